From an optimization exercise on the open Yosys and OpenROAD flow, aimed at small area, a short achievable clock period and few clock cycles per item; shortcuts taken in it are not production practice.
In this exercise RTL edits were held to simulation tests only and were not proved equivalent to the original.
Runs are listed by start time; runs that overlapped did not see each other's results, and the first one shown may already differ from the original design.
Not every run is shown, and edits may drop behaviour that the tests do not exercise.
Power is estimated from default activity; no workload was simulated.

==> flow/design.v <==
`default_nettype none
package fpu_pkg;
  typedef logic [32-1:0]          fp_word_t;
  typedef logic [8-1:0]      fp_exp_t;
  typedef logic [23:0]       fp_man_t;    
  typedef logic [23+1:0]     fp_sum_t;    
  typedef logic [2*23+1:0]   fp_prod_t;
  typedef enum logic [3-1:0] {
    OP_FADD  = 0,
    OP_FSUB  = 1,
    OP_FMUL  = 2,
    OP_FMADD = 3,
    OP_FMSUB = 4
  } fpu_op_e;
  typedef struct packed {
    logic                   sign;
    fp_exp_t                exp;
    logic [23-1:0]  frac;
  } fp_fields_t;
  typedef struct packed {
    fpu_op_e   op;
    fp_word_t  a;
    fp_word_t  b;
    fp_word_t  c;
  } fpu_cmd_t;
  typedef struct packed {
    logic      hit;
    fp_word_t  value;
  } fp_special_t;
  typedef struct packed {
    logic                  cyc;
    logic                  stb;
    logic                  we;
    logic [5-1:0]  adr;
    fp_word_t              dat;
  } wb_req_t;
endpackage
`default_nettype wire
`timescale 1ns/1ps
`default_nettype none
module fpu (
  input  logic        clk,
  input  logic        rst,
  input  logic        wb_cyc_i,
  input  logic        wb_stb_i,
  input  logic        wb_we_i,
  input  logic [4:0]  wb_adr_i,
  input  logic [31:0] wb_dat_i,
  output logic [31:0] wb_dat_o,
  output logic        wb_ack_o
);
  localparam logic [2:0] E_S0 = 3'd0, E_S1 = 3'd1, E_S2 = 3'd2, E_NORM = 3'd3, E_IDLE = 3'd4;
  localparam logic [1:0] F_IDLE = 2'd0, F_EVAL = 2'd1, F_WAITX = 2'd2, F_ADD2 = 2'd3;
  logic [31:0] reg_a, reg_b, reg_c, reg_res;
  logic        busy, done, illegal, overrun, res_nz;
  logic        res_we;
  logic [31:0] res_d;
  wire bus_req  = wb_cyc_i & wb_stb_i & ~wb_ack_o;
  wire wr_req   = bus_req & wb_we_i;
  wire cmd_wr   = wr_req & (wb_adr_i == 5'h0C);
  wire [2:0] wop = wb_dat_i[2:0];
  wire op_legal = (wop <= 3'd4);
  wire cmd_go   = cmd_wr & op_legal & ~busy;
  wire wr_a     = wr_req & (wb_adr_i == 5'h00);
  wire wr_b     = wr_req & (wb_adr_i == 5'h04);
  wire wr_c     = wr_req & (wb_adr_i == 5'h08);
  wire go_addsub = cmd_go & (wop[2:1] == 2'b00);
  always_ff @(posedge clk) begin
    if (wr_a) reg_a <= wb_dat_i;
    if (wr_b) reg_b <= wb_dat_i;
    if (wr_c) reg_c <= wb_dat_i;
  end
  always_ff @(posedge clk) begin
    if (rst) wb_ack_o <= 1'b0;
    else     wb_ack_o <= bus_req;
  end
  logic [31:0] rd_data;
  always_comb begin
    case (wb_adr_i)
      5'h00:   rd_data = reg_a;
      5'h04:   rd_data = reg_b;
      5'h08:   rd_data = reg_c;
      5'h10:   rd_data = res_nz ? reg_res : 32'h0;
      5'h14:   rd_data = {28'h0, overrun, illegal, done | res_we, busy & ~res_we};
      default: rd_data = 32'h0;
    endcase
  end
  always_ff @(posedge clk) wb_dat_o <= rd_data;
  logic [2:0]  eng_st;
  logic [31:0] acc;           
  logic [7:0]  esum;
  logic        psign;
  logic        xld;           
  logic [31:0] x_op, y_op;
  wire eng_restart = rst | wr_a | wr_b | go_addsub;
  wire [7:0]  a_e1 = (reg_a[30:23] == 8'd0) ? 8'd1 : reg_a[30:23];
  wire [7:0]  b_e1 = (reg_b[30:23] == 8'd0) ? 8'd1 : reg_b[30:23];
  wire [23:0] a_m  = {reg_a[30:23] != 8'd0, reg_a[22:0]};
  wire [23:0] b_m  = {reg_b[30:23] != 8'd0, reg_b[22:0]};
  logic [7:0] bdig;
  always_comb begin
    case (eng_st[1:0])
      2'd0:    bdig = b_m[7:0];
      2'd1:    bdig = b_m[15:8];
      default: bdig = b_m[23:16];
    endcase
  end
  wire [31:0] acc_in = (eng_st == E_S0) ? 32'd0 : {8'd0, acc[31:8]};
  wire [31:0] acc_nx = acc_in + a_m * bdig;
  always_ff @(posedge clk) begin
    acc <= acc_nx;
    if (eng_st == E_S0) begin
      esum  <= a_e1 + b_e1 - 8'd127;
      psign <= reg_a[31] ^ reg_b[31];
    end
  end
  always_ff @(posedge clk) begin
    if (eng_restart) eng_st <= E_S0;
    else begin
      case (eng_st)
        E_S0:    eng_st <= E_S1;
        E_S1:    eng_st <= E_S2;
        E_S2:    eng_st <= E_NORM;
        default: eng_st <= E_IDLE;
      endcase
    end
    xld <= (eng_st == E_NORM);
  end
  logic [2:0]  psh;
  logic [7:0]  pexp;
  logic [22:0] pfrac;
  logic [31:0] acc_sh;
  always_comb begin
    casez (acc[30:25])
      6'b01????: psh = 3'd1;
      6'b001???: psh = 3'd2;
      6'b0001??: psh = 3'd3;
      6'b00001?: psh = 3'd4;
      6'b000001: psh = 3'd5;
      default:   psh = 3'd0;
    endcase
    acc_sh = acc << psh;
    if (acc[31]) begin
      pexp  = esum + 8'd1;
      pfrac = acc[30:8];
    end else if (!acc[30] && (esum != 8'd0)) begin
      pexp  = esum - {5'd0, psh};
      pfrac = acc_sh[29:7];
    end else begin
      pexp  = esum;
      pfrac = acc[29:7];
    end
  end
  always_ff @(posedge clk) begin
    if (go_addsub)              x_op <= reg_a;
    else if (eng_st == E_NORM)  x_op <= {psign, pexp, pfrac};
  end
  always_ff @(posedge clk) begin
    if (cmd_go) begin
      case (wop)
        3'd0:    y_op <= reg_b;
        3'd1:    y_op <= {~reg_b[31], reg_b[30:0]};
        3'd4:    y_op <= {~reg_c[31], reg_c[30:0]};
        default: y_op <= reg_c;
      endcase
    end
  end
  wire        xs = x_op[31], ys = y_op[31];
  wire [7:0]  xe = (x_op[30:23] == 8'd0) ? 8'd1 : x_op[30:23];
  wire [7:0]  ye = (y_op[30:23] == 8'd0) ? 8'd1 : y_op[30:23];
  wire [23:0] xm = {x_op[30:23] != 8'd0, x_op[22:0]};
  wire [23:0] ym = {y_op[30:23] != 8'd0, y_op[22:0]};
  wire        x_big = {xe, xm} >= {ye, ym};
  wire [7:0]  e_big   = x_big ? xe : ye;
  wire [7:0]  e_small = x_big ? ye : xe;
  wire [23:0] m_big   = x_big ? xm : ym;
  wire [23:0] m_small = x_big ? ym : xm;
  wire [7:0]  ediff   = e_big - e_small;
  wire [23:0] m_align = m_small >> ediff;
  logic [23:0] s1_mbig, s1_malign;
  logic [7:0]  s1_ebig;
  logic        s1_sign, s1_sub;
  always_ff @(posedge clk) begin
    s1_mbig   <= m_big;
    s1_malign <= m_align;
    s1_ebig   <= e_big;
    s1_sign   <= x_big ? xs : ys;
    s1_sub    <= xs ^ ys;
  end
  wire [24:0] sum = s1_sub ? {1'b0, s1_mbig} - {1'b0, s1_malign}
                           : {1'b0, s1_mbig} + {1'b0, s1_malign};
  logic [4:0]  nsh;
  logic [24:0] nman;
  logic [31:0] add_out;
  always_comb begin
    nsh = 5'd0;
    for (int i = 3; i < 23; i++) begin
      if (sum[i]) nsh = 5'(23 - i);
    end
    nman = sum << nsh;
    if (sum == 25'd0)
      add_out = 32'h0;
    else if (sum[24])
      add_out = {s1_sign, s1_ebig + 8'd1, sum[23:1]};
    else if (!sum[23])
      add_out = {s1_sign, s1_ebig - {3'd0, nsh}, nman[22:0]};
    else
      add_out = {s1_sign, s1_ebig, sum[22:0]};
  end
  logic [2:0] op_q;
  logic [1:0] fsm;
  logic       mode_prod;
  wire a_emax = reg_a[30:23] == 8'hFF, b_emax = reg_b[30:23] == 8'hFF, c_emax = reg_c[30:23] == 8'hFF;
  wire a_e0 = reg_a[30:23] == 8'h00, b_e0 = reg_b[30:23] == 8'h00, c_e0 = reg_c[30:23] == 8'h00;
  wire a_f0 = reg_a[22:0] == 23'd0, b_f0 = reg_b[22:0] == 23'd0, c_f0 = reg_c[22:0] == 23'd0;
  wire a_nan = a_emax & ~a_f0, b_nan = b_emax & ~b_f0, c_nan = c_emax & ~c_f0;
  wire a_inf = a_emax & a_f0,  b_inf = b_emax & b_f0,  c_inf = c_emax & c_f0;
  wire a_zero = a_e0 & a_f0,   b_zero = b_e0 & b_f0,   c_zero = c_e0 & c_f0;
  wire xsgn = reg_a[31] ^ reg_b[31];
  logic        sp_hit, prod_only;
  logic [31:0] sp_val;
  always_comb begin
    sp_hit    = 1'b0;
    sp_val    = 32'h0;
    prod_only = 1'b0;
    case (op_q)
      3'd0, 3'd1: begin
        if (a_nan || b_zero) begin
          sp_hit = 1'b1; sp_val = reg_a;
        end else if (b_nan || a_zero) begin
          sp_hit = 1'b1; sp_val = {reg_b[31] ^ op_q[0], reg_b[30:0]};
        end else if (a_inf || b_inf) begin
          sp_hit = 1'b1; sp_val = {xsgn, 8'hFF, 23'd0};
        end else if (op_q[0] && reg_a == reg_b) begin
          sp_hit = 1'b1; sp_val = 32'h0;    
        end
      end
      3'd2: begin
        if (a_nan) begin
          sp_hit = 1'b1; sp_val = reg_a;
        end else if (b_nan) begin
          sp_hit = 1'b1; sp_val = reg_b;
        end else if (a_zero || b_zero) begin
          sp_hit = 1'b1; sp_val = {xsgn, 31'd0};
        end else if (a_inf || b_inf) begin
          sp_hit = 1'b1; sp_val = {xsgn, 8'hFF, 23'd0};
        end
      end
      default: begin
        if (a_nan) begin
          sp_hit = 1'b1; sp_val = reg_a;
        end else if (b_nan) begin
          sp_hit = 1'b1; sp_val = reg_b;
        end else if (c_zero) begin
          prod_only = 1'b1;
        end else if (a_zero || b_zero || c_nan) begin
          sp_hit = 1'b1; sp_val = {reg_c[31] ^ op_q[2], reg_c[30:0]};
        end else if (a_inf || b_inf) begin
          sp_hit = 1'b1; sp_val = {xsgn, 8'hFF, 23'd0};
        end else if (c_inf) begin
          sp_hit = 1'b1; sp_val = {xsgn ^ reg_c[31], 8'hFF, 23'd0};
        end
      end
    endcase
  end
  wire xrdy = (eng_st == E_IDLE) | xld;
  wire is_prod = (op_q == 3'd2) | prod_only;
  logic [1:0] fsm_nx;
  logic       mode_nx;
  always_comb begin
    res_we  = 1'b0;
    res_d   = add_out;
    fsm_nx  = fsm;
    mode_nx = mode_prod;
    case (fsm)
      F_EVAL: begin
        if (sp_hit) begin
          res_we = 1'b1; res_d = sp_val; fsm_nx = F_IDLE;
        end else if (is_prod) begin
          mode_nx = 1'b1;
          if (xrdy) begin
            res_we = 1'b1; res_d = x_op; fsm_nx = F_IDLE;
          end else begin
            fsm_nx = F_WAITX;
          end
        end else begin
          mode_nx = 1'b0;
          fsm_nx = (op_q[2:1] == 2'b00 || xrdy) ? F_ADD2 : F_WAITX;
        end
      end
      F_WAITX: begin
        if (xrdy) begin
          if (mode_prod) begin
            res_we = 1'b1; res_d = x_op; fsm_nx = F_IDLE;
          end else begin
            fsm_nx = F_ADD2;
          end
        end
      end
      F_ADD2: begin
        res_we = 1'b1; res_d = add_out; fsm_nx = F_IDLE;
      end
      default: ;
    endcase
  end
  always_ff @(posedge clk) begin
    if (rst) begin
      fsm     <= F_IDLE;
      busy    <= 1'b0;
      done    <= 1'b0;
      illegal <= 1'b0;
      overrun <= 1'b0;
      res_nz  <= 1'b0;
    end else begin
      fsm       <= fsm_nx;
      mode_prod <= mode_nx;
      if (cmd_go) begin
        fsm     <= F_EVAL;
        busy    <= 1'b1;
        done    <= 1'b0;
        illegal <= 1'b0;
        overrun <= 1'b0;
      end else if (cmd_wr && !op_legal) begin
        illegal <= 1'b1;
      end else if (cmd_wr) begin
        overrun <= 1'b1;
      end
      if (res_we) begin
        busy   <= 1'b0;
        done   <= 1'b1;
        res_nz <= 1'b1;
      end
    end
  end
  always_ff @(posedge clk) begin
    if (cmd_go) op_q <= wop;
    if (res_we) reg_res <= res_d;
  end
endmodule
`default_nettype wire
==> flow/run.sh <==
#!/bin/bash
# synth_recipe.tcl (not shown) runs the flow's synth.tcl, then flattens the netlist and writes it again
# the make line also repeats each setting of config.mk as NAME=value (left out here)
make -C /OpenROAD-flow-scripts/flow DESIGN_CONFIG=/design/flow/config.mk WORK_HOME=/design/flow/orfs CLKGATE_MAP_FILE= SYNTH_SCRIPT=/design/flow/synth_recipe.tcl finish
==> flow/config.mk <==
export PLATFORM = sky130hd
export DESIGN_NAME = fpu
export DESIGN_NICKNAME = fpu
export VERILOG_FILES = /design/flow/design.v
export SDC_FILE = /design/flow/constraint.sdc
export NUM_CORES = 4
export LEC_CHECK = 0
export ABC_CLOCK_PERIOD_IN_PS = 4000
export CAP_MARGIN = 20
export CORE_MARGIN = 2
export CORE_UTILIZATION = 40
export SETUP_SLACK_MARGIN = 5
export SLEW_MARGIN = 20
==> flow/constraint.sdc <==
create_clock -name core_clock -period 11.5 [get_ports {clk}]
set_input_delay 2.3000 -clock core_clock [delete_from_list [all_inputs] [get_ports {clk}]]
set_output_delay 2.3000 -clock core_clock [all_outputs]
set_load 0.01 [all_outputs]
==> results of run 1 <==
==> repair_timing <==
action	CTS	global route
pin swaps	2	9
setup buffers	13	40
gates resized for setup	10	45
endpoints found under the setup margin	14	18
cloned	1	2
==> power groups by stage <==
stage | clock (mW) | combinational [mW] | sequential [mW]
finish | 1.31 | 5.73 | 1.69
global route | 1.37 | 6.33 | 1.69
CTS | 1.32 | 5.53 | 1.68
detailed placement | 0 | 5.46 | 1.70
global placement | 0 | 5.45 | 1.71
floorplan | 0 | 4.18 | 1.60
==> metal layers <==
metal,up-vias,global-route usage,part of all wire
li1,11948,-,-
met1,12510,0.365,0.41
met2,1327,0.428,0.45
met3,292,0.0437,0.086
met4,0,0.131,0.051
met5,-,0,0
==> through the flow <==
stage                     hold slack [ns]  total power [mW]  std cells  utilization
after floorplan                     0.438              5.78       3356            -
after global placement              0.442              7.15       4217        0.426
after detailed placement            0.453              7.16       4217        0.426
after CTS                           0.464              8.53       4304        0.446
after global routing                0.493              9.39       4346        0.453
final                               0.463              8.72       4346        0.453
==> state kept, by name, summed over array words and instances (netlist names), 32 cells and up <==
name      flops
acc          32
reg_a        32
reg_b        32
reg_c        32
reg_res      32
wb_dat_o     32
x_op         32
y_op         32
==> cells in the final DEF (no fill, tap or decap), types with 11 or more instances in the layout <==
cell,synthesis,routed
a211oi_1,14,13
a21o_1,34,34
a21oi_1,270,261
a21oi_2,5,12
a221oi_1,27,27
a22oi_1,75,75
a311oi_1,19,19
a31oi_1,23,20
and2_1,49,48
and3_1,11,11
buf_4,4,98
clkbuf_16,0,41
clkdlybuf4s50_1,0,73
dfxtp_1,134,130
edfxtp_1,205,205
fa_1,160,160
ha_1,140,138
inv_1,239,238
mux2_2,49,49
mux2i_1,139,139
mux4_2,18,18
nand2_1,403,402
nand2b_1,32,32
nand3_1,35,35
nand4_1,27,27
nor2_1,233,227
nor2b_1,55,55
nor3_1,76,74
nor4_1,45,41
o211ai_1,23,23
o21a_1,21,21
o21ai_0,206,203
o21ai_1,17,17
o22ai_1,17,17
o31ai_1,15,15
or2_2,16,15
or3_1,13,13
xnor2_1,74,73
xor2_1,52,51
==> worst min path at each step <==
stage | cells past startpoint | to | start | slack, ns
4_1_cts | 1 | wb_ack_o | wb_ack_o | 0.46
6_report | 1 | wb_ack_o | wb_ack_o | 0.46
5_1_grt | 1 | overrun | overrun | 0.49
3_3_place_gp | 1 | wb_ack_o | wb_ack_o | 0.44
2_1_floorplan | 2 | wb_dat_o[1] | reg_res[1] | 0.44
3_5_place_dp | 1 | wb_ack_o | wb_ack_o | 0.45
==> final cells by class <==
| type | instances | share of cell area |
|---|---|---|
| Multi-Input combinational cell | 2552 | 0.581 |
| Timing Repair Buffer | 182 | 0.0478 |
| Sequential cell | 339 | 0.267 |
| Tap cell | 959 | 0.0362 |
| Clock buffer | 53 | 0.0339 |
| Inverter | 241 | 0.0276 |
| Clock inverter | 20 | 0.00616 |
==> worst max-delay path, delay by kind of cell (launching register included) <==
family	cells	cell delay [ns]
and+or+nand+nor	1	0.11
buffers and inverters	4	0.41
muxes	1	0.13
DFF	1	0.56
AOI/OAI and AO/OA	14	2.67
adders and majority gates	5	2.04
xor gates and xnor gates	1	0.14
==> logic make-up after synthesis <==
logic type / after synthesis / share of synthesized area
and+or+nand+nor: 1042 / 0.166
AOI/OAI and AO/OA: 875 / 0.190
buffers and inverters: 466 / 0.0603
DFF: 339 / 0.299
adders and majority gates: 300 / 0.167
muxes: 206 / 0.0794
xor gates and xnor gates: 128 / 0.0384
==> impl_results.md, run 1 <==
* Run status: timing/DRC/antenna clean
* Post-Syn Nets at ~3.7k
* Clk slew on worst S/H paths at 0.06 ns
* Crit Path Category: reg2reg
* Vias in the first global route at 24.8k
* Async set-reset flop share out of synthesis at 0
* Gate Count Post-Synth at 3,356
* Synth Flop Type: edfxtp_1
* Gpl congestion at 0.982
* Internal Power at roughly 4.6 mW
* Chip width at 276 um
* Share of cells above drive strength 1 at 0.101
* Final Cell Area at between 30,000 and 40,000 um^2
* Pins Over Slew Limit at 0
* Slowest cell on crit path: edfxtp_1
* Area of the multi-input gates at between 15,000 and 20,000 um^2
* Psw at 4.14 mW
* Area growth syn-to-layout at 11.9%
* Slew margin rel. at 0.238
* # rows at 99
* Synthesis-stage register bit count at 339
* Data arrival, critical path at 6.66 ns
* Crit Path Max Fanout at 24
* Period utilization at 0.540
* Max VDD drop at 0.488 mV
* Gr usage total at 0.272
* Ant. Diodes at 0
* Switching Fraction at 0.475
* Fill cells at 7,111
* CP Launch Point: reg_b[9]
* Final Hold Fails at 0
* Setup crit start kind: flip-flop
* Comb pwr share at 0.657
* Post-synth top area share at 0.208
* DRC errors left at 0
* Cell Area, Placed at 31,100 um^2
* # H-tree levels at 2
* Die area at between 70,000 and 80,000 um^2
* Worst hold path class: reg2reg
* CTS Buf Count at 40
* Synth area leaders: edfxtp_1 (21%), fa_1 (11%), dfxtp_1 (9.1%)
* Most frequent cell on the critical path: a21o_1
* Critical Path RT at 11.95 ns
* Avg Inst Size Synth at 8.82 um^2
* Worst R2R Setup Slack at 5.29 ns
* WL/cell at 24.0 um
* Initial antenna violation count at 5
* Cts hold-fix bufs at 0
* Largest net degree at the start of global routing at 62
* DRT iter0 DRCs at 2,678
* Reg-to-reg endpoint: acc[30]
* Part of the power in registers at 0.193
* Final wirelength at between 100,000 and 150,000 um
* Post-synth EDFFs at 205
* Post-layout minimum cycle time at approximately 6.2 ns
* Starting Density at 0.405
* First-pass GRT wire length at 157,000 um
* Mapped Area at approximately 30,000 um^2
* Max_cap viols at 0
* DR pass1 iterations at 5
* Ys Warns at 1
* Core area at 73,100 um^2
* Distinct cells, synth at 101
* Clock buffer depth at 3
* Power share of the clock group at 0.150
* Final HPWL DP at 77,700 um
* R2r startpoint: reg_b[9]
* Post-synth top cells: nand2_1 (403), a21oi_1 (270), inv_1 (239)
* Via count at 26.1k
* Sequential area share after synthesis at 0.299
* Final setup fails at 0
* Skew-Pair Late Insertion Delay at 0.59 ns
* Synth area leader: edfxtp_1
* Die height at 276 um
* Final #Nets at 3,698
* GRT overflow at 0
* I/O pins at 75
* I/O Buffers at 74
* Reg area at approximately 9000 um^2
* Worst setup margin at 5.29 ns
* Pwr dens at about 260 nW/um^2
* CTS tree: done
* Critical path endpoint category: flip-flop
* Root Buffer: clkbuf_16
* Final setup TNS at 0 ns
* Count leader, synth: nand2_1
* Crit path capture: acc[30]
* RSZ-0062 raised after global routing: yes
* Routed Antenna Nets at 0
* Clock sink total at 339
* Worst path max stage delay at between 0.5 and 0.6 ns
* Worst Max-Slew Pin Slew at approximately 1.1 ns
* Leak pwr at 13.0 nW
* Fmax at 161 MHz
* R2R depth at 26
* Layout Skew at 0.0394 ns
* Via density at 6.00
* Place WS at 4.44 ns
Testbench counts, summed over its fixed seeds: cycles 28,792, ops 2,400.
==> run 2, diff against run 1 <==
--- a/flow/design.v
+++ b/flow/design.v
@@ -88,5 +88,7 @@
   always_ff @(posedge clk) wb_dat_o <= rd_data;
   logic [2:0]  eng_st;
-  logic [31:0] acc;           
+  logic        st0;           
+  logic [31:0] acc_s, acc_c;
+  logic [7:0]  bd_q;          
   logic [7:0]  esum;
   logic        psign;
@@ -98,17 +100,30 @@
   wire [23:0] a_m  = {reg_a[30:23] != 8'd0, reg_a[22:0]};
   wire [23:0] b_m  = {reg_b[30:23] != 8'd0, reg_b[22:0]};
-  logic [7:0] bdig;
+  function automatic logic [63:0] csa(input logic [31:0] x, input logic [31:0] y, input logic [31:0] z);
+    logic [31:0] s, c;
+    s = x ^ y ^ z;
+    c = (x & y) | (x & z) | (y & z);
+    csa = {s, c[30:0], 1'b0};
+  endfunction
+  logic [31:0] pp [8];
   always_comb begin
-    case (eng_st[1:0])
-      2'd0:    bdig = b_m[7:0];
-      2'd1:    bdig = b_m[15:8];
-      default: bdig = b_m[23:16];
-    endcase
+    for (int j = 0; j < 8; j++) pp[j] = bd_q[j] ? ({8'd0, a_m} << j) : 32'd0;
   end
-  wire [31:0] acc_in = (eng_st == E_S0) ? 32'd0 : {8'd0, acc[31:8]};
-  wire [31:0] acc_nx = acc_in + a_m * bdig;
+  wire [31:0] sh = st0 ? 32'd0 : {8'd0, acc_s[31:8]};
+  wire [31:0] ch = st0 ? 32'd0 : {8'd0, acc_c[31:8]};
+  wire [8:0]  lo = {1'b0, acc_s[7:0]} + {1'b0, acc_c[7:0]};
+  wire        cin = ~st0 & lo[8];
+  wire [63:0] l1a = csa(pp[0], pp[1], pp[2]);
+  wire [63:0] l1b = csa(pp[3], pp[4], pp[5]);
+  wire [63:0] l1c = csa(pp[6], pp[7], sh);
+  wire [63:0] l2a = csa(l1a[63:32], l1a[31:0] | {31'd0, cin}, l1b[63:32]);
+  wire [63:0] l2b = csa(l1b[31:0], l1c[63:32], l1c[31:0]);
+  wire [63:0] l3a = csa(l2a[63:32], l2a[31:0], l2b[63:32]);
+  wire [63:0] l4a = csa(l3a[63:32], l3a[31:0], l2b[31:0]);
+  wire [63:0] l5a = csa(l4a[63:32], l4a[31:0], ch);
   always_ff @(posedge clk) begin
-    acc <= acc_nx;
-    if (eng_st == E_S0) begin
+    acc_s <= l5a[63:32];
+    acc_c <= l5a[31:0];
+    if (st0) begin
       esum  <= a_e1 + b_e1 - 8'd127;
       psign <= reg_a[31] ^ reg_b[31];
@@ -116,9 +131,13 @@
   end
   always_ff @(posedge clk) begin
-    if (eng_restart) eng_st <= E_S0;
-    else begin
+    if (eng_restart) begin
+      eng_st <= E_S0;
+      st0    <= 1'b1;
+      bd_q   <= wr_b ? wb_dat_i[7:0] : reg_b[7:0];
+    end else begin
+      st0 <= 1'b0;
       case (eng_st)
-        E_S0:    eng_st <= E_S1;
-        E_S1:    eng_st <= E_S2;
+        E_S0:    begin eng_st <= E_S1;   bd_q <= b_m[15:8];  end
+        E_S1:    begin eng_st <= E_S2;   bd_q <= b_m[23:16]; end
         E_S2:    eng_st <= E_NORM;
         default: eng_st <= E_IDLE;
@@ -127,4 +146,5 @@
     xld <= (eng_st == E_NORM);
   end
+  wire [31:0] acc = acc_s + acc_c;    
   logic [2:0]  psh;
   logic [7:0]  pexp;
@@ -171,18 +191,22 @@
   wire [23:0] xm = {x_op[30:23] != 8'd0, x_op[22:0]};
   wire [23:0] ym = {y_op[30:23] != 8'd0, y_op[22:0]};
-  wire        x_big = {xe, xm} >= {ye, ym};
-  wire [7:0]  e_big   = x_big ? xe : ye;
-  wire [7:0]  e_small = x_big ? ye : xe;
-  wire [23:0] m_big   = x_big ? xm : ym;
-  wire [23:0] m_small = x_big ? ym : xm;
-  wire [7:0]  ediff   = e_big - e_small;
-  wire [23:0] m_align = m_small >> ediff;
+  wire [8:0]  dxy = {1'b0, xe} - {1'b0, ye};
+  wire [7:0]  dyx = ye - xe;
+  wire        x_ege = ~dxy[8];
+  wire        e_eq  = (xe == ye);
+  wire        m_ge  = (xm >= ym);
+  wire        x_big = (x_ege & ~e_eq) | (e_eq & m_ge);
+  wire [7:0]  ediff = x_ege ? dxy[7:0] : dyx;
+  wire [23:0] m_keep = x_ege ? xm : ym;
+  wire [23:0] m_src  = x_ege ? ym : xm;
+  wire [23:0] m_sh   = m_src >> ediff;
+  wire        swp    = e_eq & ~m_ge;
   logic [23:0] s1_mbig, s1_malign;
   logic [7:0]  s1_ebig;
   logic        s1_sign, s1_sub;
   always_ff @(posedge clk) begin
-    s1_mbig   <= m_big;
-    s1_malign <= m_align;
-    s1_ebig   <= e_big;
+    s1_mbig   <= swp ? m_sh : m_keep;
+    s1_malign <= swp ? m_keep : m_sh;
+    s1_ebig   <= x_ege ? xe : ye;
     s1_sign   <= x_big ? xs : ys;
     s1_sub    <= xs ^ ys;
==> flow/flow/run.sh (new file) <==
#!/bin/bash
set -euo pipefail
bash standard.sh SETUP_SLACK_MARGIN=7.5 finish > standard_flow.log 2>&1
==> flow/standard.sh (new file) <==
#!/bin/bash
# synth_recipe.tcl (not shown) runs the flow's synth.tcl, then flattens the netlist and writes it again
# the make line also repeats each setting of config.mk as NAME=value (left out here)
make -C /OpenROAD-flow-scripts/flow DESIGN_CONFIG=/design/flow/config.mk WORK_HOME=/design/flow/orfs CLKGATE_MAP_FILE= SYNTH_SCRIPT=/design/flow/synth_recipe.tcl "${@:-finish}"
--- a/flow/config.mk
+++ b/flow/config.mk
@@ -6,8 +6,7 @@
 export NUM_CORES = 4
 export LEC_CHECK = 0
-export ABC_CLOCK_PERIOD_IN_PS = 4000
+export ABC_CLOCK_PERIOD_IN_PS = 3500
 export CAP_MARGIN = 20
 export CORE_MARGIN = 2
 export CORE_UTILIZATION = 40
-export SETUP_SLACK_MARGIN = 5
 export SLEW_MARGIN = 20
removed: flow/run.sh
==> impl_results.md, run 2 <==
* Run status: timing/DRC/antenna clean
* Final #Nets at about 4.4k
* Setup crit start kind: flip-flop
* Final wirelength at 139,000 um
* Chip width at 293 um
* Worst path max stage delay at 0.58 ns
* Ys Warns at 2
* Die area at 85,600 um^2
* DR pass1 iterations at 7
* Post-synth top area share at 0.192
* Final HPWL DP at 92,500 um
* Count leader, synth: nand2_1
* Worst R2R Setup Slack at just over 6 ns
* Hold Path Depth at 2
* DRC errors left at 0
* CTS Buf Count at 43
* Routed Antenna Nets at 0
* # H-tree levels at 2
* Layout Skew at 0.0546 ns
* Share of cells above drive strength 1 at 0.271
* Post-layout minimum cycle time at approximately 5.4 ns
* Initial antenna violation count at 5
* Fin cells at ~5k
* Post-Syn Nets at 4,123
* Clk slew on worst S/H paths at 0.06 ns
* Mapped Area at around 33,000 um^2
* Skew-Pair Late Insertion Delay at around 0.63 ns
* Cell Area, Placed at roughly 36,000 um^2
* Final Cell Area at 43,400 um^2
* Clock sink total at approximately 380
* Slowest cell on crit path: or4_4
* Crit Path Max Fanout at 14
* Gpl congestion at 1.02
* Pins Over Slew Limit at 0
* Fill cells at 7,380
* Die height at 293 um
* Worst hold path class: reg2reg
* Max_cap viols at 0
* Via count at 32.4k
* Avg Inst Size Synth at 8.91 um^2
* Synth Flop Type: edfxtp_1
* Worst-path cell chain: or4_4 > nor3_4 > nand2_2 > nor2_4 > nor2_2 > xnor2_1 > ha_2 > nor3_2 > a211o_1 > or3_4 > o21a_4 > o211ai_4 > nand4_1 > buf_4 > nor4_4 > and2_4 > inv_4 > ha_4 > o21ai_0 > nand2b_1 > a2111oi_2 > a21oi_1 > xor2_1 > o32ai_2
* Post-synth EDFFs at roughly 210
* Starting Density at 0.405
* Final Core Density at 0.527
* GRT overflow at 0
* Largest net degree at the start of global routing at 59
* Period utilization at 0.473
* First-pass GRT wire length at 200,000 um
* Final Hold Fails at 0
* RSZ-0062 raised after global routing: yes
* Via density at 6.32
* Post-synth top cells: nand2_1 (335), inv_1 (277), a21oi_1 (270)
* Vias in the first global route at roughly 30k
* R2r startpoint: s1_malign[9]
* Most frequent cells in the layout: nand2_1 (304), buf_4 (298), inv_1 (261), a21oi_1 (221), nor2_1 (216)
* DRT iter0 DRCs at 4,062
* Synthesis-stage register bit count at 378
* R2R depth at 24
* Critical path endpoint category: flip-flop
* # rows at roughly 110
* Slew margin rel. at 0.254
* Clock buffer depth at 3
* I/O Buffers at 74
* Root Buffer: clkbuf_16
* Commonest non-fill, non-tap cell in the layout: nand2_1
* CTS tree: done
* Crit Path Category: reg2reg
* Gr usage total at 0.308
* Core area at between 80,000 and 90,000 um^2
* Critical Path RT at 11.92 ns
* Reg-to-reg endpoint: reg_res[29]
* WL/cell at 27.0 um
* Placed cells at 4,676
* Worst Max-Slew Pin Slew at roughly 1.1 ns
* Async set-reset flop share out of synthesis at 0
* Synth area leader: edfxtp_1
* Synth area leaders: edfxtp_1 (19%), fa_1 (11%), dfxtp_1 (9.9%)
* Fmax at roughly 180 MHz
* Data arrival, critical path at ~6 ns
* I/O pins at 75
* Final setup TNS at 0 ns
* Area growth syn-to-layout at 30.3%
* Hold Crit Endpoint: illegal
* Distinct cells, synth at 97
* Gate Count Post-Synth at 3,738
* Sequential area share after synthesis at 0.291
* Final setup fails at 0
* Hold wc startpoint: illegal
run 2: cell count changes in the layout (fill, tap and decap cells not counted), moves of 27 or more:
cell / previous run / this run
buf_4: 98 / 298
nand2_1: 402 / 304
and2_1: 48 / 143
mux2i_1: 139 / 55
o21ai_0: 203 / 124
buf_6: 6 / 79
a221o_1: 5 / 72
a22oi_1: 75 / 26
a21oi_1: 261 / 221
a22o_1: 10 / 39
o21ai_2: 3 / 30
run 2: layout make-up:
type / count / area (um^2) / area share
repair inverters: 3 / 18.8 / 0.000433
clock buffers: 63 / 1280 / 0.0296
repair buffers: 490 / 4610 / 0.106
multi-input cells: 2829 / 25100 / 0.578
clock inverters: 17 / 179 / 0.00413
flip-flops and latches: 378 / 9720 / 0.224
diodes: 2 / 5.00 / 0.000115
inverters: 281 / 1130 / 0.0260
well taps: 1070 / 1340 / 0.0309
run 2: worst max-delay path by stage:
stage	from	endpoint	cells past startpoint	slack, ns
after floorplan	s1_malign[9]	reg_res[29]	24	6.06
after global placement	s1_malign[9]	reg_res[29]	23	4.75
after detailed placement	s1_malign[9]	reg_res[29]	23	4.74
after CTS	s1_malign[9]	reg_res[29]	24	6.10
after global routing	s1_malign[9]	reg_res[29]	25	5.78
final	s1_malign[9]	reg_res[29]	24	6.06
run 2: worst max-delay path: cells and delay by family (launching register included):
family	cells	cell delay [ns]
AND/OR/NAND/NOR	11	2.24
XOR/XNOR	2	0.36
buffers and inverters	2	0.28
adder cells (fa/ha/maj)	2	0.51
AO/OA/AOI/OAI	7	1.53
flip-flops	1	0.32
run 2: cell families after synthesis:
group,share of synthesized area
AOI/OAI and AO/OA,0.216
xor gates and xnor gates,0.0358
adders and majority gates,0.171
buffers and inverters,0.0618
DFF,0.291
muxes,0.0599
and+or+nand+nor,0.165
run 2: per-layer routing:
layer | track usage | wire length, um
met1 | 0.412 | 54400
met2 | 0.475 | 60900
met3 | 0.0742 | 15600
met4 | 0.134 | 7850
met5 | 0 | 86
run 2: stage by stage:
step | hold WS [ns] | setup WS (ns)
floorplan | 0.433 | 6.06
global placement | 0.463 | 4.75
detailed placement | 0.474 | 4.74
CTS | 0.483 | 6.10
global route | 0.524 | 5.78
finish | 0.485 | 6.06
run 2: what timing repair did:
item	in CTS	in global routing
cloned	22	2
endpoints found under the setup margin	308	226
hold buffers	0	0
setup buffers	221	130
gates resized for setup	446	313
pin swaps	152	183
Testbench counts for the RTL of run 2, summed over its fixed seeds: cycles 28,792, ops 2,400.
Power of run 2 is not shown: the default activity estimate is doubtful for this run.
==> run 3, diff against run 2 <==
--- a/flow/design.v
+++ b/flow/design.v
@@ -50,5 +50,4 @@
   output logic        wb_ack_o
 );
-  localparam logic [2:0] E_S0 = 3'd0, E_S1 = 3'd1, E_S2 = 3'd2, E_NORM = 3'd3, E_IDLE = 3'd4;
   localparam logic [1:0] F_IDLE = 2'd0, F_EVAL = 2'd1, F_WAITX = 2'd2, F_ADD2 = 2'd3;
   logic [31:0] reg_a, reg_b, reg_c, reg_res;
@@ -87,42 +86,52 @@
   end
   always_ff @(posedge clk) wb_dat_o <= rd_data;
-  logic [2:0]  eng_st;
+  localparam logic [1:0] E_W = 2'd0, E_S0 = 2'd1, E_S1 = 2'd2, E_IDLE = 2'd3;
+  logic [1:0]  eng_st;
   logic        st0;           
-  logic [31:0] acc_s, acc_c;
-  logic [7:0]  bd_q;          
+  logic [35:0] acc_s, acc_c;
+  logic [11:0] bd_q;          
+  logic [25:0] a3_q;          
+  logic [29:0] p_q;           
   logic [7:0]  esum;
   logic        psign;
   logic        xld;           
   logic [31:0] x_op, y_op;
-  wire eng_restart = rst | wr_a | wr_b | go_addsub;
+  logic [2:0]  op_q;
+  logic [1:0]  fsm;
   wire [7:0]  a_e1 = (reg_a[30:23] == 8'd0) ? 8'd1 : reg_a[30:23];
   wire [7:0]  b_e1 = (reg_b[30:23] == 8'd0) ? 8'd1 : reg_b[30:23];
   wire [23:0] a_m  = {reg_a[30:23] != 8'd0, reg_a[22:0]};
   wire [23:0] b_m  = {reg_b[30:23] != 8'd0, reg_b[22:0]};
-  function automatic logic [63:0] csa(input logic [31:0] x, input logic [31:0] y, input logic [31:0] z);
-    logic [31:0] s, c;
+  always_ff @(posedge clk) a3_q <= {2'b00, a_m} + {1'b0, a_m, 1'b0};
+  function automatic logic [71:0] csa(input logic [35:0] x, input logic [35:0] y, input logic [35:0] z);
+    logic [35:0] s, c;
     s = x ^ y ^ z;
     c = (x & y) | (x & z) | (y & z);
-    csa = {s, c[30:0], 1'b0};
+    csa = {s, c[34:0], 1'b0};
   endfunction
-  logic [31:0] pp [8];
+  logic [35:0] pp [6];
   always_comb begin
-    for (int j = 0; j < 8; j++) pp[j] = bd_q[j] ? ({8'd0, a_m} << j) : 32'd0;
+    for (int j = 0; j < 6; j++) begin
+      case (bd_q[2*j +: 2])
+        2'd0:    pp[j] = 36'd0;
+        2'd1:    pp[j] = {12'd0, a_m} << (2*j);
+        2'd2:    pp[j] = {11'd0, a_m, 1'b0} << (2*j);
+        default: pp[j] = {10'd0, a3_q} << (2*j);
+      endcase
+    end
   end
-  wire [31:0] sh = st0 ? 32'd0 : {8'd0, acc_s[31:8]};
-  wire [31:0] ch = st0 ? 32'd0 : {8'd0, acc_c[31:8]};
-  wire [8:0]  lo = {1'b0, acc_s[7:0]} + {1'b0, acc_c[7:0]};
-  wire        cin = ~st0 & lo[8];
-  wire [63:0] l1a = csa(pp[0], pp[1], pp[2]);
-  wire [63:0] l1b = csa(pp[3], pp[4], pp[5]);
-  wire [63:0] l1c = csa(pp[6], pp[7], sh);
-  wire [63:0] l2a = csa(l1a[63:32], l1a[31:0] | {31'd0, cin}, l1b[63:32]);
-  wire [63:0] l2b = csa(l1b[31:0], l1c[63:32], l1c[31:0]);
-  wire [63:0] l3a = csa(l2a[63:32], l2a[31:0], l2b[63:32]);
-  wire [63:0] l4a = csa(l3a[63:32], l3a[31:0], l2b[31:0]);
-  wire [63:0] l5a = csa(l4a[63:32], l4a[31:0], ch);
+  wire [35:0] sh  = st0 ? 36'd0 : {12'd0, acc_s[35:12]};
+  wire [35:0] ch  = st0 ? 36'd0 : {12'd0, acc_c[35:12]};
+  wire [12:0] lo12 = {1'b0, acc_s[11:0]} + {1'b0, acc_c[11:0]};
+  wire        cin = ~st0 & lo12[12];
+  wire [71:0] l1a = csa(pp[0], pp[1], pp[2]);
+  wire [71:0] l1b = csa(pp[3], pp[4], pp[5]);
+  wire [71:0] l2a = csa(l1a[71:36], l1a[35:0] | {35'd0, cin}, l1b[71:36]);
+  wire [71:0] l2b = csa(l1b[35:0], sh, ch);
+  wire [71:0] l3a = csa(l2a[71:36], l2a[35:0], l2b[71:36]);
+  wire [71:0] l4a = csa(l3a[71:36], l3a[35:0], l2b[35:0]);
   always_ff @(posedge clk) begin
-    acc_s <= l5a[63:32];
-    acc_c <= l5a[31:0];
+    acc_s <= l4a[71:36];
+    acc_c <= l4a[35:0];
     if (st0) begin
       esum  <= a_e1 + b_e1 - 8'd127;
@@ -130,49 +139,77 @@
     end
   end
+  wire [35:0] acc = acc_s + acc_c;    
+  logic [2:0] psh_c;
+  logic [7:0] pexp_c;
+  logic [1:0] pmode_c;                
+  always_comb begin
+    casez (acc[34:29])
+      6'b01????: psh_c = 3'd1;
+      6'b001???: psh_c = 3'd2;
+      6'b0001??: psh_c = 3'd3;
+      6'b00001?: psh_c = 3'd4;
+      6'b000001: psh_c = 3'd5;
+      default:   psh_c = 3'd0;
+    endcase
+    if (acc[35]) begin
+      pmode_c = 2'd2;
+      pexp_c  = esum + 8'd1;
+    end else if (!acc[34] && (esum != 8'd0)) begin
+      pmode_c = 2'd1;
+      pexp_c  = esum - {5'd0, psh_c};
+    end else begin
+      pmode_c = 2'd0;
+      pexp_c  = esum;
+    end
+  end
+  logic [2:0] psh_q;
+  logic [7:0] pexp_q;
+  logic [1:0] pmode_q;
   always_ff @(posedge clk) begin
-    if (eng_restart) begin
+    p_q     <= acc[35:6];
+    psh_q   <= psh_c;
+    pexp_q  <= pexp_c;
+    pmode_q <= pmode_c;
+  end
+  wire restart = rst | wr_a | wr_b | go_addsub;
+  wire kill    = rst | (restart & (fsm != F_WAITX));
+  logic cpa_v, norm_v;
+  logic ps_q;
+  always_ff @(posedge clk) begin
+    if (rst || wr_a) begin
+      eng_st <= E_W;
+      st0    <= 1'b0;
+    end else if (wr_b || go_addsub) begin
       eng_st <= E_S0;
       st0    <= 1'b1;
-      bd_q   <= wr_b ? wb_dat_i[7:0] : reg_b[7:0];
+      bd_q   <= wr_b ? wb_dat_i[11:0] : reg_b[11:0];
     end else begin
-      st0 <= 1'b0;
+      st0 <= (eng_st == E_W);
       case (eng_st)
-        E_S0:    begin eng_st <= E_S1;   bd_q <= b_m[15:8];  end
-        E_S1:    begin eng_st <= E_S2;   bd_q <= b_m[23:16]; end
-        E_S2:    eng_st <= E_NORM;
+        E_W:     begin eng_st <= E_S0; bd_q <= reg_b[11:0]; end
+        E_S0:    begin eng_st <= E_S1; bd_q <= b_m[23:12];  end
         default: eng_st <= E_IDLE;
       endcase
     end
-    xld <= (eng_st == E_NORM);
+    cpa_v  <= (eng_st == E_S1) & ~kill;
+    norm_v <= cpa_v & ~kill;
+    xld    <= norm_v & ~kill;
+    ps_q   <= psign;
   end
-  wire [31:0] acc = acc_s + acc_c;    
-  logic [2:0]  psh;
-  logic [7:0]  pexp;
+  wire eng_idle = (eng_st == E_IDLE) & ~cpa_v & ~norm_v;
   logic [22:0] pfrac;
-  logic [31:0] acc_sh;
+  logic [29:0] p_sh;
+  wire  [7:0]  pexp = pexp_q;
   always_comb begin
-    casez (acc[30:25])
-      6'b01????: psh = 3'd1;
-      6'b001???: psh = 3'd2;
-      6'b0001??: psh = 3'd3;
-      6'b00001?: psh = 3'd4;
-      6'b000001: psh = 3'd5;
-      default:   psh = 3'd0;
+    p_sh = p_q << psh_q;
+    case (pmode_q)
+      2'd2:    pfrac = p_q[28:6];
+      2'd1:    pfrac = p_sh[27:5];
+      default: pfrac = p_q[27:5];
     endcase
-    acc_sh = acc << psh;
-    if (acc[31]) begin
-      pexp  = esum + 8'd1;
-      pfrac = acc[30:8];
-    end else if (!acc[30] && (esum != 8'd0)) begin
-      pexp  = esum - {5'd0, psh};
-      pfrac = acc_sh[29:7];
-    end else begin
-      pexp  = esum;
-      pfrac = acc[29:7];
-    end
   end
   always_ff @(posedge clk) begin
     if (go_addsub)              x_op <= reg_a;
-    else if (eng_st == E_NORM)  x_op <= {psign, pexp, pfrac};
+    else if (norm_v)            x_op <= {ps_q, pexp, pfrac};
   end
   always_ff @(posedge clk) begin
@@ -186,4 +223,25 @@
     end
   end
+  function automatic logic [9:0] ecmp(input logic [7:0] e1, input logic [7:0] e2);
+    logic [7:0] a1, a2;
+    logic [8:0] d12;
+    logic [7:0] d21;
+    a1  = (e1 == 8'd0) ? 8'd1 : e1;
+    a2  = (e2 == 8'd0) ? 8'd1 : e2;
+    d12 = {1'b0, a1} - {1'b0, a2};
+    d21 = a2 - a1;
+    ecmp = {~d12[8], a1 == a2, d12[8] ? d21 : d12[7:0]};
+  endfunction
+  wire [7:0] xe_next = norm_v ? pexp : x_op[30:23];
+  wire [7:0] ce_now  = busy ? y_op[30:23] : reg_c[30:23];
+  logic [9:0] cmp_ab, cmp_xc;
+  always_ff @(posedge clk) begin
+    cmp_ab <= ecmp(reg_a[30:23], reg_b[30:23]);
+    cmp_xc <= ecmp(xe_next, ce_now);
+  end
+  wire [9:0]  cmp    = (op_q[2:1] == 2'b00) ? cmp_ab : cmp_xc;
+  wire        x_ege  = cmp[9];
+  wire        e_eq   = cmp[8];
+  wire [7:0]  ediff  = cmp[7:0];
   wire        xs = x_op[31], ys = y_op[31];
   wire [7:0]  xe = (x_op[30:23] == 8'd0) ? 8'd1 : x_op[30:23];
@@ -191,27 +249,30 @@
   wire [23:0] xm = {x_op[30:23] != 8'd0, x_op[22:0]};
   wire [23:0] ym = {y_op[30:23] != 8'd0, y_op[22:0]};
-  wire [8:0]  dxy = {1'b0, xe} - {1'b0, ye};
-  wire [7:0]  dyx = ye - xe;
-  wire        x_ege = ~dxy[8];
-  wire        e_eq  = (xe == ye);
-  wire        m_ge  = (xm >= ym);
-  wire        x_big = (x_ege & ~e_eq) | (e_eq & m_ge);
-  wire [7:0]  ediff = x_ege ? dxy[7:0] : dyx;
+  wire        m_ge   = (xm >= ym);
+  wire        x_big  = (x_ege & ~e_eq) | (e_eq & m_ge);
+  wire        eff_sub = xs ^ ys;
+  wire        swp    = e_eq & ~m_ge & eff_sub;
   wire [23:0] m_keep = x_ege ? xm : ym;
   wire [23:0] m_src  = x_ege ? ym : xm;
   wire [23:0] m_sh   = m_src >> ediff;
-  wire        swp    = e_eq & ~m_ge;
-  logic [23:0] s1_mbig, s1_malign;
+  wire [24:0] op_b   = {1'b0, m_sh} ^ {25{eff_sub}};
+  wire [12:0] lo_nx  = {1'b0, m_keep[11:0]} + {1'b0, op_b[11:0]} + {12'd0, eff_sub};
+  wire [12:0] hi0_nx = {1'b0, m_keep[23:12]} + op_b[24:12];
+  wire [12:0] hi1_nx = {1'b0, m_keep[23:12]} + op_b[24:12] + 13'd1;
+  wire [24:0] n_sum  = {1'b0, ym} - {1'b0, xm};
+  logic [11:0] s1_lo;
+  logic        s1_c12;
+  logic [12:0] s1_hi0, s1_hi1;
   logic [7:0]  s1_ebig;
-  logic        s1_sign, s1_sub;
+  logic        s1_sign;
   always_ff @(posedge clk) begin
-    s1_mbig   <= swp ? m_sh : m_keep;
-    s1_malign <= swp ? m_keep : m_sh;
-    s1_ebig   <= x_ege ? xe : ye;
-    s1_sign   <= x_big ? xs : ys;
-    s1_sub    <= xs ^ ys;
+    s1_lo   <= swp ? n_sum[11:0] : lo_nx[11:0];
+    s1_c12  <= ~swp & lo_nx[12];
+    s1_hi0  <= swp ? n_sum[24:12] : hi0_nx;
+    s1_hi1  <= hi1_nx;
+    s1_ebig <= x_ege ? xe : ye;
+    s1_sign <= x_big ? xs : ys;
   end
-  wire [24:0] sum = s1_sub ? {1'b0, s1_mbig} - {1'b0, s1_malign}
-                           : {1'b0, s1_mbig} + {1'b0, s1_malign};
+  wire [24:0] sum = {s1_c12 ? s1_hi1 : s1_hi0, s1_lo};
   logic [4:0]  nsh;
   logic [24:0] nman;
@@ -232,6 +293,4 @@
       add_out = {s1_sign, s1_ebig, sum[22:0]};
   end
-  logic [2:0] op_q;
-  logic [1:0] fsm;
   logic       mode_prod;
   wire a_emax = reg_a[30:23] == 8'hFF, b_emax = reg_b[30:23] == 8'hFF, c_emax = reg_c[30:23] == 8'hFF;
@@ -288,5 +347,5 @@
     endcase
   end
-  wire xrdy = (eng_st == E_IDLE) | xld;
+  wire xrdy = eng_idle | xld;
   wire is_prod = (op_q == 3'd2) | prod_only;
   logic [1:0] fsm_nx;
==> flow/run.sh (new file) <==
#!/bin/bash
# synth_recipe.tcl (not shown) runs the flow's synth.tcl, then flattens the netlist and writes it again
# the make line also repeats each setting of config.mk as NAME=value (left out here)
make -C /OpenROAD-flow-scripts/flow DESIGN_CONFIG=/design/flow/config.mk WORK_HOME=/design/flow/orfs CLKGATE_MAP_FILE= SYNTH_SCRIPT=/design/flow/synth_recipe.tcl finish
--- a/flow/config.mk
+++ b/flow/config.mk
@@ -10,3 +10,4 @@
 export CORE_MARGIN = 2
 export CORE_UTILIZATION = 40
+export SETUP_SLACK_MARGIN = 5
 export SLEW_MARGIN = 20
removed: flow/flow/run.sh
removed: flow/standard.sh
==> impl_results.md, run 3 <==
* GR Util met1 at 0.413
* Final HPWL DP at 105,000 um
* Postcts setup bufs at 0
* Worst setup margin at 5.45 ns
* Critical path endpoint category: flip-flop
* Final setup TNS at 0 ns
* Via count at about 33k
* Final setup fails at 0
* Starting Density at 0.404
* Final wirelength at ~140,000 um
* Die height at a little over 300 um
* Worst-path cell chain: clkdlybuf4s50_1 > nand2_1 > nor2_1 > nand2_1 > nor2_1 > nand2_1 > or2_2 > inv_1 > buf_4 > nand2_1 > nand2b_1 > buf_4
* Leak pwr at 17.0 nW
* Placed cells at 5,291
* Slew margin rel. at 0.349
* Clk slew on worst S/H paths at 0.06 ns
* Most frequent cell on the critical path: nand2_1
* WL/cell at 25.8 um
* Mapped Area at approximately 37,000 um^2
* RSZ-0062 raised after global routing: no
* Crit Path Category: in2reg
* Data arrival, critical path at 6.36 ns
* Pins Over Slew Limit at 0
* DRT iter0 DRCs at 4,375
* Final Hold Fails at 0
* Post-Syn Nets at 4,617
* Async set-reset flop share out of synthesis at 0
* CP top delay family: simple AND/OR/NAND/NOR gates
* Cts hold-fix bufs at 0
* Share of cells above drive strength 1 at 0.0800
* Synth area leaders: edfxtp_1 (18%), dfxtp_1 (14%), fa_1 (7.8%)
* Max_cap viols at 0
* Fill cells at 8,906
* I/O pins at 75
* Period utilization at 0.526
* Pwr dens at 172 nW/um^2
* Worst path bufs/invs at 4
* Via density at 6.14
* Die area at 94,900 um^2
* Worst Max-Slew Pin Slew at 0.950 ns
* Crit Path Max Fanout at 36
* Post-synth EDFFs at 217
* Setup crit start kind: input pin
* Place WS at between 4 and 5 ns
* Max VDD drop at 0.125 mV
* Largest regs: acc_c: 34 flops, acc_s: 34 flops
* Slowest cell on crit path: nand2_1
* Gpl congestion at 0.989
* Largest net degree at the start of global routing at 81
* DR pass1 iterations at 6
* Hold WS at approximately 0.37 ns
* M3 GR Usage at 0.0647
* # rows at roughly 110
* GRT overflow at 0
* Final #Nets at 4,564
* Met2 GRT Util at 0.424
* Critical Path RT at 11.80 ns
* I/O Buffers at 74
* Clock buffer depth at 3
* First-pass GRT wire length at 205,000 um
* Run status: timing/DRC/antenna clean
* Core area at between 90,000 and 100,000 um^2
* Fmax at 165 MHz
* Initial antenna violation count at 13
* CTS Buf Count at 55
* # H-tree levels at 2
* Synth Flop Type: dfxtp_1
* Post-synth top area share at 0.176
* DRC errors left at 0
* Post-layout minimum cycle time at 6.05 ns
* Commonest non-fill, non-tap cell in the layout: nand2_1
* Root Buffer: clkbuf_16
* Clock sink total at roughly 470
* Synth area leader: edfxtp_1
* Vias in the first global route at 30.5k
* Worst hold path class: reg2reg
* Distinct cells, synth at 91
* Gr usage total at 0.288
* Chip width at around 300 um
* Routed Antenna Nets at 0
* Count leader, synth: nand2_1
* Most frequent cells in the layout: nand2_1 (494), o21ai_0 (390), inv_1 (325), dfxtp_1 (250), a21oi_1 (240)
* Ys Warns at 2
* Gate Count Post-Synth at 4,216
* Skew-Pair Late Insertion Delay at 0.67 ns
* Area growth syn-to-layout at 10.2%
* Synthesis-stage register bit count at 468
* CTS tree: done
* Fin cells at 5,401
* Avg Inst Size Synth at 8.78 um^2
* # resized after CTS at 0
* Most Crowded Layer GR: met2
* Post-synth top cells: nand2_1 (495), o21ai_0 (391), inv_1 (325)
* Worst path max stage delay at roughly 0.73 ns
* Layout Skew at 0.0439 ns
* Sequential area share after synthesis at 0.312
-- run 3: final timing paths --
| kind | startpoint | end | slack [ns] | cells after the start |
|---|---|---|---|---|
| worst max-delay path | wb_cyc_i | x_op[25] | 5.45 | 12 |
| worst min-delay path | psign | ps_q | 0.37 | 0 |
| worst min register to register | psign | ps_q | 0.37 | 0 |
| worst max register to register | op_q[1] | s1_hi1[11] | 5.46 | 26 |
-- run 3: power by group --
group          total [mW]  leakage (nW)  internal (mW)  switching [mW]
Clock                1.77         0.895          0.982           0.783
Combinational        3.01          12.0           1.18            1.82
Sequential           2.25          4.06           2.04           0.214
-- run 3: area by class of cell --
class	count	area, um^2	share of cell area
flip-flops and latches	468	11500	0.283
well taps	1186	1480	0.0364
clock buffers	74	1580	0.0387
repair buffers	165	1420	0.0349
clock inverters	30	278	0.00681
diodes	5	12.5	0.000307
multi-input cells	3142	23200	0.569
inverters	331	1240	0.0305
-- run 3: cell families (layout without fill, tap and decap cells) --
kind of cell	after synthesis	count (layout)	share of synthesized area
other cells	0	5	0
mux	222	222	0.0700
xor+xnor	188	188	0.0445
compound gates	1254	1254	0.221
buf+inv	607	600	0.0627
fa+ha+maj	359	359	0.151
flops	468	468	0.312
simple gates	1118	1119	0.139
-- run 3: through the flow --
| stage | total power [mW] | cell area [um^2] | util |
|---|---|---|---|
| global placement | 5.22 | 38900 | 0.424 |
| finish | 7.02 | 40800 | 0.445 |
| detailed placement | 5.23 | 38900 | 0.424 |
| CTS | 7.00 | 40800 | 0.445 |
| floorplan | 4.21 | 37000 | - |
| global route | 7.44 | 40800 | 0.445 |
-- run 3: metal layers --
layer | vias up | wire length (um) | part of all wire
met5 | - | 72 | 0.00052
met4 | 10 | 5060 | 0.036
met3 | 287 | 15700 | 0.11
met2 | 1910 | 58700 | 0.42
met1 | 15989 | 59900 | 0.43
li1 | 14949 | - | -
-- run 3: worst register-to-register path: cells and delay by family (launching register included) --
| kind | cells | cell delay [ns] |
|---|---|---|
| fa+ha+maj | 2 | 0.72 |
| xor+xnor | 3 | 0.55 |
| buf+inv | 2 | 0.36 |
| simple gates | 5 | 1.43 |
| flops | 1 | 0.62 |
| mux | 1 | 0.17 |
| compound gates | 13 | 2.11 |
Testbench counts for the RTL of run 3, summed over its fixed seeds: cycles 28,792, ops 2,400.
==> run 4, diff against run 3 <==
==> flow/flow/run.sh (new file) <==
#!/bin/bash
set -euo pipefail
bash standard.sh SETUP_SLACK_MARGIN=6.5 finish > standard_flow.log 2>&1
==> flow/standard.sh (new file) <==
#!/bin/bash
# synth_recipe.tcl (not shown) runs the flow's synth.tcl, then flattens the netlist and writes it again
# the make line also repeats each setting of config.mk as NAME=value (left out here)
make -C /OpenROAD-flow-scripts/flow DESIGN_CONFIG=/design/flow/config.mk WORK_HOME=/design/flow/orfs CLKGATE_MAP_FILE= SYNTH_SCRIPT=/design/flow/synth_recipe.tcl "${@:-finish}"
--- a/flow/config.mk
+++ b/flow/config.mk
@@ -10,4 +10,3 @@
 export CORE_MARGIN = 2
 export CORE_UTILIZATION = 40
-export SETUP_SLACK_MARGIN = 5
 export SLEW_MARGIN = 20
removed: flow/run.sh
==> impl_results.md, run 4 <==
* Worst-path cell chain: buf_6 > buf_6 > or3b_4 > and2_4 > buf_4 > buf_6 > buf_6 > mux2i_4 > nand2_1 > o211ai_1 > o22ai_2 > a221oi_2 > a21oi_2 > a21oi_2 > xor2_1 > ha_4 > a21o_1 > a21o_1 > a21oi_2 > nor2b_2 > or3_1 > a21oi_2 > xor2_2 > a21oi_2
* Worst hold path class: reg2reg
* DR pass1 iterations at 7
* Setup crit start kind: flip-flop
* Die height at 308 um
* Slew margin rel. at 0.352
* Final setup TNS at 0 ns
* WP depth at 24
* Clock sink total at approximately 470
* Commonest non-fill, non-tap cell in the layout: nand2_1
* Crit Path Category: reg2reg
* Avg Inst Size Synth at slightly below 9 um^2
* First-pass GRT wire length at 210,000 um
* Synth area leaders: edfxtp_1 (18%), dfxtp_1 (14%), fa_1 (7.8%)
* Ys Warns at 2
* WL/cell at 26.2 um
* Mapped Area at about 37,000 um^2
* # rows at 111
* Final setup fails at 0
* Vias in the first global route at between 30k and 40k
* Max_cap viols at 0
* Share of cells above drive strength 1 at 0.119
* Worst path bufs/invs at 5
* Gr usage total at 0.295
* Synth area leader: edfxtp_1
* Chip width at 308 um
* GRT overflow at 0
* Data arrival, critical path at 5.60 ns
* Clk slew on worst S/H paths at 0.07 ns
* Final Cell Area at 42,200 um^2
* Post-synth top area share at 0.176
* Critical Path RT at 12.00 ns
* Core area at around 92,000 um^2
* Gate Count Post-Synth at 4,216
* R2R depth at 24
* CTS tree: done
* Final #Nets at approximately 4.6k
* Clock buffer depth at 3
* Async set-reset flop share out of synthesis at 0
* DRC errors left at 0
* Root Buffer: clkbuf_16
* DRT iter0 DRCs at about 4k
* Area growth syn-to-layout at 14.1%
* Die area at approximately 95,000 um^2
* Total power at roughly 7.3 mW
* Pwr dens at 172 nW/um^2
* Hold Path Depth at 0
* Layout Skew at a little over 0.05 ns
* CP top delay family: compound AO/OA/AOI/OAI gates
* Largest net degree at the start of global routing at 61
* Critical path endpoint category: flip-flop
* Final wirelength at 143,000 um
* Gpl congestion at 0.976
* Pins Over Slew Limit at 0
* Worst Max-Slew Pin Slew at 0.971 ns
* Slowest cell on crit path: or3b_4
* Skew-Pair Late Insertion Delay at 0.68 ns
* Cell Area, Placed at 38,900 um^2
* Synthesis-stage register bit count at 468
* Count leader, synth: nand2_1
* Synth Flop Type: dfxtp_1
* I/O pins at between 70 and 80
* Post-layout minimum cycle time at 5.10 ns
* Post-synth EDFFs at 217
* Max VDD drop at 0.143 mV
* Fmax at about 200 MHz
* Most frequent cell on the critical path: a21oi_2
* Worst path max stage delay at between 0.4 and 0.5 ns
* Final HPWL DP at 105,000 um
* Post-Syn Nets at between 4k and 5k
* Leak pwr at 17.5 nW
* Run status: timing/DRC/antenna clean
* Fill cells at approximately 8.9k
* Largest regs: acc_c: 34 flops, acc_s: 34 flops
* Most frequent cells in the layout: nand2_1 (487), o21ai_0 (371), inv_1 (320), dfxtp_1 (249)
* Via count at 33.8k
* Starting Density at 0.404
* # H-tree levels at 2
* CTS Buf Count at 54
* Via density at between 6 and 7
* I/O Buffers at 74
* Distinct cells, synth at 91
* Crit Path Max Fanout at 6
* Routed Antenna Nets at 0
* Final Hold Fails at 0
* Period utilization at 0.443
* Initial antenna violation count at 18
* Post-synth top cells: nand2_1 (495), o21ai_0 (391), inv_1 (325)
* Sequential area share after synthesis at 0.312
* RSZ-0062 raised after global routing: yes
* Cts hold-fix bufs at 0
[run 4: metrics by stage]
stage	utilization	hold slack, ns	instances	worst slack, ns
2_1_floorplan	-	0.323	4216	6.51
3_3_place_gp	0.424	0.326	5282	4.47
3_5_place_dp	0.424	0.333	5282	4.35
4_1_cts	0.453	0.347	5428	6.50
5_1_grt	0.461	0.362	5464	6.20
6_report	0.461	0.348	5470	6.40
[run 4: where the power goes]
part	switching (mW)	internal, mW
Sequential	0.225	2.04
Clock	0.795	1.07
Combinational	1.88	1.26
Total	2.90	4.36
[run 4: timing repair]
item                                    CTS  global route
endpoints found under the setup margin  112            88
pin swaps                                29            72
setup buffers                            35            33
cloned                                    9             0
resized for setup                        86            89
[run 4: cell type report]
class	count	area, um^2	area share
Sequential cell	468	11500	0.273
Tap cell	1186	1480	0.0351
Clock buffer	70	1530	0.0361
Timing Repair Buffer	228	2030	0.0480
Inverter	331	1250	0.0296
Antenna cell	8	20.0	0.000474
Timing Repair inverter	1	5.00	0.000119
Multi-Input combinational cell	3146	24000	0.568
Clock inverter	32	404	0.00957
[run 4: cells by family after synthesis]
family / after synthesis / share of synthesized area
AND/OR/NAND/NOR: 1118 / 0.139
flip-flops: 468 / 0.312
multiplexers: 222 / 0.0700
XOR/XNOR: 188 / 0.0445
AO/OA/AOI/OAI: 1254 / 0.221
adder cells (fa/ha/maj): 359 / 0.151
buffers and inverters: 607 / 0.0627
[run 4: metal layers]
metal | up-vias | wire length [um] | global-route usage
met5 | - | 138 | 0
met4 | 18 | 6310 | 0.115
met3 | 385 | 17300 | 0.0875
met2 | 2008 | 60300 | 0.433
met1 | 16291 | 59400 | 0.404
li1 | 15088 | - | -
[run 4: worst paths after layout]
check           from        to  slack (ns)
max reg2reg  op_q[2]  s1_lo[7]        6.40
max          op_q[2]  s1_lo[7]        6.40
min reg2reg    psign      ps_q        0.35
min            psign      ps_q        0.35
[run 4: worst register-to-register path, delay by kind of cell, from the launching register on]
kind	cells	cell delay (ns)
muxes	1	0.21
adders and majority gates	1	0.26
buffers and inverters	5	0.65
and+or+nand+nor	5	1.23
DFF	1	0.40
xor gates and xnor gates	2	0.48
AOI/OAI and AO/OA	10	1.68
==> run 5, diff against run 4 <==
--- a/flow/design.v
+++ b/flow/design.v
@@ -50,4 +50,5 @@
   output logic        wb_ack_o
 );
+  localparam logic [2:0] E_S0 = 3'd0, E_S1 = 3'd1, E_S2 = 3'd2, E_NORM = 3'd3, E_IDLE = 3'd4;
   localparam logic [1:0] F_IDLE = 2'd0, F_EVAL = 2'd1, F_WAITX = 2'd2, F_ADD2 = 2'd3;
   logic [31:0] reg_a, reg_b, reg_c, reg_res;
@@ -86,130 +87,72 @@
   end
   always_ff @(posedge clk) wb_dat_o <= rd_data;
-  localparam logic [1:0] E_W = 2'd0, E_S0 = 2'd1, E_S1 = 2'd2, E_IDLE = 2'd3;
-  logic [1:0]  eng_st;
-  logic        st0;           
-  logic [35:0] acc_s, acc_c;
-  logic [11:0] bd_q;          
-  logic [25:0] a3_q;          
-  logic [29:0] p_q;           
+  logic [2:0]  eng_st;
+  logic [31:0] acc;           
   logic [7:0]  esum;
   logic        psign;
   logic        xld;           
   logic [31:0] x_op, y_op;
-  logic [2:0]  op_q;
   logic [1:0]  fsm;
+  logic restart_pend;
+  wire  restart_req = wr_a | wr_b | go_addsub;
+  wire  eng_restart = rst | ((restart_req | restart_pend) & (fsm != F_WAITX));
+  logic [7:0] bd_q;           
   wire [7:0]  a_e1 = (reg_a[30:23] == 8'd0) ? 8'd1 : reg_a[30:23];
   wire [7:0]  b_e1 = (reg_b[30:23] == 8'd0) ? 8'd1 : reg_b[30:23];
   wire [23:0] a_m  = {reg_a[30:23] != 8'd0, reg_a[22:0]};
   wire [23:0] b_m  = {reg_b[30:23] != 8'd0, reg_b[22:0]};
-  always_ff @(posedge clk) a3_q <= {2'b00, a_m} + {1'b0, a_m, 1'b0};
-  function automatic logic [71:0] csa(input logic [35:0] x, input logic [35:0] y, input logic [35:0] z);
-    logic [35:0] s, c;
-    s = x ^ y ^ z;
-    c = (x & y) | (x & z) | (y & z);
-    csa = {s, c[34:0], 1'b0};
-  endfunction
-  logic [35:0] pp [6];
-  always_comb begin
-    for (int j = 0; j < 6; j++) begin
-      case (bd_q[2*j +: 2])
-        2'd0:    pp[j] = 36'd0;
-        2'd1:    pp[j] = {12'd0, a_m} << (2*j);
-        2'd2:    pp[j] = {11'd0, a_m, 1'b0} << (2*j);
-        default: pp[j] = {10'd0, a3_q} << (2*j);
-      endcase
-    end
-  end
-  wire [35:0] sh  = st0 ? 36'd0 : {12'd0, acc_s[35:12]};
-  wire [35:0] ch  = st0 ? 36'd0 : {12'd0, acc_c[35:12]};
-  wire [12:0] lo12 = {1'b0, acc_s[11:0]} + {1'b0, acc_c[11:0]};
-  wire        cin = ~st0 & lo12[12];
-  wire [71:0] l1a = csa(pp[0], pp[1], pp[2]);
-  wire [71:0] l1b = csa(pp[3], pp[4], pp[5]);
-  wire [71:0] l2a = csa(l1a[71:36], l1a[35:0] | {35'd0, cin}, l1b[71:36]);
-  wire [71:0] l2b = csa(l1b[35:0], sh, ch);
-  wire [71:0] l3a = csa(l2a[71:36], l2a[35:0], l2b[71:36]);
-  wire [71:0] l4a = csa(l3a[71:36], l3a[35:0], l2b[35:0]);
+  wire [31:0] acc_in = (eng_st == E_S0) ? 32'd0 : {8'd0, acc[31:8]};
+  wire [31:0] acc_nx = acc_in + a_m * bd_q;
   always_ff @(posedge clk) begin
-    acc_s <= l4a[71:36];
-    acc_c <= l4a[35:0];
-    if (st0) begin
+    acc <= acc_nx;
+    if (eng_st == E_S0) begin
       esum  <= a_e1 + b_e1 - 8'd127;
       psign <= reg_a[31] ^ reg_b[31];
     end
   end
-  wire [35:0] acc = acc_s + acc_c;    
-  logic [2:0] psh_c;
-  logic [7:0] pexp_c;
-  logic [1:0] pmode_c;                
-  always_comb begin
-    casez (acc[34:29])
-      6'b01????: psh_c = 3'd1;
-      6'b001???: psh_c = 3'd2;
-      6'b0001??: psh_c = 3'd3;
-      6'b00001?: psh_c = 3'd4;
-      6'b000001: psh_c = 3'd5;
-      default:   psh_c = 3'd0;
-    endcase
-    if (acc[35]) begin
-      pmode_c = 2'd2;
-      pexp_c  = esum + 8'd1;
-    end else if (!acc[34] && (esum != 8'd0)) begin
-      pmode_c = 2'd1;
-      pexp_c  = esum - {5'd0, psh_c};
-    end else begin
-      pmode_c = 2'd0;
-      pexp_c  = esum;
-    end
-  end
-  logic [2:0] psh_q;
-  logic [7:0] pexp_q;
-  logic [1:0] pmode_q;
   always_ff @(posedge clk) begin
-    p_q     <= acc[35:6];
-    psh_q   <= psh_c;
-    pexp_q  <= pexp_c;
-    pmode_q <= pmode_c;
-  end
-  wire restart = rst | wr_a | wr_b | go_addsub;
-  wire kill    = rst | (restart & (fsm != F_WAITX));
-  logic cpa_v, norm_v;
-  logic ps_q;
-  always_ff @(posedge clk) begin
-    if (rst || wr_a) begin
-      eng_st <= E_W;
-      st0    <= 1'b0;
-    end else if (wr_b || go_addsub) begin
+    if (rst) restart_pend <= 1'b0;
+    else     restart_pend <= (restart_req | restart_pend) & (fsm == F_WAITX);
+    if (eng_restart) begin
       eng_st <= E_S0;
-      st0    <= 1'b1;
-      bd_q   <= wr_b ? wb_dat_i[11:0] : reg_b[11:0];
+      bd_q   <= wr_b ? wb_dat_i[7:0] : reg_b[7:0];
     end else begin
-      st0 <= (eng_st == E_W);
       case (eng_st)
-        E_W:     begin eng_st <= E_S0; bd_q <= reg_b[11:0]; end
-        E_S0:    begin eng_st <= E_S1; bd_q <= b_m[23:12];  end
+        E_S0:    begin eng_st <= E_S1; bd_q <= b_m[15:8];  end
+        E_S1:    begin eng_st <= E_S2; bd_q <= b_m[23:16]; end
+        E_S2:    eng_st <= E_NORM;
         default: eng_st <= E_IDLE;
       endcase
     end
-    cpa_v  <= (eng_st == E_S1) & ~kill;
-    norm_v <= cpa_v & ~kill;
-    xld    <= norm_v & ~kill;
-    ps_q   <= psign;
+    xld <= (eng_st == E_NORM);
   end
-  wire eng_idle = (eng_st == E_IDLE) & ~cpa_v & ~norm_v;
+  logic [2:0]  psh;
+  logic [7:0]  pexp;
   logic [22:0] pfrac;
-  logic [29:0] p_sh;
-  wire  [7:0]  pexp = pexp_q;
+  logic [31:0] acc_sh;
   always_comb begin
-    p_sh = p_q << psh_q;
-    case (pmode_q)
-      2'd2:    pfrac = p_q[28:6];
-      2'd1:    pfrac = p_sh[27:5];
-      default: pfrac = p_q[27:5];
+    casez (acc[30:25])
+      6'b01????: psh = 3'd1;
+      6'b001???: psh = 3'd2;
+      6'b0001??: psh = 3'd3;
+      6'b00001?: psh = 3'd4;
+      6'b000001: psh = 3'd5;
+      default:   psh = 3'd0;
     endcase
+    acc_sh = acc << psh;
+    if (acc[31]) begin
+      pexp  = esum + 8'd1;
+      pfrac = acc[30:8];
+    end else if (!acc[30] && (esum != 8'd0)) begin
+      pexp  = esum - {5'd0, psh};
+      pfrac = acc_sh[29:7];
+    end else begin
+      pexp  = esum;
+      pfrac = acc[29:7];
+    end
   end
   always_ff @(posedge clk) begin
     if (go_addsub)              x_op <= reg_a;
-    else if (norm_v)            x_op <= {ps_q, pexp, pfrac};
+    else if (eng_st == E_NORM)  x_op <= {psign, pexp, pfrac};
   end
   always_ff @(posedge clk) begin
@@ -223,25 +166,4 @@
     end
   end
-  function automatic logic [9:0] ecmp(input logic [7:0] e1, input logic [7:0] e2);
-    logic [7:0] a1, a2;
-    logic [8:0] d12;
-    logic [7:0] d21;
-    a1  = (e1 == 8'd0) ? 8'd1 : e1;
-    a2  = (e2 == 8'd0) ? 8'd1 : e2;
-    d12 = {1'b0, a1} - {1'b0, a2};
-    d21 = a2 - a1;
-    ecmp = {~d12[8], a1 == a2, d12[8] ? d21 : d12[7:0]};
-  endfunction
-  wire [7:0] xe_next = norm_v ? pexp : x_op[30:23];
-  wire [7:0] ce_now  = busy ? y_op[30:23] : reg_c[30:23];
-  logic [9:0] cmp_ab, cmp_xc;
-  always_ff @(posedge clk) begin
-    cmp_ab <= ecmp(reg_a[30:23], reg_b[30:23]);
-    cmp_xc <= ecmp(xe_next, ce_now);
-  end
-  wire [9:0]  cmp    = (op_q[2:1] == 2'b00) ? cmp_ab : cmp_xc;
-  wire        x_ege  = cmp[9];
-  wire        e_eq   = cmp[8];
-  wire [7:0]  ediff  = cmp[7:0];
   wire        xs = x_op[31], ys = y_op[31];
   wire [7:0]  xe = (x_op[30:23] == 8'd0) ? 8'd1 : x_op[30:23];
@@ -249,30 +171,23 @@
   wire [23:0] xm = {x_op[30:23] != 8'd0, x_op[22:0]};
   wire [23:0] ym = {y_op[30:23] != 8'd0, y_op[22:0]};
-  wire        m_ge   = (xm >= ym);
-  wire        x_big  = (x_ege & ~e_eq) | (e_eq & m_ge);
-  wire        eff_sub = xs ^ ys;
-  wire        swp    = e_eq & ~m_ge & eff_sub;
-  wire [23:0] m_keep = x_ege ? xm : ym;
-  wire [23:0] m_src  = x_ege ? ym : xm;
-  wire [23:0] m_sh   = m_src >> ediff;
-  wire [24:0] op_b   = {1'b0, m_sh} ^ {25{eff_sub}};
-  wire [12:0] lo_nx  = {1'b0, m_keep[11:0]} + {1'b0, op_b[11:0]} + {12'd0, eff_sub};
-  wire [12:0] hi0_nx = {1'b0, m_keep[23:12]} + op_b[24:12];
-  wire [12:0] hi1_nx = {1'b0, m_keep[23:12]} + op_b[24:12] + 13'd1;
-  wire [24:0] n_sum  = {1'b0, ym} - {1'b0, xm};
-  logic [11:0] s1_lo;
-  logic        s1_c12;
-  logic [12:0] s1_hi0, s1_hi1;
+  wire        x_big = {xe, xm} >= {ye, ym};
+  wire [7:0]  e_big   = x_big ? xe : ye;
+  wire [7:0]  e_small = x_big ? ye : xe;
+  wire [23:0] m_big   = x_big ? xm : ym;
+  wire [23:0] m_small = x_big ? ym : xm;
+  wire [7:0]  ediff   = e_big - e_small;
+  wire [23:0] m_align = m_small >> ediff;
+  logic [23:0] s1_mbig, s1_malign;
   logic [7:0]  s1_ebig;
-  logic        s1_sign;
+  logic        s1_sign, s1_sub;
   always_ff @(posedge clk) begin
-    s1_lo   <= swp ? n_sum[11:0] : lo_nx[11:0];
-    s1_c12  <= ~swp & lo_nx[12];
-    s1_hi0  <= swp ? n_sum[24:12] : hi0_nx;
-    s1_hi1  <= hi1_nx;
-    s1_ebig <= x_ege ? xe : ye;
-    s1_sign <= x_big ? xs : ys;
+    s1_mbig   <= m_big;
+    s1_malign <= m_align;
+    s1_ebig   <= e_big;
+    s1_sign   <= x_big ? xs : ys;
+    s1_sub    <= xs ^ ys;
   end
-  wire [24:0] sum = {s1_c12 ? s1_hi1 : s1_hi0, s1_lo};
+  wire [24:0] sum = s1_sub ? {1'b0, s1_mbig} - {1'b0, s1_malign}
+                           : {1'b0, s1_mbig} + {1'b0, s1_malign};
   logic [4:0]  nsh;
   logic [24:0] nman;
@@ -293,4 +208,5 @@
       add_out = {s1_sign, s1_ebig, sum[22:0]};
   end
+  logic [2:0] op_q;
   logic       mode_prod;
   wire a_emax = reg_a[30:23] == 8'hFF, b_emax = reg_b[30:23] == 8'hFF, c_emax = reg_c[30:23] == 8'hFF;
@@ -347,5 +263,5 @@
     endcase
   end
-  wire xrdy = eng_idle | xld;
+  wire xrdy = (eng_st == E_IDLE) | xld;
   wire is_prod = (op_q == 3'd2) | prod_only;
   logic [1:0] fsm_nx;
==> flow/flow/run.sh (replaced) <==
#!/bin/bash
set -euo pipefail
bash standard.sh SETUP_SLACK_MARGIN=6.0 finish > standard_flow.log 2>&1
--- a/flow/config.mk
+++ b/flow/config.mk
@@ -6,5 +6,5 @@
 export NUM_CORES = 4
 export LEC_CHECK = 0
-export ABC_CLOCK_PERIOD_IN_PS = 3500
+export ABC_CLOCK_PERIOD_IN_PS = 4000
 export CAP_MARGIN = 20
 export CORE_MARGIN = 2
==> impl_results.md, run 5 <==
* # H-tree levels at 2
* Synthesis-stage register bit count at 347
* Worst hold path class: reg2reg
* Die height at 280 um
* Async set-reset flop share out of synthesis at 0
* Clock buffer depth at 3
* DRT iter0 DRCs at around 3.7k
* Crit Path Category: reg2reg
* Final #Nets at 3,925
* Slowest cell on crit path: or4_4
* Final setup TNS at 0 ns
* Share of cells above drive strength 1 at 0.170
* Area growth syn-to-layout at 19.8%
* Post-synth EDFFs at 213
* Gate Count Post-Synth at between 3k and 4k
* Placed cells at between 4k and 5k
* Final Core Density at 0.481
* Gr usage total at 0.297
* Fmax at 164 MHz
* Avg Inst Size Synth at 8.66 um^2
* Slew margin rel. at 0.254
* Cts hold-fix bufs at 0
* Clk slew on worst S/H paths at 0.06 ns
* I/O pins at 75
* # rows at 101
* Post-synth top area share at 0.211
* Starting Density at 0.402
* Sequential area share after synthesis at 0.299
* WL/cell at approximately 26 um
* Pins Over Slew Limit at 0
* First-pass GRT wire length at ~180,000 um
* Synth area leader: edfxtp_1
* Area of the multi-input gates at 21,200 um^2
* Final HPWL DP at 85,200 um
* Distinct cells, synth at 100
* Fill cells at 7,066
* Most frequent cells in the layout: nand2_1 (437), a21oi_1 (260), nor2_1 (239), inv_1 (232), edfxtp_1 (213)
* I/O Buffers at 74
* Final setup fails at 0
* Gpl congestion at a little under 1
* Largest net degree at the start of global routing at 64
* Crit Path Max Fanout at 5
* Post-Syn Nets at 3,849
* DRC errors left at 0
* Via density at 6.19
* CTS tree: done
* Post-layout minimum cycle time at around 6.1 ns
* Worst path max stage delay at 0.56 ns
* Period utilization at 0.530
* Synth area leaders: edfxtp_1 (21%), fa_1 (11%), dfxtp_1 (8.8%)
* Post-synth top cells: nand2_1 (449), a21oi_1 (281), nor2_1 (258)
* GRT overflow at 0
* Root Buffer: clkbuf_16
* Final Hold Fails at 0
* Skew-Pair Late Insertion Delay at 0.59 ns
* Run status: timing/DRC/antenna clean
* Chip width at 280 um
* Via count at 28.4k
* Die area at 78,100 um^2
* Reg area at 9100 um^2
* DR pass1 iterations at 6
* Mapped Area at 30,400 um^2
* Commonest non-fill, non-tap cell in the layout: nand2_1
* Ys Warns at 1
* CTS Buf Count at 39
* Data arrival, critical path at about 6.4 ns
* Synth Flop Type: edfxtp_1
* Worst Max-Slew Pin Slew at between 1 and 1.5 ns
* RSZ-0062 raised after global routing: yes
* Fin cells at 4,594
* Max_cap viols at 0
* Pwr dens at 276 nW/um^2
* Critical path endpoint category: flip-flop
* Leak pwr at 14.2 nW
* Critical Path RT at between 10 and 15 ns
* Routed Antenna Nets at 0
* Vias in the first global route at 26.8k
* Clock sink total at between 300 and 400
* Count leader, synth: nand2_1
* Layout Skew at 0.0269 ns
* Max VDD drop at 0.222 mV
* Core area at about 76,000 um^2
* Initial antenna violation count at 5
* Final wirelength at 119,000 um
* Setup crit start kind: flip-flop
[run 5: cell count changes in the layout (fill, tap and decap cells not counted), sizes merged, moves of 41 or more]
cell | before | now
o21ai | 403 | 184
buf | 152 | 203
ha | 215 | 140
dfxtp | 251 | 134
a22o | 136 | 21
nor2 | 221 | 262
inv | 331 | 250
and2 | 22 | 109
nand2 | 496 | 450
xor2 | 86 | 35
nor2b | 62 | 17
[run 5: worst max-delay path: cells and delay by family, from the launching register on]
family / cells / cell delay [ns]
AND/OR/NAND/NOR: 13 / 2.58
XOR/XNOR: 3 / 0.44
flip-flops: 1 / 0.33
AO/OA/AOI/OAI: 10 / 1.64
adder cells (fa/ha/maj): 2 / 0.53
buffers and inverters: 3 / 0.32
[run 5: logic make-up (layout without fill, tap and decap cells)]
| logic type | after synthesis | count (layout) | synth area share |
|---|---|---|---|
| multiplexers | 200 | 200 | 0.0699 |
| AO/OA/AOI/OAI | 923 | 924 | 0.199 |
| AND/OR/NAND/NOR | 1127 | 1128 | 0.173 |
| other | 0 | 3 | 0 |
| flip-flops | 347 | 347 | 0.299 |
| buffers and inverters | 495 | 599 | 0.0631 |
| XOR/XNOR | 115 | 115 | 0.0332 |
| adder cells (fa/ha/maj) | 300 | 300 | 0.163 |
[run 5: what timing repair did]
action / in CTS / in global routing
setup endpoints to repair: 108 / 104
setup buffers: 79 / 59
cloned: 4 / 1
pin swaps: 81 / 132
gates resized for setup: 178 / 182
[run 5: through the flow]
stage	power (mW)	worst slack, ns	hold slack, ns	instance area, um^2
2_1_floorplan	5.55	5.61	0.409	30500
3_3_place_gp	6.91	4.66	0.440	32100
3_5_place_dp	6.92	4.69	0.433	32100
4_1_cts	9.16	5.65	0.456	35000
5_1_grt	10.7	5.09	0.481	36400
6_report	10.1	5.40	0.452	36400
[run 5: power by group]
group          internal (mW)  switching [mW]  total [mW]
Clock                  0.820           0.549        1.37
Combinational           3.09            3.87        6.96
Sequential              1.54           0.184        1.72
Total                   5.45            4.60        10.1
[run 5: layout make-up]
cell class | instances | share of cell area
flip-flops and latches | 347 | 0.250
inverters | 249 | 0.0260
well taps | 978 | 0.0336
clock inverters | 18 | 0.00750
clock buffers | 53 | 0.0305
diodes | 3 | 0.000206
multi-input cells | 2667 | 0.581
repair buffers | 278 | 0.0705
repair inverters | 1 | 0.000172
[run 5: final timing paths]
kind | start | endpoint | slack (ns) | cells past startpoint
hold reg to reg | wb_ack_o | wb_ack_o | 0.45 | 1
setup / recovery | s1_malign[6] | reg_res[30] | 5.40 | 31
setup reg to reg | s1_malign[6] | reg_res[30] | 5.40 | 31
hold / removal | wb_ack_o | wb_ack_o | 0.45 | 1
[run 5: routing by layer]
layer / GRT usage / vias to the layer above / share of wire
met2: 0.440 / 1595 / 0.43
met4: 0.120 / 6 / 0.048
li1: - / 12661 / -
met3: 0.0712 / 314 / 0.10
met1: 0.416 / 13868 / 0.42
met5: 0 / - / 0.00032
Testbench counts for the RTL of run 5, summed over its fixed seeds: cycles 28,792, ops 2,400.
==> run 6, diff against run 5 <==
--- a/flow/design.v
+++ b/flow/design.v
@@ -75,16 +75,16 @@
     else     wb_ack_o <= bus_req;
   end
-  logic [31:0] rd_data;
+  logic [4:0] adr_q;
+  always_ff @(posedge clk) adr_q <= wb_adr_i;
   always_comb begin
-    case (wb_adr_i)
-      5'h00:   rd_data = reg_a;
-      5'h04:   rd_data = reg_b;
-      5'h08:   rd_data = reg_c;
-      5'h10:   rd_data = res_nz ? reg_res : 32'h0;
-      5'h14:   rd_data = {28'h0, overrun, illegal, done | res_we, busy & ~res_we};
-      default: rd_data = 32'h0;
+    case (adr_q)
+      5'h00:   wb_dat_o = reg_a;
+      5'h04:   wb_dat_o = reg_b;
+      5'h08:   wb_dat_o = reg_c;
+      5'h10:   wb_dat_o = res_nz ? reg_res : 32'h0;
+      5'h14:   wb_dat_o = {28'h0, overrun, illegal, done, busy};
+      default: wb_dat_o = 32'h0;
     endcase
   end
-  always_ff @(posedge clk) wb_dat_o <= rd_data;
   logic [2:0]  eng_st;
   logic [31:0] acc;           
==> flow/run.sh (new file) <==
#!/bin/bash
# synth_recipe.tcl (not shown) runs the flow's synth.tcl, then flattens the netlist and writes it again
# the make line also repeats each setting of config.mk as NAME=value (left out here)
make -C /OpenROAD-flow-scripts/flow DESIGN_CONFIG=/design/flow/config.mk WORK_HOME=/design/flow/orfs CLKGATE_MAP_FILE= SYNTH_SCRIPT=/design/flow/synth_recipe.tcl finish
--- a/flow/config.mk
+++ b/flow/config.mk
@@ -6,7 +6,8 @@
 export NUM_CORES = 4
 export LEC_CHECK = 0
-export ABC_CLOCK_PERIOD_IN_PS = 4000
+export ABC_AREA = 1
 export CAP_MARGIN = 20
 export CORE_MARGIN = 2
 export CORE_UTILIZATION = 40
+export SETUP_SLACK_MARGIN = 5
 export SLEW_MARGIN = 20
removed: flow/flow/run.sh
removed: flow/standard.sh
==> impl_results.md, run 6 <==
* Die area at ~76,000 um^2
* Commonest non-fill, non-tap cell in the layout: nand2_1
* Gate Count Post-Synth at a little over 4k
* Reg-to-reg endpoint: acc[30]
* Final wirelength at 109,000 um
* Area growth syn-to-layout at 9.84%
* Synth area leaders: edfxtp_1 (22%), nand2_1 (13%), fa_1 (11%)
* Skew-Pair Late Insertion Delay at 0.56 ns
* Post-Syn Nets at 4,415
* Avg Inst Size Synth at 7.27 um^2
* Crit Path Category: reg2reg
* Synthesis-stage register bit count at 320
* Distinct cells, synth at 65
* Part of the power in registers at 0.187
* Starting Density at 0.405
* Critical Path RT at roughly 12 ns
* Synth Flop Type: edfxtp_1
* Psw at 4.33 mW
* Clk slew on worst S/H paths at 0.06 ns
* R2R depth at 39
* Via count at 28.5k
* WL/cell at 21.7 um
* Final HPWL DP at 83,600 um
* Largest net degree at the start of global routing at between 80 and 90
* Vias in the first global route at 26.8k
* Final Hold Fails at 0
* Routed Antenna Nets at 0
* Critical path endpoint category: flip-flop
* Power share of the clock group at 0.142
* Gr usage total at 0.279
* R2r startpoint: eng_st[2]
* Internal Power at 4.28 mW
* Post-synth top cells: nand2_1 (989), inv_1 (627), o21ai_0 (326)
* DRT iter0 DRCs at around 2.9k
* Post-layout minimum cycle time at 5.93 ns
* Most frequent cell on the critical path: nand2_1
* Post-synth EDFFs at 213
* Data arrival, critical path at 6.41 ns
* Max VDD drop at 0.209 mV
* Hold Crit Endpoint: overrun
* CTS tree: done
* Initial antenna violation count at 1
* Synth area leader: edfxtp_1
* Slew margin rel. at 0.312
* Worst Max-Slew Pin Slew at about 1.0 ns
* Share of cells above drive strength 1 at 0.0444
* Max_cap viols at 0
* Run status: timing/DRC/antenna clean
* Via density at 5.67
* Switching Fraction at 0.503
* Period utilization at 0.515
* DR pass1 iterations at 6
* Core area at 73,100 um^2
* Final #Nets at 4,373
* Hold Path Depth at 2
* Worst R2R Setup Slack at 5.57 ns
* Worst hold path class: reg2reg
* Mapped Area at 29,600 um^2
* Clock sink total at 320
* Worst path max stage delay at ~0.54 ns
* Root Buffer: clkbuf_16
* Final setup TNS at 0 ns
* DRC errors left at 0
* Fmax at 169 MHz
* Slowest cell on crit path: fa_1
* First-pass GRT wire length at 165,000 um
* Post-synth top area share at 0.216
* GRT overflow at 0
* Final setup fails at 0
* Gpl congestion at 0.992
* Count leader, synth: nand2_1
* # H-tree levels at 2
* RSZ-0062 raised after global routing: no
* Crit Path Max Fanout at 22
* Layout Skew at between 0.01 and 0.015 ns
* Pwr dens at 265 nW/um^2
* CTS Buf Count at 38
* Async set-reset flop share out of synthesis at 0
* Die height at between 200 and 300 um
* Pins Over Slew Limit at 0
* I/O Buffers at 74
* Cts hold-fix bufs at 0
* Most frequent cells in the layout: nand2_1 (989), inv_1 (626), o21ai_0 (324), nand3_1 (293), edfxtp_1 (213)
* Chip width at 276 um
* Hold wc startpoint: overrun
* Leak pwr at 14.8 nW
* Worst setup margin at 5.57 ns
* Ys Warns at 1
* # rows at 99
* Setup crit start kind: flip-flop
* I/O pins at 75
* Sequential area share after synthesis at 0.288
* Place WS at 4.77 ns
* Clock buffer depth at 3
* Comb pwr share at 0.671
## run 6: cell types whose count changed after synthesis, moves of 55 or more
cell	delta
and2_1	-103
mux2i_1	-136
xnor2_1	-59
a21oi_1	-83
nor2_1	-73
nand4_1	+66
nand2_1	+540
inv_1	+383
mux2_2	-55
nand3_1	+254
o211ai_1	+56
o21ai_0	+149
a22oi_1	-67
o22ai_1	+60
## run 6: layout make-up
type                            instances  area [um^2]
Tap cell                              959         1200
Multi-Input combinational cell       2891        17900
Antenna cell                            1         2.50
Sequential cell                       320         8540
Clock buffer                           49         1070
Clock inverter                         18          174
Inverter                              642         2410
Fill cell                            7454        40600
Timing Repair Buffer                  138         1230
## run 6: metal layers
| layer | vias up | track usage | wire [um] |
|---|---|---|---|
| met4 | 2 | 0.108 | 4740 |
| met5 | - | 0 | 13 |
| met2 | 1316 | 0.449 | 49300 |
| met3 | 216 | 0.0402 | 8940 |
| met1 | 13472 | 0.378 | 45800 |
| li1 | 13462 | - | - |
## run 6: what timing repair did
item | 4_1_cts | 5_1_grt
resized for setup | 1 | 17
endpoints found under the setup margin | 3 | 20
cloned | 0 | 1
pin swaps | 0 | 5
setup buffers | 0 | 10
## run 6: logic make-up (layout without fill, tap and decap cells)
logic type,after synthesis,count (layout),share of synthesized area
and+or+nand+nor,1669,1670,0.240
muxes,3,3,0.00101
buffers and inverters,863,847,0.113
xor gates and xnor gates,92,92,0.0275
AOI/OAI and AO/OA,826,826,0.163
adders and majority gates,300,300,0.167
DFF,320,320,0.288
other,0,1,0
## run 6: how the worst max path moves through the flow
stage,to,depth (start not counted),start,slack (ns)
detailed placement,acc[31],37,eng_st[0],4.77
floorplan,bd_q[0],10,wb_stb_i,5.22
global placement,acc[31],37,eng_st[0],4.84
global route,reg_res[27],38,s1_malign[0],5.00
finish,acc[30],39,eng_st[2],5.57
CTS,acc[31],37,eng_st[2],5.12
## run 6: power groups by stage
| stage | Clock (mW) | Combinational (mW) | Sequential, mW |
|---|---|---|---|
| CTS | 1.24 | 5.69 | 1.61 |
| finish | 1.22 | 5.78 | 1.61 |
| global placement | 0 | 5.63 | 1.63 |
| global route | 1.29 | 6.57 | 1.62 |
| floorplan | 0 | 4.27 | 1.57 |
| detailed placement | 0 | 5.65 | 1.63 |
## run 6: per-stage QoR
stage	hold slack [ns]	util	cells	cell area, um^2	power [mW]
finish	0.463	0.445	5018	32500	8.61
global route	0.496	0.445	5017	32500	9.48
CTS	0.463	0.443	5006	32400	8.54
detailed placement	0.456	0.426	4939	31100	7.29
global placement	0.450	0.426	4939	31100	7.27
floorplan	0.432	-	4073	29600	5.84
## run 6: worst max-delay path: cells and delay by family, from the launching register on
family	cells	cell delay, ns
fa+ha+maj	5	2.11
flops	1	0.38
compound gates	5	0.90
buf+inv	9	0.76
xor+xnor	1	0.16
simple gates	19	1.54
Testbench counts for the RTL of run 6, summed over its fixed seeds: cycles 28,792, ops 2,400.
==> run 7, diff against run 6 <==
--- a/flow/design.v
+++ b/flow/design.v
@@ -50,6 +50,5 @@
   output logic        wb_ack_o
 );
-  localparam logic [2:0] E_S0 = 3'd0, E_S1 = 3'd1, E_S2 = 3'd2, E_NORM = 3'd3, E_IDLE = 3'd4;
-  localparam logic [1:0] F_IDLE = 2'd0, F_EVAL = 2'd1, F_WAITX = 2'd2, F_ADD2 = 2'd3;
+  localparam logic [2:0] F_IDLE = 3'd0, F_EVAL = 3'd1, F_WAITX = 3'd2, F_ADD2 = 3'd3, F_WAITC = 3'd4;
   logic [31:0] reg_a, reg_b, reg_c, reg_res;
   logic        busy, done, illegal, overrun, res_nz;
@@ -75,84 +74,128 @@
     else     wb_ack_o <= bus_req;
   end
-  logic [4:0] adr_q;
-  always_ff @(posedge clk) adr_q <= wb_adr_i;
+  logic [31:0] rd_data;
   always_comb begin
-    case (adr_q)
-      5'h00:   wb_dat_o = reg_a;
-      5'h04:   wb_dat_o = reg_b;
-      5'h08:   wb_dat_o = reg_c;
-      5'h10:   wb_dat_o = res_nz ? reg_res : 32'h0;
-      5'h14:   wb_dat_o = {28'h0, overrun, illegal, done, busy};
-      default: wb_dat_o = 32'h0;
+    case (wb_adr_i)
+      5'h00:   rd_data = reg_a;
+      5'h04:   rd_data = reg_b;
+      5'h08:   rd_data = reg_c;
+      5'h10:   rd_data = res_nz ? reg_res : 32'h0;
+      5'h14:   rd_data = {28'h0, overrun, illegal, done | res_we, busy & ~res_we};
+      default: rd_data = 32'h0;
     endcase
   end
-  logic [2:0]  eng_st;
-  logic [31:0] acc;           
+  always_ff @(posedge clk) wb_dat_o <= rd_data;
+  localparam logic [1:0] E_W = 2'd0, E_S0 = 2'd1, E_S1 = 2'd2, E_IDLE = 2'd3;
+  logic [1:0]  eng_st;
+  logic        st0;           
+  logic [35:0] acc_s, acc_c;
+  logic [11:0] bd_q;          
+  logic [25:0] a3_q;          
   logic [7:0]  esum;
   logic        psign;
   logic        xld;           
   logic [31:0] x_op, y_op;
-  logic [1:0]  fsm;
-  logic restart_pend;
-  wire  restart_req = wr_a | wr_b | go_addsub;
-  wire  eng_restart = rst | ((restart_req | restart_pend) & (fsm != F_WAITX));
-  logic [7:0] bd_q;           
+  logic [2:0]  op_q;
+  logic [2:0]  fsm;
   wire [7:0]  a_e1 = (reg_a[30:23] == 8'd0) ? 8'd1 : reg_a[30:23];
   wire [7:0]  b_e1 = (reg_b[30:23] == 8'd0) ? 8'd1 : reg_b[30:23];
   wire [23:0] a_m  = {reg_a[30:23] != 8'd0, reg_a[22:0]};
   wire [23:0] b_m  = {reg_b[30:23] != 8'd0, reg_b[22:0]};
-  wire [31:0] acc_in = (eng_st == E_S0) ? 32'd0 : {8'd0, acc[31:8]};
-  wire [31:0] acc_nx = acc_in + a_m * bd_q;
+  always_ff @(posedge clk) a3_q <= {2'b00, a_m} + {1'b0, a_m, 1'b0};
+  function automatic logic [71:0] csa(input logic [35:0] x, input logic [35:0] y, input logic [35:0] z);
+    logic [35:0] s, c;
+    s = x ^ y ^ z;
+    c = (x & y) | (x & z) | (y & z);
+    csa = {s, c[34:0], 1'b0};
+  endfunction
+  logic [35:0] pp [6];
+  always_comb begin
+    for (int j = 0; j < 6; j++) begin
+      case (bd_q[2*j +: 2])
+        2'd0:    pp[j] = 36'd0;
+        2'd1:    pp[j] = {12'd0, a_m} << (2*j);
+        2'd2:    pp[j] = {11'd0, a_m, 1'b0} << (2*j);
+        default: pp[j] = {10'd0, a3_q} << (2*j);
+      endcase
+    end
+  end
+  wire [35:0] sh  = st0 ? 36'd0 : {12'd0, acc_s[35:12]};
+  wire [35:0] ch  = st0 ? 36'd0 : {12'd0, acc_c[35:12]};
+  wire [12:0] lo12 = {1'b0, acc_s[11:0]} + {1'b0, acc_c[11:0]};
+  wire        cin = ~st0 & lo12[12];
+  wire [71:0] l1a = csa(pp[0], pp[1], pp[2]);
+  wire [71:0] l1b = csa(pp[3], pp[4], pp[5]);
+  wire [71:0] l2a = csa(l1a[71:36], l1a[35:0] | {35'd0, cin}, l1b[71:36]);
+  wire [71:0] l2b = csa(l1b[35:0], sh, ch);
+  wire [71:0] l3a = csa(l2a[71:36], l2a[35:0], l2b[71:36]);
+  wire [71:0] l4a = csa(l3a[71:36], l3a[35:0], l2b[35:0]);
   always_ff @(posedge clk) begin
-    acc <= acc_nx;
-    if (eng_st == E_S0) begin
+    acc_s <= l4a[71:36];
+    acc_c <= l4a[35:0];
+    if (st0) begin
       esum  <= a_e1 + b_e1 - 8'd127;
       psign <= reg_a[31] ^ reg_b[31];
     end
   end
+  wire [35:0] acc = acc_s + acc_c;    
+  logic [2:0] psh_c;
+  logic [7:0] pexp_c;
+  logic [1:0] pmode_c;                
+  always_comb begin
+    casez (acc[34:29])
+      6'b01????: psh_c = 3'd1;
+      6'b001???: psh_c = 3'd2;
+      6'b0001??: psh_c = 3'd3;
+      6'b00001?: psh_c = 3'd4;
+      6'b000001: psh_c = 3'd5;
+      default:   psh_c = 3'd0;
+    endcase
+    if (acc[35]) begin
+      pmode_c = 2'd2;
+      pexp_c  = esum + 8'd1;
+    end else if (!acc[34] && (esum != 8'd0)) begin
+      pmode_c = 2'd1;
+      pexp_c  = esum - {5'd0, psh_c};
+    end else begin
+      pmode_c = 2'd0;
+      pexp_c  = esum;
+    end
+  end
+  wire restart = rst | wr_a | wr_b | go_addsub;
+  wire kill    = rst | (restart & (fsm != F_WAITX));
+  logic cpa_v;
   always_ff @(posedge clk) begin
-    if (rst) restart_pend <= 1'b0;
-    else     restart_pend <= (restart_req | restart_pend) & (fsm == F_WAITX);
-    if (eng_restart) begin
+    if (rst || wr_a) begin
+      eng_st <= E_W;
+      st0    <= 1'b0;
+    end else if (wr_b || go_addsub) begin
       eng_st <= E_S0;
-      bd_q   <= wr_b ? wb_dat_i[7:0] : reg_b[7:0];
+      st0    <= 1'b1;
+      bd_q   <= wr_b ? wb_dat_i[11:0] : reg_b[11:0];
     end else begin
+      st0 <= (eng_st == E_W);
       case (eng_st)
-        E_S0:    begin eng_st <= E_S1; bd_q <= b_m[15:8];  end
-        E_S1:    begin eng_st <= E_S2; bd_q <= b_m[23:16]; end
-        E_S2:    eng_st <= E_NORM;
+        E_W:     begin eng_st <= E_S0; bd_q <= reg_b[11:0]; end
+        E_S0:    begin eng_st <= E_S1; bd_q <= b_m[23:12];  end
         default: eng_st <= E_IDLE;
       endcase
     end
-    xld <= (eng_st == E_NORM);
+    cpa_v  <= (eng_st == E_S1) & ~kill;
+    xld    <= cpa_v & ~kill;
   end
-  logic [2:0]  psh;
-  logic [7:0]  pexp;
+  wire eng_idle = (eng_st == E_IDLE) & ~cpa_v;
   logic [22:0] pfrac;
-  logic [31:0] acc_sh;
+  logic [35:0] acc_sh;
   always_comb begin
-    casez (acc[30:25])
-      6'b01????: psh = 3'd1;
-      6'b001???: psh = 3'd2;
-      6'b0001??: psh = 3'd3;
-      6'b00001?: psh = 3'd4;
-      6'b000001: psh = 3'd5;
-      default:   psh = 3'd0;
+    acc_sh = acc << psh_c;
+    case (pmode_c)
+      2'd2:    pfrac = acc[34:12];
+      2'd1:    pfrac = acc_sh[33:11];
+      default: pfrac = acc[33:11];
     endcase
-    acc_sh = acc << psh;
-    if (acc[31]) begin
-      pexp  = esum + 8'd1;
-      pfrac = acc[30:8];
-    end else if (!acc[30] && (esum != 8'd0)) begin
-      pexp  = esum - {5'd0, psh};
-      pfrac = acc_sh[29:7];
-    end else begin
-      pexp  = esum;
-      pfrac = acc[29:7];
-    end
   end
   always_ff @(posedge clk) begin
     if (go_addsub)              x_op <= reg_a;
-    else if (eng_st == E_NORM)  x_op <= {psign, pexp, pfrac};
+    else if (cpa_v)             x_op <= {psign, pexp_c, pfrac};
   end
   always_ff @(posedge clk) begin
@@ -166,4 +209,26 @@
     end
   end
+  function automatic logic [7:0] ecmp(input logic [7:0] e1, input logic [7:0] e2);
+    logic [7:0] a1, a2;
+    logic [8:0] d12;
+    logic [7:0] d21, d;
+    a1  = (e1 == 8'd0) ? 8'd1 : e1;
+    a2  = (e2 == 8'd0) ? 8'd1 : e2;
+    d12 = {1'b0, a1} - {1'b0, a2};
+    d21 = a2 - a1;
+    d   = d12[8] ? d21 : d12[7:0];
+    ecmp = {~d12[8], a1 == a2, (d[7:5] != 3'd0) || (d[4:3] == 2'b11), d[4:0]};
+  endfunction
+  wire [2:0] op_sel = cmd_go ? wop : op_q;
+  wire [7:0] ce_now = busy ? y_op[30:23] : reg_c[30:23];
+  logic [7:0] cmp_q;
+  always_ff @(posedge clk) begin
+    cmp_q <= (op_sel[2:1] == 2'b00) ? ecmp(reg_a[30:23], reg_b[30:23])
+                                    : ecmp(x_op[30:23], ce_now);
+  end
+  wire        x_ege  = cmp_q[7];
+  wire        e_eq   = cmp_q[6];
+  wire        sh_big = cmp_q[5];
+  wire [4:0]  ediff  = cmp_q[4:0];
   wire        xs = x_op[31], ys = y_op[31];
   wire [7:0]  xe = (x_op[30:23] == 8'd0) ? 8'd1 : x_op[30:23];
@@ -171,23 +236,30 @@
   wire [23:0] xm = {x_op[30:23] != 8'd0, x_op[22:0]};
   wire [23:0] ym = {y_op[30:23] != 8'd0, y_op[22:0]};
-  wire        x_big = {xe, xm} >= {ye, ym};
-  wire [7:0]  e_big   = x_big ? xe : ye;
-  wire [7:0]  e_small = x_big ? ye : xe;
-  wire [23:0] m_big   = x_big ? xm : ym;
-  wire [23:0] m_small = x_big ? ym : xm;
-  wire [7:0]  ediff   = e_big - e_small;
-  wire [23:0] m_align = m_small >> ediff;
-  logic [23:0] s1_mbig, s1_malign;
+  wire        m_ge   = (xm >= ym);
+  wire        x_big  = (x_ege & ~e_eq) | (e_eq & m_ge);
+  wire        eff_sub = xs ^ ys;
+  wire        swp    = e_eq & ~m_ge & eff_sub;
+  wire [23:0] m_keep = x_ege ? xm : ym;
+  wire [23:0] m_src  = x_ege ? ym : xm;
+  wire [23:0] m_sh   = sh_big ? 24'd0 : (m_src >> ediff);
+  wire [24:0] op_b   = {1'b0, m_sh} ^ {25{eff_sub}};
+  wire [12:0] lo_nx  = {1'b0, m_keep[11:0]} + {1'b0, op_b[11:0]} + {12'd0, eff_sub};
+  wire [12:0] hi0_nx = {1'b0, m_keep[23:12]} + op_b[24:12];
+  wire [12:0] hi1_nx = {1'b0, m_keep[23:12]} + op_b[24:12] + 13'd1;
+  wire [24:0] n_sum  = {1'b0, ym} - {1'b0, xm};
+  logic [11:0] s1_lo;
+  logic        s1_c12;
+  logic [12:0] s1_hi0, s1_hi1;
   logic [7:0]  s1_ebig;
-  logic        s1_sign, s1_sub;
+  logic        s1_sign;
   always_ff @(posedge clk) begin
-    s1_mbig   <= m_big;
-    s1_malign <= m_align;
-    s1_ebig   <= e_big;
-    s1_sign   <= x_big ? xs : ys;
-    s1_sub    <= xs ^ ys;
+    s1_lo   <= swp ? n_sum[11:0] : lo_nx[11:0];
+    s1_c12  <= ~swp & lo_nx[12];
+    s1_hi0  <= swp ? n_sum[24:12] : hi0_nx;
+    s1_hi1  <= hi1_nx;
+    s1_ebig <= x_ege ? xe : ye;
+    s1_sign <= x_big ? xs : ys;
   end
-  wire [24:0] sum = s1_sub ? {1'b0, s1_mbig} - {1'b0, s1_malign}
-                           : {1'b0, s1_mbig} + {1'b0, s1_malign};
+  wire [24:0] sum = {s1_c12 ? s1_hi1 : s1_hi0, s1_lo};
   logic [4:0]  nsh;
   logic [24:0] nman;
@@ -208,5 +280,4 @@
       add_out = {s1_sign, s1_ebig, sum[22:0]};
   end
-  logic [2:0] op_q;
   logic       mode_prod;
   wire a_emax = reg_a[30:23] == 8'hFF, b_emax = reg_b[30:23] == 8'hFF, c_emax = reg_c[30:23] == 8'hFF;
@@ -263,8 +334,9 @@
     endcase
   end
-  wire xrdy = (eng_st == E_IDLE) | xld;
   wire is_prod = (op_q == 3'd2) | prod_only;
-  logic [1:0] fsm_nx;
+  logic [2:0] fsm_nx;
   logic       mode_nx;
+  wire xrdy_p = eng_idle | xld;
+  wire xrdy_a = eng_idle & ~xld;
   always_comb begin
     res_we  = 1'b0;
@@ -278,5 +350,5 @@
         end else if (is_prod) begin
           mode_nx = 1'b1;
-          if (xrdy) begin
+          if (xrdy_p) begin
             res_we = 1'b1; res_d = x_op; fsm_nx = F_IDLE;
           end else begin
@@ -285,16 +357,19 @@
         end else begin
           mode_nx = 1'b0;
-          fsm_nx = (op_q[2:1] == 2'b00 || xrdy) ? F_ADD2 : F_WAITX;
+          if (op_q[2:1] == 2'b00 || xrdy_a) fsm_nx = F_ADD2;
+          else if (xld)                     fsm_nx = F_WAITC;
+          else                              fsm_nx = F_WAITX;
         end
       end
       F_WAITX: begin
-        if (xrdy) begin
+        if (xld || eng_idle) begin
           if (mode_prod) begin
             res_we = 1'b1; res_d = x_op; fsm_nx = F_IDLE;
           end else begin
-            fsm_nx = F_ADD2;
+            fsm_nx = F_WAITC;
           end
         end
       end
+      F_WAITC: fsm_nx = F_ADD2;
       F_ADD2: begin
         res_we = 1'b1; res_d = add_out; fsm_nx = F_IDLE;
==> impl_results.md, run 7 <==
* WL/cell at between 20 and 30 um
* Most frequent cells in the layout: nand2_1 (939), inv_1 (692), o21ai_0 (394), nand3_1 (367), a21oi_1 (357)
* Clk slew on worst S/H paths at 0.06 ns
* R2r startpoint: reg_a[1]
* Post-layout minimum cycle time at between 6 and 7 ns
* Gate Count Post-Synth at ~5.0k
* CP top delay family: simple AND/OR/NAND/NOR gates
* Vias in the first global route at around 34k
* Setup crit start kind: input pin
* Worst hold path class: reg2reg
* Max VDD drop at 0.212 mV
* Final setup TNS at 0 ns
* Data arrival, critical path at 6.50 ns
* Die height at 306 um
* Comb pwr share at 0.573
* Hold wc startpoint: wb_ack_o
* DRT iter0 DRCs at 5,220
* Worst Max-Slew Pin Slew at between 1 and 1.5 ns
* Post-synth top cells: nand2_1 (940), inv_1 (692), o21ai_0 (397)
* Post-Syn Nets at 5,357
* Fill cells at 9,270
* Via count at 36.7k
* GRT overflow at 0
* Async set-reset flop share out of synthesis at 0
* Fin cells at 6,094
* Pins Over Slew Limit at 0
* Share of cells above drive strength 1 at 0.0506
* Area growth syn-to-layout at 9.00%
* Skew-Pair Late Insertion Delay at about 0.62 ns
* Clock sink total at 413
* Gpl congestion at 1.03
* Post-synth top area share at 0.177
* Synth area leaders: edfxtp_1 (18%), dfxtp_1 (11%), nand2_1 (9.7%)
* I/O Buffers at 74
* Run status: timing/DRC/antenna clean
* Critical Path RT at 11.99 ns
* DRC errors left at 0
* Initial antenna violation count at 5
* Starting Density at 0.404
* Synth Flop Type: edfxtp_1
* Max_cap viols at 0
* Cts hold-fix bufs at 0
* Gr usage total at 0.326
* Final wirelength at 157,000 um
* Leak pwr at between 15 and 20 nW
* Critical path endpoint category: flip-flop
* Largest net degree at the start of global routing at 71
* DR pass1 iterations at 9
* Final #Nets at 5,273
* Reg-to-reg endpoint: done
* Via density at 6.02
* Worst path bufs/invs at 6
* Fmax at 167 MHz
* Most frequent cell on the critical path: inv_1
* Worst path max stage delay at 0.83 ns
* # resized after CTS at 0
* Power share of the clock group at 0.192
* Core area at approximately 90,000 um^2
* Chip width at 306 um
* Slew margin rel. at 0.257
* Placed cells at 6,003
* Mapped Area at 36,500 um^2
* Worst setup margin at 5.50 ns
* Largest regs: acc_c: 34 flops, acc_s: 34 flops
* Count leader, synth: nand2_1
* Part of the power in registers at 0.236
* Final Hold Fails at 0
* Routed Antenna Nets at 0
* Final HPWL DP at roughly 120,000 um
* # rows at 110
* Hold Crit Endpoint: wb_ack_o
* Layout Skew at 0.0284 ns
* Internal Power at 4.43 mW
* Synth area leader: edfxtp_1
* Worst-path cell chain: clkdlybuf4s50_1 > nand4_1 > inv_1 > nand4_1 > a21oi_1 > inv_1 > nor2_4 > buf_4 > inv_1 > o21ai_0 > inv_1 > nor2_1 > o21ai_0 > a21oi_1 > nor2_1 > nor3_1 > a21oi_1
* Clock buffer depth at 3
* Crit Path Max Fanout at 36
* I/O pins at 75
* Root Buffer: clkbuf_16
* Commonest non-fill, non-tap cell in the layout: nand2_1
* R2R depth at 20
* Die area at around 94,000 um^2
* Place WS at between 4 and 5 ns
* RSZ-0062 raised after global routing: no
* First-pass GRT wire length at 228,000 um
* CTS Buf Count at 48
* Sequential area share after synthesis at 0.286
* CTS tree: done
* Psw at 4.19 mW
* Post-synth EDFFs at 215
* # H-tree levels at 2
* Crit Path Category: in2reg
* Slowest cell on crit path: nor2_1
* Period utilization at 0.522
* Hold Path Depth at 1
* Final setup fails at 0
* Pwr dens at 217 nW/um^2
* Postcts setup bufs at 0
* Distinct cells, synth at 81
* Ys Warns at 2
* Synthesis-stage register bit count at about 410
* Avg Inst Size Synth at 7.34 um^2
* Worst R2R Setup Slack at roughly 5.8 ns
* Switching Fraction at 0.486
## run 7: logic make-up (layout without fill, tap and decap cells)
kind of cell | count (synthesis) | in the layout | synth area share
and+or+nand+nor | 1798 | 1798 | 0.214
DFF | 413 | 413 | 0.286
buffers and inverters | 1011 | 965 | 0.108
muxes | 16 | 16 | 0.00443
adders and majority gates | 352 | 352 | 0.150
other | 0 | 1 | 0
AOI/OAI and AO/OA | 1223 | 1223 | 0.201
xor gates and xnor gates | 150 | 150 | 0.0368
## run 7: cell type report
| cell class | count | area, um^2 | share of cell area |
|---|---|---|---|
| Multi-Input combinational cell | 3539 | 22200 | 0.558 |
| Sequential cell | 413 | 10400 | 0.262 |
| Inverter | 744 | 2800 | 0.0704 |
| Tap cell | 1176 | 1470 | 0.0370 |
| Clock buffer | 67 | 1440 | 0.0362 |
| Timing Repair Buffer | 133 | 1200 | 0.0302 |
| Clock inverter | 21 | 229 | 0.00576 |
| Antenna cell | 1 | 2.50 | 0.0000630 |
## run 7: worst register-to-register path, cell delays in order, from the launching register on
cell and delay [ns]:
edfxtp_1 0.68, inv_1 0.74, ha_1 0.35, nand4_1 0.12, nor4_1 0.70, nand2_1 0.11, o21ai_1 0.15, nor2_1 0.12
a21oi_2 0.32, nand2_1 0.09, o211ai_1 0.09, nand2_1 0.07, buf_4 0.23, inv_2 0.08, buf_4 0.54, o21ai_1 0.13
nand2_1 0.35, buf_4 0.46, a21oi_1 0.08, or2_1 0.21, inv_1 0.05
## run 7: per-layer routing
metal  global-route usage  share of wire  vias to the layer above
met2                0.520           0.45                     2268
met3               0.0641           0.10                      520
met4                0.187          0.070                        6
met5                    0        0.00024                        -
met1                0.413           0.38                    17158
li1                     -              -                    16707
## run 7: power by group through the flow
stage	registers, mW	clock network, mW	logic, mW
2_1_floorplan	1.95	0	3.37
4_1_cts	2.03	1.66	4.86
5_1_grt	2.04	1.71	5.46
6_report	2.03	1.65	4.94
3_5_place_dp	2.05	0	4.84
3_3_place_gp	2.05	0	4.82
## run 7: worst max-delay path by stage
| stage | from | to | slack, ns | cells past startpoint |
|---|---|---|---|---|
| after floorplan | wb_adr_i[1] | x_op[0] | 5.79 | 9 |
| after global placement | wb_cyc_i | cmp_q[5] | 5.02 | 17 |
| after detailed placement | wb_cyc_i | cmp_q[5] | 4.97 | 17 |
| after CTS | wb_cyc_i | cmp_q[5] | 5.59 | 17 |
| after global routing | wb_cyc_i | cmp_q[5] | 5.19 | 17 |
| final | wb_cyc_i | cmp_q[5] | 5.50 | 17 |
## run 7: metrics by stage
step	hold WS, ns	total power [mW]	utilization	cell area, um^2
after global routing	0.491	9.22	0.441	39700
after global placement	0.432	6.88	0.422	38000
final	0.456	8.62	0.441	39700
after CTS	0.459	8.55	0.440	39700
after detailed placement	0.441	6.89	0.422	38000
after floorplan	0.429	5.32	-	36500
Testbench counts for the RTL of run 7, summed over its fixed seeds: cycles 28,792, ops 2,400.
==> run 8, diff against run 7 <==
==> flow/design.v (replaced) <==
`default_nettype none
package fpu_pkg;
  typedef logic [32-1:0]          fp_word_t;
  typedef logic [8-1:0]      fp_exp_t;
  typedef logic [23:0]       fp_man_t;    
  typedef logic [23+1:0]     fp_sum_t;    
  typedef logic [2*23+1:0]   fp_prod_t;
  typedef enum logic [3-1:0] {
    OP_FADD  = 0,
    OP_FSUB  = 1,
    OP_FMUL  = 2,
    OP_FMADD = 3,
    OP_FMSUB = 4
  } fpu_op_e;
  typedef struct packed {
    logic                   sign;
    fp_exp_t                exp;
    logic [23-1:0]  frac;
  } fp_fields_t;
  typedef struct packed {
    fpu_op_e   op;
    fp_word_t  a;
    fp_word_t  b;
    fp_word_t  c;
  } fpu_cmd_t;
  typedef struct packed {
    logic      hit;
    fp_word_t  value;
  } fp_special_t;
  typedef struct packed {
    logic                  cyc;
    logic                  stb;
    logic                  we;
    logic [5-1:0]  adr;
    fp_word_t              dat;
  } wb_req_t;
endpackage
`default_nettype wire
`timescale 1ns/1ps
`default_nettype none
module fpu (
  input  logic        clk,
  input  logic        rst,
  input  logic        wb_cyc_i,
  input  logic        wb_stb_i,
  input  logic        wb_we_i,
  input  logic [4:0]  wb_adr_i,
  input  logic [31:0] wb_dat_i,
  output logic [31:0] wb_dat_o,
  output logic        wb_ack_o
);
  localparam logic [2:0] E_S0 = 3'd0, E_S1 = 3'd1, E_S2 = 3'd2, E_NORM = 3'd3, E_IDLE = 3'd4;
  localparam logic [1:0] F_IDLE = 2'd0, F_EVAL = 2'd1, F_WAITX = 2'd2, F_ADD2 = 2'd3;
  logic [31:0] reg_a, reg_b, reg_c, reg_res;
  logic        busy, done, illegal, overrun, res_nz;
  logic        res_we;
  logic [31:0] res_d;
  wire bus_req  = wb_cyc_i & wb_stb_i & ~wb_ack_o;
  wire wr_req   = bus_req & wb_we_i;
  wire cmd_wr   = wr_req & (wb_adr_i == 5'h0C);
  wire [2:0] wop = wb_dat_i[2:0];
  wire op_legal = (wop <= 3'd4);
  wire cmd_go   = cmd_wr & op_legal & ~busy;
  wire wr_a     = wr_req & (wb_adr_i == 5'h00);
  wire wr_b     = wr_req & (wb_adr_i == 5'h04);
  wire wr_c     = wr_req & (wb_adr_i == 5'h08);
  wire go_addsub = cmd_go & (wop[2:1] == 2'b00);
  always_ff @(posedge clk) begin
    if (wr_a) reg_a <= wb_dat_i;
    if (wr_b) reg_b <= wb_dat_i;
    if (wr_c) reg_c <= wb_dat_i;
  end
  always_ff @(posedge clk) begin
    if (rst) wb_ack_o <= 1'b0;
    else     wb_ack_o <= bus_req;
  end
  logic [4:0] adr_q;
  always_ff @(posedge clk) adr_q <= wb_adr_i;
  always_comb begin
    case (adr_q)
      5'h00:   wb_dat_o = reg_a;
      5'h04:   wb_dat_o = reg_b;
      5'h08:   wb_dat_o = reg_c;
      5'h10:   wb_dat_o = res_nz ? reg_res : 32'h0;
      5'h14:   wb_dat_o = {28'h0, overrun, illegal, done, busy};
      default: wb_dat_o = 32'h0;
    endcase
  end
  logic [2:0]  eng_st;
  logic [31:0] acc;           
  logic [7:0]  esum;
  logic        psign;
  logic        xld;           
  logic [31:0] x_op, y_op;
  logic [1:0]  fsm;
  logic restart_pend;
  wire  restart_req = wr_a | wr_b | go_addsub;
  wire  eng_restart = rst | ((restart_req | restart_pend) & (fsm != F_WAITX));
  logic [7:0] bd_q;           
  wire [7:0]  a_e1 = (reg_a[30:23] == 8'd0) ? 8'd1 : reg_a[30:23];
  wire [7:0]  b_e1 = (reg_b[30:23] == 8'd0) ? 8'd1 : reg_b[30:23];
  wire [23:0] a_m  = {reg_a[30:23] != 8'd0, reg_a[22:0]};
  wire [23:0] b_m  = {reg_b[30:23] != 8'd0, reg_b[22:0]};
  logic [31:0] acc_s, acc_c;
  logic        st0;           
  function automatic logic [63:0] csa(input logic [31:0] x, input logic [31:0] y, input logic [31:0] z);
    logic [31:0] s, c;
    s = x ^ y ^ z;
    c = (x & y) | (x & z) | (y & z);
    csa = {s, c[30:0], 1'b0};
  endfunction
  logic [31:0] pp [8];
  always_comb begin
    for (int j = 0; j < 8; j++) pp[j] = bd_q[j] ? ({8'd0, a_m} << j) : 32'd0;
  end
  wire [31:0] sh  = st0 ? 32'd0 : {8'd0, acc_s[31:8]};
  wire [31:0] ch  = st0 ? 32'd0 : {8'd0, acc_c[31:8]};
  wire [8:0]  lo8 = {1'b0, acc_s[7:0]} + {1'b0, acc_c[7:0]};
  wire        cin = ~st0 & lo8[8];
  wire [63:0] l1a = csa(pp[0], pp[1], pp[2]);
  wire [63:0] l1b = csa(pp[3], pp[4], pp[5]);
  wire [63:0] l1c = csa(pp[6], pp[7], sh);
  wire [63:0] l2a = csa(l1a[63:32], l1a[31:0] | {31'd0, cin}, l1b[63:32]);
  wire [63:0] l2b = csa(l1b[31:0], l1c[63:32], l1c[31:0]);
  wire [63:0] l3a = csa(l2a[63:32], l2a[31:0], l2b[63:32]);
  wire [63:0] l4a = csa(l3a[63:32], l3a[31:0], l2b[31:0]);
  wire [63:0] l5a = csa(l4a[63:32], l4a[31:0], ch);
  assign acc = acc_s + acc_c;    
  always_ff @(posedge clk) begin
    acc_s <= l5a[63:32];
    acc_c <= l5a[31:0];
    st0   <= eng_restart;
    if (st0) begin
      esum  <= a_e1 + b_e1 - 8'd127;
      psign <= reg_a[31] ^ reg_b[31];
    end
  end
  always_ff @(posedge clk) begin
    if (rst) restart_pend <= 1'b0;
    else     restart_pend <= (restart_req | restart_pend) & (fsm == F_WAITX);
    if (eng_restart) begin
      eng_st <= E_S0;
      bd_q   <= wr_b ? wb_dat_i[7:0] : reg_b[7:0];
    end else begin
      case (eng_st)
        E_S0:    begin eng_st <= E_S1; bd_q <= b_m[15:8];  end
        E_S1:    begin eng_st <= E_S2; bd_q <= b_m[23:16]; end
        E_S2:    eng_st <= E_NORM;
        default: eng_st <= E_IDLE;
      endcase
    end
    xld <= (eng_st == E_NORM);
  end
  logic [2:0]  psh;
  logic [7:0]  pexp;
  logic [22:0] pfrac;
  logic [31:0] acc_sh;
  always_comb begin
    casez (acc[30:25])
      6'b01????: psh = 3'd1;
      6'b001???: psh = 3'd2;
      6'b0001??: psh = 3'd3;
      6'b00001?: psh = 3'd4;
      6'b000001: psh = 3'd5;
      default:   psh = 3'd0;
    endcase
    acc_sh = acc << psh;
    if (acc[31]) begin
      pexp  = esum + 8'd1;
      pfrac = acc[30:8];
    end else if (!acc[30] && (esum != 8'd0)) begin
      pexp  = esum - {5'd0, psh};
      pfrac = acc_sh[29:7];
    end else begin
      pexp  = esum;
      pfrac = acc[29:7];
    end
  end
  always_ff @(posedge clk) begin
    if (go_addsub)              x_op <= reg_a;
    else if (eng_st == E_NORM)  x_op <= {psign, pexp, pfrac};
  end
  always_ff @(posedge clk) begin
    if (cmd_go) begin
      case (wop)
        3'd0:    y_op <= reg_b;
        3'd1:    y_op <= {~reg_b[31], reg_b[30:0]};
        3'd4:    y_op <= {~reg_c[31], reg_c[30:0]};
        default: y_op <= reg_c;
      endcase
    end
  end
  wire        xs = x_op[31], ys = y_op[31];
  wire [7:0]  xe = (x_op[30:23] == 8'd0) ? 8'd1 : x_op[30:23];
  wire [7:0]  ye = (y_op[30:23] == 8'd0) ? 8'd1 : y_op[30:23];
  wire [23:0] xm = {x_op[30:23] != 8'd0, x_op[22:0]};
  wire [23:0] ym = {y_op[30:23] != 8'd0, y_op[22:0]};
  wire        x_big = {xe, xm} >= {ye, ym};
  wire [7:0]  e_big   = x_big ? xe : ye;
  wire [7:0]  e_small = x_big ? ye : xe;
  wire [23:0] m_big   = x_big ? xm : ym;
  wire [23:0] m_small = x_big ? ym : xm;
  wire [7:0]  ediff   = e_big - e_small;
  wire [23:0] m_align = m_small >> ediff;
  logic [23:0] s1_mbig, s1_malign;
  logic [7:0]  s1_ebig;
  logic        s1_sign, s1_sub;
  always_ff @(posedge clk) begin
    s1_mbig   <= m_big;
    s1_malign <= m_align;
    s1_ebig   <= e_big;
    s1_sign   <= x_big ? xs : ys;
    s1_sub    <= xs ^ ys;
  end
  wire [24:0] sum = {1'b0, s1_mbig} + ({1'b0, s1_malign} ^ {25{s1_sub}}) + {24'd0, s1_sub};
  logic [4:0]  nsh;
  logic [24:0] nman;
  logic [31:0] add_out;
  always_comb begin
    nsh = 5'd0;
    for (int i = 3; i < 23; i++) begin
      if (sum[i]) nsh = 5'(23 - i);
    end
    nman = sum << nsh;
    if (sum == 25'd0)
      add_out = 32'h0;
    else if (sum[24])
      add_out = {s1_sign, s1_ebig + 8'd1, sum[23:1]};
    else if (!sum[23])
      add_out = {s1_sign, s1_ebig - {3'd0, nsh}, nman[22:0]};
    else
      add_out = {s1_sign, s1_ebig, sum[22:0]};
  end
  logic [2:0] op_q;
  logic       mode_prod;
  wire a_emax = reg_a[30:23] == 8'hFF, b_emax = reg_b[30:23] == 8'hFF, c_emax = reg_c[30:23] == 8'hFF;
  wire a_e0 = reg_a[30:23] == 8'h00, b_e0 = reg_b[30:23] == 8'h00, c_e0 = reg_c[30:23] == 8'h00;
  wire a_f0 = reg_a[22:0] == 23'd0, b_f0 = reg_b[22:0] == 23'd0, c_f0 = reg_c[22:0] == 23'd0;
  wire a_nan = a_emax & ~a_f0, b_nan = b_emax & ~b_f0, c_nan = c_emax & ~c_f0;
  wire a_inf = a_emax & a_f0,  b_inf = b_emax & b_f0,  c_inf = c_emax & c_f0;
  wire a_zero = a_e0 & a_f0,   b_zero = b_e0 & b_f0,   c_zero = c_e0 & c_f0;
  wire xsgn = reg_a[31] ^ reg_b[31];
  logic        sp_hit, prod_only;
  logic [31:0] sp_val;
  always_comb begin
    sp_hit    = 1'b0;
    sp_val    = 32'h0;
    prod_only = 1'b0;
    case (op_q)
      3'd0, 3'd1: begin
        if (a_nan || b_zero) begin
          sp_hit = 1'b1; sp_val = reg_a;
        end else if (b_nan || a_zero) begin
          sp_hit = 1'b1; sp_val = {reg_b[31] ^ op_q[0], reg_b[30:0]};
        end else if (a_inf || b_inf) begin
          sp_hit = 1'b1; sp_val = {xsgn, 8'hFF, 23'd0};
        end else if (op_q[0] && reg_a == reg_b) begin
          sp_hit = 1'b1; sp_val = 32'h0;    
        end
      end
      3'd2: begin
        if (a_nan) begin
          sp_hit = 1'b1; sp_val = reg_a;
        end else if (b_nan) begin
          sp_hit = 1'b1; sp_val = reg_b;
        end else if (a_zero || b_zero) begin
          sp_hit = 1'b1; sp_val = {xsgn, 31'd0};
        end else if (a_inf || b_inf) begin
          sp_hit = 1'b1; sp_val = {xsgn, 8'hFF, 23'd0};
        end
      end
      default: begin
        if (a_nan) begin
          sp_hit = 1'b1; sp_val = reg_a;
        end else if (b_nan) begin
          sp_hit = 1'b1; sp_val = reg_b;
        end else if (c_zero) begin
          prod_only = 1'b1;
        end else if (a_zero || b_zero || c_nan) begin
          sp_hit = 1'b1; sp_val = {reg_c[31] ^ op_q[2], reg_c[30:0]};
        end else if (a_inf || b_inf) begin
          sp_hit = 1'b1; sp_val = {xsgn, 8'hFF, 23'd0};
        end else if (c_inf) begin
          sp_hit = 1'b1; sp_val = {xsgn ^ reg_c[31], 8'hFF, 23'd0};
        end
      end
    endcase
  end
  wire xrdy = (eng_st == E_IDLE) | xld;
  wire is_prod = (op_q == 3'd2) | prod_only;
  logic [1:0] fsm_nx;
  logic       mode_nx;
  always_comb begin
    res_we  = 1'b0;
    res_d   = add_out;
    fsm_nx  = fsm;
    mode_nx = mode_prod;
    case (fsm)
      F_EVAL: begin
        if (sp_hit) begin
          res_we = 1'b1; res_d = sp_val; fsm_nx = F_IDLE;
        end else if (is_prod) begin
          mode_nx = 1'b1;
          if (xrdy) begin
            res_we = 1'b1; res_d = x_op; fsm_nx = F_IDLE;
          end else begin
            fsm_nx = F_WAITX;
          end
        end else begin
          mode_nx = 1'b0;
          fsm_nx = (op_q[2:1] == 2'b00 || xrdy) ? F_ADD2 : F_WAITX;
        end
      end
      F_WAITX: begin
        if (xrdy) begin
          if (mode_prod) begin
            res_we = 1'b1; res_d = x_op; fsm_nx = F_IDLE;
          end else begin
            fsm_nx = F_ADD2;
          end
        end
      end
      F_ADD2: begin
        res_we = 1'b1; res_d = add_out; fsm_nx = F_IDLE;
      end
      default: ;
    endcase
  end
  always_ff @(posedge clk) begin
    if (rst) begin
      fsm     <= F_IDLE;
      busy    <= 1'b0;
      done    <= 1'b0;
      illegal <= 1'b0;
      overrun <= 1'b0;
      res_nz  <= 1'b0;
    end else begin
      fsm       <= fsm_nx;
      mode_prod <= mode_nx;
      if (cmd_go) begin
        fsm     <= F_EVAL;
        busy    <= 1'b1;
        done    <= 1'b0;
        illegal <= 1'b0;
        overrun <= 1'b0;
      end else if (cmd_wr && !op_legal) begin
        illegal <= 1'b1;
      end else if (cmd_wr) begin
        overrun <= 1'b1;
      end
      if (res_we) begin
        busy   <= 1'b0;
        done   <= 1'b1;
        res_nz <= 1'b1;
      end
    end
  end
  always_ff @(posedge clk) begin
    if (cmd_go) op_q <= wop;
    if (res_we) reg_res <= res_d;
  end
endmodule
`default_nettype wire
==> impl_results.md, run 8 <==
* Async set-reset flop share out of synthesis at 0
* Layout Skew at around 0.029 ns
* Run status: timing/DRC/antenna clean
* Cell Area, Placed at about 33,000 um^2
* Area growth syn-to-layout at 9.42%
* Gate Count Post-Synth at 4,353
* Post-Syn Nets at between 4k and 5k
* Sequential area share after synthesis at 0.288
* Worst hold path class: reg2reg
* Via density at roughly 5.7
* CTS tree: done
* Final setup fails at 0
* Avg Inst Size Synth at 7.32 um^2
* Core area at approximately 79,000 um^2
* GRT overflow at 0
* Most frequent cells in the layout: nand2_1 (987), inv_1 (716), nand3_1 (350), o21ai_0 (269), nor2_1 (247)
* CTS Buf Count at 42
* Highest metal used: met5
* DRT iter0 DRCs at 3,671
* Routed Antenna Nets at 0
* Via count at 30.6k
* Final #Nets at approximately 4.7k
* Root Buffer: clkbuf_16
* First-pass GRT wire length at 184,000 um
* Pins Over Slew Limit at 0
* Post-synth top area share at 0.201
* Crit Path Max Fanout at 21
* Cts hold-fix bufs at 0
* DRC errors left at 0
* Fmax at between 150 and 200 MHz
* Fill cells at 8,149
* Die area at approximately 82,000 um^2
* Chip width at 286 um
* Leak pwr at approximately 16 nW
* Period utilization at 0.512
* Synth Flop Type: edfxtp_1
* Die height at ~290 um
* Detail Route met3 WL at 12,000 um
* Clock buffer depth at 3
* Setup crit start kind: input pin
* Ys Warns at 2
* Clock sink total at 352
* Starting Density at 0.404
* Pwr dens at 222 nW/um^2
* Final wirelength at 123,000 um
* Worst Max-Slew Pin Slew at 1.14 ns
* Gpl congestion at around 1
* Post-synth EDFFs at between 200 and 250
* Synthesis-stage register bit count at 352
* Place WS at 4.39 ns
* Total power at 7.74 mW
* Synth area leader: edfxtp_1
* Gr usage total at 0.298
* I/O pins at 75
* Skew-Pair Late Insertion Delay at 0.60 ns
* Critical Path RT at roughly 12 ns
* Max VDD drop at between 0.1 and 0.15 mV
* Largest net degree at the start of global routing at 89
* # rows at between 100 and 150
* Critical path endpoint category: flip-flop
* Share of cells above drive strength 1 at 0.0480
* Synth area leaders: edfxtp_1 (20%), nand2_1 (12%), fa_1 (12%)
* WL/cell at roughly 23 um
* Data arrival, critical path at 6.12 ns
* Final Cell Area at roughly 35,000 um^2
* Crit Path Category: in2reg
* Final setup TNS at 0 ns
* Final Hold Fails at 0
* I/O Buffers at between 70 and 80
* Post-layout minimum cycle time at 5.88 ns
* Met1 Wirelength at roughly 54,000 um
* # H-tree levels at 2
* Max_cap viols at 0
* WL met2 at between 50,000 and 60,000 um
* Distinct cells, synth at 68
* Post-synth top cells: nand2_1 (987), inv_1 (716), nand3_1 (350)
* Count leader, synth: nand2_1
* RSZ-0062 raised after global routing: no
* Vias in the first global route at 28.6k
* Worst setup margin at around 5.6 ns
* Mapped Area at 31,900 um^2
* Slew margin rel. at 0.239
* Initial antenna violation count at 7
* Commonest non-fill, non-tap cell in the layout: nand2_1
* Clk slew on worst S/H paths at around 0.060 ns
* Postcts setup bufs at 0
* Final HPWL DP at around 94,000 um
* DR pass1 iterations at 7
## run 8: critical path, stage by stage
cell and delay (ns):
clkdlybuf4s50_1 0.47, nand4_1 0.29, nor3_1 0.39, nand3_1 0.24
nor2_2 0.55, inv_1 0.46, nand2_1 0.15, inv_1 0.06
o21ai_0 0.47, inv_1 0.40, o21ai_2 0.32
## run 8: layer usage
| layer | GRT usage | vias to the layer above |
|---|---|---|
| met2 | 0.444 | 1535 |
| met5 | 0 | - |
| li1 | - | 14226 |
| met1 | 0.430 | 14587 |
| met3 | 0.0522 | 238 |
| met4 | 0.108 | 4 |
## run 8: logic make-up after synthesis
family                   count (synthesis)  share of synthesized area
AO/OA/AOI/OAI                          762                      0.141
XOR/XNOR                                96                     0.0272
adder cells (fa/ha/maj)                333                      0.174
buffers and inverters                  971                      0.118
flip-flops                             352                      0.288
multiplexers                             6                    0.00189
AND/OR/NAND/NOR                       1833                      0.250
## run 8: per-stage QoR
stage | hold WS, ns | std cells | util
floorplan | 0.431 | 4353 | -
global placement | 0.436 | 5300 | 0.423
detailed placement | 0.438 | 5300 | 0.423
CTS | 0.447 | 5377 | 0.441
global route | 0.488 | 5380 | 0.442
finish | 0.444 | 5381 | 0.442
## run 8: power breakdown
| part | internal, mW | total [mW] | switching (mW) |
|---|---|---|---|
| Clock | 0.800 | 1.38 | 0.583 |
| Combinational | 1.55 | 4.63 | 3.08 |
| Sequential | 1.60 | 1.72 | 0.124 |
| Total | 3.95 | 7.74 | 3.78 |
## run 8: worst paths after layout
kind / cells past startpoint / slack (ns) / endpoint / from
worst max register to register: 14 / 5.71 / reg_res[26] / reg_a[12]
worst min-delay path: 1 / 0.44 / wb_ack_o / wb_ack_o
worst min register to register: 1 / 0.44 / wb_ack_o / wb_ack_o
worst max-delay path: 11 / 5.62 / bd_q[6] / wb_cyc_i
## run 8: cell type report
class / count / area [um^2] / area share
sequential: 352 / 9180 / 0.263
timing repair buffer: 133 / 1210 / 0.0346
inverter: 738 / 2770 / 0.0795
clock inverter: 23 / 238 / 0.00682
tap: 1050 / 1310 / 0.0377
antenna: 1 / 2.50 / 0.0000718
multi-input combinational: 3030 / 19000 / 0.544
clock buffer: 54 / 1180 / 0.0339
## run 8: timing repair
action | CTS | global route
hold endpoints to repair | 0 | 0
setup endpoints to repair | 0 | 17
resized for setup | 0 | 2
Testbench counts for the RTL of run 8, summed over its fixed seeds: cycles 28,792, ops 2,400.
==> run 9, diff against run 8 <==
--- a/flow/design.v
+++ b/flow/design.v
@@ -65,5 +65,4 @@
   wire wr_b     = wr_req & (wb_adr_i == 5'h04);
   wire wr_c     = wr_req & (wb_adr_i == 5'h08);
-  wire go_addsub = cmd_go & (wop[2:1] == 2'b00);
   always_ff @(posedge clk) begin
     if (wr_a) reg_a <= wb_dat_i;
@@ -75,16 +74,16 @@
     else     wb_ack_o <= bus_req;
   end
-  logic [4:0] adr_q;
-  always_ff @(posedge clk) adr_q <= wb_adr_i;
+  logic [31:0] rd_data;
   always_comb begin
-    case (adr_q)
-      5'h00:   wb_dat_o = reg_a;
-      5'h04:   wb_dat_o = reg_b;
-      5'h08:   wb_dat_o = reg_c;
-      5'h10:   wb_dat_o = res_nz ? reg_res : 32'h0;
-      5'h14:   wb_dat_o = {28'h0, overrun, illegal, done, busy};
-      default: wb_dat_o = 32'h0;
+    case (wb_adr_i)
+      5'h00:   rd_data = reg_a;
+      5'h04:   rd_data = reg_b;
+      5'h08:   rd_data = reg_c;
+      5'h10:   rd_data = res_nz ? reg_res : 32'h0;
+      5'h14:   rd_data = {28'h0, overrun, illegal, done | res_we, busy & ~res_we};
+      default: rd_data = 32'h0;
     endcase
   end
+  always_ff @(posedge clk) wb_dat_o <= rd_data;
   logic [2:0]  eng_st;
   logic [31:0] acc;           
@@ -95,5 +94,5 @@
   logic [1:0]  fsm;
   logic restart_pend;
-  wire  restart_req = wr_a | wr_b | go_addsub;
+  wire  restart_req = wr_a | wr_b;
   wire  eng_restart = rst | ((restart_req | restart_pend) & (fsm != F_WAITX));
   logic [7:0] bd_q;           
@@ -178,22 +177,18 @@
   end
   always_ff @(posedge clk) begin
-    if (go_addsub)              x_op <= reg_a;
-    else if (eng_st == E_NORM)  x_op <= {psign, pexp, pfrac};
+    if (eng_st == E_NORM) x_op <= {psign, pexp, pfrac};
   end
   always_ff @(posedge clk) begin
-    if (cmd_go) begin
-      case (wop)
-        3'd0:    y_op <= reg_b;
-        3'd1:    y_op <= {~reg_b[31], reg_b[30:0]};
-        3'd4:    y_op <= {~reg_c[31], reg_c[30:0]};
-        default: y_op <= reg_c;
-      endcase
-    end
+    if (!busy) y_op <= reg_c;
   end
-  wire        xs = x_op[31], ys = y_op[31];
-  wire [7:0]  xe = (x_op[30:23] == 8'd0) ? 8'd1 : x_op[30:23];
-  wire [7:0]  ye = (y_op[30:23] == 8'd0) ? 8'd1 : y_op[30:23];
-  wire [23:0] xm = {x_op[30:23] != 8'd0, x_op[22:0]};
-  wire [23:0] ym = {y_op[30:23] != 8'd0, y_op[22:0]};
+  wire        op_as = (op_q[2:1] == 2'b00);
+  wire [31:0] xw = op_as ? reg_a : x_op;
+  wire [31:0] yw = op_as ? reg_b : y_op;
+  wire        xs = xw[31];
+  wire        ys = yw[31] ^ (op_q == 3'd1) ^ (op_q == 3'd4);
+  wire [7:0]  xe = (xw[30:23] == 8'd0) ? 8'd1 : xw[30:23];
+  wire [7:0]  ye = (yw[30:23] == 8'd0) ? 8'd1 : yw[30:23];
+  wire [23:0] xm = {xw[30:23] != 8'd0, xw[22:0]};
+  wire [23:0] ym = {yw[30:23] != 8'd0, yw[22:0]};
   wire        x_big = {xe, xm} >= {ye, ym};
   wire [7:0]  e_big   = x_big ? xe : ye;
==> flow/flow/run.sh (new file) <==
#!/bin/bash
set -euo pipefail
bash standard.sh SETUP_SLACK_MARGIN=6.5 finish > standard_flow.log 2>&1
==> flow/standard.sh (new file) <==
#!/bin/bash
# synth_recipe.tcl (not shown) runs the flow's synth.tcl, then flattens the netlist and writes it again
# the make line also repeats each setting of config.mk as NAME=value (left out here)
make -C /OpenROAD-flow-scripts/flow DESIGN_CONFIG=/design/flow/config.mk WORK_HOME=/design/flow/orfs CLKGATE_MAP_FILE= SYNTH_SCRIPT=/design/flow/synth_recipe.tcl "${@:-finish}"
--- a/flow/config.mk
+++ b/flow/config.mk
@@ -10,4 +10,3 @@
 export CORE_MARGIN = 2
 export CORE_UTILIZATION = 40
-export SETUP_SLACK_MARGIN = 5
 export SLEW_MARGIN = 20
removed: flow/run.sh
==> impl_results.md, run 9 <==
* Run status: timing/DRC/antenna clean
* DR pass1 iterations at 6
* Worst hold path class: reg2reg
* Distinct cells, synth at between 60 and 70
* Final HPWL DP at 91,300 um
* Die area at a little over 80,000 um^2
* Crit Path Category: reg2reg
* Clk slew on worst S/H paths at around 0.060 ns
* Worst setup margin at 6.36 ns
* Final Cell Area at 38,100 um^2
* Post-layout minimum cycle time at 5.14 ns
* Met2 GRT Util at 0.443
* Data arrival, critical path at 5.47 ns
* Max VDD drop at ~0.16 mV
* Fmax at approximately 190 MHz
* Period utilization at 0.447
* Cell Area, Placed at between 30,000 and 40,000 um^2
* Slew margin rel. at 0.180
* Final setup TNS at 0 ns
* Core area at 78,900 um^2
* Via count at 31.5k
* Internal Power at ~4 mW
* Chip width at 286 um
* Ys Warns at 2
* M3 GR Usage at 0.0614
* Setup crit start kind: flip-flop
* Switching Fraction at 0.473
* Post-synth top area share at 0.201
* Most frequent cells in the layout: nand2_1 (942), inv_1 (660), nand3_1 (288), o21ai_0 (269), a21oi_1 (221)
* Largest net degree at the start of global routing at 56
* GR Util met1 at 0.432
* Worst Max-Slew Pin Slew at 1.22 ns
* Skew-Pair Late Insertion Delay at between 0.6 and 0.7 ns
* Share of cells above drive strength 1 at 0.128
* Post-synth EDFFs at 213
* Cts hold-fix bufs at 0
* Die height at 286 um
* Sequential area share after synthesis at 0.305
* WL/cell at 22.9 um
* Pins Over Slew Limit at 0
* Most frequent cell on the critical path: nand2_2
* Synth area leader: edfxtp_1
* # rows at roughly 100
* Vias in the first global route at 28.8k
* Gpl congestion at 0.990
* Slowest cell on crit path: dfxtp_4
* Worst path max stage delay at 0.41 ns
* I/O Buffers at 74
* Avg Inst Size Synth at 7.42 um^2
* DRT iter0 DRCs at 4,279
* Routed Antenna Nets at 0
* Leak pwr at 17.5 nW
* Async set-reset flop share out of synthesis at 0
* Crit Path Max Fanout at 6
* Fin cells at 5,487
* Place WS at 4.38 ns
* Synth Flop Type: edfxtp_1
* Layout Skew at 0.0426 ns
* Critical Path RT at around 12 ns
* Comb pwr share at 0.574
* Most Crowded Layer GR: met2
* Final #Nets at 4,773
* Part of the power in registers at 0.231
* Final Hold Fails at 0
* Gr usage total at 0.297
* Placed cells at 5,250
* Initial antenna violation count at 4
* Post-synth top cells: nand2_1 (1,001), inv_1 (676), nand3_1 (330)
* Critical path endpoint category: flip-flop
* Starting Density at 0.404
* Count leader, synth: nand2_1
* CTS tree: done
* Area growth syn-to-layout at 19.5%
* Max_cap viols at 0
* Root Buffer: clkbuf_16
* Post-Syn Nets at 4,669
* Via density at roughly 5.7
* I/O pins at 75
* Power share of the clock group at 0.195
* Final Core Density at 0.483
* DRC errors left at 0
* Clock buffer depth at 3
* Gate Count Post-Synth at 4,294
* Final setup fails at 0
* CTS Buf Count at 44
* Synth area leaders: edfxtp_1 (20%), nand2_1 (12%), fa_1 (11%)
* GRT overflow at 0
* Commonest non-fill, non-tap cell in the layout: nand2_1
* Final wirelength at approximately 130,000 um
* Clock sink total at around 380
* RSZ-0062 raised after global routing: yes
* Synthesis-stage register bit count at 379
* First-pass GRT wire length at about 190,000 um
* Psw at 3.69 mW
* Pwr dens at 205 nW/um^2
* # H-tree levels at 2
* Mapped Area at 31,900 um^2
## run 9: final cells by class
cell class | count | area (um^2)
multi-input combinational | 3009 | 20100
tap | 1050 | 1310
timing repair buffer | 260 | 2610
timing repair inverter | 7 | 55.1
antenna | 3 | 7.51
sequential | 379 | 9720
fill | 7846 | 40800
clock buffer | 57 | 1240
inverter | 697 | 2700
clock inverter | 25 | 323
## run 9: repair_timing
| action | in CTS | in global routing |
|---|---|---|
| setup endpoints to repair | 118 | 126 |
| pin swaps | 58 | 118 |
| cloned | 18 | 12 |
| setup buffers | 61 | 57 |
| resized for setup | 151 | 266 |
## run 9: worst paths after layout
| kind | startpoint | end | slack (ns) | cells past startpoint |
|---|---|---|---|---|
| max reg2reg | s1_sub | reg_res[27] | 6.36 | 39 |
| min | psign | x_op[31] | 0.42 | 0 |
| min reg2reg | psign | x_op[31] | 0.42 | 0 |
| max | s1_sub | reg_res[27] | 6.36 | 39 |
## run 9: metrics by stage
step | hold WS, ns | power [mW]
after floorplan | 0.400 | 4.70
after global placement | 0.407 | 5.82
after detailed placement | 0.405 | 5.86
after CTS | 0.420 | 7.57
after global routing | 0.429 | 8.39
final | 0.423 | 7.80
## run 9: cells by family (layout without fill, tap and decap cells)
kind of cell / after synthesis / after routing / share of synthesized area
other cells: 0 / 3 / 0
simple gates: 1738 / 1746 / 0.231
fa+ha+maj: 333 / 333 / 0.174
flops: 379 / 379 / 0.305
compound gates: 828 / 828 / 0.152
xor+xnor: 102 / 102 / 0.0283
buf+inv: 914 / 1046 / 0.110
## run 9: worst max-delay path: cells and delay by family, from the launching register on
kind | cells | cell delay [ns]
XOR/XNOR | 1 | 0.17
flip-flops | 1 | 0.41
adder cells (fa/ha/maj) | 3 | 0.90
buffers and inverters | 3 | 0.35
AND/OR/NAND/NOR | 25 | 2.26
AO/OA/AOI/OAI | 7 | 0.77
## run 9: layer usage
metal	share of wire	vias to the layer above
met3	0.11	274
met2	0.43	1808
li1	-	14380
met5	0.00014	-
met1	0.42	15059
met4	0.036	4
## run 9: power groups by stage
stage	clock network (mW)	registers, mW	logic, mW
final	1.52	1.80	4.47
after global routing	1.59	1.81	4.99
after CTS	1.53	1.81	4.23
after detailed placement	0	1.84	4.02
after global placement	0	1.84	3.98
after floorplan	0	1.75	2.95
Testbench counts for the RTL of run 9, summed over its fixed seeds: cycles 28,792, ops 2,400.
==> run 10, diff against run 9 <==
--- a/flow/design.v
+++ b/flow/design.v
@@ -50,5 +50,5 @@
   output logic        wb_ack_o
 );
-  localparam logic [2:0] E_S0 = 3'd0, E_S1 = 3'd1, E_S2 = 3'd2, E_NORM = 3'd3, E_IDLE = 3'd4;
+  localparam logic [2:0] E_S0 = 3'd0, E_S1 = 3'd1, E_S2 = 3'd2, E_NORM = 3'd3, E_IDLE = 3'd4, E_W = 3'd5;
   localparam logic [1:0] F_IDLE = 2'd0, F_EVAL = 2'd1, F_WAITX = 2'd2, F_ADD2 = 2'd3;
   logic [31:0] reg_a, reg_b, reg_c, reg_res;
@@ -65,4 +65,5 @@
   wire wr_b     = wr_req & (wb_adr_i == 5'h04);
   wire wr_c     = wr_req & (wb_adr_i == 5'h08);
+  wire go_addsub = cmd_go & (wop[2:1] == 2'b00);
   always_ff @(posedge clk) begin
     if (wr_a) reg_a <= wb_dat_i;
@@ -74,16 +75,16 @@
     else     wb_ack_o <= bus_req;
   end
-  logic [31:0] rd_data;
+  logic [4:0] adr_q;
+  always_ff @(posedge clk) adr_q <= wb_adr_i;
   always_comb begin
-    case (wb_adr_i)
-      5'h00:   rd_data = reg_a;
-      5'h04:   rd_data = reg_b;
-      5'h08:   rd_data = reg_c;
-      5'h10:   rd_data = res_nz ? reg_res : 32'h0;
-      5'h14:   rd_data = {28'h0, overrun, illegal, done | res_we, busy & ~res_we};
-      default: rd_data = 32'h0;
+    case (adr_q)
+      5'h00:   wb_dat_o = reg_a;
+      5'h04:   wb_dat_o = reg_b;
+      5'h08:   wb_dat_o = reg_c;
+      5'h10:   wb_dat_o = res_nz ? reg_res : 32'h0;
+      5'h14:   wb_dat_o = {28'h0, overrun, illegal, done, busy};
+      default: wb_dat_o = 32'h0;
     endcase
   end
-  always_ff @(posedge clk) wb_dat_o <= rd_data;
   logic [2:0]  eng_st;
   logic [31:0] acc;           
@@ -94,5 +95,5 @@
   logic [1:0]  fsm;
   logic restart_pend;
-  wire  restart_req = wr_a | wr_b;
+  wire  restart_req = wr_a | wr_b | go_addsub;
   wire  eng_restart = rst | ((restart_req | restart_pend) & (fsm != F_WAITX));
   logic [7:0] bd_q;           
@@ -101,34 +102,22 @@
   wire [23:0] a_m  = {reg_a[30:23] != 8'd0, reg_a[22:0]};
   wire [23:0] b_m  = {reg_b[30:23] != 8'd0, reg_b[22:0]};
-  logic [31:0] acc_s, acc_c;
-  logic        st0;           
-  function automatic logic [63:0] csa(input logic [31:0] x, input logic [31:0] y, input logic [31:0] z);
-    logic [31:0] s, c;
-    s = x ^ y ^ z;
-    c = (x & y) | (x & z) | (y & z);
-    csa = {s, c[30:0], 1'b0};
-  endfunction
-  logic [31:0] pp [8];
+  wire [31:0] acc_in = (eng_st == E_S0) ? 32'd0 : {8'd0, acc[31:8]};
+  logic [25:0] a3_q;
+  always_ff @(posedge clk) a3_q <= {2'b00, a_m} + {1'b0, a_m, 1'b0};
+  logic [31:0] pp [4];
   always_comb begin
-    for (int j = 0; j < 8; j++) pp[j] = bd_q[j] ? ({8'd0, a_m} << j) : 32'd0;
+    for (int j = 0; j < 4; j++) begin
+      case (bd_q[2*j +: 2])
+        2'd0:    pp[j] = 32'd0;
+        2'd1:    pp[j] = {8'd0, a_m} << (2*j);
+        2'd2:    pp[j] = {7'd0, a_m, 1'b0} << (2*j);
+        default: pp[j] = {6'd0, a3_q} << (2*j);
+      endcase
+    end
   end
-  wire [31:0] sh  = st0 ? 32'd0 : {8'd0, acc_s[31:8]};
-  wire [31:0] ch  = st0 ? 32'd0 : {8'd0, acc_c[31:8]};
-  wire [8:0]  lo8 = {1'b0, acc_s[7:0]} + {1'b0, acc_c[7:0]};
-  wire        cin = ~st0 & lo8[8];
-  wire [63:0] l1a = csa(pp[0], pp[1], pp[2]);
-  wire [63:0] l1b = csa(pp[3], pp[4], pp[5]);
-  wire [63:0] l1c = csa(pp[6], pp[7], sh);
-  wire [63:0] l2a = csa(l1a[63:32], l1a[31:0] | {31'd0, cin}, l1b[63:32]);
-  wire [63:0] l2b = csa(l1b[31:0], l1c[63:32], l1c[31:0]);
-  wire [63:0] l3a = csa(l2a[63:32], l2a[31:0], l2b[63:32]);
-  wire [63:0] l4a = csa(l3a[63:32], l3a[31:0], l2b[31:0]);
-  wire [63:0] l5a = csa(l4a[63:32], l4a[31:0], ch);
-  assign acc = acc_s + acc_c;    
-  always_ff @(posedge clk) begin
-    acc_s <= l5a[63:32];
-    acc_c <= l5a[31:0];
-    st0   <= eng_restart;
-    if (st0) begin
+  wire [31:0] acc_nx = acc_in + pp[0] + pp[1] + pp[2] + pp[3];
+  always_ff @(posedge clk) begin
+    acc <= acc_nx;
+    if (eng_st == E_S0) begin
       esum  <= a_e1 + b_e1 - 8'd127;
       psign <= reg_a[31] ^ reg_b[31];
@@ -138,9 +127,12 @@
     if (rst) restart_pend <= 1'b0;
     else     restart_pend <= (restart_req | restart_pend) & (fsm == F_WAITX);
-    if (eng_restart) begin
+    if (eng_restart && wr_a && !rst) begin
+      eng_st <= E_W;            
+    end else if (eng_restart) begin
       eng_st <= E_S0;
       bd_q   <= wr_b ? wb_dat_i[7:0] : reg_b[7:0];
     end else begin
       case (eng_st)
+        E_W:     begin eng_st <= E_S0; bd_q <= reg_b[7:0];  end
         E_S0:    begin eng_st <= E_S1; bd_q <= b_m[15:8];  end
         E_S1:    begin eng_st <= E_S2; bd_q <= b_m[23:16]; end
@@ -177,18 +169,22 @@
   end
   always_ff @(posedge clk) begin
-    if (eng_st == E_NORM) x_op <= {psign, pexp, pfrac};
+    if (go_addsub)              x_op <= reg_a;
+    else if (eng_st == E_NORM)  x_op <= {psign, pexp, pfrac};
   end
   always_ff @(posedge clk) begin
-    if (!busy) y_op <= reg_c;
+    if (cmd_go) begin
+      case (wop)
+        3'd0:    y_op <= reg_b;
+        3'd1:    y_op <= {~reg_b[31], reg_b[30:0]};
+        3'd4:    y_op <= {~reg_c[31], reg_c[30:0]};
+        default: y_op <= reg_c;
+      endcase
+    end
   end
-  wire        op_as = (op_q[2:1] == 2'b00);
-  wire [31:0] xw = op_as ? reg_a : x_op;
-  wire [31:0] yw = op_as ? reg_b : y_op;
-  wire        xs = xw[31];
-  wire        ys = yw[31] ^ (op_q == 3'd1) ^ (op_q == 3'd4);
-  wire [7:0]  xe = (xw[30:23] == 8'd0) ? 8'd1 : xw[30:23];
-  wire [7:0]  ye = (yw[30:23] == 8'd0) ? 8'd1 : yw[30:23];
-  wire [23:0] xm = {xw[30:23] != 8'd0, xw[22:0]};
-  wire [23:0] ym = {yw[30:23] != 8'd0, yw[22:0]};
+  wire        xs = x_op[31], ys = y_op[31];
+  wire [7:0]  xe = (x_op[30:23] == 8'd0) ? 8'd1 : x_op[30:23];
+  wire [7:0]  ye = (y_op[30:23] == 8'd0) ? 8'd1 : y_op[30:23];
+  wire [23:0] xm = {x_op[30:23] != 8'd0, x_op[22:0]};
+  wire [23:0] ym = {y_op[30:23] != 8'd0, y_op[22:0]};
   wire        x_big = {xe, xm} >= {ye, ym};
   wire [7:0]  e_big   = x_big ? xe : ye;
@@ -208,5 +204,6 @@
     s1_sub    <= xs ^ ys;
   end
-  wire [24:0] sum = {1'b0, s1_mbig} + ({1'b0, s1_malign} ^ {25{s1_sub}}) + {24'd0, s1_sub};
+  wire [24:0] sum = s1_sub ? {1'b0, s1_mbig} - {1'b0, s1_malign}
+                           : {1'b0, s1_mbig} + {1'b0, s1_malign};
   logic [4:0]  nsh;
   logic [24:0] nman;
==> flow/run.sh (new file) <==
#!/bin/bash
# synth_recipe.tcl (not shown) runs the flow's synth.tcl, then flattens the netlist and writes it again
# the make line also repeats each setting of config.mk as NAME=value (left out here)
make -C /OpenROAD-flow-scripts/flow DESIGN_CONFIG=/design/flow/config.mk WORK_HOME=/design/flow/orfs CLKGATE_MAP_FILE= SYNTH_SCRIPT=/design/flow/synth_recipe.tcl finish
--- a/flow/config.mk
+++ b/flow/config.mk
@@ -10,3 +10,4 @@
 export CORE_MARGIN = 2
 export CORE_UTILIZATION = 40
+export SETUP_SLACK_MARGIN = 5
 export SLEW_MARGIN = 20
removed: flow/flow/run.sh
removed: flow/standard.sh
==> impl_results.md, run 10 <==
* Gate Count Post-Synth at 4,138
* Most frequent cell on the critical path: a21oi_1
* Async set-reset flop share out of synthesis at 0
* Post-Syn Nets at 4,427
* RSZ-0062 raised after global routing: yes
* Cts hold-fix bufs at 0
* Final setup fails at 0
* Final setup TNS at 0 ns
* Worst path max stage delay at roughly 0.72 ns
* First-pass GRT wire length at between 150,000 and 200,000 um
* Area growth syn-to-layout at 11.4%
* DRT iter0 DRCs at 4,520
* Clk slew on worst S/H paths at 0.06 ns
* GRT overflow at 0
* Layout Skew at 0.0286 ns
* Ys Warns at 2
* Starting Density at 0.402
* Fmax at 162 MHz
* Pins Over Slew Limit at 0
* I/O pins at 75
* # H-tree levels at 2
* Crit Path Max Fanout at 9
* WL/cell at 24.2 um
* Clock sink total at 346
* I/O Buffers at 74
* Synth area leader: edfxtp_1
* Crit Path Category: reg2reg
* Worst Max-Slew Pin Slew at 1.04 ns
* Die height at 277 um
* Period utilization at 0.537
* Setup crit start kind: flip-flop
* Vias in the first global route at 28.2k
* Commonest non-fill, non-tap cell in the layout: nand2_1
* Skew-Pair Late Insertion Delay at 0.60 ns
* Post-synth EDFFs at 213
* Worst hold path class: reg2reg
* Sequential area share after synthesis at 0.303
* Synth area leaders: edfxtp_1 (21%), nand2_1 (10%), dfxtp_1 (8.9%)
* Via count at 31.0k
* DRC errors left at 0
* Clock buffer depth at 3
* Gpl congestion at between 1 and 1.5
* Most frequent cells in the layout: nand2_1 (795), inv_1 (533), o21ai_0 (402), nand3_1 (329), a21oi_1 (258)
* Post-synth top cells: nand2_1 (798), inv_1 (541), o21ai_0 (407)
* Initial antenna violation count at 5
* Routed Antenna Nets at 0
* Final Hold Fails at 0
* Via density at ~6
* Count leader, synth: nand2_1
* Share of cells above drive strength 1 at 0.0596
* Critical Path RT at 12.02 ns
* Slowest cell on crit path: clkinv_1
* Post-synth top area share at 0.214
* Final wirelength at ~120,000 um
* Gr usage total at 0.311
* Data arrival, critical path at 6.69 ns
* CTS tree: done
* Distinct cells, synth at 61
* Root Buffer: clkbuf_16
* Die area at ~77,000 um^2
* Avg Inst Size Synth at about 7.2 um^2
* Largest net degree at the start of global routing at 91
* Synth Flop Type: edfxtp_1
* Slew margin rel. at 0.298
* Core area at approximately 74,000 um^2
* DR pass1 iterations at 8
* Critical path endpoint category: flip-flop
* Run status: timing/DRC/antenna clean
* Post-layout minimum cycle time at 6.17 ns
* Final HPWL DP at 93,300 um
* Mapped Area at 29,900 um^2
* Chip width at 277 um
* Max_cap viols at 0
* Synthesis-stage register bit count at 346
* # rows at 100
* CTS Buf Count at 41
* Final #Nets at ~4.4k
[run 10: cell count changes after synthesis, sizes merged, moves of 25 or more]
cell,before,now
inv,690,548
o221ai,59,99
a21oi,236,262
fa,183,72
o22ai,40,103
o21ai,355,427
dfxtp,166,133
ha,150,175
clkbuf,161,186
nand2,1004,804
[run 10: critical path: cells and delay by family (launching register included)]
kind,cells,cell delay (ns)
AND/OR/NAND/NOR,6,0.57
buffers and inverters,5,0.99
AO/OA/AOI/OAI,10,2.00
adder cells (fa/ha/maj),4,1.71
XOR/XNOR,1,0.15
flip-flops,1,0.66
[run 10: per-stage QoR]
stage                     instance area, um^2  setup slack [ns]  instances  hold WS, ns   util
after floorplan                         29900              5.24       4138        0.430      -
after global placement                  31400              5.04       5002        0.441  0.423
after detailed placement                31400              4.84       5002        0.446  0.423
after CTS                               32800              5.03       5079        0.453  0.442
after global routing                    33300              4.93       5115        0.479  0.448
final                                   33300              5.33       5117        0.455  0.448
[run 10: repair_timing]
item | 4_1_cts | 5_1_grt
gates resized for setup | 3 | 45
cloned | 1 | 5
endpoints found under the hold margin | 0 | 0
setup endpoints to repair | 4 | 40
pin swaps | 0 | 4
setup buffers | 1 | 30
[run 10: layer usage]
layer  part of all wire  global-route usage  up-vias
li1                   -                   -    14256
met2               0.42               0.464     1914
met4              0.056               0.149        8
met1               0.42               0.429    14491
met3               0.11              0.0629      365
met5            0.00090                   0        -
[run 10: layout make-up]
cell class | count | area, um^2
fill | 7624 | 40900
multi-input combinational | 3000 | 18000
sequential | 346 | 9060
inverter | 569 | 2180
timing repair buffer | 151 | 1340
tap | 969 | 1210
clock buffer | 53 | 1190
clock inverter | 22 | 259
timing repair inverter | 5 | 25.0
antenna | 2 | 5.00
[run 10: cell families after synthesis]
kind of cell / share of synthesized area
XOR/XNOR: 0.0326
AO/OA/AOI/OAI: 0.212
adder cells (fa/ha/maj): 0.122
AND/OR/NAND/NOR: 0.228
buffers and inverters: 0.102
flip-flops: 0.303
multiplexers: 0.000671
[run 10: path summary, 6_finish.rpt]
path,from,end,slack [ns],cells after the start
max,reg_a[11],acc[31],5.33,26
min,illegal,illegal,0.45,2
max reg2reg,reg_a[11],acc[31],5.33,26
min reg2reg,illegal,illegal,0.45,2
Testbench counts for the RTL of run 10, summed over its fixed seeds: cycles 28,792, ops 2,400.
Power of run 10 is not shown: the default activity estimate is doubtful for this run.
==> run 11, diff against run 10 <==
--- a/flow/design.v
+++ b/flow/design.v
@@ -102,5 +102,4 @@
   wire [23:0] a_m  = {reg_a[30:23] != 8'd0, reg_a[22:0]};
   wire [23:0] b_m  = {reg_b[30:23] != 8'd0, reg_b[22:0]};
-  wire [31:0] acc_in = (eng_st == E_S0) ? 32'd0 : {8'd0, acc[31:8]};
   logic [25:0] a3_q;
   always_ff @(posedge clk) a3_q <= {2'b00, a_m} + {1'b0, a_m, 1'b0};
@@ -116,7 +115,24 @@
     end
   end
-  wire [31:0] acc_nx = acc_in + pp[0] + pp[1] + pp[2] + pp[3];
+  logic [31:0] acc_s, acc_c;
+  function automatic logic [63:0] csa(input logic [31:0] x, input logic [31:0] y, input logic [31:0] z);
+    logic [31:0] s, c;
+    s = x ^ y ^ z;
+    c = (x & y) | (x & z) | (y & z);
+    csa = {s, c[30:0], 1'b0};
+  endfunction
+  wire        st0 = (eng_st == E_S0);
+  wire [31:0] sh  = st0 ? 32'd0 : {8'd0, acc_s[31:8]};
+  wire [31:0] ch  = st0 ? 32'd0 : {8'd0, acc_c[31:8]};
+  wire [8:0]  lo8 = {1'b0, acc_s[7:0]} + {1'b0, acc_c[7:0]};
+  wire        cin = ~st0 & lo8[8];
+  wire [63:0] l1a = csa(pp[0], pp[1], pp[2]);
+  wire [63:0] l1b = csa(pp[3], sh, ch);
+  wire [63:0] l2a = csa(l1a[63:32], l1a[31:0] | {31'd0, cin}, l1b[63:32]);
+  wire [63:0] l3a = csa(l2a[63:32], l2a[31:0], l1b[31:0]);
+  assign acc = acc_s + acc_c;    
   always_ff @(posedge clk) begin
-    acc <= acc_nx;
+    acc_s <= l3a[63:32];
+    acc_c <= l3a[31:0];
     if (eng_st == E_S0) begin
       esum  <= a_e1 + b_e1 - 8'd127;
@@ -199,11 +215,10 @@
   always_ff @(posedge clk) begin
     s1_mbig   <= m_big;
-    s1_malign <= m_align;
+    s1_malign <= m_align ^ {24{xs ^ ys}};    
     s1_ebig   <= e_big;
     s1_sign   <= x_big ? xs : ys;
     s1_sub    <= xs ^ ys;
   end
-  wire [24:0] sum = s1_sub ? {1'b0, s1_mbig} - {1'b0, s1_malign}
-                           : {1'b0, s1_mbig} + {1'b0, s1_malign};
+  wire [24:0] sum = {1'b0, s1_mbig} + {s1_sub, s1_malign} + {24'd0, s1_sub};
   logic [4:0]  nsh;
   logic [24:0] nman;
==> flow/flow/run.sh (new file) <==
#!/bin/bash
set -euo pipefail
bash standard.sh SETUP_SLACK_MARGIN=6.5 finish > standard_flow.log 2>&1
==> flow/standard.sh (new file) <==
#!/bin/bash
# synth_recipe.tcl (not shown) runs the flow's synth.tcl, then flattens the netlist and writes it again
# the make line also repeats each setting of config.mk as NAME=value (left out here)
make -C /OpenROAD-flow-scripts/flow DESIGN_CONFIG=/design/flow/config.mk WORK_HOME=/design/flow/orfs CLKGATE_MAP_FILE= SYNTH_SCRIPT=/design/flow/synth_recipe.tcl "${@:-finish}"
--- a/flow/config.mk
+++ b/flow/config.mk
@@ -10,4 +10,3 @@
 export CORE_MARGIN = 2
 export CORE_UTILIZATION = 40
-export SETUP_SLACK_MARGIN = 5
 export SLEW_MARGIN = 20
removed: flow/run.sh
==> impl_results.md, run 11 <==
* Synthesis-stage register bit count at 375
* Routed Antenna Nets at 0
* Core area at 77,600 um^2
* Crit Path Category: reg2out
* Fill cells at a little under 8k
* Critical path endpoint category: output pin
* Final wirelength at 131,000 um
* # H-tree levels at 2
* I/O pins at 75
* Hold Path Depth at 2
* Synth Flop Type: edfxtp_1
* Post-synth EDFFs at around 210
* RSZ-0062 raised after global routing: yes
* Cts hold-fix bufs at 0
* Vias in the first global route at 29.1k
* Run status: timing/DRC/antenna clean
* Setup crit start kind: flip-flop
* DRC errors left at 0
* Via count at 32.3k
* Via density at between 6 and 7
* Layout Skew at roughly 0.038 ns
* Die height at ~280 um
* Post-layout minimum cycle time at approximately 5 ns
* Chip width at 284 um
* DR pass1 iterations at 7
* Worst setup margin at 6.52 ns
* Async set-reset flop share out of synthesis at 0
* DRT iter0 DRCs at 4,626
* Synth area leader: edfxtp_1
* Synth area leaders: edfxtp_1 (20%), nand2_1 (11%), dfxtp_1 (10%)
* Count leader, synth: nand2_1
* Reg area at around 9600 um^2
* Final setup TNS at 0 ns
* Period utilization at 0.433
* Largest net degree at the start of global routing at 104
* Final #Nets at 4,586
* Mapped Area at 31,400 um^2
* # rows at just over 100
* Area of the multi-input gates at between 15,000 and 20,000 um^2
* Sequential area share after synthesis at 0.307
* CTS tree: done
* Area growth syn-to-layout at 14.0%
* Clock sink total at 375
* Initial antenna violation count at 4
* Data arrival, critical path at 2.68 ns
* Pins Over Slew Limit at 0
* GRT overflow at 0
* First-pass GRT wire length at 189,000 um
* Place WS at roughly 4.7 ns
* Critical Path RT at roughly 9.2 ns
* Hold WS at 0.478 ns
* Gate Count Post-Synth at roughly 4.2k
* I/O Buffers at 74
* Post-synth top area share at 0.204
* Slew margin rel. at 0.249
* CTS Buf Count at 45
* WL/cell at 24.4 um
* Die area at between 80,000 and 90,000 um^2
* Post-synth top cells: nand2_1 (911), inv_1 (505), nand3_1 (412)
* Final Hold Fails at 0
* Gpl congestion at 1.01
* Worst hold path class: reg2reg
* Final setup fails at 0
* Ant. Diodes at 0
* Post-Syn Nets at 4,556
* Share of cells above drive strength 1 at 0.0907
* Gr usage total at 0.309
* Fmax at between 200 and 250 MHz
* Ys Warns at 2
* Crit Path Max Fanout at 29
* Root Buffer: clkbuf_16
* Commonest non-fill, non-tap cell in the layout: nand2_1
* Clock buffer depth at 3
* Distinct cells, synth at 74
* Final HPWL DP at 97,400 um
* Clk slew on worst S/H paths at 0.06 ns
* R2R depth at 21
* Starting Density at 0.405
* Max_cap viols at 0
* Skew-Pair Late Insertion Delay at 0.61 ns
* Avg Inst Size Synth at approximately 7.4 um^2
* Worst Max-Slew Pin Slew at 1.11 ns
* Most frequent cells in the layout: nand2_1 (899), inv_1 (494), nand3_1 (406), a21oi_1 (296), o21ai_0 (243)
==> run 11: changes by cell type in the layout (fill, tap and decap cells not counted), moves of 27 or more <==
cell             change
o221ai_1            -27
dfxtp_1             +29
o211ai_1            -30
clkdlybuf4s50_1     -30
inv_1               -39
nand2_1            +104
buf_4               +46
a21oi_1             +38
o21ai_0            -159
nor2_1              -48
nand3_1             +77
==> run 11: worst max-delay path: stages, from the launching register on <==
cell and delay, ns:
dfxtp_1 0.39, inv_1 0.10, nand4_1 0.13, buf_8 0.30, inv_1 0.21, a22oi_1 0.37, o211ai_1 0.21, dlygate4sd2_1 0.34
==> run 11: final timing paths <==
path / from / end / slack, ns
worst max-delay path: adr_q[4] / wb_dat_o[25] / 6.52
worst min-delay path: done / done / 0.48
worst max register to register: reg_a[7] / reg_res[20] / 6.58
worst min register to register: done / done / 0.48
==> run 11: area by class of cell <==
cell class | instances | share of cell area
Multi-Input combinational cell | 3099 | 0.543
Clock inverter | 18 | 0.00497
Tap cell | 1040 | 0.0364
Inverter | 546 | 0.0590
Sequential cell | 375 | 0.269
Clock buffer | 65 | 0.0352
Timing Repair inverter | 2 | 0.000350
Timing Repair Buffer | 208 | 0.0521
==> run 11: stage by stage <==
| stage | instances | instance area, um^2 | util |
|---|---|---|---|
| 2_1_floorplan | 4247 | 31400 | - |
| 3_3_place_gp | 5185 | 33000 | 0.425 |
| 3_5_place_dp | 5185 | 33000 | 0.425 |
| 4_1_cts | 5290 | 34900 | 0.450 |
| 5_1_grt | 5353 | 35800 | 0.461 |
| 6_report | 5353 | 35800 | 0.461 |
==> run 11: cells by family (layout without fill, tap and decap cells) <==
group / Yosys count / after routing / synth area share
adder cells (fa/ha/maj): 267 / 267 / 0.130
multiplexers: 1 / 1 / 0.000319
XOR/XNOR: 113 / 113 / 0.0327
buffers and inverters: 780 / 839 / 0.0969
flip-flops: 375 / 375 / 0.307
AND/OR/NAND/NOR: 1719 / 1726 / 0.239
AO/OA/AOI/OAI: 992 / 992 / 0.194
==> run 11: what timing repair did <==
item,in CTS,in global routing
endpoints found under the hold margin,0,0
pin swaps,8,37
gates resized for setup,88,106
cloned,3,8
setup buffers,19,55
setup endpoints to repair,191,142
==> run 11: metal layers <==
metal	up-vias	global-route usage	routed length (um)
li1	14726	-	-
met1	15201	0.433	53800
met2	2061	0.461	55200
met3	341	0.0643	15000
met4	4	0.129	6620
met5	-	0	26
Testbench counts for the RTL of run 11, summed over its fixed seeds: cycles 28,792, ops 2,400.
Power of run 11 is not shown: the default activity estimate is doubtful for this run.
==> run 12, diff against run 11 <==
--- a/flow/design.v
+++ b/flow/design.v
@@ -65,5 +65,4 @@
   wire wr_b     = wr_req & (wb_adr_i == 5'h04);
   wire wr_c     = wr_req & (wb_adr_i == 5'h08);
-  wire go_addsub = cmd_go & (wop[2:1] == 2'b00);
   always_ff @(posedge clk) begin
     if (wr_a) reg_a <= wb_dat_i;
@@ -95,5 +94,5 @@
   logic [1:0]  fsm;
   logic restart_pend;
-  wire  restart_req = wr_a | wr_b | go_addsub;
+  wire  restart_req = wr_a | wr_b;
   wire  eng_restart = rst | ((restart_req | restart_pend) & (fsm != F_WAITX));
   logic [7:0] bd_q;           
@@ -185,22 +184,18 @@
   end
   always_ff @(posedge clk) begin
-    if (go_addsub)              x_op <= reg_a;
-    else if (eng_st == E_NORM)  x_op <= {psign, pexp, pfrac};
+    if (eng_st == E_NORM) x_op <= {psign, pexp, pfrac};
   end
   always_ff @(posedge clk) begin
-    if (cmd_go) begin
-      case (wop)
-        3'd0:    y_op <= reg_b;
-        3'd1:    y_op <= {~reg_b[31], reg_b[30:0]};
-        3'd4:    y_op <= {~reg_c[31], reg_c[30:0]};
-        default: y_op <= reg_c;
-      endcase
-    end
+    if (!busy) y_op <= reg_c;
   end
-  wire        xs = x_op[31], ys = y_op[31];
-  wire [7:0]  xe = (x_op[30:23] == 8'd0) ? 8'd1 : x_op[30:23];
-  wire [7:0]  ye = (y_op[30:23] == 8'd0) ? 8'd1 : y_op[30:23];
-  wire [23:0] xm = {x_op[30:23] != 8'd0, x_op[22:0]};
-  wire [23:0] ym = {y_op[30:23] != 8'd0, y_op[22:0]};
+  wire        op_as = (op_q[2:1] == 2'b00);
+  wire [31:0] xw = op_as ? reg_a : x_op;
+  wire [31:0] yw = op_as ? reg_b : y_op;
+  wire        xs = xw[31];
+  wire        ys = yw[31] ^ (op_q == 3'd1) ^ (op_q == 3'd4);
+  wire [7:0]  xe = (xw[30:23] == 8'd0) ? 8'd1 : xw[30:23];
+  wire [7:0]  ye = (yw[30:23] == 8'd0) ? 8'd1 : yw[30:23];
+  wire [23:0] xm = {xw[30:23] != 8'd0, xw[22:0]};
+  wire [23:0] ym = {yw[30:23] != 8'd0, yw[22:0]};
   wire        x_big = {xe, xm} >= {ye, ym};
   wire [7:0]  e_big   = x_big ? xe : ye;
==> impl_results.md, run 12 <==
* Run status: timing/DRC/antenna clean
* Critical path endpoint category: flip-flop
* Cts hold-fix bufs at 0
* Synth Flop Type: edfxtp_1
* Synth area leaders: edfxtp_1 (21%), nand2_1 (11%), dfxtp_1 (10%)
* Critical Path RT at 11.97 ns
* Final Hold Fails at 0
* Vias in the first global route at between 20k and 30k
* Final setup TNS at 0 ns
* Placed cells at approximately 5.2k
* Slew margin rel. at 0.264
* Hold wc startpoint: wb_ack_o
* Root Buffer: clkbuf_16
* Clock buffer depth at 3
* Post-synth top cells: nand2_1 (896), inv_1 (520), nand3_1 (457)
* Distinct cells, synth at between 60 and 70
* Clk slew on worst S/H paths at approximately 0.07 ns
* DRC errors left at 0
* Total power at 8.21 mW
* CTS tree: done
* Initial antenna violation count at 12
* Post-layout minimum cycle time at about 5.0 ns
* Pwr dens at approximately 220 nW/um^2
* Max VDD drop at 0.188 mV
* I/O pins at 75
* Async set-reset flop share out of synthesis at 0
* Layout Skew at 0.0473 ns
* Final #Nets at 4,686
* Period utilization at 0.436
* Die height at 282 um
* Count leader, synth: nand2_1
* RSZ-0062 raised after global routing: yes
* Via density at 6.04
* Gate Count Post-Synth at 4,252
* Gpl congestion at 1.01
* Worst Max-Slew Pin Slew at around 1.1 ns
* Mapped Area at a little over 30,000 um^2
* Crit Path Max Fanout at 21
* Skew-Pair Late Insertion Delay at a little over 0.6 ns
* Post-synth top area share at 0.207
* Gr usage total at 0.324
* First-pass GRT wire length at 193,000 um
* Synth area leader: edfxtp_1
* Synthesis-stage register bit count at 375
* # H-tree levels at 2
* Commonest non-fill, non-tap cell in the layout: nand2_1
* Ys Warns at 2
* Via count at about 33k
* Starting Density at 0.402
* Data arrival, critical path at 5.48 ns
* Core area at between 70,000 and 80,000 um^2
* Fin cells at 5,455
* DR pass1 iterations at 7
* WL/cell at ~24 um
* Max_cap viols at 0
* Pins Over Slew Limit at 0
* Final HPWL DP at between 90,000 and 100,000 um
* # rows at 102
* Final wirelength at 133,000 um
* Leak pwr at 16.4 nW
* GRT overflow at 0
* Worst hold path class: reg2reg
* Share of cells above drive strength 1 at 0.123
* Sequential area share after synthesis at 0.311
* Routed Antenna Nets at 0
* Worst path max stage delay at 0.39 ns
* Setup crit start kind: flip-flop
* Fmax at 200 MHz
* Clock sink total at between 300 and 400
* Avg Inst Size Synth at 7.28 um^2
* R2r startpoint: op_q[1]
* DRT iter0 DRCs at 5,608
* I/O Buffers at 74
* Area growth syn-to-layout at 19.5%
* Crit Path Category: reg2reg
* Largest net degree at the start of global routing at 83
* Post-Syn Nets at 4,561
* Chip width at roughly 280 um
* Post-synth EDFFs at 213
* Final Core Density at 0.480
* CTS Buf Count at 43
* CP Launch Point: op_q[1]
* Final setup fails at 0
* Most frequent cell on the critical path: nand2_2
* Die area at 79,700 um^2
* Most frequent cells in the layout: nand2_1 (853), inv_1 (506), nand3_1 (412), o21ai_0 (340), a21oi_1 (300)
* Slowest cell on crit path: edfxtp_1
[run 12: final cells by class]
type                    count  area [um^2]
well taps                1040         1300
clock inverters            21          262
flip-flops and latches    375         9640
fillers                  7692        40100
repair inverters            6         35.0
diodes                      4         10.0
inverters                 547         2120
multi-input cells        3132        19700
clock buffers              58         1250
repair buffers            272         2730
[run 12: kinds of logic (layout without fill, tap and decap cells)]
logic type | count (synthesis) | in the layout | share of synthesized area
simple gates | 1721 | 1733 | 0.240
compound gates | 1022 | 1022 | 0.191
buf+inv | 757 | 904 | 0.0941
flops | 375 | 375 | 0.311
fa+ha+maj | 267 | 267 | 0.132
xor+xnor | 110 | 110 | 0.0316
other cells | 0 | 4 | 0
[run 12: final timing paths]
path | to | slack (ns) | cells after the start
max | s1_malign[1] | 6.49 | 34
min | wb_ack_o | 0.44 | 1
max reg2reg | s1_malign[1] | 6.49 | 34
min reg2reg | wb_ack_o | 0.44 | 1
[run 12: through the flow]
stage | hold slack, ns | instance area (um^2) | setup WS, ns
after global placement | 0.403 | 32600 | 4.39
final | 0.440 | 37000 | 6.49
after CTS | 0.421 | 35400 | 6.33
after floorplan | 0.400 | 31000 | 6.64
after detailed placement | 0.406 | 32600 | 4.35
after global routing | 0.462 | 37000 | 6.30
[run 12: power by group]
part	switching, mW	total [mW]	internal, mW
combinational	3.27	4.92	1.65
clock	0.621	1.48	0.859
sequential	0.128	1.81	1.68
total	4.02	8.21	4.19
[run 12: critical path, delay by kind of cell, from the launching register on]
kind	cells	cell delay, ns
AO/OA/AOI/OAI	3	0.50
adder cells (fa/ha/maj)	2	0.51
buffers and inverters	7	0.95
flip-flops	1	0.39
AND/OR/NAND/NOR	22	2.48
[run 12: timing repair]
item,in CTS,in global routing
pin swaps,34,90
resized for setup,155,210
setup buffers,62,69
setup endpoints to repair,132,121
gates cloned,21,11
[run 12: metal layers]
metal  routed length (um)  global-route usage  share of wire  vias up
li1                     -                   -              -    14858
met1                53500               0.442           0.40    15353
met2                53400               0.463           0.40     2298
met3                17600              0.0961           0.13      425
met4                 8290               0.165          0.062        8
met5                   51                   0        0.00038        -
Testbench counts for the RTL of run 12, summed over its fixed seeds: cycles 28,792, ops 2,400.
==> run 13, diff against run 12 <==
--- a/flow/design.v
+++ b/flow/design.v
@@ -65,4 +65,5 @@
   wire wr_b     = wr_req & (wb_adr_i == 5'h04);
   wire wr_c     = wr_req & (wb_adr_i == 5'h08);
+  wire go_addsub = cmd_go & (wop[2:1] == 2'b00);
   always_ff @(posedge clk) begin
     if (wr_a) reg_a <= wb_dat_i;
@@ -94,5 +95,5 @@
   logic [1:0]  fsm;
   logic restart_pend;
-  wire  restart_req = wr_a | wr_b;
+  wire  restart_req = wr_a | wr_b | go_addsub;
   wire  eng_restart = rst | ((restart_req | restart_pend) & (fsm != F_WAITX));
   logic [7:0] bd_q;           
@@ -184,18 +185,22 @@
   end
   always_ff @(posedge clk) begin
-    if (eng_st == E_NORM) x_op <= {psign, pexp, pfrac};
+    if (go_addsub)              x_op <= reg_a;
+    else if (eng_st == E_NORM)  x_op <= {psign, pexp, pfrac};
   end
   always_ff @(posedge clk) begin
-    if (!busy) y_op <= reg_c;
+    if (cmd_go) begin
+      case (wop)
+        3'd0:    y_op <= reg_b;
+        3'd1:    y_op <= {~reg_b[31], reg_b[30:0]};
+        3'd4:    y_op <= {~reg_c[31], reg_c[30:0]};
+        default: y_op <= reg_c;
+      endcase
+    end
   end
-  wire        op_as = (op_q[2:1] == 2'b00);
-  wire [31:0] xw = op_as ? reg_a : x_op;
-  wire [31:0] yw = op_as ? reg_b : y_op;
-  wire        xs = xw[31];
-  wire        ys = yw[31] ^ (op_q == 3'd1) ^ (op_q == 3'd4);
-  wire [7:0]  xe = (xw[30:23] == 8'd0) ? 8'd1 : xw[30:23];
-  wire [7:0]  ye = (yw[30:23] == 8'd0) ? 8'd1 : yw[30:23];
-  wire [23:0] xm = {xw[30:23] != 8'd0, xw[22:0]};
-  wire [23:0] ym = {yw[30:23] != 8'd0, yw[22:0]};
+  wire        xs = x_op[31], ys = y_op[31];
+  wire [7:0]  xe = (x_op[30:23] == 8'd0) ? 8'd1 : x_op[30:23];
+  wire [7:0]  ye = (y_op[30:23] == 8'd0) ? 8'd1 : y_op[30:23];
+  wire [23:0] xm = {x_op[30:23] != 8'd0, x_op[22:0]};
+  wire [23:0] ym = {y_op[30:23] != 8'd0, y_op[22:0]};
   wire        x_big = {xe, xm} >= {ye, ym};
   wire [7:0]  e_big   = x_big ? xe : ye;
--- a/flow/config.mk
+++ b/flow/config.mk
@@ -10,3 +10,5 @@
 export CORE_MARGIN = 2
 export CORE_UTILIZATION = 40
+export CTS_BUF_LIST = sky130_fd_sc_hd__clkbuf_8
+export CTS_CLUSTER_SIZE = 30
 export SLEW_MARGIN = 20
==> impl_results.md, run 13 <==
* Worst path bufs/invs at 4
* Worst setup margin at 6.43 ns
* Gr usage total at 0.311
* Post-synth EDFFs at 213
* Mapped Area at 31,400 um^2
* Cts hold-fix bufs at 0
* Die height at 284 um
* Final setup TNS at 0 ns
* Final wirelength at 131,000 um
* CP top delay family: buffers and inverters
* Crit Path Category: reg2out
* Hold WS at 0.478 ns
* Run status: timing/DRC/antenna clean
* Critical Path RT at 9.20 ns
* Post-synth top cells: nand2_1 (911), inv_1 (505), nand3_1 (412)
* Slowest cell on crit path: a22oi_1
* WL/cell at 24.3 um
* Synth area leaders: edfxtp_1 (20%), nand2_1 (11%), dfxtp_1 (10%)
* Via count at 32.6k
* Layout Skew at roughly 0.08 ns
* Routed Antenna Nets at 0
* # rows at 102
* Share of cells above drive strength 1 at 0.100
* DRT iter0 DRCs at 4,619
* Root Buffer: clkbuf_8
* Placed cells at 5,185
* Sequential area share after synthesis at 0.307
* Data arrival, critical path at 2.77 ns
* Post-synth top area share at 0.204
* Clock sink total at ~380
* Final HPWL DP at 97,400 um
* Synth Flop Type: edfxtp_1
* Critical path endpoint category: output pin
* Worst Max-Slew Pin Slew at 1.24 ns
* Skew-Pair Late Insertion Delay at between 0.7 and 0.8 ns
* Worst path max stage delay at 0.39 ns
* Largest net degree at the start of global routing at 104
* Distinct cells, synth at 74
* Core area at 77,600 um^2
* Clk slew on worst S/H paths at 0.06 ns
* Count leader, synth: nand2_1
* Most frequent cells in the layout: nand2_1 (897), inv_1 (508), nand3_1 (406), a21oi_1 (296), o21ai_0 (244)
* Initial antenna violation count at 3
* Synthesis-stage register bit count at 375
* Synth area leader: edfxtp_1
* Final Hold Fails at 0
* Post-layout minimum cycle time at 5.07 ns
* Area growth syn-to-layout at 14.4%
* Vias in the first global route at between 20k and 30k
* Fmax at between 150 and 200 MHz
* Setup crit start kind: flip-flop
* Gpl congestion at 1.01
* DRC errors left at 0
* Final setup fails at 0
* Slew margin rel. at 0.167
* Crit Path Max Fanout at 29
* Async set-reset flop share out of synthesis at 0
* Chip width at 284 um
* Fill cells at 7,935
* I/O Buffers at 74
* Via density at 6.03
* Worst hold path class: reg2reg
* Commonest non-fill, non-tap cell in the layout: nand2_1
* # H-tree levels at 3
* CTS Buf Count at 73
* Clock buffer depth at 3
* First-pass GRT wire length at around 190,000 um
* DR pass1 iterations at 6
* Die area at approximately 80,000 um^2
* Ys Warns at 2
* Fin cells at 5,404
* Post-Syn Nets at approximately 4.6k
* Pins Over Slew Limit at 0
* Worst-path cell chain: inv_1 > nand4_1 > buf_8 > inv_1 > a22oi_1 > o211ai_1 > dlygate4sd2_1
* CTS tree: done
* Gate Count Post-Synth at 4,247
* Max_cap viols at 0
* GRT overflow at 0
* Place WS at between 4 and 5 ns
* I/O pins at 75
* Starting Density at 0.405
* Period utilization at 0.441
* RSZ-0062 raised after global routing: yes
* Avg Inst Size Synth at 7.39 um^2
* Final #Nets at around 4.6k
* Most frequent cell on the critical path: inv_1
run 13: cell types whose count changed in the layout (fill, tap and decap cells not counted), sizes merged, moves of 23 or more:
cell,delta
o221ai,+39
nand3,-41
o21ai,-115
buf,-53
nand2,+23
a22oi,+45
nand4,+29
run 13: tightest hold or removal path, delay by kind of cell, from the launching register on:
| kind | cells | cell delay, ns |
|---|---|---|
| compound gates | 1 | 0.06 |
| flops | 1 | 0.31 |
| simple gates | 1 | 0.06 |
run 13: final timing paths:
check | depth (start not counted) | startpoint | slack [ns] | end
max | 7 | adr_q[4] | 6.43 | wb_dat_o[25]
min | 2 | done | 0.48 | done
max reg2reg | 20 | reg_a[7] | 6.63 | reg_res[4]
min reg2reg | 2 | done | 0.48 | done
run 13: layout make-up:
type,count,area (um^2),area share
repair inverters,2,12.5,0.000348
clock inverters,53,450,0.0125
multi-input cells,3099,19400,0.541
well taps,1040,1300,0.0362
repair buffers,208,1850,0.0516
diodes,1,2.50,0.0000697
clock buffers,80,1100,0.0307
inverters,546,2120,0.0590
flip-flops and latches,375,9640,0.268
run 13: logic make-up after synthesis:
family / Yosys count / synth area share
AND/OR/NAND/NOR: 1719 / 0.239
flip-flops: 375 / 0.307
XOR/XNOR: 113 / 0.0327
multiplexers: 1 / 0.000319
buffers and inverters: 780 / 0.0969
AO/OA/AOI/OAI: 992 / 0.194
adder cells (fa/ha/maj): 267 / 0.130
run 13: routing by layer:
metal	GRT usage	part of all wire
met1	0.431	0.41
met2	0.456	0.42
met3	0.0725	0.11
met4	0.146	0.056
met5	0	0.00028
run 13: timing repair:
item / CTS / global route
setup buffers: 19 / 55
setup endpoints to repair: 192 / 160
cloned: 3 / 8
gates resized for setup: 95 / 111
pin swaps: 9 / 40
run 13: metrics by stage:
step           cell area (um^2)   util
6_report                  35900  0.463
5_1_grt                   35900  0.463
4_1_cts                   35000  0.451
3_5_place_dp              33000  0.425
3_3_place_gp              33000  0.425
2_1_floorplan             31400      -
Testbench counts for the RTL of run 13, summed over its fixed seeds: cycles 28,792, ops 2,400.
Power of run 13 is not shown: the default activity estimate is doubtful for this run.
==> run 14, diff against run 13 <==
--- a/flow/config.mk
+++ b/flow/config.mk
@@ -9,6 +9,4 @@
 export CAP_MARGIN = 20
 export CORE_MARGIN = 2
-export CORE_UTILIZATION = 40
-export CTS_BUF_LIST = sky130_fd_sc_hd__clkbuf_8
-export CTS_CLUSTER_SIZE = 30
+export CORE_UTILIZATION = 50
 export SLEW_MARGIN = 20
==> impl_results.md, run 14 <==
* Run status: timing/DRC/antenna clean
* Pins Over Slew Limit at 0
* Critical path endpoint category: flip-flop
* R2R depth at 21
* Most frequent cells in the layout: nand2_1 (894), inv_1 (492), nand3_1 (406), a21oi_1 (295), o21ai_0 (246)
* Max_cap viols at 0
* Gpl congestion at around 1.1
* Vias in the first global route at around 30k
* Area growth syn-to-layout at 15.0%
* Chip width at 255 um
* Core area at 61,900 um^2
* Share of cells above drive strength 1 at 0.101
* Post-synth top area share at 0.204
* Worst Max-Slew Pin Slew at 1.17 ns
* First-pass GRT wire length at slightly below 200,000 um
* Async set-reset flop share out of synthesis at 0
* Cell Area, Placed at roughly 33,000 um^2
* CP Launch Point: reg_a[8]
* DR pass1 iterations at 9
* Clock sink total at 375
* # H-tree levels at 2
* Avg Inst Size Synth at 7.39 um^2
* CTS tree: done
* Distinct cells, synth at 74
* Final HPWL DP at around 100,000 um
* Routed Antenna Nets at 0
* Gate Count Post-Synth at 4,247
* Area of the multi-input gates at 19,600 um^2
* Hold WS at 0.479 ns
* Fmax at 198 MHz
* WL/cell at 26.3 um
* I/O Buffers at 74
* Clock buffer depth at 3
* GRT overflow at 0
* Synthesis-stage register bit count at 375
* Synth Flop Type: edfxtp_1
* Die area at approximately 65,000 um^2
* Worst hold path class: reg2reg
* # rows at 91
* I/O pins at 75
* DRC errors left at 0
* Synth area leader: edfxtp_1
* Period utilization at 0.439
* Initial antenna violation count at 8
* Final setup fails at 0
* Via count at 32.8k
* Die height at approximately 250 um
* Data arrival, critical path at roughly 5.4 ns
* Layout Skew at 0.0441 ns
* Synth area leaders: edfxtp_1 (20%), nand2_1 (11%), dfxtp_1 (10%)
* Commonest non-fill, non-tap cell in the layout: nand2_1
* Skew-Pair Late Insertion Delay at 0.62 ns
* RSZ-0062 raised after global routing: yes
* Reg-to-reg endpoint: reg_res[3]
* Final wirelength at 136,000 um
* Post-layout minimum cycle time at between 5 and 6 ns
* Reg area at 9640 um^2
* Crit Path Category: reg2reg
* Setup crit start kind: flip-flop
* Crit Path Max Fanout at 56
* Starting Density at 0.507
* Root Buffer: clkbuf_16
* Via density at 6.35
* Largest net degree at the start of global routing at 67
* Final Cell Area at 36,100 um^2
* CTS Buf Count at 44
* R2r startpoint: reg_a[8]
* Worst R2R Setup Slack at 6.46 ns
* Count leader, synth: nand2_1
* Fill cells at 5,989
* Sequential area share after synthesis at 0.307
* Final #Nets at between 4k and 5k
* DRT iter0 DRCs at approximately 5.1k
* Clk slew on worst S/H paths at 0.06 ns
* Slew margin rel. at 0.215
* Mapped Area at 31,400 um^2
* Post-Syn Nets at 4,556
* Crit path capture: reg_res[3]
* Critical Path RT at about 12 ns
* Post-synth EDFFs at about 210
* Ys Warns at 2
* Final Core Density at 0.583
* Final setup TNS at 0 ns
* Gr usage total at 0.405
* Final Hold Fails at 0
* Post-synth top cells: nand2_1 (911), inv_1 (505), nand3_1 (412)
-- run 14: logic make-up (layout without fill, tap and decap cells) --
kind of cell,Yosys count,after routing,share of synthesized area
buffers and inverters,780,845,0.0969
adder cells (fa/ha/maj),267,267,0.130
other,0,3,0
flip-flops,375,375,0.307
multiplexers,1,1,0.000319
XOR/XNOR,113,113,0.0327
AND/OR/NAND/NOR,1719,1729,0.239
AO/OA/AOI/OAI,992,992,0.194
-- run 14: worst min-delay path by stage --
stage | start | end | slack [ns] | cells after the start
after global routing | illegal | illegal | 0.50 | 2
after global placement | done | done | 0.47 | 2
after detailed placement | done | done | 0.47 | 2
after CTS | done | done | 0.47 | 2
final | done | done | 0.48 | 2
after floorplan | res_nz | res_nz | 0.43 | 2
-- run 14: repair_timing --
| item | in CTS | in global routing |
|---|---|---|
| pin swaps | 8 | 30 |
| resized for setup | 71 | 157 |
| setup buffers | 23 | 68 |
| gates cloned | 6 | 9 |
| hold buffers | 0 | 0 |
| setup endpoints to repair | 175 | 137 |
-- run 14: worst max-delay path: stages (launching register included) --
cell and delay (ns):
edfxtp_1 0.32, buf_4 0.24, clkinv_1 0.40, ha_1 0.35
nand4_1 0.11, or3_1 0.27, nand2_1 0.09, buf_4 0.27
inv_4 0.33, nor2_1 0.07, inv_1 0.16, nor2_1 0.11
nand3_1 0.09, and2_2 0.19, buf_6 0.45, nand3_1 0.25
nand2_1 0.29, o221ai_1 0.33, o22ai_1 0.22, nor2_1 0.06
nand2_1 0.07, nand2_1 0.06
-- run 14: cell type report --
type,instances,share of cell area
repair inverters,2,0.000347
multi-input cells,3102,0.544
clock inverters,25,0.00873
well taps,837,0.0290
diodes,3,0.000208
inverters,546,0.0587
clock buffers,56,0.0340
repair buffers,216,0.0580
flip-flops and latches,375,0.267
-- run 14: metal layers --
| metal | GRT usage | vias to the layer above | share of wire |
|---|---|---|---|
| met3 | 0.0991 | 532 | 0.12 |
| met1 | 0.523 | 15366 | 0.38 |
| met5 | 0 | - | 0.00060 |
| met4 | 0.226 | 8 | 0.068 |
| li1 | - | 14747 | - |
| met2 | 0.622 | 2145 | 0.43 |
-- run 14: stage by stage --
stage	instances	setup WS (ns)
finish	5162	6.46
detailed placement	4971	5.13
floorplan	4247	6.86
global placement	4971	5.21
global route	5159	6.43
CTS	5081	6.42
Power of run 14 is not shown: the default activity estimate is doubtful for this run.
==> run 15, diff against run 14 <==
--- a/flow/design.v
+++ b/flow/design.v
@@ -75,16 +75,16 @@
     else     wb_ack_o <= bus_req;
   end
-  logic [4:0] adr_q;
-  always_ff @(posedge clk) adr_q <= wb_adr_i;
+  logic [31:0] rd_data;
   always_comb begin
-    case (adr_q)
-      5'h00:   wb_dat_o = reg_a;
-      5'h04:   wb_dat_o = reg_b;
-      5'h08:   wb_dat_o = reg_c;
-      5'h10:   wb_dat_o = res_nz ? reg_res : 32'h0;
-      5'h14:   wb_dat_o = {28'h0, overrun, illegal, done, busy};
-      default: wb_dat_o = 32'h0;
+    case (wb_adr_i)
+      5'h00:   rd_data = reg_a;
+      5'h04:   rd_data = reg_b;
+      5'h08:   rd_data = reg_c;
+      5'h10:   rd_data = res_nz ? reg_res : 32'h0;
+      5'h14:   rd_data = {28'h0, overrun, illegal, done | res_we, busy & ~res_we};
+      default: rd_data = 32'h0;
     endcase
   end
+  always_ff @(posedge clk) wb_dat_o <= rd_data;
   logic [2:0]  eng_st;
   logic [31:0] acc;           
--- a/flow/config.mk
+++ b/flow/config.mk
@@ -9,4 +9,4 @@
 export CAP_MARGIN = 20
 export CORE_MARGIN = 2
-export CORE_UTILIZATION = 50
+export CORE_UTILIZATION = 40
 export SLEW_MARGIN = 20
==> impl_results.md, run 15 <==
* Via density at 6.13
* Data arrival, critical path at 5.26 ns
* Async set-reset flop share out of synthesis at 0
* Clock sink total at 402
* Post-synth top area share at 0.200
* Vias in the first global route at between 30k and 40k
* Synth area leaders: edfxtp_1 (20%), dfxtp_1 (12%), nand2_1 (11%)
* Post-layout minimum cycle time at 4.93 ns
* Final #Nets at ~4.7k
* Critical Path RT at 11.84 ns
* Final wirelength at 143,000 um
* Met2 GRT Util at 0.519
* Chip width at 287 um
* Post-synth top cells: nand2_1 (961), inv_1 (530), nand3_1 (375)
* Area of the multi-input gates at 19,500 um^2
* CTS Buf Count at 49
* Crit Path Category: in2reg
* Layout Skew at 0.0340 ns
* GR Util met1 at 0.451
* RSZ-0062 raised after global routing: yes
* DRC errors left at 0
* Synthesis-stage register bit count at 402
* Slew margin rel. at 0.268
* Avg Inst Size Synth at 7.35 um^2
* # rows at a little over 100
* Gpl congestion at between 1 and 1.5
* Crit Path Max Fanout at 49
* Cts hold-fix bufs at 0
* WL/cell at between 20 and 30 um
* Reg area at 10,200 um^2
* Area growth syn-to-layout at 15.0%
* # H-tree levels at 2
* CTS tree: done
* First-pass GRT wire length at about 210,000 um
* Initial antenna violation count at 12
* Routed Antenna Nets at 0
* M3 GR Usage at 0.0651
* I/O Buffers at 74
* Count leader, synth: nand2_1
* Ys Warns at 2
* Hold WS at 0.435 ns
* Max_cap viols at 0
* Final Core Density at 0.465
* Critical path endpoint category: flip-flop
* Die area at 82,300 um^2
* Largest net degree at the start of global routing at 83
* DR pass1 iterations at 8
* Most frequent cells in the layout: nand2_1 (945), inv_1 (516), nand3_1 (365), a21oi_1 (336), o21ai_0 (313)
* Distinct cells, synth at 70
* Root Buffer: clkbuf_16
* GRT overflow at 0
* Share of cells above drive strength 1 at 0.0907
* Most Crowded Layer GR: met2
* Post-synth EDFFs at 213
* Worst Max-Slew Pin Slew at 1.09 ns
* Mapped Area at 32,000 um^2
* Final setup fails at 0
* Run status: timing/DRC/antenna clean
* I/O pins at 75
* Clk slew on worst S/H paths at 0.06 ns
* Placed cells at 5,292
* Gr usage total at 0.335
* Final Hold Fails at 0
* Clock buffer depth at 3
* Setup crit start kind: input pin
* Die height at 287 um
* Final setup TNS at 0 ns
* Post-Syn Nets at 4,665
* Synth area leader: edfxtp_1
* Skew-Pair Late Insertion Delay at 0.62 ns
* Fin cells at 5,495
* Synth Flop Type: edfxtp_1
* Final HPWL DP at 107,000 um
* Via count at 33.7k
* Commonest non-fill, non-tap cell in the layout: nand2_1
* DRT iter0 DRCs at 5,006
* Gate Count Post-Synth at 4,356
* Fill cells at 7,995
* Pins Over Slew Limit at 0
* Core area at a little under 80,000 um^2
* Worst hold path class: reg2reg
* Fmax at 203 MHz
* Starting Density at 0.404
* Period utilization at 0.428
* Sequential area share after synthesis at 0.318
-- run 15: changes by cell type after synthesis, moves of 15 or more --
cell	before	now
o21ai_0	255	323
a22oi_1	51	23
a211oi_1	21	6
o221ai_1	81	55
nand3_1	412	375
nand2_1	911	961
a21oi_1	302	341
inv_1	505	530
dfxtp_1	162	189
o22ai_1	93	125
-- run 15: area by class of cell --
cell class | count | share of cell area
Clock buffer | 66 | 0.0369
Timing Repair inverter | 2 | 0.000272
Clock inverter | 25 | 0.00775
Multi-Input combinational cell | 3165 | 0.530
Sequential cell | 402 | 0.277
Antenna cell | 1 | 0.0000680
Inverter | 564 | 0.0592
Timing Repair Buffer | 220 | 0.0536
Tap cell | 1050 | 0.0357
-- run 15: path summary, 6_finish.rpt --
check	start	to	slack [ns]	depth (start not counted)
worst max-delay path	wb_adr_i[1]	bd_q[4]	6.57	14
worst min-delay path	wb_ack_o	wb_ack_o	0.43	1
worst max register to register	s1_sub	reg_res[28]	6.60	28
worst min register to register	wb_ack_o	wb_ack_o	0.43	1
-- run 15: through the flow --
step	setup slack, ns	area [um^2]
after global routing	6.38	36800
after global placement	4.96	33500
final	6.57	36800
after CTS	6.44	35900
after detailed placement	4.90	33500
after floorplan	6.27	32000
-- run 15: kinds of logic after synthesis --
kind of cell | Yosys count | synth area share
xor+xnor | 113 | 0.0317
buf+inv | 798 | 0.0969
simple gates | 1725 | 0.232
compound gates | 1051 | 0.194
flops | 402 | 0.318
fa+ha+maj | 267 | 0.127
-- run 15: routing by layer --
layer	vias up	wire, um
met5	-	72
met4	12	8280
met3	543	15600
met2	2304	61900
met1	15799	56700
li1	15020	-
-- run 15: repair_timing --
action,CTS,global route
gates resized for setup,80,84
pin swaps,16,30
endpoints found under the setup margin,175,116
setup buffers,28,69
gates cloned,8,5
-- run 15: critical path: stages --
cell and delay, ns:
clkdlybuf4s50_1 0.45, nor2_1 0.07, nand3_1 0.09, nor2_1 0.05
buf_4 0.20, inv_1 0.13, nor2_4 0.05, buf_6 0.25
nor3_1 0.26, nand2_1 0.08, o21ai_1 0.50, clkinvlp_2 0.54
nand2_1 0.14, o21ai_0 0.11
Testbench counts for the RTL of run 15, summed over its fixed seeds: cycles 28,792, ops 2,400.
Power of run 15 is not shown: the default activity estimate is doubtful for this run.
==> run 16, diff against run 15 <==
--- a/flow/design.v
+++ b/flow/design.v
@@ -75,16 +75,16 @@
     else     wb_ack_o <= bus_req;
   end
-  logic [31:0] rd_data;
+  logic [4:0] adr_q;
+  always_ff @(posedge clk) adr_q <= wb_adr_i;
   always_comb begin
-    case (wb_adr_i)
-      5'h00:   rd_data = reg_a;
-      5'h04:   rd_data = reg_b;
-      5'h08:   rd_data = reg_c;
-      5'h10:   rd_data = res_nz ? reg_res : 32'h0;
-      5'h14:   rd_data = {28'h0, overrun, illegal, done | res_we, busy & ~res_we};
-      default: rd_data = 32'h0;
+    case (adr_q)
+      5'h00:   wb_dat_o = reg_a;
+      5'h04:   wb_dat_o = reg_b;
+      5'h08:   wb_dat_o = reg_c;
+      5'h10:   wb_dat_o = res_nz ? reg_res : 32'h0;
+      5'h14:   wb_dat_o = {28'h0, overrun, illegal, done, busy};
+      default: wb_dat_o = 32'h0;
     endcase
   end
-  always_ff @(posedge clk) wb_dat_o <= rd_data;
   logic [2:0]  eng_st;
   logic [31:0] acc;           
==> flow/flow/run.sh (replaced) <==
#!/bin/bash
set -euo pipefail
bash standard.sh SETUP_SLACK_MARGIN=6.75 finish > standard_flow.log 2>&1
==> impl_results.md, run 16 <==
* Run status: timing/DRC/antenna clean
* Final setup TNS at 0 ns
* Critical Path RT at 9.20 ns
* Pins Over Slew Limit at 0
* Gpl congestion at 1.01
* # rows at 102
* Max_cap viols at 0
* Data arrival, critical path at 2.60 ns
* Root Buffer: clkbuf_16
* Gr usage total at 0.311
* Routed Antenna Nets at 0
* Vias in the first global route at 29.4k
* Synth area leaders: edfxtp_1 (20%), nand2_1 (11%), dfxtp_1 (10%)
* Skew-Pair Late Insertion Delay at just over 0.6 ns
* Ys Warns at 2
* DRC errors left at 0
* Most frequent cells in the layout: nand2_1 (825), inv_1 (486), nand3_1 (361), a21oi_1 (287), o21ai_0 (238)
* Sequential area share after synthesis at 0.307
* Final setup fails at 0
* Count leader, synth: nand2_1
* Setup crit start kind: flip-flop
* Via density at 6.05
* CTS Buf Count at 45
* Commonest non-fill, non-tap cell in the layout: nand2_1
* Period utilization at 0.426
* Async set-reset flop share out of synthesis at 0
* Mapped Area at 31,400 um^2
* Chip width at 284 um
* RSZ-0062 raised after global routing: yes
* Initial antenna violation count at 2
* WL/cell at 24.7 um
* Synth Flop Type: edfxtp_1
* Final HPWL DP at just under 100,000 um
* Starting Density at 0.405
* Clk slew on worst S/H paths at 0.06 ns
* Die area at 80,700 um^2
* Crit Path Category: reg2out
* Post-synth top area share at 0.204
* DR pass1 iterations at 6
* Share of cells above drive strength 1 at 0.141
* Worst setup margin at 6.60 ns
* Post-layout minimum cycle time at 4.90 ns
* Fmax at 204 MHz
* Core area at 77,600 um^2
* Largest net degree at the start of global routing at 58
* Die height at between 200 and 300 um
* Area growth syn-to-layout at 18.4%
* DRT iter0 DRCs at around 4.4k
* I/O pins at 75
* Avg Inst Size Synth at about 7.4 um^2
* # H-tree levels at 2
* Distinct cells, synth at 74
* Slew margin rel. at 0.111
* Layout Skew at 0.0386 ns
* CTS tree: done
* Final #Nets at approximately 4.6k
* Post-synth EDFFs at 213
* Place WS at 4.66 ns
* Post-Syn Nets at 4,556
* Final wirelength at 133,000 um
* Worst Max-Slew Pin Slew at 1.32 ns
* Synthesis-stage register bit count at 375
* Clock buffer depth at 3
* Clock sink total at 375
* Gate Count Post-Synth at around 4.2k
* First-pass GRT wire length at about 190,000 um
* Worst hold path class: reg2reg
* Via count at 32.7k
* Post-synth top cells: nand2_1 (911), inv_1 (505), nand3_1 (412)
* Synth area leader: edfxtp_1
* Crit Path Max Fanout at 16
* Critical path endpoint category: output pin
* Final Hold Fails at 0
* I/O Buffers at 74
* GRT overflow at 0
* Hold WS at around 0.48 ns
run 16: cell count changes after synthesis, sizes merged, moves of 28 or more:
cell	previous run	this run
o21ai	348	290
nand2	970	921
nand3	381	418
a21oi	343	309
o22ai	125	93
a22oi	23	51
run 16: through the flow:
step / area (um^2) / cells / util
2_1_floorplan: 31400 / 4247 / -
3_3_place_gp: 33000 / 5185 / 0.425
3_5_place_dp: 33000 / 5185 / 0.425
4_1_cts: 35300 / 5314 / 0.455
5_1_grt: 37200 / 5401 / 0.479
6_report: 37200 / 5402 / 0.479
run 16: per-layer routing:
layer  part of all wire  up-vias  GRT usage  wire length (um)
li1                   -    14837          -                 -
met1               0.41    15414      0.433             54400
met2               0.42     2051      0.460             56000
met3               0.11      386     0.0680             15200
met4              0.057        2      0.143              7650
met5           0.000068        -          0                 9
run 16: logic make-up after synthesis:
logic type / Yosys count / share of synthesized area
xor gates and xnor gates: 113 / 0.0327
AOI/OAI and AO/OA: 992 / 0.194
adders and majority gates: 267 / 0.130
and+or+nand+nor: 1719 / 0.239
DFF: 375 / 0.307
muxes: 1 / 0.000319
buffers and inverters: 780 / 0.0969
run 16: final cells by class:
cell class | instances | area [um^2]
fill | 7817 | 40400
sequential | 375 | 9640
multi-input combinational | 3099 | 20300
timing repair buffer | 254 | 2360
timing repair inverter | 4 | 28.8
clock buffer | 65 | 1260
tap | 1040 | 1300
antenna | 1 | 2.50
inverter | 546 | 2130
clock inverter | 18 | 178
run 16: worst max-delay path: stages, from the launching register on:
cell,delay [ns]
dfxtp_1,0.40
inv_1,0.12
nor4_4,0.27
bufbuf_16,0.35
nand2_1,0.07
o2111ai_1,0.14
clkdlybuf4s50_1,0.61
run 16: timing repair:
item,CTS,global route
gates resized for setup,160,289
hold buffers,0,0
gates cloned,7,12
setup buffers,39,75
endpoints found under the setup margin,208,185
pin swaps,25,103
run 16: final timing paths:
path                                 start            to  slack (ns)  depth (start not counted)
worst min register to register        done          done        0.48                          2
worst min-delay path                  done          done        0.48                          2
worst max register to register  s1_mbig[0]   reg_res[27]        6.72                         34
worst max-delay path              adr_q[4]  wb_dat_o[21]        6.60                          6
Testbench counts for the RTL of run 16, summed over its fixed seeds: cycles 28,792, ops 2,400.
Power of run 16 is not shown: the default activity estimate is doubtful for this run.

what the ideal ports hide:
How much do the figures lean on ideal ports? The routed layouts below were timed once more, with nothing changed but the port constraints.
Step 1 assumes that a clkbuf_16 drives the clock port and a buf_2 every other input.
Step 2 times the ports against the registers' clock, not the clock port: input delays grow and output delays shrink by t, the midpoint of the rising clock arrivals with the driver on.
a / b / c = no drivers / after step 1 / after step 2; a / b = the first two.
| run | t (ns) | setup slack, ns | worst setup path at the end | latest minus earliest clock arrival (ns) |
|---|---|---|---|---|
| run 1 | 0.639 | 5.291 / 5.291 / 5.291 | register to register | 0.039 / 0.039 |
| run 2 | 0.665 | 6.060 / 6.060 / 6.060 | register to register | 0.056 / 0.055 |
| run 3 | 0.718 | 5.448 / 5.460 / 4.772 | input to register | 0.044 / 0.044 |
| run 4 | 0.726 | 6.401 / 6.401 / 6.069 | input to register | 0.053 / 0.053 |
| run 5 | 0.636 | 5.403 / 5.403 / 5.403 | register to register | 0.028 / 0.028 |
| run 6 | 0.617 | 5.575 / 5.575 / 5.031 | input to register | 0.016 / 0.015 |
| run 7 | 0.678 | 5.497 / 5.523 / 4.845 | input to register | 0.029 / 0.028 |
| run 8 | 0.655 | 5.618 / 5.661 / 5.007 | input to register | 0.029 / 0.029 |
| run 9 | 0.669 | 6.357 / 6.357 / 6.129 | input to register | 0.042 / 0.043 |
| run 10 | 0.657 | 5.328 / 5.328 / 5.328 | register to register | 0.029 / 0.029 |
| run 11 | 0.661 | 6.523 / 6.453 / 6.099 | input to register | 0.042 / 0.043 |
| run 12 | 0.665 | 6.488 / 6.488 / 6.266 | input to register | 0.049 / 0.048 |
| run 13 | 0.744 | 6.434 / 6.373 / 6.020 | input to register | 0.085 / 0.085 |
| run 14 | 0.665 | 6.457 / 6.457 / 6.055 | input to register | 0.044 / 0.044 |
| run 15 | 0.670 | 6.575 / 6.598 / 5.948 | input to register | 0.034 / 0.034 |
| run 16 | 0.661 | 6.601 / 6.535 / 6.315 | input to register | 0.040 / 0.041 |
After both steps every run listed still meets setup and hold. For run 3, which loses most, drivers alone change the setup slack by +0.012 ns; drivers and shift together by -0.676 ns.
